Source: an optimization exercise on an open RTL-to-GDS flow (aim: small area and a short achievable clock period). Production flows keep margins and buffers that such runs may drop.
The RTL was checked by simulation tests, not by an equivalence proof against the original design.
Runs are listed by start time; runs that overlapped did not see each other's results, and the first one shown may already differ from the original design.
Some runs may be left out. An edit can pass the tests and still lose a function that they never use.
The clock port is modelled as an ideal driver; clocking choices that lean on that would not hold on a real chip.

$ cat config.mk
export PLATFORM = sky130hd
export DESIGN_NAME = mem_responder
export DESIGN_NICKNAME = mem_responder
export VERILOG_FILES = /design/flow/design.v
export SDC_FILE = /design/flow/constraint.sdc
export NUM_CORES = 4
export LEC_CHECK = 0
export CAP_MARGIN = 20
export CORE_MARGIN = 2
export CORE_UTILIZATION = 45
export SLEW_MARGIN = 20
export SYNTH_MEMORY_MAX_BITS = 8192
$ cat constraint.sdc
create_clock -name core_clock -period 5.0 [get_ports {clk}]
set_input_delay 1.0000 -clock core_clock [delete_from_list [all_inputs] [get_ports {clk}]]
set_output_delay 1.0000 -clock core_clock [all_outputs]
set_load 0.01 [all_outputs]
$ cat design.v
package cpu_mem_pkg;
  localparam int WORD_W      = 16;   
  localparam int ADDR_W      = 16;   
  localparam int LATENCY_DEF = 4;    
  localparam int CNT_W       = 4;    
  typedef logic [WORD_W-1:0] word_t;
  typedef enum logic {
    IDLE = 1'b0,
    WAIT = 1'b1
  } state_t;
endpackage
module lat_counter #(
  parameter int W = 4
) (
  input  logic         clk,
  input  logic         rst_n,
  input  logic         load,
  input  logic [W-1:0] load_value,
  input  logic         run,
  output logic         zero
);
  logic [W-1:0] cnt;
  always_ff @(posedge clk or negedge rst_n) begin
    if (!rst_n) begin
      cnt <= '0;
    end else if (load) begin
      cnt <= load_value;
    end else if (run && (cnt != '0)) begin
      cnt <= cnt - 1'b1;
    end
  end
  assign zero = (cnt == '0);
endmodule
module mem_responder #(
  parameter int LATENCY    = cpu_mem_pkg::LATENCY_DEF,   
  parameter int DEPTH_LOG2 = 8              
) (
  input  logic                clk,
  input  logic                rst_n,
  input  logic                enable,
  input  logic                wr,
  input  logic [cpu_mem_pkg::ADDR_W-1:0] addr,
  input  logic [cpu_mem_pkg::WORD_W-1:0] data_in,
  output logic [cpu_mem_pkg::WORD_W-1:0] data_out,
  output logic                ready,
  output logic                busy,
  output logic                valid
);
  localparam int                DEPTH    = 1 << DEPTH_LOG2;
  localparam logic [cpu_mem_pkg::CNT_W-1:0]  LOAD_VAL = cpu_mem_pkg::CNT_W'(LATENCY - 1);
  cpu_mem_pkg::state_t                  state;
  cpu_mem_pkg::state_t                  state_nxt;
  logic                    accept;
  logic                    complete;
  logic                    cnt_zero;
  logic [DEPTH_LOG2-1:0]   lat_addr;
  cpu_mem_pkg::word_t                   lat_data;
  logic                    lat_wr;
  cpu_mem_pkg::word_t                   mem [0:DEPTH-1];
  logic                    addr_unused;
  assign addr_unused = ^addr;
  always_ff @(posedge clk or negedge rst_n) begin
    if (!rst_n) begin
      state <= cpu_mem_pkg::IDLE;
    end else begin
      state <= state_nxt;
    end
  end
  always_comb begin
    state_nxt = state;
    case (state)
      cpu_mem_pkg::IDLE:    if (enable) state_nxt = cpu_mem_pkg::WAIT;
      cpu_mem_pkg::WAIT:    if (cnt_zero)   state_nxt = cpu_mem_pkg::IDLE;
      default: state_nxt = cpu_mem_pkg::IDLE;
    endcase
  end
  always_comb begin
    accept    = 1'b0;
    complete  = 1'b0;
    ready = 1'b0;
    busy  = 1'b1;
    case (state)
      cpu_mem_pkg::IDLE: begin
        accept    = enable;
        ready = 1'b1;
        busy  = 1'b0;
      end
      cpu_mem_pkg::WAIT: begin
        complete  = cnt_zero;
      end
      default: ;
    endcase
  end
  lat_counter #(
    .W (cpu_mem_pkg::CNT_W)
  ) u_lat_counter (
    .clk        (clk),
    .rst_n      (rst_n),
    .load       (accept),
    .load_value (LOAD_VAL),
    .run        (state == cpu_mem_pkg::WAIT),
    .zero       (cnt_zero)
  );
  always_ff @(posedge clk or negedge rst_n) begin
    if (!rst_n) begin
      lat_addr     <= '0;
      lat_data     <= '0;
      lat_wr       <= 1'b0;
      valid    <= 1'b0;
      data_out <= '0;
    end else begin
      if (accept) begin
        lat_addr <= addr[DEPTH_LOG2:1];
        lat_data <= data_in;
        lat_wr   <= wr;
      end
      valid <= complete;
      if (complete && !lat_wr) begin
        data_out <= mem[lat_addr];
      end
    end
  end
  always_ff @(posedge clk) begin
    if (complete && lat_wr) begin
      mem[lat_addr] <= lat_data;
    end
  end
endmodule
$ cat run.sh
#!/bin/bash
# synth_recipe.tcl (not shown) runs the flow's synth.tcl, then flattens the netlist and writes it again
# the make line also repeats each setting of config.mk as NAME=value (left out here)
make -C /OpenROAD-flow-scripts/flow DESIGN_CONFIG=/design/flow/config.mk WORK_HOME=/design/flow/orfs CLKGATE_MAP_FILE= SYNTH_SCRIPT=/design/flow/synth_recipe.tcl finish
==> impl_metrics.csv, run 1 <==
group,metric,value,unit
floorplan,floorplan.rows,218,
sta,finalMaxSlewViolations,0,
detailed_routing,vias,79400,
sta,fin_tns_setup,0,ns
final_layout,final_area,183000,sq um
detailed_routing,routed_wl,438,mm
placement,place_congestion,0.860,
grt,grt_max_degree,228,
detailed_routing,drt-pass1-iter-count,6,
yosys,ys_async_sr_fraction,1.13,%
final_layout,layout_commonest_cell,"edfxtp_1",
final_layout,multi_input_area,33300,sq um
yosys,ys_seq_elements,4143,
clocking,cts_inserted_buffers,416,
worst_setup_path,slowest_stage,"nand2_2",
sta,fmax,241,MHz
yosys,synthesis.instances,7228,
sta,setup_viol,0,
floorplan,core,352000,sq um
floorplan,die_h,599,um
clocking,cts-resized-gates,0,
yosys,synth_ff_type,"edfxtp_1",
worst_setup_path,reg2reg_to,"mem[56][15]",
worst_setup_path,setup.worst_path.end_class,"flip-flop",
worst_setup_path,ff2ff_path_depth,10,
yosys,synth_cell_types,65,
grt,antenna_found_initial,21,
yosys,syn_nets,7265,
worst_setup_path,worst-endpoint-arrival,4.79,ns
yosys,syn_area,159000,sq um
final_layout,fillers,27500,
flow_run,maxCapViolCount,0,
worst_setup_path,path_common_cell,"buf_4",
yosys,synth-seq-area-share,78.0,%
placement,place.port_buffers,46,
sta,hold_viol,0,
hold_path,holdCritPathClass,"primary input to asynchronous set/reset pin",
worst_setup_path,critical_path_required,5.64,ns
sta,worst_slew_pin_slew,1.35,ns
clocking,post-cts-setup-buffers,0,
yosys,synth_edf_count,4096,
worst_setup_path,crit_type,"flip-flop to flip-flop",
sta,fin_crit_sh,83.0,%
worst_setup_path,worstSetupStartpointType,"flip-flop",
clocking,h-tree-depth,5,
sta,max_slew_margin,9.86,%
detailed_routing,via_per_inst,6.13,
clocking,cts_tree,"done",
floorplan,ios,55,
worst_setup_path,r2r_setup_slack,0.85,ns
clocking,clkTransAtPathRegs,0.06,ns
grt,grt_overflow,0,
detailed_routing,drtAntennaViolNets,0,
clocking,hold_buffers,0,
placement,post-dp-hpwl,262,mm
sta,fin_crit,4.15,ns
grt,grt_first_pass_wirelength,613,mm
final_layout,final_cell_mix,"edfxtp_1 (4096), mux4_2 (986), buf_4 (512)",
outcome,status,"timing/DRC/antenna clean",
grt,grt_usage,24.3,%
worst_setup_path,r2r-start,"u_lat_counter.cnt[1]",
worst_setup_path,crit_path_max_incr_delay,0.69,ns
floorplan,initial_core_util,45.2,%
final_layout,finalNetCount,7900,
grt,grt_pass1_vias,78600,
clocking,clock_path_buffers,4,
final_layout,drive_gt1_share,29.4,%
sta,rsz0062_at_grt,"no",
floorplan,die_x,599,um
detailed_routing,drc_errors,0,
floorplan,dieArea,359000,sq um
clocking,clockRootBuffer,"clkbuf_16",
worst_setup_path,crit_chain,"inv_1 -> ha_1 -> nor4bb_1 -> buf_4 -> nand2_1 -> nor3_1 -> nand2_2 -> buf_4 -> nor2_1 -> buf_4",
detailed_routing,wire_per_inst,33.8,um
final_layout,syn_to_final_growth,14.8,%
yosys,synth_warnings,2,
placement,place_area,169000,sq um
clocking,clock_latency,0.99,ns
final_layout,regArea,124000,sq um
worst_setup_path,worstPathMaxFanout,12,
clocking,numClockSinks,4143,
yosys,syn_avg_cell_area,22.0,sq um
sta,clock_skew,0.0735,ns
detailed_routing,drt_iter0_markers,10800,
state kept, by name, summed over array words and instances (netlist names):
| register | cells |
|---|---|
| data_out | 16 |
| lat_addr | 8 |
| lat_data | 16 |
| lat_wr | 1 |
| mem | 4096 |
| state | 1 |
| u_lat_counter.cnt | 4 |
| valid | 1 |
critical path, delay by kind of cell, from the launching register on:
kind,cells,cell delay (ns)
simple gates,5,2.08
flops,1,0.40
fa+ha+maj,1,0.20
buf+inv,4,1.09
per-stage QoR:
stage | std cells | setup slack (ns) | hold slack (ns) | utilization [%]
after global placement | 12200 | 0.970 | 0.503 | 48.1
after detailed placement | 12200 | 0.986 | 0.491 | 48.1
after floorplan | 7228 | 1.02 | 0.462 | -
after CTS | 12900 | 0.937 | 0.0516 | 51.8
final | 13000 | 0.851 | 0.0974 | 51.9
after global routing | 12900 | 0.737 | 0.0964 | 51.8
logic make-up after synthesis:
| family | count (synthesis) | synth area share, % |
|---|---|---|
| compound gates | 518 | 2.25 |
| xor+xnor | 1 | 0.00550 |
| fa+ha+maj | 1 | 0.00786 |
| buf+inv | 425 | 1.37 |
| flops | 4143 | 78.0 |
| mux | 1357 | 16.3 |
| simple gates | 783 | 2.07 |
worst max path at each step:
stage	depth (start not counted)	end	from	slack, ns
after floorplan	0	mem[0][0]	lat_data[0]	1.02
after global placement	9	data_out[5]	lat_addr[3]	0.97
after detailed placement	9	data_out[5]	lat_addr[3]	0.99
after CTS	10	mem[56][3]	u_lat_counter.cnt[1]	0.94
after global routing	10	mem[56][3]	u_lat_counter.cnt[1]	0.74
final	10	mem[56][15]	u_lat_counter.cnt[1]	0.85
Yosys cell counts, types with 6 or more instances:
master	instances	area (sq um)
a211oi_1	16	120
o22a_1	14	123
a221oi_1	12	105
nor4_1	6	37.5
nand3_1	78	390
buf_1	42	158
o211ai_1	18	135
a31oi_1	36	225
a22o_1	7	61.3
nor3_1	25	125
a21oi_1	72	360
buf_4	80	601
a2111oi_0	7	61.3
o21ai_0	72	360
nand2_1	292	1100
nor2b_1	16	100
and3_1	8	50.1
buf_2	151	756
mux4_2	986	22200
nand2b_1	7	43.8
nor2_1	313	1170
o221ai_1	7	61.3
buf_6	12	135
nand4_1	6	37.5
o22ai_1	67	419
edfxtp_1	4096	123000
mux2_2	51	574
and2_1	7	43.8
mux2i_1	320	3200
a32oi_1	63	552
dfrtp_1	47	1180
clkbuf_1	133	499
a22oi_1	94	706
layout make-up:
cell class	instances	share of cell area [%]
Multi-Input combinational cell	2660	18.2
Tap cell	4730	3.24
Clock buffer	499	5.95
Sequential cell	4143	68.0
Clock inverter	269	1.32
Inverter	7	0.0199
Antenna cell	16	0.0219
Timing Repair Buffer	635	3.21
metal layers:
| layer | part of all wire, % | vias to the layer above | routed length [um] | GRT usage [%] |
|---|---|---|---|---|
| met4 | 3.8 | 6 | 16800 | 8.51 |
| li1 | - | 31800 | - | - |
| met3 | 8.8 | 672 | 38600 | 4.65 |
| met2 | 48 | 3860 | 208000 | 38.3 |
| met5 | 0.0094 | - | 41 | 0 |
| met1 | 40 | 43100 | 174000 | 34.2 |
Power of run 1 is not shown: the default activity estimate is doubtful for this run.
==> run 2: changes to the inputs <==
==> design.v (replaced) <==
package cpu_mem_pkg;
  localparam int WORD_W      = 16;   
  localparam int ADDR_W      = 16;   
  localparam int LATENCY_DEF = 4;    
  localparam int CNT_W       = 4;    
  typedef logic [WORD_W-1:0] word_t;
  typedef enum logic {
    IDLE = 1'b0,
    WAIT = 1'b1
  } state_t;
endpackage
module lat_counter #(
  parameter int W = 4
) (
  input  logic         clk,
  input  logic         rst_n,
  input  logic         load,
  input  logic [W-1:0] load_value,
  input  logic         run,
  output logic         zero
);
  logic [W-1:0] cnt;
  always_ff @(posedge clk or negedge rst_n) begin
    if (!rst_n) begin
      cnt <= '0;
    end else if (load) begin
      cnt <= load_value;
    end else if (run && (cnt != '0)) begin
      cnt <= cnt - 1'b1;
    end
  end
  assign zero = (cnt == '0);
endmodule
module mem_responder #(
  parameter int LATENCY    = cpu_mem_pkg::LATENCY_DEF,   
  parameter int DEPTH_LOG2 = 8              
) (
  input  logic                clk,
  input  logic                rst_n,
  input  logic                enable,
  input  logic                wr,
  input  logic [cpu_mem_pkg::ADDR_W-1:0] addr,
  input  logic [cpu_mem_pkg::WORD_W-1:0] data_in,
  output logic [cpu_mem_pkg::WORD_W-1:0] data_out,
  output logic                ready,
  output logic                busy,
  output logic                valid
);
  localparam int W      = cpu_mem_pkg::WORD_W;
  localparam int NRING  = (1 << DEPTH_LOG2) / 4;
  localparam int RB     = DEPTH_LOG2 - 2;
  logic [2:0]  st;
  logic        ready_q;
  logic        complete;
  logic        idle_nx;
  assign ready_q  = (st == 3'd0);
  assign complete = st[2];
  assign idle_nx  = ready_q ? ~enable : complete;
  always_ff @(posedge clk or negedge rst_n) begin
    if (!rst_n) begin
      st    <= 3'd0;
      ready <= 1'b1;
      busy  <= 1'b0;
      valid <= 1'b0;
    end else begin
      valid <= complete;
      ready <= idle_nx;
      busy  <= ~idle_nx;
      st    <= idle_nx ? 3'd0 : st + 3'd1;
    end
  end
  logic [DEPTH_LOG2-1:0] lat_addr;
  logic [W-1:0]          lat_data;
  logic                  lat_wr;
  always_ff @(posedge clk) begin
    if (ready_q) begin
      lat_addr <= addr[DEPTH_LOG2:1];
      lat_data <= data_in;
      lat_wr   <= wr;
    end
  end
  logic [2:0] phase;
  logic [2:0] phase_nx;
  assign phase_nx = phase + 3'd1;
  always_ff @(posedge clk) phase <= phase_nx;
  logic                  pend_v;
  logic [DEPTH_LOG2-1:0] pend_addr;
  logic [W-1:0]          pend_data;
  logic                  commit;
  logic [W-1:0]          wdata_n;
  assign commit  = pend_v & ((pend_addr[1:0] + phase[1:0]) == 2'd3);
  assign wdata_n = ~(pend_data ^ {W{phase_nx[2]}});
  always_ff @(posedge clk) begin
    if (complete && lat_wr) begin
      pend_v    <= 1'b1;
      pend_addr <= lat_addr;
      pend_data <= lat_data;
    end else if (commit) begin
      pend_v <= 1'b0;
    end
  end
  logic [W-1:0] s0 [NRING];
  logic [W-1:0] s1 [NRING];
  logic [W-1:0] s2 [NRING];
  logic [W-1:0] s3 [NRING];
  logic [W-1:0] s0_nx [NRING];
  logic [NRING-1:0] wen, wen_n;
  logic [NRING-1:0] rsel_n;
  for (genvar r = 0; r < NRING; r++) begin : g_ring
    assign wen[r]    = commit & (pend_addr[DEPTH_LOG2-1:2] == RB'(r));
    assign wen_n[r]  = ~wen[r];
    assign rsel_n[r] = ~(lat_addr[DEPTH_LOG2-1:2] == RB'(r));
    for (genvar b = 0; b < W; b++) begin : g_bit
      mr_mux_inv u_wr (
        .s_n (wen_n[r]),
        .a   (wdata_n[b]),
        .s   (wen[r]),
        .b   (s3[r][b]),
        .y   (s0_nx[r][b])
      );
    end
    always_ff @(posedge clk) begin
      s0[r] <= s0_nx[r];
      s1[r] <= s0[r];
      s2[r] <= s1[r];
      s3[r] <= s2[r];
    end
  end
  logic [W-1:0] tap;
  logic         at_tap;
  logic [W-1:0] rd_next;
  logic [W-1:0] rd_buf;
  for (genvar b = 0; b < W; b++) begin : g_col
    logic [NRING-1:0] col;
    for (genvar r = 0; r < NRING; r++) begin : g_r
      assign col[r] = s0[r][b];
    end
    mr_read_col #(.N(NRING)) u_col (
      .d      (col),
      .sel_n  (rsel_n),
      .y      (tap[b])
    );
  end
  assign at_tap  = ((lat_addr[1:0] + phase[1:0]) == 2'd0);
  assign rd_next = at_tap ? (tap ^ {W{phase[2]}}) : rd_buf;
  always_ff @(posedge clk) rd_buf <= rd_next;
  always_ff @(posedge clk or negedge rst_n) begin
    if (!rst_n) begin
      data_out <= '0;
    end else if (complete && !lat_wr) begin
      data_out <= rd_next;
    end
  end
endmodule
module mr_mux_inv (
  input  logic s_n,
  input  logic a,
  input  logic s,
  input  logic b,
  output logic y
);
  assign y = ~((s_n | a) & (s | b));
endmodule
module mr_read_col #(
  parameter int N = 64
) (
  input  logic [N-1:0] d,
  input  logic [N-1:0] sel_n,
  output logic         y
);
  logic [N/2-1:0] pair;
  for (genvar i = 0; i < N/2; i++) begin : g_pair
    mr_mux_inv u_pair (
      .s_n (d[2*i]),
      .a   (sel_n[2*i]),
      .s   (d[2*i+1]),
      .b   (sel_n[2*i+1]),
      .y   (pair[i])
    );
  end
  assign y = ~(|pair);
endmodule
--- a/config.mk
+++ b/config.mk
@@ -8,5 +8,7 @@
 export CAP_MARGIN = 20
 export CORE_MARGIN = 2
-export CORE_UTILIZATION = 45
+export CORE_UTILIZATION = 55
+export SETUP_SLACK_MARGIN = 2.5
 export SLEW_MARGIN = 20
+export SYNTH_HIERARCHICAL = 1
 export SYNTH_MEMORY_MAX_BITS = 8192
==> run 2 against run 1 <==
Die area decreased by 50%. Register-to-register slack gained 0.86 ns. Global-route usage rose by 3.1 points. Critical endpoint is now data_out[12]. Largest cell class unchanged. Clock skew down 0.030 ns.
==> impl_metrics.csv, run 2 <==
group,metric,value,unit
hold_path,hold_start,"s1[9][0]",
floorplan,die_x,425,um
yosys,synth_cell_types,36,
sta,setup_viol,0,
grt,grt_first_pass_wirelength,367,mm
yosys,yosysMostFrequentCell,"dfxtp_1",
hold_path,whs_path_depth,0,
clocking,clock_latency,0.95,ns
detailed_routing,drtAntennaViolNets,0,
yosys,syn_nets,6410,
final_layout,drive_gt1_share,19.7,%
worst_setup_path,crit_type,"flip-flop to flip-flop",
detailed_routing,via_per_inst,5.56,
worst_setup_path,r2r-start,"lat_addr[4]",
hold_path,holdCritPathClass,"flip-flop to flip-flop",
sta,hold_viol,0,
clocking,clkTransAtPathRegs,0.06,ns
sta,fin_crit,3.29,ns
clocking,cts_tree,"done",
worst_setup_path,crit_family,"simple AND/OR/NAND/NOR gates",
placement,place_congestion,0.862,
worst_setup_path,crit_chain,"buf_6 -> nand2b_4 -> nor3_4 -> buf_4 -> nand2_2 -> buf_12 -> o22ai_2 -> nor4_4 -> nand4_1 -> nor2_1 -> xor2_1 -> nor3_2 -> o31ai_1",
final_layout,final_cell_mix,"dfxtp_1 (4115), o22ai_1 (1394), clkbuf_16 (394)",
final_layout,layout_commonest_cell,"dfxtp_1",
yosys,yosys.area.top_type,"dfxtp_1",
worst_setup_path,worstPathMaxFanout,16,
grt,grt_overflow,0,
grt,grt_usage,27.5,%
clocking,clockRootBuffer,"clkbuf_16",
yosys,ys_async_sr_fraction,0.525,%
yosys,syn_area,97600,sq um
placement,post-dp-hpwl,145,mm
yosys,synthesis.instances,6369,
worst_setup_path,crit_path_max_incr_delay,0.54,ns
worst_setup_path,setup.worst_path.end_class,"flip-flop",
floorplan,core,176000,sq um
final_layout,syn_to_final_growth,24.0,%
sta,rsz0062_at_grt,"yes",
worst_setup_path,slowest_stage,"nand4_1",
yosys,synth-seq-area-share,86.5,%
outcome,status,"timing/DRC/antenna clean",
placement,place.port_buffers,46,
grt,grt_max_degree,65,
detailed_routing,routed_wl,255,mm
sta,fmax,304,MHz
floorplan,ios,55,
floorplan,dieArea,181000,sq um
worst_setup_path,worstSetupStartpointType,"flip-flop",
yosys,synth_edf_count,49,
sta,fin_tns_setup,0,ns
grt,antenna_found_initial,7,
worst_setup_path,ff2ff_path_depth,13,
detailed_routing,drt_iter0_markers,4748,
yosys,synth_ff_type,"dfxtp_1",
final_layout,finalNetCount,7201,
clocking,h-tree-depth,5,
sta,clock_skew,0.0438,ns
hold_path,whs_endpoint,"s2[9][0]",
floorplan,die_h,425,um
detailed_routing,wire_per_inst,26.1,um
worst_setup_path,path_buf_inv,3,
detailed_routing,drt-pass1-iter-count,5,
detailed_routing,vias,54400,
sta,finalMaxSlewViolations,0,
sta,worst_slew_pin_slew,1.20,ns
sta,max_slew_margin,20.1,%
worst_setup_path,worst-endpoint-arrival,4.12,ns
yosys,syn_avg_cell_area,15.3,sq um
grt,grt_pass1_vias,54200,
yosys,synthTopCellsByCount,"dfxtp_1 (4116), o22ai_1 (1536), nand2_1 (155)",
sta,fin_crit_sh,65.8,%
worst_setup_path,reg2reg_to,"data_out[12]",
flow_run,maxCapViolCount,0,
yosys,synth_warnings,16,
detailed_routing,drc_errors,0,
yosys,yosys-top-cells-area,"dfxtp_1 (84%), o22ai_1 (9.8%), edfxtp_1 (1.5%)",
clocking,clock_path_buffers,4,
floorplan,floorplan.rows,154,
yosys,ys_seq_elements,4187,
clocking,cts_inserted_buffers,383,
yosys,synth_top_area_share,84.4,%
clocking,numClockSinks,4187,
worst_setup_path,r2r_setup_slack,1.71,ns
worst_setup_path,critical_path_required,5.83,ns
floorplan,initial_core_util,55.4,%
-- run 2: logic make-up after synthesis --
logic type | Yosys count | share of synthesized area [%]
compound gates | 1570 | 10.1
xor+xnor | 37 | 0.399
fa+ha+maj | 5 | 0.0641
buf+inv | 50 | 0.215
flops | 4187 | 86.5
simple gates | 520 | 2.79
-- run 2: final cells by class --
class / instances / area [sq um]
timing repair buffer: 446 / 4680
sequential: 4187 / 84400
clock inverter: 120 / 1480
fill: 12000 / 55200
inverter: 6 / 22.5
clock buffer: 554 / 11200
multi-input combinational: 2136 / 16400
tap: 2340 / 2930
antenna: 1 / 2.50
-- run 2: modules after synthesis (local to each module, per instance), a selection --
module	flip-flops and latches	times used	cell area [sq um]	cells
mem_responder	4187	1	86900	4657
mr_mux_inv	0	1536	6.26	1
-- run 2: what timing repair did --
item	CTS	global route
setup endpoints to repair	1075	415
hold buffers	0	0
gates resized for setup	527	291
pin swaps	79	69
endpoints found under the hold margin	0	0
setup buffers	109	53
cloned	7	19
-- run 2: how the worst max path moves through the flow --
stage | depth (start not counted) | end | startpoint
after floorplan | 5 | s0[0][10] | phase[0]
after global placement | 10 | data_out[15] | lat_addr[2]
after detailed placement | 10 | data_out[15] | lat_addr[2]
after CTS | 13 | data_out[12] | lat_addr[6]
after global routing | 13 | data_out[15] | lat_addr[5]
final | 13 | data_out[12] | lat_addr[4]
-- run 2: through the flow --
stage / hold slack (ns) / util [%] / instance area (sq um) / worst slack, ns / instances
CTS: 0.294 / 67.5 / 119000 / 1.86 / 9717
finish: 0.291 / 68.7 / 121000 / 1.71 / 9790
global route: 0.289 / 68.7 / 121000 / 1.69 / 9790
floorplan: 0.310 / - / 97800 / 2.04 / 6369
global placement: 0.310 / 58.5 / 103000 / 0.940 / 8927
detailed placement: 0.312 / 58.5 / 103000 / 0.965 / 8927
-- run 2: layer usage --
| layer | GRT usage, % | wire, um | share of wire [%] |
|---|---|---|---|
| met1 | 40.7 | 120000 | 47 |
| met2 | 39.6 | 110000 | 43 |
| met3 | 4.78 | 16300 | 6.4 |
| met4 | 11.8 | 9340 | 3.7 |
| met5 | 0 | 13 | 0.0051 |
Power of run 2 is not shown: the default activity estimate is doubtful for this run.
==> run 3: changes to the inputs <==
--- a/design.v
+++ b/design.v
@@ -73,4 +73,7 @@
   logic [W-1:0]          lat_data;
   logic                  lat_wr;
+  localparam int HB = RB / 2;           
+  logic [(1<<(RB-HB))-1:0] rsel_hi;
+  logic [(1<<HB)-1:0]      rsel_lo;
   always_ff @(posedge clk) begin
     if (ready_q) begin
@@ -78,4 +81,8 @@
       lat_data <= data_in;
       lat_wr   <= wr;
+      for (int i = 0; i < (1<<(RB-HB)); i++)
+        rsel_hi[i] <= (addr[DEPTH_LOG2:HB+3] == (RB-HB)'(i));
+      for (int i = 0; i < (1<<HB); i++)
+        rsel_lo[i] <= (addr[HB+2:3] == HB'(i));
     end
   end
@@ -110,5 +117,5 @@
     assign wen[r]    = commit & (pend_addr[DEPTH_LOG2-1:2] == RB'(r));
     assign wen_n[r]  = ~wen[r];
-    assign rsel_n[r] = ~(lat_addr[DEPTH_LOG2-1:2] == RB'(r));
+    assign rsel_n[r] = ~(rsel_hi[r >> HB] & rsel_lo[r % (1<<HB)]);
     for (genvar b = 0; b < W; b++) begin : g_bit
       mr_mux_inv u_wr (
--- a/config.mk
+++ b/config.mk
@@ -9,4 +9,6 @@
 export CORE_MARGIN = 2
 export CORE_UTILIZATION = 55
+export CTS_CLUSTER_DIAMETER = 100
+export CTS_CLUSTER_SIZE = 30
 export SETUP_SLACK_MARGIN = 2.5
 export SLEW_MARGIN = 20
==> run 3 against run 2 <==
Critical path depth down 1. Critical endpoint is now data_out[13]. Final area down 6.9%. Worst hold slack better by 0.022 ns. Still clean. Critical path type unchanged. Highest routed layer is now met4.
==> impl_metrics.csv, run 3 <==
group,metric,value,unit
flow_run,maxCapViolCount,0,
sta,worst_slew_pin_slew,0.943,ns
floorplan,floorplan.rows,155,
detailed_routing,drc_errors,0,
grt,grt_pass1_vias,50800,
grt,grt_usage,26.4,%
placement,dp_slack,1.18,ns
sta,post-route-worst-setup-slack,2.17,ns
yosys,synth_warnings,16,
clocking,clock_path_buffers,3,
worst_setup_path,ff2ff_path_depth,12,
detailed_routing,drt-pass1-iter-count,5,
hold_path,holdCritPathClass,"flip-flop to flip-flop",
sta,setup_viol,0,
final_layout,drive_gt1_share,13.6,%
yosys,synth_top_area_share,84.0,%
grt,grt_first_pass_wirelength,351,mm
final_layout,syn_to_final_growth,14.9,%
grt,grt_overflow,0,
clocking,cts_tree,"done",
sta,rsz0062_at_grt,"yes",
placement,place_area,104000,sq um
final_layout,final_area,113000,sq um
worst_setup_path,worstPathMaxFanout,7,
yosys,yosys.area_share.simple,2.71,%
floorplan,initial_core_util,55.2,%
detailed_routing,wire_per_inst,26.5,um
outcome,status,"timing/DRC/antenna clean",
final_layout,fillers,12900,
clocking,numClockSinks,4203,
final_layout,regArea,84900,sq um
clocking,h-tree-depth,4,
detailed_routing,drtAntennaViolNets,0,
yosys,syn_avg_cell_area,15.4,sq um
final_layout,layout_commonest_cell,"dfxtp_1",
sta,fmax,354,MHz
grt,antenna_found_initial,0,
yosys,yosysMostFrequentCell,"dfxtp_1",
yosys,synth_compound_area_share,10.0,%
worst_setup_path,reg2reg_to,"data_out[13]",
yosys,ys_seq_elements,4203,
worst_setup_path,crit_type,"flip-flop to flip-flop",
sta,finalMaxSlewViolations,0,
placement,place.port_buffers,46,
yosys,synth_mux_area_share,0,%
floorplan,dieArea,182000,sq um
clocking,clock_latency,0.87,ns
floorplan,ios,55,
final_layout,final_cell_mix,"dfxtp_1 (4116), o22ai_1 (1461), buf_4 (230)",
grt,grt_max_degree,65,
sta,fin_crit,2.83,ns
hold_path,whs_endpoint,"s2[8][4]",
worst_setup_path,setup.worst_path.end_class,"flip-flop",
yosys,synth-seq-area-share,86.5,%
sta,clock_skew,0.0402,ns
detailed_routing,vias,51900,
sta,max_slew_margin,37.1,%
worst_setup_path,r2r_setup_slack,2.17,ns
yosys,synth_xor_area_share,0.377,%
final_layout,multi_input_area,16200,sq um
sta,fin_crit_sh,56.5,%
floorplan,die_x,426,um
yosys,yosys-top-cells-area,"dfxtp_1 (84%), o22ai_1 (9.8%), edfxtp_1 (2.0%)",
yosys,ys_async_sr_fraction,0.523,%
floorplan,core,178000,sq um
yosys,synthesis.instances,6377,
yosys,synth_ff_type,"dfxtp_1",
yosys,syn_area,98100,sq um
hold_path,hold_start,"s1[8][4]",
yosys,syn_nets,6418,
detailed_routing,drt_iter0_markers,4167,
placement,post-dp-hpwl,144,mm
yosys,synthAdderAreaFrac,0.0638,%
worst_setup_path,cp-startpoint,"rsel_lo[1]",
clocking,cts_inserted_buffers,158,
final_layout,num_antenna_cells,0,
clocking,clkTransAtPathRegs,0.11,ns
clocking,clockRootBuffer,"clkbuf_16",
sta,fin_tns_setup,0,ns
placement,place_congestion,0.825,
worst_setup_path,worst-endpoint-arrival,3.58,ns
yosys,synthTopCellsByCount,"dfxtp_1 (4116), o22ai_1 (1536), nand2_1 (139)",
floorplan,die_h,426,um
hold_path,whs_path_depth,0,
worst_setup_path,r2r-start,"rsel_lo[1]",
worst_setup_path,worstSetupStartpointType,"flip-flop",
yosys,synth_comb_area_leader,"compound AO/OA/AOI/OAI gates",
yosys,synth_cell_types,42,
clocking,hold_buffers,0,
sta,hold_viol,0,
detailed_routing,routed_wl,246,mm
detailed_routing,via_per_inst,5.60,
yosys,yosys.area.top_type,"dfxtp_1",
yosys,synth_edf_count,65,
worst_setup_path,critical_path_required,5.76,ns
final_layout,finalNetCount,6928,
run 3: metal layers:
layer | global-route usage (%) | vias up | wire, um | share of wire [%]
met5 | 0 | - | 0 | 0
met4 | 10.4 | 0 | 9410 | 3.8
met3 | 3.18 | 353 | 11100 | 4.5
met2 | 40.4 | 1284 | 110000 | 45
met1 | 38.4 | 26300 | 115000 | 47
li1 | - | 24000 | - | -
run 3: logic make-up after synthesis:
| family | Yosys count |
|---|---|
| and+or+nand+nor | 504 |
| AOI/OAI and AO/OA | 1570 |
| buffers and inverters | 59 |
| xor gates and xnor gates | 36 |
| DFF | 4203 |
| adders and majority gates | 5 |
run 3: per-module statistics from Yosys, one instance, submodules excluded, a selection:
module	flip-flops and latches	times used	cell area, sq um
mr_mux_inv	0	1536	6.26
mem_responder	4203	1	87400
run 3: final cells by class:
class | instances | share of cell area [%]
well taps | 2355 | 2.61
repair buffers | 398 | 3.85
clock buffers | 178 | 3.67
flip-flops and latches | 4203 | 75.3
inverters | 6 | 0.0200
clock inverters | 9 | 0.0888
multi-input cells | 2120 | 14.4
run 3: worst max-delay path, cell delays in order (launching register included):
cell	delay [ns]
edfxtp_1	0.52
buf_12	0.22
buf_12	0.15
buf_12	0.14
nand2_8	0.11
o22ai_1	0.09
nor4_1	0.23
buf_4	0.22
nand4_1	0.30
nor2_2	0.21
xor2_1	0.19
nor3_2	0.07
o31ai_1	0.26
run 3: worst max path at each step:
stage                    to  slack, ns
3_5_place_dp    data_out[5]       1.18
3_3_place_gp    data_out[3]       1.20
6_report       data_out[13]       2.17
2_1_floorplan     s0[0][10]       2.10
4_1_cts         data_out[5]       2.23
5_1_grt         data_out[1]       2.13
run 3: timing repair:
| item | CTS | global route |
|---|---|---|
| setup endpoints to repair | 1059 | 546 |
| pin swaps | 128 | 85 |
| resized for setup | 570 | 161 |
| setup buffers | 94 | 43 |
| cloned | 9 | 5 |
run 3: per-stage QoR:
step	hold WS, ns	instances	util [%]
floorplan	0.310	6377	-
global placement	0.310	8929	58.2
detailed placement	0.312	8931	58.2
CTS	0.317	9221	62.6
global route	0.319	9269	63.4
finish	0.313	9269	63.4
Power of run 3 is not shown: the default activity estimate is doubtful for this run.
==> run 4: changes to the inputs <==
--- a/config.mk
+++ b/config.mk
@@ -8,5 +8,5 @@
 export CAP_MARGIN = 20
 export CORE_MARGIN = 2
-export CORE_UTILIZATION = 55
+export CORE_UTILIZATION = 65
 export CTS_CLUSTER_DIAMETER = 100
 export CTS_CLUSTER_SIZE = 30
==> run 4 against run 3 <==
Still clean on timing, DRC and antenna. First-iteration DRC count grew 6.0%. Clock-buffer cell count grew 1. Sequential share of layout area grew 0.64 points. Critical path depth shrank 2. Global-route usage grew 4.9 points. Final area shrank 0.84%. Non-clock buffer count shrank 5. Final cell count shrank 3.7%. Synthesized cell count is the same. Utilization grew 11 points. Maximum frequency grew 1.2%. Critical endpoint is now data_out[2].
==> impl_metrics.csv, run 4 <==
group,metric,value,unit
final_layout,finalNetCount,6926,
final_layout,final_area,112000,sq um
sta,worst_slew_pin_slew,0.944,ns
hold_path,whs_endpoint,"s3[8][15]",
worst_setup_path,reg2reg_to,"data_out[2]",
hold_path,whs_path_depth,0,
yosys,yosys.area.top_type,"dfxtp_1",
flow_run,maxCapViolCount,0,
placement,place_congestion,0.888,
yosys,synthesis.instances,6377,
sta,finalMaxSlewViolations,0,
yosys,synth_edf_count,65,
clocking,numClockSinks,4203,
grt,grt_usage,31.2,%
grt,grt_pass1_vias,51000,
sta,fin_tns_setup,0,ns
sta,max_slew_margin,36.9,%
worst_setup_path,path_common_cell,"buf_6",
worst_setup_path,slowest_stage,"nor4_2",
worst_setup_path,crit_family,"simple AND/OR/NAND/NOR gates",
placement,place.port_buffers,46,
worst_setup_path,setup.worst_path.end_class,"flip-flop",
yosys,yosys-top-cells-area,"dfxtp_1 (84%), o22ai_1 (9.8%), edfxtp_1 (2.0%)",
placement,place_area,103000,sq um
floorplan,core,150000,sq um
yosys,ys_seq_elements,4203,
floorplan,dieArea,154000,sq um
clocking,h-tree-depth,4,
detailed_routing,top_layer_used,"met5",
yosys,synth_top_area_share,84.0,%
grt,antenna_found_initial,8,
floorplan,die_x,393,um
sta,fmax,358,MHz
placement,post-dp-hpwl,146,mm
hold_path,hold_start,"s2[8][15]",
sta,fin_crit,2.79,ns
worst_setup_path,path_buf_inv,2,
yosys,syn_avg_cell_area,15.4,sq um
sta,whs,0.298,ns
clocking,clock_latency,0.80,ns
detailed_routing,routed_wl,245,mm
hold_path,holdCritPathClass,"flip-flop to flip-flop",
detailed_routing,drt_iter0_markers,4418,
worst_setup_path,worst-endpoint-arrival,3.50,ns
floorplan,die_h,393,um
detailed_routing,drt-pass1-iter-count,5,
sta,hold_viol,0,
detailed_routing,via_per_inst,5.91,
sta,clock_skew,0.0301,ns
final_layout,drive_gt1_share,13.4,%
clocking,clkTransAtPathRegs,0.11,ns
clocking,clock_path_buffers,3,
grt,grt_first_pass_wirelength,349,mm
yosys,ys_async_sr_fraction,0.523,%
worst_setup_path,crit_chain,"buf_6 -> nand2_4 -> buf_6 -> o22ai_1 -> nor4_2 -> nand4_1 -> nor2_2 -> xor2_1 -> nor3_2 -> o31ai_1",
clocking,cts_tree,"done",
yosys,yosysMostFrequentCell,"dfxtp_1",
yosys,synth_warnings,16,
outcome,status,"timing/DRC/antenna clean",
sta,fin_crit_sh,55.8,%
detailed_routing,vias,52700,
worst_setup_path,r2r-start,"rsel_hi[7]",
worst_setup_path,worstSetupStartpointType,"flip-flop",
final_layout,layout_commonest_cell,"dfxtp_1",
yosys,synth_cell_types,42,
worst_setup_path,crit_type,"flip-flop to flip-flop",
floorplan,initial_core_util,65.5,%
floorplan,floorplan.rows,142,
yosys,synth_ff_type,"dfxtp_1",
clocking,clockRootBuffer,"clkbuf_16",
yosys,synthTopCellsByCount,"dfxtp_1 (4116), o22ai_1 (1536), nand2_1 (139)",
detailed_routing,drt-met1-wl,112,mm
worst_setup_path,ff2ff_path_depth,10,
grt,grt_overflow,0,
detailed_routing,wl_met2,106,mm
clocking,cts_inserted_buffers,158,
detailed_routing,drc_errors,0,
final_layout,final_cell_mix,"dfxtp_1 (4116), o22ai_1 (1464), buf_4 (246)",
floorplan,ios,55,
clocking,hold_buffers,0,
grt,grt_max_degree,65,
yosys,syn_nets,6418,
detailed_routing,wire_per_inst,27.4,um
sta,setup_viol,0,
yosys,syn_area,98100,sq um
yosys,synth-seq-area-share,86.5,%
sta,rsz0062_at_grt,"yes",
worst_setup_path,r2r_setup_slack,2.21,ns
final_layout,syn_to_final_growth,13.9,%
worst_setup_path,critical_path_required,5.71,ns
worst_setup_path,crit_path_max_incr_delay,0.47,ns
worst_setup_path,worstPathMaxFanout,9,
detailed_routing,dr_wl_met3,15.7,mm
detailed_routing,drtAntennaViolNets,0,
-- run 4: cell count changes in the layout (fill, tap and decap cells not counted), moves of 7 or more --
cell,delta
nand2_2,+14
nor2_1,+8
o22ai_2,+8
buf_4,+16
nor2_4,-7
o22ai_4,-11
nand2_4,-14
nor4_1,+10
buf_12,-24
-- run 4: area by class of cell --
| cell class | count | area (sq um) |
|---|---|---|
| diodes | 2 | 5.00 |
| clock buffers | 179 | 4220 |
| clock inverters | 5 | 80.1 |
| fillers | 9386 | 38000 |
| inverters | 6 | 22.5 |
| multi-input cells | 2123 | 16000 |
| flip-flops and latches | 4203 | 84900 |
| well taps | 2016 | 2520 |
| repair buffers | 393 | 4000 |
-- run 4: repair_timing --
item / 4_1_cts / 5_1_grt
setup buffers: 102 / 41
endpoints found under the hold margin: 0 / 0
pin swaps: 116 / 78
setup endpoints to repair: 1071 / 252
resized for setup: 539 / 103
gates cloned: 12 / 2
-- run 4: per-stage QoR --
step / worst slack [ns] / util (%) / std cells
6_report: 2.21 / 74.6 / 8927
5_1_grt: 2.10 / 74.6 / 8926
4_1_cts: 2.30 / 74.0 / 8882
3_5_place_dp: 1.22 / 68.7 / 8584
3_3_place_gp: 1.24 / 68.7 / 8581
2_1_floorplan: 2.10 / - / 6377
-- run 4: Yosys stat by module, one instance, submodules excluded, excerpt --
module | cell area [sq um] | flops+latches | copies in the design | cells inside
mem_responder | 87400 | 4203 | 1 | 4665
mr_mux_inv | 6.26 | 0 | 1536 | 1
-- run 4: worst max path at each step --
| stage | from | end | cells past startpoint | slack, ns |
|---|---|---|---|---|
| after floorplan | phase[0] | s0[0][10] | 5 | 2.10 |
| after CTS | rsel_lo[3] | data_out[9] | 11 | 2.30 |
| after global placement | rsel_lo[5] | data_out[6] | 8 | 1.24 |
| after global routing | rsel_lo[2] | data_out[10] | 11 | 2.10 |
| after detailed placement | rsel_lo[6] | data_out[4] | 8 | 1.22 |
| final | rsel_hi[7] | data_out[2] | 10 | 2.21 |
-- run 4: routing by layer --
layer  vias up  GRT usage, %
li1      24000             -
met5         -             0
met3       403          4.71
met2      1717          46.2
met4         8          12.9
met1     26600          46.4
-- run 4: cell families (layout without fill, tap and decap cells) --
kind of cell | count (synthesis) | count (layout) | synth area share (%)
flops | 4203 | 4203 | 86.5
xor+xnor | 36 | 36 | 0.377
other cells | 0 | 2 | 0
fa+ha+maj | 5 | 5 | 0.0638
buf+inv | 59 | 583 | 0.306
simple gates | 504 | 512 | 2.71
compound gates | 1570 | 1570 | 10.0
-- run 4: worst register-to-register path, delay by kind of cell, from the launching register on --
kind	cells	cell delay [ns]
compound gates	2	0.42
xor+xnor	1	0.21
buf+inv	2	0.40
flops	1	0.42
simple gates	5	1.25
Power of run 4 is not shown: the default activity estimate is doubtful for this run.
==> run 5: changes to the inputs <==
--- a/design.v
+++ b/design.v
@@ -73,7 +73,7 @@
   logic [W-1:0]          lat_data;
   logic                  lat_wr;
-  localparam int HB = RB / 2;           
-  logic [(1<<(RB-HB))-1:0] rsel_hi;
-  logic [(1<<HB)-1:0]      rsel_lo;
+  logic [NRING-1:0] rsel_n;
+  logic [W-1:0]     rd_word;
+  logic             rd_take;
   always_ff @(posedge clk) begin
     if (ready_q) begin
@@ -81,8 +81,8 @@
       lat_data <= data_in;
       lat_wr   <= wr;
-      for (int i = 0; i < (1<<(RB-HB)); i++)
-        rsel_hi[i] <= (addr[DEPTH_LOG2:HB+3] == (RB-HB)'(i));
-      for (int i = 0; i < (1<<HB); i++)
-        rsel_lo[i] <= (addr[HB+2:3] == HB'(i));
+      for (int i = 0; i < NRING; i++)
+        rsel_n[i] <= (addr[DEPTH_LOG2:3] != RB'(i));
+    end else if (rd_take) begin
+      lat_data <= rd_word;
     end
   end
@@ -113,9 +113,7 @@
   logic [W-1:0] s0_nx [NRING];
   logic [NRING-1:0] wen, wen_n;
-  logic [NRING-1:0] rsel_n;
   for (genvar r = 0; r < NRING; r++) begin : g_ring
     assign wen[r]    = commit & (pend_addr[DEPTH_LOG2-1:2] == RB'(r));
     assign wen_n[r]  = ~wen[r];
-    assign rsel_n[r] = ~(rsel_hi[r >> HB] & rsel_lo[r % (1<<HB)]);
     for (genvar b = 0; b < W; b++) begin : g_bit
       mr_mux_inv u_wr (
@@ -137,5 +135,4 @@
   logic         at_tap;
   logic [W-1:0] rd_next;
-  logic [W-1:0] rd_buf;
   for (genvar b = 0; b < W; b++) begin : g_col
     logic [NRING-1:0] col;
@@ -150,6 +147,7 @@
   end
   assign at_tap  = ((lat_addr[1:0] + phase[1:0]) == 2'd0);
-  assign rd_next = at_tap ? (tap ^ {W{phase[2]}}) : rd_buf;
-  always_ff @(posedge clk) rd_buf <= rd_next;
+  assign rd_word = tap ^ {W{phase[2]}};
+  assign rd_take = at_tap & ~lat_wr;
+  assign rd_next = at_tap ? rd_word : lat_data;
   always_ff @(posedge clk or negedge rst_n) begin
     if (!rst_n) begin
--- a/config.mk
+++ b/config.mk
@@ -8,5 +8,5 @@
 export CAP_MARGIN = 20
 export CORE_MARGIN = 2
-export CORE_UTILIZATION = 65
+export CORE_UTILIZATION = 55
 export CTS_CLUSTER_DIAMETER = 100
 export CTS_CLUSTER_SIZE = 30
==> run 5 against run 4 <==
Still clean. Wire length rose by 3.4%. Global-route usage fell by 4.4 points. Clock skew rose by 0.015 ns. Sequential share of layout area fell by 0.63 points. Highest routed layer unchanged.
==> impl_metrics.csv, run 5 <==
group,metric,value,unit
floorplan,floorplan.rows,155,
detailed_routing,vias,53600,
yosys,synth_mux_area_share,0,%
clocking,clockRootBuffer,"clkbuf_16",
floorplan,ios,55,
worst_setup_path,worstSetupStartpointType,"flip-flop",
placement,place.port_buffers,46,
yosys,synth_top_area_share,82.6,%
yosys,syn_nets,6484,
yosys,synthAdderAreaFrac,0.0630,%
grt,grt_usage,26.8,%
yosys,synth_cell_types,36,
sta,fin_tns_setup,0,ns
sta,clock_skew,0.0447,ns
detailed_routing,drc_errors,0,
sta,finalMaxSlewViolations,0,
worst_setup_path,r2r_setup_slack,2.11,ns
sta,rsz0062_at_grt,"yes",
detailed_routing,wire_per_inst,26.7,um
yosys,yosysMostFrequentCell,"dfxtp_1",
grt,grt_max_degree,65,
yosys,synth-seq-area-share,86.6,%
detailed_routing,drt_iter0_markers,4389,
sta,max_slew_margin,24.5,%
grt,grt_pass1_vias,52600,
worst_setup_path,setup.worst_path.end_class,"flip-flop",
yosys,synth_comb_area_leader,"compound AO/OA/AOI/OAI gates",
clocking,cts_inserted_buffers,159,
clocking,hold_buffers,0,
worst_setup_path,worstPathMaxFanout,6,
worst_setup_path,crit_type,"flip-flop to flip-flop",
floorplan,die_x,429,um
yosys,syn_area,99300,sq um
floorplan,die_h,429,um
yosys,yosys-top-cells-area,"dfxtp_1 (83%), o22ai_1 (9.7%), edfxtp_1 (3.4%)",
clocking,clkTransAtPathRegs,0.12,ns
floorplan,core,179000,sq um
yosys,synthesis.instances,6443,
placement,post-dp-hpwl,145,mm
sta,fin_crit,2.89,ns
flow_run,maxCapViolCount,0,
sta,setup_viol,0,
outcome,status,"timing/DRC/antenna clean",
final_layout,final_cell_mix,"dfxtp_1 (4098), o22ai_1 (1496), buf_4 (319)",
sta,fin_crit_sh,57.7,%
clocking,h-tree-depth,4,
floorplan,dieArea,184000,sq um
yosys,yosys.area.top_type,"dfxtp_1",
clocking,numClockSinks,4235,
yosys,synth_xor_area_share,0.368,%
sta,fmax,346,MHz
grt,grt_overflow,0,
yosys,ys_seq_elements,4235,
worst_setup_path,worst-endpoint-arrival,3.65,ns
floorplan,initial_core_util,55.5,%
yosys,synthTopCellsByCount,"dfxtp_1 (4100), o22ai_1 (1536), nand2_1 (158)",
sta,whs,0.125,ns
yosys,synth_warnings,16,
yosys,synth_ff_type,"dfxtp_1",
hold_path,holdCritPathClass,"primary input to asynchronous set/reset pin",
final_layout,syn_to_final_growth,14.9,%
detailed_routing,drt-pass1-iter-count,5,
yosys,synth_compound_area_share,9.98,%
grt,grt_first_pass_wirelength,364,mm
grt,antenna_found_initial,17,
detailed_routing,via_per_inst,5.66,
yosys,ys_async_sr_fraction,0.519,%
final_layout,layout_commonest_cell,"dfxtp_1",
sta,hold_viol,0,
sta,worst_slew_pin_slew,1.13,ns
placement,place_congestion,0.835,
final_layout,drive_gt1_share,13.8,%
detailed_routing,routed_wl,253,mm
clocking,clock_latency,0.85,ns
yosys,yosys.area_share.simple,2.77,%
detailed_routing,drtAntennaViolNets,0,
yosys,synth_edf_count,113,
clocking,clock_path_buffers,3,
clocking,cts_tree,"done",
yosys,syn_avg_cell_area,15.4,sq um
final_layout,finalNetCount,7117,
worst_setup_path,critical_path_required,5.76,ns
run 5: changes by cell type in the layout (fill, tap and decap cells not counted), moves of 18 or more:
cell,delta
o22ai_2,-33
dfxtp_1,-18
buf_12,+43
o22ai_1,+32
edfxtp_1,+48
nor3_2,-24
buf_4,+73
nand2_8,-44
nand2_1,+61
clkbuf_1,+19
run 5: final timing paths:
path | from | to | cells past startpoint
hold / removal | rst_n | data_out[1] | 1
setup / recovery | rsel_n[25] | data_out[1] | 9
hold reg to reg | s1[44][11] | s2[44][11] | 0
setup reg to reg | rsel_n[25] | data_out[1] | 9
min in group core_clock | s1[44][11] | s2[44][11] | 0
max in group asynchronous | rst_n | data_out[11] | 1
run 5: stage by stage:
stage	std cells	utilization [%]	setup slack (ns)	instance area [sq um]
after floorplan	6443	-	2.04	99500
after global placement	8970	58.5	1.39	105000
after detailed placement	8970	58.5	1.37	105000
after CTS	9442	63.2	2.14	113000
after global routing	9476	63.8	2.18	114000
final	9479	63.8	2.11	114000
run 5: Yosys stat by module (local to each module, per instance), a selection:
module	copies in the design	flip-flops and latches
mem_responder	1	4235
mr_mux_inv	1536	0
run 5: final cells by class:
type,count,area [sq um]
Antenna cell,5,12.5
Clock buffer,199,4320
Clock inverter,5,72.6
Fill cell,13100,64900
Inverter,7,33.8
Multi-Input combinational cell,2155,15400
Sequential cell,4235,86000
Tap cell,2355,2950
Timing Repair Buffer,518,5330
run 5: logic make-up after synthesis:
logic type      Yosys count
compound gates         1587
buf+inv                  55
fa+ha+maj                 5
xor+xnor                 36
simple gates            525
flops                  4235
run 5: routing by layer:
layer | up-vias | global-route usage [%] | share of wire [%] | wire length [um]
li1 | 24500 | - | - | -
met3 | 379 | 3.92 | 5.8 | 14600
met4 | 10 | 8.26 | 3.2 | 8180
met2 | 1443 | 40.6 | 44 | 111000
met5 | - | 0 | 0.028 | 71
met1 | 27300 | 39.9 | 47 | 120000
run 5: timing repair:
action | 4_1_cts | 5_1_grt
endpoints found under the setup margin | 1091 | 821
gates cloned | 3 | 6
pin swaps | 85 | 62
gates resized for setup | 343 | 135
setup buffers | 265 | 26
run 5: worst max-delay path, cell delays in order, from the launching register on:
cell	delay, ns
edfxtp_1	0.43
buf_6	0.14
clkbuf_16	0.15
o22ai_2	0.12
nor4_4	0.60
nand4_1	0.56
nor2_2	0.30
xnor2_2	0.12
and3_1	0.19
o31ai_2	0.18
Power of run 5 is not shown: the default activity estimate is doubtful for this run.
==> run 6: changes to the inputs <==
--- a/design.v
+++ b/design.v
@@ -73,7 +73,17 @@
   logic [W-1:0]          lat_data;
   logic                  lat_wr;
-  logic [NRING-1:0] rsel_n;
-  logic [W-1:0]     rd_word;
-  logic             rd_take;
+  localparam int GB = 4;                  
+  localparam int NG = NRING >> GB;        
+  logic [(1<<GB)-1:0] sel_lo_q, sel_lo_d, sel_lo_n;
+  logic [NG-1:0]      sel_hi_q, sel_hi_d;
+  logic [W-1:0]       rd_word;
+  logic               rd_take;
+  for (genvar i = 0; i < (1<<GB); i++) begin : g_slo
+    assign sel_lo_d[i] = (addr[GB+2:3] != GB'(i));
+  end
+  for (genvar i = 0; i < NG; i++) begin : g_shi
+    assign sel_hi_d[i] = (addr[DEPTH_LOG2:GB+3] != (RB-GB)'(i));
+  end
+  assign sel_lo_n = ready_q ? sel_lo_d : sel_lo_q;
   always_ff @(posedge clk) begin
     if (ready_q) begin
@@ -81,6 +91,6 @@
       lat_data <= data_in;
       lat_wr   <= wr;
-      for (int i = 0; i < NRING; i++)
-        rsel_n[i] <= (addr[DEPTH_LOG2:3] != RB'(i));
+      sel_lo_q <= sel_lo_d;
+      sel_hi_q <= sel_hi_d;
     end else if (rd_take) begin
       lat_data <= rd_word;
@@ -132,15 +142,31 @@
     end
   end
+  logic [W-1:0] grp [NG];
   logic [W-1:0] tap;
   logic         at_tap;
   logic [W-1:0] rd_next;
-  for (genvar b = 0; b < W; b++) begin : g_col
-    logic [NRING-1:0] col;
-    for (genvar r = 0; r < NRING; r++) begin : g_r
-      assign col[r] = s0[r][b];
-    end
-    mr_read_col #(.N(NRING)) u_col (
+  for (genvar g = 0; g < NG; g++) begin : g_grp
+    logic [W-1:0] grp_d;
+    for (genvar b = 0; b < W; b++) begin : g_col
+      logic [(1<<GB)-1:0] col;
+      for (genvar r = 0; r < (1<<GB); r++) begin : g_r
+        assign col[r] = s0_nx[g*(1<<GB)+r][b];
+      end
+      mr_read_col #(.N(1<<GB)) u_col (
+        .d      (col),
+        .sel_n  (sel_lo_n),
+        .y      (grp_d[b])
+      );
+    end
+    always_ff @(posedge clk) grp[g] <= grp_d;
+  end
+  for (genvar b = 0; b < W; b++) begin : g_tap
+    logic [NG-1:0] col;
+    for (genvar g = 0; g < NG; g++) begin : g_g
+      assign col[g] = grp[g][b];
+    end
+    mr_read_col #(.N(NG)) u_col (
       .d      (col),
-      .sel_n  (rsel_n),
+      .sel_n  (sel_hi_q),
       .y      (tap[b])
     );
--- a/config.mk
+++ b/config.mk
@@ -8,5 +8,5 @@
 export CAP_MARGIN = 20
 export CORE_MARGIN = 2
-export CORE_UTILIZATION = 55
+export CORE_UTILIZATION = 65
 export CTS_CLUSTER_DIAMETER = 100
 export CTS_CLUSTER_SIZE = 30
==> run 6 against run 5 <==
Worst hold slack improved by 0.19 ns. Critical endpoint is now grp[2][12]. Still clean. Final cell count decreased by 3.0%. Sequential share of layout area fell by 3.5 points. Clock-buffer cell count shrank 21.
==> impl_metrics.csv, run 6 <==
group,metric,value,unit
grt,grt_use_met2,47.5,%
sta,fin_crit_sh,62.8,%
floorplan,core,152000,sq um
clocking,clockRootBuffer,"clkbuf_16",
worst_setup_path,ff2ff_path_depth,12,
worst_setup_path,slowest_stage,"or4_1",
sta,max_slew_margin,42.3,%
grt,grtUsageMet1,49.2,%
clocking,h-tree-depth,4,
yosys,syn_nets,6509,
detailed_routing,vias,56100,
worst_setup_path,crit_type,"flip-flop to flip-flop",
floorplan,dieArea,156000,sq um
yosys,synth_ff_type,"dfxtp_1",
clocking,numClockSinks,4255,
final_layout,layout_commonest_cell,"dfxtp_1",
grt,busiest_layer,"met1",
floorplan,die_h,395,um
final_layout,final_cell_mix,"dfxtp_1 (4178), o22ai_1 (1061), o22ai_2 (350)",
floorplan,initial_core_util,65.4,%
hold_path,holdCritPathClass,"flip-flop to flip-flop",
worst_setup_path,r2r-start,"pend_addr[0]",
sta,fmax,318,MHz
flow_run,maxCapViolCount,0,
final_layout,finalNetCount,7187,
final_layout,post-route-util,78.7,%
sta,fin_crit,3.14,ns
detailed_routing,drt_iter0_markers,6079,
worst_setup_path,worstPathMaxFanout,6,
grt,antenna_found_initial,9,
placement,post-dp-hpwl,135,mm
worst_setup_path,path_buf_inv,4,
sta,fin_tns_setup,0,ns
yosys,synthesis.instances,6468,
grt,grt_overflow,0,
placement,dp_slack,0.969,ns
detailed_routing,drtAntennaViolNets,0,
sta,setup_viol,0,
worst_setup_path,crit_family,"simple AND/OR/NAND/NOR gates",
yosys,yosys.area.top_type,"dfxtp_1",
grt,grt_max_degree,65,
floorplan,die_x,395,um
sta,rsz0062_at_grt,"yes",
final_layout,drive_gt1_share,21.1,%
outcome,status,"timing/DRC/antenna clean",
yosys,syn_area,99300,sq um
grt,grt_first_pass_wirelength,375,mm
worst_setup_path,worst-endpoint-arrival,3.88,ns
detailed_routing,drt-pass1-iter-count,6,
hold_path,hold_start,"s1[9][3]",
yosys,synth_top_area_share,84.3,%
detailed_routing,drc_errors,0,
worst_setup_path,r2r_setup_slack,1.86,ns
sta,post-route-worst-setup-slack,1.86,ns
yosys,synth_warnings,18,
clocking,clkTransAtPathRegs,0.11,ns
placement,place.port_buffers,46,
grt,grt_usage,33.2,%
detailed_routing,routed_wl,270,mm
worst_setup_path,crit_chain,"ha_4 -> xnor3_2 -> nor3_4 -> buf_12 -> buf_6 -> buf_8 -> nand3_4 -> buf_6 -> o22ai_1 -> o22ai_1 -> or4_1 -> nor2_1",
sta,hold_viol,0,
placement,place_congestion,0.854,
sta,whs,0.315,ns
grt,grt_use_met3,6.94,%
worst_setup_path,critical_path_required,5.74,ns
sta,finalMaxSlewViolations,0,
yosys,synth_edf_count,53,
yosys,ys_async_sr_fraction,0.517,%
yosys,synth-seq-area-share,86.5,%
clocking,hold_buffers,0,
yosys,ys_seq_elements,4255,
sta,clock_skew,0.0258,ns
worst_setup_path,crit_cells,12,
clocking,clock_latency,0.83,ns
worst_setup_path,cp-startpoint,"pend_addr[0]",
clocking,clock_path_buffers,3,
worst_setup_path,worstSetupStartpointType,"flip-flop",
sta,worst_slew_pin_slew,0.865,ns
hold_path,whs_path_depth,0,
floorplan,ios,55,
clocking,cts_tree,"done",
floorplan,floorplan.rows,143,
yosys,syn_avg_cell_area,15.3,sq um
worst_setup_path,setup.worst_path.end_class,"flip-flop",
yosys,synthTopCellsByCount,"dfxtp_1 (4180), o22ai_1 (1568), nor2_1 (173)",
grt,grt_pass1_vias,54100,
yosys,yosysMostFrequentCell,"dfxtp_1",
worst_setup_path,crit_path_max_incr_delay,0.61,ns
detailed_routing,via_per_inst,6.10,
final_layout,syn_to_final_growth,20.3,%
clocking,cts_inserted_buffers,159,
yosys,synth_cell_types,40,
detailed_routing,wire_per_inst,29.4,um
yosys,yosys-top-cells-area,"dfxtp_1 (84%), o22ai_1 (9.9%), edfxtp_1 (1.6%)",
==> run 6: modules after synthesis, one instance, submodules excluded, excerpt <==
module         cell area [sq um]  flops+latches  times used
mem_responder              88200           4255           1
mr_mux_inv                  6.26              0        1568
==> run 6: per-stage QoR <==
stage,std cells,instance area (sq um)
after floorplan,6468,99800
after global placement,8655,104000
after detailed placement,8655,104000
after CTS,9102,116000
after global routing,9198,119000
final,9199,119000
==> run 6: worst paths after layout <==
kind | end
max in group asynchronous | ready
min reg2reg | s2[9][3]
max | grp[2][12]
max reg2reg | grp[2][12]
min in group asynchronous | data_out[5]
min | s2[9][3]
==> run 6: kinds of logic (layout without fill, tap and decap cells) <==
group                      after synthesis  after routing  share of synthesized area, %
other                                    0              1                             0
and+or+nand+nor                        487            506                          2.60
buffers and inverters                   50            730                         0.209
xor gates and xnor gates                36             36                         0.368
DFF                                   4255           4255                          86.5
adders and majority gates                5              5                        0.0630
AOI/OAI and AO/OA                     1635           1636                          10.3
==> run 6: repair_timing <==
action | in CTS | in global routing
endpoints found under the setup margin | 1096 | 355
resized for setup | 911 | 493
pin swaps | 146 | 85
endpoints found under the hold margin | 0 | 0
cloned | 46 | 13
setup buffers | 218 | 83
==> run 6: area by class of cell <==
type / instances / area [sq um]
Antenna cell: 1 / 2.50
Clock buffer: 178 / 4220
Clock inverter: 5 / 57.6
Fill cell: 8580 / 32300
Inverter: 7 / 46.3
Multi-Input combinational cell: 2183 / 20000
Sequential cell: 4255 / 85800
Tap cell: 2030 / 2540
Timing Repair Buffer: 539 / 6730
Timing Repair inverter: 1 / 8.76
==> run 6: metal layers <==
| layer | wire (um) | share of wire (%) | up-vias |
|---|---|---|---|
| li1 | - | - | 24700 |
| met1 | 118000 | 44 | 28200 |
| met2 | 115000 | 43 | 2661 |
| met3 | 25000 | 9.3 | 553 |
| met4 | 12100 | 4.5 | 0 |
| met5 | 0 | 0 | - |
Power of run 6 is not shown: the default activity estimate is doubtful for this run.
==> run 7: changes to the inputs <==
--- a/design.v
+++ b/design.v
@@ -101,19 +101,25 @@
   assign phase_nx = phase + 3'd1;
   always_ff @(posedge clk) phase <= phase_nx;
-  logic                  pend_v;
-  logic [DEPTH_LOG2-1:0] pend_addr;
+  logic                  pend_v, pend_v_nx;
+  logic [DEPTH_LOG2-1:0] pend_addr, pend_addr_nx;
   logic [W-1:0]          pend_data;
-  logic                  commit;
+  logic                  commit, commit_nx, commit_q;
+  logic [(1<<GB)-1:0]    wr_lo_q;
+  logic [NG-1:0]         wr_hi_q;
   logic [W-1:0]          wdata_n;
-  assign commit  = pend_v & ((pend_addr[1:0] + phase[1:0]) == 2'd3);
+  assign pend_v_nx    = (complete & lat_wr) | (pend_v & ~commit);
+  assign pend_addr_nx = (complete & lat_wr) ? lat_addr : pend_addr;
+  assign commit_nx    = pend_v_nx & ((pend_addr_nx[1:0] + phase_nx[1:0]) == 2'd3);
+  assign commit       = commit_q;
   assign wdata_n = ~(pend_data ^ {W{phase_nx[2]}});
   always_ff @(posedge clk) begin
-    if (complete && lat_wr) begin
-      pend_v    <= 1'b1;
-      pend_addr <= lat_addr;
-      pend_data <= lat_data;
-    end else if (commit) begin
-      pend_v <= 1'b0;
-    end
+    pend_v    <= pend_v_nx;
+    pend_addr <= pend_addr_nx;
+    commit_q  <= commit_nx;
+    for (int i = 0; i < (1<<GB); i++)
+      wr_lo_q[i] <= commit_nx & (pend_addr_nx[GB+1:2] == GB'(i));
+    for (int i = 0; i < NG; i++)
+      wr_hi_q[i] <= (pend_addr_nx[DEPTH_LOG2-1:GB+2] == (RB-GB)'(i));
+    if (complete && lat_wr) pend_data <= lat_data;
   end
   logic [W-1:0] s0 [NRING];
@@ -124,5 +130,5 @@
   logic [NRING-1:0] wen, wen_n;
   for (genvar r = 0; r < NRING; r++) begin : g_ring
-    assign wen[r]    = commit & (pend_addr[DEPTH_LOG2-1:2] == RB'(r));
+    assign wen[r]    = wr_lo_q[r % (1<<GB)] & wr_hi_q[r >> GB];
     assign wen_n[r]  = ~wen[r];
     for (genvar b = 0; b < W; b++) begin : g_bit
@@ -194,5 +200,5 @@
 endmodule
 module mr_read_col #(
-  parameter int N = 64
+  parameter int N = 16
 ) (
   input  logic [N-1:0] d,
@@ -210,4 +216,31 @@
     );
   end
-  assign y = ~(|pair);
-endmodule
+  if (N == 16) begin : g_16
+    logic [1:0] q;
+    mr_nor4  u_q0 (.a(pair[0]), .b(pair[1]), .c(pair[2]), .d(pair[3]), .y(q[0]));
+    mr_nor4  u_q1 (.a(pair[4]), .b(pair[5]), .c(pair[6]), .d(pair[7]), .y(q[1]));
+    mr_nand2 u_y  (.a(q[0]), .b(q[1]), .y(y));
+  end else begin : g_4
+    logic q;
+    mr_nor2  u_q  (.a(pair[0]), .b(pair[1]), .y(q));
+    assign y = ~q;
+  end
+endmodule
+module mr_nor4 (
+  input  logic a, b, c, d,
+  output logic y
+);
+  assign y = ~(a | b | c | d);
+endmodule
+module mr_nor2 (
+  input  logic a, b,
+  output logic y
+);
+  assign y = ~(a | b);
+endmodule
+module mr_nand2 (
+  input  logic a, b,
+  output logic y
+);
+  assign y = ~(a & b);
+endmodule
==> run 7 against run 6 <==
Still clean. Via count is 1.7% lower. Worst hold slack worse by 0.073 ns. Register-to-register slack improved by 0.42 ns. Synthesized cell count up 0.32%. Sequential share of layout area is 0.34 points higher. Global-route usage decreased by 1.8 points. Die area is 0.91% higher. Non-clock buffer count shrank 67. Critical path depth decreased by 2.
==> impl_metrics.csv, run 7 <==
group,metric,value,unit
grt,antenna_found_initial,17,
placement,post-dp-hpwl,140,mm
yosys,synth_edf_count,45,
yosys,synthesis.instances,6489,
worst_setup_path,slowest_stage,"nor4_2",
placement,place.port_buffers,46,
sta,setup_viol,0,
yosys,synth_cell_types,44,
grt,grt_max_degree,65,
detailed_routing,drtAntennaViolNets,0,
worst_setup_path,crit_path_max_incr_delay,0.51,ns
floorplan,die_h,397,um
final_layout,final_area,119000,sq um
final_layout,final_cell_mix,"dfxtp_1 (4195), o22ai_1 (1058), o22ai_2 (341)",
clocking,clock_path_buffers,3,
clocking,clockRootBuffer,"clkbuf_16",
floorplan,die_x,397,um
yosys,syn_nets,6530,
sta,fmax,368,MHz
detailed_routing,drt-pass1-iter-count,5,
worst_setup_path,crit_type,"flip-flop to flip-flop",
clocking,cts_tree,"done",
placement,place_area,105000,sq um
sta,hold_viol,0,
final_layout,fillers,8892,
flow_run,maxCapViolCount,0,
worst_setup_path,worst-endpoint-arrival,3.41,ns
worst_setup_path,setup.worst_path.end_class,"flip-flop",
floorplan,initial_core_util,65.3,%
sta,fin_tns_setup,0,ns
yosys,yosys.area.top_type,"dfxtp_1",
worst_setup_path,path_common_cell,"buf_12",
detailed_routing,drt_iter0_markers,5119,
clocking,h-tree-depth,4,
sta,clock_skew,0.0298,ns
yosys,ys_async_sr_fraction,0.514,%
outcome,status,"timing/DRC/antenna clean",
clocking,cts_inserted_buffers,160,
yosys,synthTopCellsByCount,"dfxtp_1 (4209), o22ai_1 (1568), nand2_1 (153)",
worst_setup_path,crit_chain,"ha_4 -> xor2_4 -> buf_12 -> buf_16 -> xnor2_4 -> buf_12 -> o22ai_4 -> o22ai_1 -> nor4_2 -> nand2_1",
final_layout,syn_to_final_growth,19.1,%
floorplan,dieArea,157000,sq um
yosys,ys_seq_elements,4276,
sta,worst_slew_pin_slew,1.03,ns
floorplan,core,154000,sq um
yosys,synth_warnings,18,
sta,fin_crit,2.72,ns
clocking,hold_buffers,0,
detailed_routing,vias,55100,
worst_setup_path,worstSetupStartpointType,"flip-flop",
detailed_routing,routed_wl,274,mm
final_layout,drive_gt1_share,20.0,%
floorplan,floorplan.rows,144,
yosys,syn_area,100000,sq um
final_layout,finalNetCount,7140,
clocking,numClockSinks,4276,
detailed_routing,wire_per_inst,29.9,um
worst_setup_path,worstPathMaxFanout,32,
floorplan,ios,55,
worst_setup_path,critical_path_required,5.69,ns
sta,fin_crit_sh,54.4,%
yosys,yosysMostFrequentCell,"dfxtp_1",
hold_path,holdCritPathClass,"primary input to asynchronous set/reset pin",
yosys,synth_ff_type,"dfxtp_1",
grt,grt_usage,31.4,%
clocking,clkTransAtPathRegs,0.11,ns
grt,grt_overflow,0,
final_layout,layout_commonest_cell,"dfxtp_1",
detailed_routing,via_per_inst,6.01,
grt,grt_pass1_vias,51900,
sta,whs,0.242,ns
yosys,synth-seq-area-share,86.0,%
sta,finalMaxSlewViolations,0,
yosys,synth_top_area_share,84.1,%
detailed_routing,drc_errors,0,
yosys,syn_avg_cell_area,15.4,sq um
clocking,clock_latency,0.82,ns
sta,max_slew_margin,31.4,%
placement,place_congestion,0.928,
grt,grt_first_pass_wirelength,357,mm
yosys,yosys-top-cells-area,"dfxtp_1 (84%), o22ai_1 (9.8%), nor4_2 (1.6%)",
sta,rsz0062_at_grt,"yes",
==> run 7: cell count changes in the layout (fill, tap and decap cells not counted), sizes merged, moves of 18 or more <==
cell	before	now
nor4	0	128
or4	128	0
nor2	173	65
buf	495	407
inv	9	94
nand2	92	154
dfxtp	4180	4209
clkbuf	188	215
nand3	21	3
==> run 7: path summary, 6_finish.rpt <==
| path | from | end | slack (ns) | depth (start not counted) |
|---|---|---|---|---|
| max | phase[0] | grp[1][3] | 2.28 | 10 |
| min | rst_n | data_out[3] | 0.24 | 1 |
| max reg2reg | phase[0] | grp[1][3] | 2.28 | 10 |
| min reg2reg | s0[20][3] | s1[20][3] | 0.32 | 0 |
| max in group asynchronous | rst_n | data_out[10] | 4.17 | 1 |
| min in group core_clock | s0[20][3] | s1[20][3] | 0.32 | 0 |
==> run 7: kinds of logic (layout without fill, tap and decap cells) <==
kind of cell,after synthesis,in the layout,synth area share (%)
adders and majority gates,5,5,0.0625
muxes,3,3,0.0350
buffers and inverters,135,766,0.550
DFF,4276,4276,86.0
and+or+nand+nor,410,410,2.78
other,0,1,0
AOI/OAI and AO/OA,1624,1626,10.2
xor gates and xnor gates,36,39,0.366
==> run 7: layout make-up <==
| cell class | count | area, sq um | area share (%) |
|---|---|---|---|
| flip-flops and latches | 4276 | 86200 | 72.2 |
| multi-input cells | 2083 | 19300 | 16.2 |
| repair buffers | 472 | 6470 | 5.42 |
| clock buffers | 182 | 4210 | 3.53 |
| well taps | 2044 | 2560 | 2.14 |
| inverters | 105 | 485 | 0.407 |
| clock inverters | 6 | 67.6 | 0.0566 |
| repair inverters | 1 | 20.0 | 0.0168 |
| diodes | 1 | 2.50 | 0.00210 |
==> run 7: metrics by stage <==
step	util (%)	instances	setup WS, ns
after floorplan	-	6489	2.14
after global placement	68.4	8675	0.910
after detailed placement	68.4	8675	0.919
after CTS	74.0	8999	2.43
after global routing	77.7	9169	2.30
final	77.7	9170	2.28
==> run 7: per-layer routing <==
metal | routed length, um | global-route usage, % | part of all wire [%] | up-vias
met5 | 57 | 0 | 0.021 | -
met4 | 11100 | 11.5 | 4.0 | 10
met3 | 22400 | 6.20 | 8.2 | 527
met2 | 121000 | 46.8 | 44 | 2324
met1 | 120000 | 45.8 | 44 | 27800
li1 | - | - | - | 24500
==> run 7: critical path: cells and delay by family, from the launching register on <==
family	cells	cell delay, ns
buf+inv	3	0.57
xor+xnor	2	0.38
compound gates	2	0.35
fa+ha+maj	1	0.17
flops	1	0.37
simple gates	2	0.61
==> run 7: timing repair <==
item,CTS,global route
gates cloned,24,37
endpoints found under the setup margin,1006,94
endpoints found under the hold margin,0,0
setup buffers,112,133
pin swaps,88,153
resized for setup,570,591
==> run 7: Yosys stat by module, one instance, submodules excluded, excerpt <==
module         cell area, sq um  copies in the design
mem_responder             88400                     1
mr_mux_inv                 6.26                  1568
mr_nand2                   3.75                    64
mr_nor2                    3.75                    16
mr_nor4                    12.5                   128
Power of run 7 is not shown: the default activity estimate is doubtful for this run.
==> run 8: changes to the inputs <==
--- a/design.v
+++ b/design.v
@@ -49,35 +49,42 @@
   localparam int W      = cpu_mem_pkg::WORD_W;
   localparam int NRING  = (1 << DEPTH_LOG2) / 4;
-  localparam int RB     = DEPTH_LOG2 - 2;
-  logic [2:0]  st;
-  logic        ready_q;
+  localparam int RB     = DEPTH_LOG2 - 2;    
+  localparam int GB     = 4;                 
+  localparam int NG     = NRING >> GB;       
+  localparam int GS     = 1 << GB;           
+  logic [2:0]  st, st_nx;
+  logic        idle_q;
   logic        complete;
   logic        idle_nx;
-  assign ready_q  = (st == 3'd0);
   assign complete = st[2];
-  assign idle_nx  = ready_q ? ~enable : complete;
+  assign idle_nx  = idle_q ? ~enable : complete;
+  assign st_nx    = idle_nx ? 3'd0 : st + 3'd1;
   always_ff @(posedge clk or negedge rst_n) begin
     if (!rst_n) begin
-      st    <= 3'd0;
-      ready <= 1'b1;
-      busy  <= 1'b0;
-      valid <= 1'b0;
+      st     <= 3'd0;
+      idle_q <= 1'b1;
+      ready  <= 1'b1;
+      busy   <= 1'b0;
+      valid  <= 1'b0;
     end else begin
-      valid <= complete;
-      ready <= idle_nx;
-      busy  <= ~idle_nx;
-      st    <= idle_nx ? 3'd0 : st + 3'd1;
-    end
-  end
+      valid  <= complete;
+      ready  <= idle_nx;
+      busy   <= ~idle_nx;
+      st     <= st_nx;
+      idle_q <= (st_nx == 3'd0);
+    end
+  end
+  logic [2:0] phase;
+  logic [2:0] phase_nx;
+  assign phase_nx = phase + 3'd1;
+  always_ff @(posedge clk) phase <= phase_nx;
   logic [DEPTH_LOG2-1:0] lat_addr;
   logic [W-1:0]          lat_data;
   logic                  lat_wr;
-  localparam int GB = 4;                  
-  localparam int NG = NRING >> GB;        
-  logic [(1<<GB)-1:0] sel_lo_q, sel_lo_d, sel_lo_n;
-  logic [NG-1:0]      sel_hi_q, sel_hi_d;
-  logic [W-1:0]       rd_word;
-  logic               rd_take;
-  for (genvar i = 0; i < (1<<GB); i++) begin : g_slo
+  logic [GS-1:0]         sel_lo_q, sel_lo_d, sel_lo_n;
+  logic [NG-1:0]         sel_hi_q, sel_hi_d;
+  logic [W-1:0]          rd_word;
+  logic                  rd_take;
+  for (genvar i = 0; i < GS; i++) begin : g_slo
     assign sel_lo_d[i] = (addr[GB+2:3] != GB'(i));
   end
@@ -85,7 +92,7 @@
     assign sel_hi_d[i] = (addr[DEPTH_LOG2:GB+3] != (RB-GB)'(i));
   end
-  assign sel_lo_n = ready_q ? sel_lo_d : sel_lo_q;
+  assign sel_lo_n = idle_q ? sel_lo_d : sel_lo_q;
   always_ff @(posedge clk) begin
-    if (ready_q) begin
+    if (idle_q) begin
       lat_addr <= addr[DEPTH_LOG2:1];
       lat_data <= data_in;
@@ -97,19 +104,14 @@
     end
   end
-  logic [2:0] phase;
-  logic [2:0] phase_nx;
-  assign phase_nx = phase + 3'd1;
-  always_ff @(posedge clk) phase <= phase_nx;
   logic                  pend_v, pend_v_nx;
   logic [DEPTH_LOG2-1:0] pend_addr, pend_addr_nx;
   logic [W-1:0]          pend_data;
-  logic                  commit, commit_nx, commit_q;
-  logic [(1<<GB)-1:0]    wr_lo_q;
+  logic                  commit_q, commit_nx;
+  logic [GS-1:0]         wr_lo_q;
   logic [NG-1:0]         wr_hi_q;
   logic [W-1:0]          wdata_n;
-  assign pend_v_nx    = (complete & lat_wr) | (pend_v & ~commit);
+  assign pend_v_nx    = (complete & lat_wr) | (pend_v & ~commit_q);
   assign pend_addr_nx = (complete & lat_wr) ? lat_addr : pend_addr;
-  assign commit_nx    = pend_v_nx & ((pend_addr_nx[1:0] + phase_nx[1:0]) == 2'd3);
-  assign commit       = commit_q;
+  assign commit_nx    = pend_v_nx & ((pend_addr_nx[1:0] + phase_nx[1:0]) == 2'd0);
   assign wdata_n = ~(pend_data ^ {W{phase_nx[2]}});
   always_ff @(posedge clk) begin
@@ -117,5 +119,5 @@
     pend_addr <= pend_addr_nx;
     commit_q  <= commit_nx;
-    for (int i = 0; i < (1<<GB); i++)
+    for (int i = 0; i < GS; i++)
       wr_lo_q[i] <= commit_nx & (pend_addr_nx[GB+1:2] == GB'(i));
     for (int i = 0; i < NG; i++)
@@ -127,9 +129,9 @@
   logic [W-1:0] s2 [NRING];
   logic [W-1:0] s3 [NRING];
-  logic [W-1:0] s0_nx [NRING];
+  logic [W-1:0] s1_nx [NRING];
   logic [NRING-1:0] wen, wen_n;
   for (genvar r = 0; r < NRING; r++) begin : g_ring
-    assign wen[r]    = wr_lo_q[r % (1<<GB)] & wr_hi_q[r >> GB];
-    assign wen_n[r]  = ~wen[r];
+    assign wen[r]   = wr_lo_q[r % GS] & wr_hi_q[r / GS];
+    assign wen_n[r] = ~wen[r];
     for (genvar b = 0; b < W; b++) begin : g_bit
       mr_mux_inv u_wr (
@@ -137,27 +139,29 @@
         .a   (wdata_n[b]),
         .s   (wen[r]),
-        .b   (s3[r][b]),
-        .y   (s0_nx[r][b])
+        .b   (s0[r][b]),
+        .y   (s1_nx[r][b])
       );
     end
     always_ff @(posedge clk) begin
-      s0[r] <= s0_nx[r];
-      s1[r] <= s0[r];
+      s1[r] <= s1_nx[r];
       s2[r] <= s1[r];
       s3[r] <= s2[r];
+      s0[r] <= s3[r];
     end
   end
   logic [W-1:0] grp [NG];
   logic [W-1:0] tap;
+  logic [2:0]   phase_m3;
   logic         at_tap;
+  logic         fwd;
   logic [W-1:0] rd_next;
   for (genvar g = 0; g < NG; g++) begin : g_grp
     logic [W-1:0] grp_d;
     for (genvar b = 0; b < W; b++) begin : g_col
-      logic [(1<<GB)-1:0] col;
-      for (genvar r = 0; r < (1<<GB); r++) begin : g_r
-        assign col[r] = s0_nx[g*(1<<GB)+r][b];
+      logic [GS-1:0] col;
+      for (genvar r = 0; r < GS; r++) begin : g_r
+        assign col[r] = s3[g*GS+r][b];
       end
-      mr_read_col #(.N(1<<GB)) u_col (
+      mr_read_col #(.N(GS)) u_col (
         .d      (col),
         .sel_n  (sel_lo_n),
@@ -178,8 +182,10 @@
     );
   end
-  assign at_tap  = ((lat_addr[1:0] + phase[1:0]) == 2'd0);
-  assign rd_word = tap ^ {W{phase[2]}};
-  assign rd_take = at_tap & ~lat_wr;
-  assign rd_next = at_tap ? rd_word : lat_data;
+  assign phase_m3 = phase - 3'd3;
+  assign at_tap   = ((lat_addr[1:0] + phase[1:0]) == 2'd0);
+  assign fwd      = pend_v & (pend_addr == lat_addr);
+  assign rd_word  = fwd ? pend_data : (tap ^ {W{phase_m3[2]}});
+  assign rd_take  = at_tap & ~lat_wr;
+  assign rd_next  = at_tap ? rd_word : lat_data;
   always_ff @(posedge clk or negedge rst_n) begin
     if (!rst_n) begin
==> run 8 against run 7 <==
Still clean. Wire length shrank 9.5%. Global-route usage shrank 0.80 points. Sequential cell count grew 1. Critical path depth shrank 7. Worst hold slack gained 0.074 ns. Largest cell class unchanged.
==> impl_metrics.csv, run 8 <==
group,metric,value,unit
outcome,status,"timing/DRC/antenna clean",
detailed_routing,drt-pass1-iter-count,6,
sta,finalMaxSlewViolations,0,
floorplan,floorplan.rows,144,
final_layout,final_area,112000,sq um
final_layout,num_antenna_cells,0,
yosys,syn_area,100000,sq um
detailed_routing,wire_per_inst,27.7,um
final_layout,syn_to_final_growth,11.6,%
grt,grt_overflow,0,
grt,grt_max_degree,57,
yosys,ys_seq_elements,4277,
detailed_routing,via_per_inst,5.90,
sta,max_slew_margin,29.6,%
clocking,cts_inserted_buffers,160,
sta,worst_slew_pin_slew,1.06,ns
sta,fin_crit_sh,50.6,%
final_layout,final_cell_mix,"dfxtp_1 (4207), o22ai_1 (1486), clkbuf_16 (172)",
worst_setup_path,setup.worst_path.end_class,"flip-flop",
grt,antenna_found_initial,8,
yosys,synth_top_area_share,83.9,%
final_layout,layout_commonest_cell,"dfxtp_1",
clocking,cts_tree,"done",
placement,place.port_buffers,46,
clocking,h-tree-depth,4,
yosys,syn_nets,6545,
clocking,clockRootBuffer,"clkbuf_16",
clocking,clock_latency,0.83,ns
placement,dp_slack,1.07,ns
yosys,yosysMostFrequentCell,"dfxtp_1",
worst_setup_path,worst-endpoint-arrival,3.24,ns
yosys,synth_warnings,18,
yosys,synthTopCellsByCount,"dfxtp_1 (4209), o22ai_1 (1568), nand2_1 (148)",
detailed_routing,drt_iter0_markers,4713,
yosys,syn_avg_cell_area,15.4,sq um
clocking,hold_buffers,0,
clocking,clkTransAtPathRegs,0.12,ns
clocking,numClockSinks,4277,
placement,post-dp-hpwl,140,mm
grt,grt_usage,30.6,%
sta,clock_skew,0.0315,ns
floorplan,ios,55,
worst_setup_path,worstSetupStartpointType,"flip-flop",
yosys,synth-seq-area-share,85.8,%
sta,rsz0062_at_grt,"yes",
yosys,yosys.area.top_type,"dfxtp_1",
detailed_routing,drc_errors,0,
worst_setup_path,critical_path_required,5.71,ns
detailed_routing,routed_wl,248,mm
yosys,synthesis.instances,6505,
detailed_routing,drtAntennaViolNets,0,
floorplan,initial_core_util,65.3,%
sta,fmax,395,MHz
worst_setup_path,crit_type,"flip-flop to flip-flop",
yosys,synth_ff_type,"dfxtp_1",
final_layout,finalNetCount,6930,
flow_run,maxCapViolCount,0,
clocking,clock_path_buffers,3,
placement,place_area,106000,sq um
floorplan,die_x,397,um
hold_path,holdCritPathClass,"flip-flop to flip-flop",
sta,setup_viol,0,
sta,fin_crit,2.53,ns
placement,place_congestion,0.866,
floorplan,die_h,397,um
yosys,synth_cell_types,42,
final_layout,drive_gt1_share,10.2,%
grt,grt_pass1_vias,51300,
floorplan,core,154000,sq um
grt,grt_first_pass_wirelength,352,mm
yosys,ys_async_sr_fraction,0.538,%
sta,fin_tns_setup,0,ns
floorplan,dieArea,158000,sq um
detailed_routing,vias,52900,
yosys,synth_edf_count,45,
worst_setup_path,worstPathMaxFanout,17,
yosys,yosys-top-cells-area,"dfxtp_1 (84%), o22ai_1 (9.8%), nor4_2 (1.6%)",
sta,post-route-worst-setup-slack,2.47,ns
sta,hold_viol,0,
run 8: layout make-up:
class,count,area [sq um]
clock buffers,175,4120
multi-input cells,2104,15500
repair buffers,256,3050
flip-flops and latches,4277,86200
well taps,2044,2560
fillers,9973,41600
inverters,91,405
clock inverters,12,171
run 8: final timing paths:
kind,startpoint,endpoint,slack [ns],cells after the start
hold / removal,s1[7][2],s2[7][2],0.32,0
setup / recovery,wr_lo_q[13],s1[29][0],2.47,3
setup reg to reg,wr_lo_q[13],s1[29][0],2.47,3
max in group asynchronous,rst_n,data_out[8],4.12,2
hold reg to reg,s1[7][2],s2[7][2],0.32,0
min in group asynchronous,rst_n,busy,0.54,2
run 8: kinds of logic (layout without fill, tap and decap cells):
| logic type | count (synthesis) | after routing | share of synthesized area (%) |
|---|---|---|---|
| DFF | 4277 | 4277 | 85.8 |
| AOI/OAI and AO/OA | 1659 | 1659 | 10.4 |
| and+or+nand+nor | 389 | 389 | 2.71 |
| buffers and inverters | 125 | 534 | 0.496 |
| xor gates and xnor gates | 44 | 45 | 0.414 |
| muxes | 7 | 7 | 0.0710 |
| adders and majority gates | 4 | 4 | 0.0498 |
run 8: Yosys stat by module, one instance, submodules excluded, excerpt:
module	flip-flops and latches	cells	cell area, sq um
mem_responder	4277	4713	88600
mr_nor4	0	1	12.5
mr_mux_inv	0	1	6.26
mr_nand2	0	1	3.75
mr_nor2	0	1	3.75
run 8: layer usage:
layer | GRT usage (%) | share of wire [%]
met5 | 0 | 0.012
met4 | 9.89 | 3.3
met1 | 47.5 | 47
met2 | 44.1 | 43
met3 | 4.57 | 6.5
run 8: worst max-delay path, stage by stage (launching register included):
cell and delay, ns:
dfxtp_1 0.56, nand2_1 0.79, clkinvlp_4 0.69, o22ai_1 0.34
run 8: per-stage QoR:
| step | utilization [%] | hold slack (ns) | instances |
|---|---|---|---|
| floorplan | - | 0.310 | 6505 |
| global placement | 68.7 | 0.310 | 8694 |
| detailed placement | 68.7 | 0.312 | 8694 |
| CTS | 72.5 | 0.313 | 8939 |
| global route | 72.9 | 0.317 | 8959 |
| finish | 72.9 | 0.316 | 8959 |
run 8: repair_timing:
| action | CTS | global route |
|---|---|---|
| pin swaps | 25 | 31 |
| setup buffers | 45 | 11 |
| gates resized for setup | 175 | 62 |
| gates cloned | 13 | 9 |
| setup endpoints to repair | 992 | 197 |
Power of run 8 is not shown: the default activity estimate is doubtful for this run.
==> run 9: changes to the inputs <==
--- a/design.v
+++ b/design.v
@@ -82,5 +82,5 @@
   logic [W-1:0]          lat_data;
   logic                  lat_wr;
-  logic [GS-1:0]         sel_lo_q, sel_lo_d, sel_lo_n;
+  logic [GS-1:0]         sel_lo_q, sel_lo_d;
   logic [NG-1:0]         sel_hi_q, sel_hi_d;
   logic [W-1:0]          rd_word;
@@ -92,5 +92,4 @@
     assign sel_hi_d[i] = (addr[DEPTH_LOG2:GB+3] != (RB-GB)'(i));
   end
-  assign sel_lo_n = idle_q ? sel_lo_d : sel_lo_q;
   always_ff @(posedge clk) begin
     if (idle_q) begin
@@ -132,6 +131,6 @@
   logic [NRING-1:0] wen, wen_n;
   for (genvar r = 0; r < NRING; r++) begin : g_ring
-    assign wen[r]   = wr_lo_q[r % GS] & wr_hi_q[r / GS];
-    assign wen_n[r] = ~wen[r];
+    mr_and2  u_wen   (.a(wr_lo_q[r % GS]), .b(wr_hi_q[r / GS]), .y(wen[r]));
+    mr_nand2 u_wen_n (.a(wr_lo_q[r % GS]), .b(wr_hi_q[r / GS]), .y(wen_n[r]));
     for (genvar b = 0; b < W; b++) begin : g_bit
       mr_mux_inv u_wr (
@@ -157,5 +156,12 @@
   logic [W-1:0] rd_next;
   for (genvar g = 0; g < NG; g++) begin : g_grp
-    logic [W-1:0] grp_d;
+    logic [W-1:0]  grp_d;
+    logic [GS-1:0] sel_lo_n;
+    mr_sel_mux #(.N(GS)) u_sel (
+      .st  (st),
+      .d   (sel_lo_d),
+      .q   (sel_lo_q),
+      .y   (sel_lo_n)
+    );
     for (genvar b = 0; b < W; b++) begin : g_col
       logic [GS-1:0] col;
@@ -245,4 +251,20 @@
   assign y = ~(a | b);
 endmodule
+module mr_and2 (
+  input  logic a, b,
+  output logic y
+);
+  assign y = a & b;
+endmodule
+module mr_sel_mux #(
+  parameter int N = 16
+) (
+  input  logic [2:0]   st,
+  input  logic [N-1:0] d,
+  input  logic [N-1:0] q,
+  output logic [N-1:0] y
+);
+  assign y = (st == 3'd0) ? d : q;
+endmodule
 module mr_nand2 (
   input  logic a, b,
==> run 9 against run 8 <==
Global-route usage shrank 0.89 points. Clock-buffer cell count grew 4. Clock skew shrank 0.0028 ns. Critical endpoint is now grp[1][0]. Sequential cell count is the same. Sequential share of layout area grew 0.75 points. Final cell count grew 0.51%. Final area shrank 0.80%.
==> impl_metrics.csv, run 9 <==
group,metric,value,unit
outcome,status,"timing/DRC/antenna clean",
detailed_routing,routed_wl,244,mm
yosys,syn_avg_cell_area,15.3,sq um
grt,grt_pass1_vias,52300,
sta,fmax,371,MHz
final_layout,finalNetCount,6952,
yosys,syn_area,102000,sq um
placement,place_congestion,0.913,
yosys,yosysMostFrequentCell,"dfxtp_1",
yosys,synth-seq-area-share,84.5,%
detailed_routing,drtAntennaViolNets,0,
sta,rsz0062_at_grt,"yes",
yosys,synth_edf_count,61,
clocking,numClockSinks,4277,
detailed_routing,drc_errors,0,
placement,dp_slack,1.12,ns
sta,fin_crit,2.70,ns
sta,post-route-worst-setup-slack,2.30,ns
yosys,yosys.area.top_type,"dfxtp_1",
sta,fin_tns_setup,0,ns
yosys,synthesis.instances,6662,
final_layout,regArea,86400,sq um
worst_setup_path,worst-endpoint-arrival,3.46,ns
sta,clock_skew,0.0287,ns
grt,grt_max_degree,65,
sta,max_slew_margin,23.9,%
sta,fin_crit_sh,53.9,%
grt,antenna_found_initial,7,
yosys,synthTopCellsByCount,"dfxtp_1 (4193), o22ai_1 (1584), nand2_1 (142)",
sta,setup_viol,0,
placement,post-dp-hpwl,143,mm
yosys,ys_seq_elements,4277,
detailed_routing,drt-pass1-iter-count,6,
yosys,syn_nets,6702,
yosys,synth_cell_types,47,
detailed_routing,vias,53300,
worst_setup_path,setup.worst_path.end_class,"flip-flop",
hold_path,holdCritPathClass,"primary input to asynchronous set/reset pin",
floorplan,die_x,400,um
placement,place_area,106000,sq um
clocking,cts_inserted_buffers,160,
final_layout,fillers,10500,
final_layout,drive_gt1_share,8.16,%
yosys,yosys-top-cells-area,"dfxtp_1 (82%), o22ai_1 (9.7%), edfxtp_1 (1.8%)",
clocking,clockRootBuffer,"clkbuf_16",
final_layout,syn_to_final_growth,8.79,%
floorplan,floorplan.rows,145,
floorplan,core,156000,sq um
floorplan,dieArea,160000,sq um
detailed_routing,wire_per_inst,27.1,um
grt,grt_use_met2,45.1,%
yosys,synth_ff_type,"dfxtp_1",
clocking,clock_latency,0.82,ns
floorplan,die_h,400,um
worst_setup_path,worstPathMaxFanout,16,
floorplan,ios,55,
detailed_routing,via_per_inst,5.92,
floorplan,initial_core_util,65.4,%
grt,grt_overflow,0,
clocking,clkTransAtPathRegs,0.12,ns
final_layout,post-route-util,71.2,%
clocking,hold_buffers,0,
clocking,h-tree-depth,4,
worst_setup_path,critical_path_required,5.76,ns
clocking,cts_tree,"done",
detailed_routing,drt_iter0_markers,4723,
grt,busiest_layer,"met2",
flow_run,maxCapViolCount,0,
final_layout,final_area,111000,sq um
placement,place.port_buffers,46,
yosys,synth_warnings,18,
grt,grt_use_met3,5.69,%
sta,hold_viol,0,
grt,grt_usage,29.7,%
yosys,ys_async_sr_fraction,0.538,%
sta,worst_slew_pin_slew,1.14,ns
grt,grt_first_pass_wirelength,352,mm
final_layout,final_cell_mix,"dfxtp_1 (4192), o22ai_1 (1557), clkbuf_16 (165)",
clocking,clock_path_buffers,3,
final_layout,layout_commonest_cell,"dfxtp_1",
worst_setup_path,crit_type,"primary input to flip-flop",
yosys,synth_top_area_share,82.2,%
final_layout,multi_input_area,16300,sq um
worst_setup_path,worstSetupStartpointType,"primary input",
sta,finalMaxSlewViolations,0,
grt,grtUsageMet1,42.4,%
==> run 9: changes by cell type after synthesis, moves of 31 or more <==
cell,before,now
a31oi_1,32,0
mux2_2,1,65
a311oi_1,0,31
o31ai_1,32,0
and2_1,4,67
==> run 9: cell type report <==
type	instances	area share, %
well taps	2058	2.32
clock inverters	11	0.146
inverters	75	0.253
diodes	7	0.0158
flip-flops and latches	4277	77.7
multi-input cells	2266	14.6
repair buffers	132	1.19
clock buffers	179	3.74
==> run 9: critical path: stages <==
cell,delay (ns)
dlygate4sd2_1,0.48
nor2b_2,0.36
nand2_1,0.31
mux2_4,0.49
o22ai_1,0.51
nor4_2,0.15
nand2_1,0.11
==> run 9: per-stage QoR <==
| stage | hold WS (ns) | std cells |
|---|---|---|
| after detailed placement | 0.312 | 8758 |
| after global placement | 0.310 | 8757 |
| after global routing | 0.186 | 8998 |
| after floorplan | 0.310 | 6662 |
| final | 0.187 | 9005 |
| after CTS | 0.141 | 8994 |
==> run 9: what timing repair did <==
item                                    CTS  global route
endpoints found under the setup margin  918           105
gates resized for setup                 160            56
setup buffers                            46             3
cloned                                    0             1
pin swaps                                 9             1
==> run 9: per-module statistics from Yosys (local to each module, per instance), excerpt <==
module / flops+latches / cells inside / times used
mr_mux_inv: 0 / 1 / 1568
mr_and2: 0 / 1 / 64
mr_nand2: 0 / 1 / 128
mem_responder: 4277 / 4670 / 1
mr_nor4: 0 / 1 / 128
mr_nor2: 0 / 1 / 16
==> run 9: worst paths after layout <==
kind / startpoint / to / slack, ns / cells after the start
hold / removal: rst_n / data_out[0] / 0.19 / 1
min in group core_clock: s1[11][2] / s2[11][2] / 0.32 / 0
hold reg to reg: s1[11][2] / s2[11][2] / 0.32 / 0
setup / recovery: addr[3] / grp[1][0] / 2.30 / 7
setup reg to reg: sel_hi_q[1] / lat_data[9] / 2.41 / 6
max in group asynchronous: rst_n / st[1] / 4.36 / 1
==> run 9: cells by family after synthesis <==
group,after synthesis,share of synthesized area [%]
buf+inv,119,0.538
mux,71,0.775
flops,4277,84.5
xor+xnor,44,0.409
compound gates,1674,10.5
simple gates,473,3.22
fa+ha+maj,4,0.0490
==> run 9: layer usage <==
| metal | wire length [um] | part of all wire [%] |
|---|---|---|
| met2 | 109000 | 44 |
| met3 | 16600 | 6.8 |
| met5 | 40 | 0.016 |
| met1 | 109000 | 45 |
| met4 | 9680 | 4.0 |
Power of run 9 is not shown: the default activity estimate is doubtful for this run.
==> run 10: changes to the inputs <==
--- a/design.v
+++ b/design.v
@@ -82,5 +82,5 @@
   logic [W-1:0]          lat_data;
   logic                  lat_wr;
-  logic [GS-1:0]         sel_lo_q, sel_lo_d;
+  logic [GS-1:0]         sel_lo_q, sel_lo_d, sel_lo_n;
   logic [NG-1:0]         sel_hi_q, sel_hi_d;
   logic [W-1:0]          rd_word;
@@ -92,4 +92,5 @@
     assign sel_hi_d[i] = (addr[DEPTH_LOG2:GB+3] != (RB-GB)'(i));
   end
+  assign sel_lo_n = idle_q ? sel_lo_d : sel_lo_q;
   always_ff @(posedge clk) begin
     if (idle_q) begin
@@ -131,6 +132,6 @@
   logic [NRING-1:0] wen, wen_n;
   for (genvar r = 0; r < NRING; r++) begin : g_ring
-    mr_and2  u_wen   (.a(wr_lo_q[r % GS]), .b(wr_hi_q[r / GS]), .y(wen[r]));
-    mr_nand2 u_wen_n (.a(wr_lo_q[r % GS]), .b(wr_hi_q[r / GS]), .y(wen_n[r]));
+    assign wen[r]   = wr_lo_q[r % GS] & wr_hi_q[r / GS];
+    assign wen_n[r] = ~wen[r];
     for (genvar b = 0; b < W; b++) begin : g_bit
       mr_mux_inv u_wr (
@@ -156,12 +157,5 @@
   logic [W-1:0] rd_next;
   for (genvar g = 0; g < NG; g++) begin : g_grp
-    logic [W-1:0]  grp_d;
-    logic [GS-1:0] sel_lo_n;
-    mr_sel_mux #(.N(GS)) u_sel (
-      .st  (st),
-      .d   (sel_lo_d),
-      .q   (sel_lo_q),
-      .y   (sel_lo_n)
-    );
+    logic [W-1:0] grp_d;
     for (genvar b = 0; b < W; b++) begin : g_col
       logic [GS-1:0] col;
@@ -251,20 +245,4 @@
   assign y = ~(a | b);
 endmodule
-module mr_and2 (
-  input  logic a, b,
-  output logic y
-);
-  assign y = a & b;
-endmodule
-module mr_sel_mux #(
-  parameter int N = 16
-) (
-  input  logic [2:0]   st,
-  input  logic [N-1:0] d,
-  input  logic [N-1:0] q,
-  output logic [N-1:0] y
-);
-  assign y = (st == 3'd0) ? d : q;
-endmodule
 module mr_nand2 (
   input  logic a, b,
--- a/config.mk
+++ b/config.mk
@@ -8,7 +8,8 @@
 export CAP_MARGIN = 20
 export CORE_MARGIN = 2
-export CORE_UTILIZATION = 65
+export CORE_UTILIZATION = 75
 export CTS_CLUSTER_DIAMETER = 100
 export CTS_CLUSTER_SIZE = 30
+export PLACE_DENSITY = 0.8
 export SETUP_SLACK_MARGIN = 2.5
 export SLEW_MARGIN = 20
==> run 10 against run 9 <==
Sequential cell count stayed put. Still clean. Clock-buffer cell count increased by 1. Critical path depth stayed put. Critical path type is now flip-flop to flip-flop. Utilization grew 14 points. Final area is 1.6% higher. Register-to-register slack got worse by 0.24 ns. Die area down 15%. Wire length rose by 22%.
==> impl_metrics.csv, run 10 <==
group,metric,value,unit
outcome,status,"timing/DRC/antenna clean",
yosys,yosys.area.top_type,"dfxtp_1",
worst_setup_path,worst-endpoint-arrival,3.54,ns
grt,grt_first_pass_wirelength,391,mm
floorplan,ios,55,
sta,finalMaxSlewViolations,0,
sta,whs,0.317,ns
detailed_routing,routed_wl,297,mm
worst_setup_path,setup.worst_path.end_class,"flip-flop",
final_layout,stdcell_count,8745,
sta,setup_viol,0,
placement,place.port_buffers,46,
yosys,synth_ff_type,"dfxtp_1",
worst_setup_path,worstSetupStartpointType,"flip-flop",
detailed_routing,drt-pass1-iter-count,8,
sta,fin_crit_sh,56.5,%
clocking,cts_tree,"done",
worst_setup_path,crit_type,"flip-flop to flip-flop",
final_layout,syn_to_final_growth,12.4,%
final_layout,layout_commonest_cell,"dfxtp_1",
detailed_routing,vias,59000,
yosys,synth_cell_types,42,
yosys,ys_seq_elements,4277,
yosys,syn_area,100000,sq um
yosys,synth_edf_count,45,
floorplan,die_h,370,um
detailed_routing,drt_iter0_markers,8281,
hold_path,hold_start,"s2[22][6]",
worst_setup_path,worstPathMaxFanout,15,
placement,dpl.cell_count,8420,
final_layout,drive_gt1_share,11.1,%
final_layout,post-route-util,84.8,%
worst_setup_path,r2r-start,"idle_q",
clocking,h-tree-depth,4,
placement,place_congestion,0.916,
clocking,numClockSinks,4277,
grt,grt_usage,39.6,%
worst_setup_path,cp-startpoint,"idle_q",
floorplan,dieArea,137000,sq um
floorplan,initial_core_util,75.4,%
detailed_routing,drc_errors,0,
clocking,clockRootBuffer,"clkbuf_16",
hold_path,holdCritPathClass,"flip-flop to flip-flop",
floorplan,core,133000,sq um
detailed_routing,via_per_inst,6.75,
detailed_routing,drtAntennaViolNets,0,
yosys,synth_top_area_share,83.9,%
sta,clock_skew,0.0367,ns
detailed_routing,wire_per_inst,34.0,um
yosys,yosysMostFrequentCell,"dfxtp_1",
flow_run,maxCapViolCount,0,
clocking,clock_latency,0.87,ns
yosys,synthesis.instances,6505,
final_layout,finalNetCount,6993,
yosys,synth_warnings,18,
yosys,synth-seq-area-share,85.8,%
sta,rsz0062_at_grt,"yes",
sta,fin_tns_setup,0,ns
placement,post-dp-hpwl,141,mm
yosys,ys_async_sr_fraction,0.538,%
yosys,syn_avg_cell_area,15.4,sq um
floorplan,die_x,370,um
clocking,clock_path_buffers,3,
clocking,clkTransAtPathRegs,0.12,ns
final_layout,final_cell_mix,"dfxtp_1 (4206), o22ai_1 (1481), clkbuf_16 (177)",
grt,grt_pass1_vias,57600,
sta,worst_slew_pin_slew,1.26,ns
grt,grt_overflow,0,
grt,antenna_found_initial,10,
clocking,cts_inserted_buffers,160,
floorplan,floorplan.rows,134,
sta,hold_viol,0,
worst_setup_path,critical_path_required,5.72,ns
sta,max_slew_margin,15.8,%
sta,fin_crit,2.83,ns
grt,grt_max_degree,65,
yosys,syn_nets,6545,
yosys,yosys-top-cells-area,"dfxtp_1 (84%), o22ai_1 (9.8%), nor4_2 (1.6%)",
sta,fmax,354,MHz
yosys,synthTopCellsByCount,"dfxtp_1 (4209), o22ai_1 (1568), nand2_1 (148)",
==> run 10: path summary, 6_finish.rpt <==
path                        endpoint  slack, ns  cells after the start
setup reg to reg           grp[2][2]       2.17                      7
min in group asynchronous      st[0]       0.53                      2
hold / removal             s3[22][6]       0.32                      0
setup / recovery           grp[2][2]       2.17                      7
hold reg to reg            s3[22][6]       0.32                      0
max in group asynchronous      ready       4.16                      2
==> run 10: Yosys stat by module (local to each module, per instance), excerpt <==
module / cells inside / flops+latches
mr_nand2: 1 / 0
mem_responder: 4713 / 4277
mr_nor4: 1 / 0
mr_mux_inv: 1 / 0
mr_nor2: 1 / 0
==> run 10: final cells by class <==
type / count / area (sq um)
Antenna cell: 1 / 2.50
Clock inverter: 5 / 66.3
Sequential cell: 4277 / 86200
Inverter: 91 / 402
Fill cell: 5572 / 20200
Clock buffer: 180 / 4230
Timing Repair Buffer: 316 / 3990
Multi-Input combinational cell: 2107 / 15800
Tap cell: 1768 / 2210
==> run 10: critical path, cell delays in order, from the launching register on <==
cell     delay (ns)
dfstp_4        0.70
buf_12         0.12
nor2_1         0.08
a31oi_4        0.31
buf_6          0.32
o22ai_1        0.29
nor4_4         0.73
nand2_1        0.11
==> run 10: what timing repair did <==
| item | 4_1_cts | 5_1_grt |
|---|---|---|
| hold buffers | 0 | 0 |
| gates cloned | 20 | 13 |
| setup buffers | 60 | 46 |
| setup endpoints to repair | 1040 | 422 |
| resized for setup | 208 | 104 |
| pin swaps | 28 | 50 |
==> run 10: cell families after synthesis <==
kind of cell / count (synthesis) / synth area share (%)
fa+ha+maj: 4 / 0.0498
xor+xnor: 44 / 0.414
buf+inv: 125 / 0.496
compound gates: 1659 / 10.4
mux: 7 / 0.0710
simple gates: 389 / 2.71
flops: 4277 / 85.8
==> run 10: layer usage <==
layer  part of all wire (%)  track usage (%)  routed length, um  vias up
met5                  0.013                0                 40        -
met4                    7.9             24.2              23400        8
met3                     11             8.27              32600     1180
met2                     45             61.0             134000     4320
met1                     36             52.1             107000    29300
li1                       -                -                  -    24200
==> run 10: stage by stage <==
stage          cell area, sq um  setup WS (ns)
2_1_floorplan            101000           1.99
3_3_place_gp             105000          0.954
3_5_place_dp             105000          0.951
4_1_cts                  112000           2.40
5_1_grt                  113000           2.24
6_report                 113000           2.17
Power of run 10 is not shown: the default activity estimate is doubtful for this run.
==> run 11: changes to the inputs <==
==> design.v (replaced) <==
package cpu_mem_pkg;
  localparam int WORD_W      = 16;   
  localparam int ADDR_W      = 16;   
  localparam int LATENCY_DEF = 4;    
  localparam int CNT_W       = 4;    
  typedef logic [WORD_W-1:0] word_t;
  typedef enum logic {
    IDLE = 1'b0,
    WAIT = 1'b1
  } state_t;
endpackage
module lat_counter #(
  parameter int W = 4
) (
  input  logic         clk,
  input  logic         rst_n,
  input  logic         load,
  input  logic [W-1:0] load_value,
  input  logic         run,
  output logic         zero
);
  logic [W-1:0] cnt;
  always_ff @(posedge clk or negedge rst_n) begin
    if (!rst_n) begin
      cnt <= '0;
    end else if (load) begin
      cnt <= load_value;
    end else if (run && (cnt != '0)) begin
      cnt <= cnt - 1'b1;
    end
  end
  assign zero = (cnt == '0);
endmodule
module mem_responder #(
  parameter int LATENCY    = cpu_mem_pkg::LATENCY_DEF,   
  parameter int DEPTH_LOG2 = 8              
) (
  input  logic                clk,
  input  logic                rst_n,
  input  logic                enable,
  input  logic                wr,
  input  logic [cpu_mem_pkg::ADDR_W-1:0] addr,
  input  logic [cpu_mem_pkg::WORD_W-1:0] data_in,
  output logic [cpu_mem_pkg::WORD_W-1:0] data_out,
  output logic                ready,
  output logic                busy,
  output logic                valid
);
  localparam int W      = cpu_mem_pkg::WORD_W;
  localparam int NRING  = 64;
  localparam int NG     = 4;                 
  localparam int GS     = 16;                
  logic [2:0]  st, st_nx;
  logic        idle_q, busy_i;
  logic        complete;
  logic        idle_nx;
  logic        accept;
  assign complete = st[2];
  assign ready    = ~busy;
  assign accept   = idle_q & enable;
  assign idle_nx  = idle_q ? ~enable : complete;
  assign st_nx    = idle_nx ? 3'd0 : st + 3'd1;
  always_ff @(posedge clk or negedge rst_n) begin
    if (!rst_n) begin
      st     <= 3'd0;
      idle_q <= 1'b1;
      busy_i <= 1'b0;
      busy   <= 1'b0;
      valid  <= 1'b0;
    end else begin
      valid  <= complete;
      busy   <= ~idle_nx;
      st     <= st_nx;
      idle_q <= (st_nx == 3'd0);
      busy_i <= (st_nx != 3'd0);
    end
  end
  logic [2:0] phase;
  logic [2:0] phase_nx;
  assign phase_nx = phase + 3'd1;
  always_ff @(posedge clk) phase <= phase_nx;
  logic [7:0]   lat_addr, lat_addr_nx;
  logic [W-1:0] lat_data;
  logic         lat_wr, lat_wr_nx;
  assign lat_addr_nx = idle_q ? addr[8:1] : lat_addr;
  assign lat_wr_nx   = idle_q ? wr : lat_wr;
  logic [GS-1:0] sel_lo_q, sel_lo_d;
  logic [3:0]    sel_pa, sel_pb;
  logic [NG-1:0] sel_hi_q;
  for (genvar i = 0; i < GS; i++) begin : g_slo
    assign sel_lo_d[i] = (addr[6:3] == 4'(i));
  end
  for (genvar i = 0; i < 4; i++) begin : g_spre
    assign sel_pa[i] = ~busy_i & (addr[4:3] == 2'(i));
    assign sel_pb[i] = (addr[6:5] == 2'(i));
  end
  logic d_t0, d_t1, d_pd, d_lt, d_hold;
  logic l_t0, l_t1, l_pd, l_hold;
  logic fwd_nx, rd_take_nx, rd_done_nx;
  logic at_tap_nx;
  logic [2:0] pol_nx;
  assign pol_nx = phase_nx - 3'd3;
  logic         pend_v, pend_v_nx;
  logic [7:0]   pend_addr, pend_addr_nx;
  logic [W-1:0] pend_data;
  logic         commit_q, commit_nx;
  logic [NRING-1:0] wen_q;
  logic [W-1:0] wdata_n;
  assign pend_v_nx    = (complete & lat_wr) | (pend_v & ~commit_q);
  assign pend_addr_nx = (complete & lat_wr) ? lat_addr : pend_addr;
  assign commit_nx    = pend_v_nx & ((pend_addr_nx[1:0] + phase_nx[1:0]) == 2'd0);
  assign wdata_n = ~(pend_data ^ {W{phase_nx[2]}});
  assign at_tap_nx = ((lat_addr_nx[1:0] + phase_nx[1:0]) == 2'd0);
  assign fwd_nx     = pend_v_nx & (pend_addr_nx == lat_addr_nx);
  assign rd_take_nx = ~idle_nx & at_tap_nx & ~lat_wr_nx;
  assign rd_done_nx = st_nx[2] & ~lat_wr_nx;
  always_ff @(posedge clk or negedge rst_n) begin
    if (!rst_n) begin
      sel_lo_q <= '0;
      d_t0     <= 1'b0;
      d_t1     <= 1'b0;
      d_pd     <= 1'b0;
      d_lt     <= 1'b0;
      d_hold   <= 1'b1;
    end else begin
      if (idle_q)
        sel_lo_q <= enable ? sel_lo_d : '0;
      else if (complete)
        sel_lo_q <= '0;
      d_t0   <= rd_done_nx & at_tap_nx & ~fwd_nx & ~pol_nx[2];
      d_t1   <= rd_done_nx & at_tap_nx & ~fwd_nx & pol_nx[2];
      d_pd   <= rd_done_nx & at_tap_nx & fwd_nx;
      d_lt   <= rd_done_nx & ~at_tap_nx;
      d_hold <= ~rd_done_nx;
    end
  end
  always_ff @(posedge clk) begin
    pend_v    <= pend_v_nx;
    pend_addr <= pend_addr_nx;
    commit_q  <= commit_nx;
    for (int i = 0; i < NRING; i++)
      wen_q[i] <= commit_nx & (pend_addr_nx[7:2] == 6'(i));
    if (complete && lat_wr) pend_data <= lat_data;
    lat_addr <= lat_addr_nx;
    lat_wr   <= lat_wr_nx;
    if (idle_q) begin
      for (int i = 0; i < NG; i++)
        sel_hi_q[i] <= (addr[8:7] != 2'(i));
    end
    if (idle_q)
      lat_data <= data_in;
    else
      lat_data <= ({W{l_t0}} & tap) | ({W{l_t1}} & ~tap) |
                  ({W{l_pd}} & pend_data) | ({W{l_hold}} & lat_data);
    l_t0   <= rd_take_nx & ~fwd_nx & ~pol_nx[2];
    l_t1   <= rd_take_nx & ~fwd_nx & pol_nx[2];
    l_pd   <= rd_take_nx & fwd_nx;
    l_hold <= ~idle_nx & ~rd_take_nx;
  end
  logic [W-1:0] s0 [NRING];
  logic [W-1:0] s1 [NRING];
  logic [W-1:0] s2 [NRING];
  logic [W-1:0] s3 [NRING];
  logic [W-1:0] s1_nx [NRING];
  for (genvar r = 0; r < NRING; r++) begin : g_ring
    logic wen_n;
    assign wen_n = ~wen_q[r];
    for (genvar b = 0; b < W; b++) begin : g_bit
      mr_mux_inv u_wr (
        .s_n (wen_n),
        .a   (wdata_n[b]),
        .s   (wen_q[r]),
        .b   (s0[r][b]),
        .y   (s1_nx[r][b])
      );
    end
    always_ff @(posedge clk) begin
      s1[r] <= s1_nx[r];
      s2[r] <= s1[r];
      s3[r] <= s2[r];
      s0[r] <= s3[r];
    end
  end
  logic [W-1:0] grp [NG];
  logic [W-1:0] tap;
  for (genvar g = 0; g < NG; g++) begin : g_grp
    logic [W-1:0]  grp_d;
    logic [GS-1:0] sel;
    mr_sel_lo u_sel (
      .pa  (sel_pa),
      .pb  (sel_pb),
      .q   (sel_lo_q),
      .y   (sel)
    );
    for (genvar b = 0; b < W; b++) begin : g_col
      logic [GS-1:0] col;
      for (genvar r = 0; r < GS; r++) begin : g_r
        assign col[r] = s3[g*GS+r][b];
      end
      mr_read_col #(.N(GS)) u_col (
        .d   (col),
        .sel_n (sel),
        .y     (grp_d[b])
      );
    end
    always_ff @(posedge clk) grp[g] <= grp_d;
  end
  for (genvar b = 0; b < W; b++) begin : g_tap
    logic [NG-1:0] col;
    for (genvar g = 0; g < NG; g++) begin : g_g
      assign col[g] = grp[g][b];
    end
    mr_read_col #(.N(NG)) u_col (
      .d   (col),
      .sel_n (sel_hi_q),
      .y     (tap[b])
    );
  end
  always_ff @(posedge clk or negedge rst_n) begin
    if (!rst_n) begin
      data_out <= '0;
    end else begin
      data_out <= ({W{d_t0}} & tap) | ({W{d_t1}} & ~tap) | ({W{d_pd}} & pend_data) |
                  ({W{d_lt}} & lat_data) | ({W{d_hold}} & data_out);
    end
  end
endmodule
module mr_mux_inv (
  input  logic s_n,
  input  logic a,
  input  logic s,
  input  logic b,
  output logic y
);
  assign y = ~((s_n | a) & (s | b));
endmodule
module mr_read_col #(
  parameter int N = 16
) (
  input  logic [N-1:0] d,
  input  logic [N-1:0] sel_n,
  output logic         y
);
  logic [N/2-1:0] pair;
  for (genvar i = 0; i < N/2; i++) begin : g_pair
    mr_mux_inv u_pair (
      .s_n (d[2*i]),
      .a   (sel_n[2*i]),
      .s   (d[2*i+1]),
      .b   (sel_n[2*i+1]),
      .y   (pair[i])
    );
  end
  if (N == 16) begin : g_16
    logic [3:0] a;
    logic [1:0] b;
    for (genvar i = 0; i < 4; i++) begin : g_a
      mr_nor2 u_a (.a(pair[2*i]), .b(pair[2*i+1]), .y(a[i]));
    end
    mr_nand2 u_b0 (.a(a[0]), .b(a[1]), .y(b[0]));
    mr_nand2 u_b1 (.a(a[2]), .b(a[3]), .y(b[1]));
    mr_nor2  u_y  (.a(b[0]), .b(b[1]), .y(y));
  end else begin : g_4
    mr_nor2  u_y  (.a(pair[0]), .b(pair[1]), .y(y));
  end
endmodule
module mr_sel_lo (
  input  logic [3:0]  pa,
  input  logic [3:0]  pb,
  input  logic [15:0] q,
  output logic [15:0] y
);
  for (genvar i = 0; i < 16; i++) begin : g_y
    assign y[i] = ~((pa[i % 4] & pb[i / 4]) | q[i]);
  end
endmodule
module mr_nand2 (
  input  logic a, b,
  output logic y
);
  assign y = ~(a & b);
endmodule
module mr_nor2 (
  input  logic a, b,
  output logic y
);
  assign y = ~(a | b);
endmodule
--- a/config.mk
+++ b/config.mk
@@ -8,10 +8,10 @@
 export CAP_MARGIN = 20
 export CORE_MARGIN = 2
-export CORE_UTILIZATION = 75
+export CORE_UTILIZATION = 65
 export CTS_CLUSTER_DIAMETER = 100
 export CTS_CLUSTER_SIZE = 30
-export PLACE_DENSITY = 0.8
-export SETUP_SLACK_MARGIN = 2.5
+export SETUP_SLACK_MARGIN = 2.7
 export SLEW_MARGIN = 20
 export SYNTH_HIERARCHICAL = 1
 export SYNTH_MEMORY_MAX_BITS = 8192
+export TNS_END_PERCENT = 20
==> run 11 against run 10 <==
Still clean on timing, DRC and antenna. Via count decreased by 7.6%. Synthesized area up 1.6%. Global-route usage shrank 10 points. Non-clock buffer count increased by 25. Worst setup slack gained 0.34 ns. Worst hold slack lost 0.0077 ns. Critical path type is now primary input to flip-flop.
==> impl_metrics.csv, run 11 <==
group,metric,value,unit
grt,grt_pass1_vias,54200,
floorplan,core,156000,sq um
yosys,syn_area,102000,sq um
worst_setup_path,crit_path_max_incr_delay,0.51,ns
sta,max_slew_margin,37.0,%
yosys,synth_ff_type,"dfxtp_1",
clocking,cts_tree,"done",
sta,fin_tns_setup,0,ns
yosys,ys_seq_elements,4330,
floorplan,dieArea,160000,sq um
detailed_routing,vias,54500,
floorplan,die_h,400,um
sta,fmax,402,MHz
clocking,hold_buffers,0,
sta,worst_slew_pin_slew,0.944,ns
grt,grt_overflow,0,
sta,whs,0.309,ns
yosys,synth_warnings,18,
placement,dpl.cell_count,9115,
grt,grtUsageMet1,42.7,%
worst_setup_path,crit_type,"primary input to flip-flop",
final_layout,stdcell_count,9494,
sta,fin_crit,2.49,ns
worst_setup_path,cp-startpoint,"addr[6]",
worst_setup_path,setup.worst_path.end_class,"flip-flop",
clocking,clockRootBuffer,"clkbuf_16",
detailed_routing,routed_wl,242,mm
final_layout,multi_input_area,15800,sq um
floorplan,ios,55,
sta,hold_viol,0,
yosys,synth_cell_types,58,
yosys,syn_nets,6975,
final_layout,regArea,87100,sq um
grt,grt_use_met3,4.88,%
placement,post-dp-hpwl,144,mm
final_layout,finalNetCount,7448,
grt,grt_use_met2,45.5,%
final_layout,drive_gt1_share,9.28,%
yosys,synthTopCellsByCount,"dfxtp_1 (4266), o22ai_1 (1568), nor2_1 (416)",
sta,finalMaxSlewViolations,0,
floorplan,die_x,400,um
yosys,yosysMostFrequentCell,"dfxtp_1",
hold_path,holdCritPathClass,"flip-flop to flip-flop",
final_layout,fillers,10300,
clocking,cts_inserted_buffers,162,
worst_setup_path,r2r_setup_slack,2.52,ns
final_layout,syn_to_final_growth,11.6,%
yosys,ys_async_sr_fraction,1.02,%
yosys,syn_avg_cell_area,14.7,sq um
worst_setup_path,worstSetupStartpointType,"primary input",
sta,clock_skew,0.0252,ns
yosys,synthesis.instances,6934,
clocking,clock_latency,0.81,ns
clocking,clock_path_buffers,3,
placement,place.port_buffers,46,
grt,grt_first_pass_wirelength,353,mm
detailed_routing,via_per_inst,5.74,
worst_setup_path,crit_family,"buffers and inverters",
worst_setup_path,path_buf_inv,5,
final_layout,layout_commonest_cell,"dfxtp_1",
hold_path,hold_start,"s2[30][3]",
clocking,h-tree-depth,4,
floorplan,initial_core_util,65.4,%
grt,antenna_found_initial,9,
yosys,yosys-top-cells-area,"dfxtp_1 (84%), o22ai_1 (9.6%), nor2_1 (1.5%)",
sta,fin_crit_sh,49.7,%
worst_setup_path,slowest_stage,"clkdlybuf4s50_1",
worst_setup_path,crit_chain,"clkdlybuf4s50_1 -> buf_4 -> nor2b_4 -> buf_12 -> buf_12 -> a21oi_2 -> buf_4 -> o22ai_1 -> nor2_1 -> nand2_1 -> nor2_1",
worst_setup_path,r2r-start,"phase[0]",
grt,busiest_layer,"met2",
yosys,synth_edf_count,20,
clocking,clkTransAtPathRegs,0.10,ns
detailed_routing,drt_iter0_markers,4523,
clocking,numClockSinks,4330,
sta,rsz0062_at_grt,"yes",
yosys,synth_top_area_share,83.7,%
outcome,status,"timing/DRC/antenna clean",
sta,setup_viol,0,
worst_setup_path,worst-endpoint-arrival,3.24,ns
yosys,synth-seq-area-share,85.4,%
worst_setup_path,critical_path_required,5.75,ns
detailed_routing,drc_errors,0,
floorplan,floorplan.rows,145,
flow_run,maxCapViolCount,0,
yosys,yosys.area.top_type,"dfxtp_1",
final_layout,final_cell_mix,"dfxtp_1 (4265), o22ai_1 (1564), nor2_1 (381)",
placement,place_congestion,0.887,
detailed_routing,drt-pass1-iter-count,9,
detailed_routing,wire_per_inst,25.5,um
worst_setup_path,worstPathMaxFanout,16,
grt,grt_usage,29.6,%
grt,grt_max_degree,65,
detailed_routing,drtAntennaViolNets,0,
## run 11: changes by cell type in the layout (fill, tap and decap cells not counted), moves of 21 or more
cell,change
nand3_1,+21
o22ai_1,+83
buf_4,+61
nor2_2,+24
nor2_1,+330
mux2i_1,+28
dfxtp_1,+59
nand2_1,+28
o22ai_2,-82
nor4_4,-82
nor4_2,-44
a21oi_4,+45
o31ai_1,-29
edfxtp_1,-25
## run 11: layer usage
metal / vias up / wire length [um]
met2: 1487 / 108000
met4: 4 / 9060
li1: 25500 / -
met1: 27200 / 111000
met3: 398 / 13500
met5: - / 24
## run 11: per-stage QoR
stage,instance area [sq um],util [%],setup slack (ns)
6_report,114000,73.0,2.51
5_1_grt,114000,73.0,2.46
4_1_cts,114000,72.8,2.38
3_5_place_dp,106000,68.2,0.828
3_3_place_gp,106000,68.2,0.845
2_1_floorplan,103000,-,2.32
## run 11: repair_timing
item                                    in CTS  in global routing
gates resized for setup                    226                 69
endpoints found under the setup margin    1092                810
gates cloned                                 4                  0
pin swaps                                   72                  7
setup buffers                              164                 18
## run 11: layout make-up
| cell class | count | area share, % |
|---|---|---|
| clock buffers | 181 | 3.74 |
| multi-input cells | 2490 | 13.9 |
| flip-flops and latches | 4330 | 76.6 |
| well taps | 2058 | 2.26 |
| repair inverters | 1 | 0.00769 |
| clock inverters | 10 | 0.123 |
| inverters | 81 | 0.281 |
| repair buffers | 341 | 3.14 |
| diodes | 2 | 0.00440 |
## run 11: worst reg2reg max path, delay by kind of cell (launching register included)
family	cells	cell delay, ns
fa+ha+maj	1	0.46
buf+inv	2	0.29
flops	1	0.36
simple gates	2	0.91
xor+xnor	2	0.37
## run 11: logic make-up after synthesis
logic type	synth area share (%)
multiplexers	0.443
buffers and inverters	0.452
flip-flops	85.4
XOR/XNOR	0.335
AO/OA/AOI/OAI	10.7
adder cells (fa/ha/maj)	0.0613
AND/OR/NAND/NOR	2.67
## run 11: worst paths after layout
check | end | cells past startpoint
max | grp[0][2] | 11
min | s3[30][3] | 0
max reg2reg | wen_q[29] | 7
min reg2reg | s3[30][3] | 0
max in group asynchronous | valid | 2
min in group asynchronous | data_out[7] | 2
## run 11: modules after synthesis (local to each module, per instance), a selection
module,cells,times used,area [sq um]
mr_nor2,1,336,3.75
mr_sel_lo,16,4,80.1
mr_mux_inv,1,1568,6.26
mr_nand2,1,128,3.75
mem_responder,4838,1,90200
Power of run 11 is not shown: the default activity estimate is doubtful for this run.
==> run 12: changes to the inputs <==
==> flow/run.sh (new file) <==
#!/bin/bash
# Layout flow: the standard ORFS flow (standard.sh, all steps through
# finish), with one change: the port buffers that global placement inserts
# are sky130_fd_sc_hd__buf_4 cells instead of the delay-type buffer that
# buffer_ports picks by default, which is slow on the input paths.
# The make output goes to standard_flow.log here; each ORFS step keeps its
# own log under orfs/logs/.
set -euo pipefail
export BUFFER_PORTS_ARGS="-buffer_cell sky130_fd_sc_hd__buf_4"
bash standard.sh finish > standard_flow.log 2>&1
==> standard.sh (new file) <==
#!/bin/bash
# synth_recipe.tcl (not shown) runs the flow's synth.tcl, then flattens the netlist and writes it again
# the make line also repeats each setting of config.mk as NAME=value (left out here)
make -C /OpenROAD-flow-scripts/flow DESIGN_CONFIG=/design/flow/config.mk WORK_HOME=/design/flow/orfs CLKGATE_MAP_FILE= SYNTH_SCRIPT=/design/flow/synth_recipe.tcl "${@:-finish}"
removed: run.sh
==> run 12 against run 11 <==
Still clean on timing, DRC and antenna. Clock skew grew 0.0046 ns. Wire length increased by 1.1%. Maximum frequency is 1.5% lower. Synthesized area unchanged. Critical path type is now flip-flop to primary output.
==> impl_metrics.csv, run 12 <==
group,metric,value,unit
floorplan,floorplan.rows,145,
sta,fmax,396,MHz
clocking,clkTransAtPathRegs,0.12,ns
sta,max_slew_margin,37.1,%
floorplan,die_h,400,um
yosys,synth_top_area_share,83.7,%
worst_setup_path,setup.worst_path.end_class,"primary output",
worst_setup_path,worstSetupStartpointType,"flip-flop",
worst_setup_path,ff2ff_path_depth,7,
detailed_routing,dr_wl_met3,15.1,mm
yosys,syn_avg_cell_area,14.7,sq um
final_layout,layout_commonest_cell,"dfxtp_1",
sta,hold_viol,0,
outcome,status,"timing/DRC/antenna clean",
yosys,synth_cell_types,58,
grt,grt_first_pass_wirelength,352,mm
worst_setup_path,r2r-start,"phase[1]",
detailed_routing,wire_per_inst,25.9,um
grt,grt_pass1_vias,53200,
yosys,synth-seq-area-share,85.4,%
yosys,synthTopCellsByCount,"dfxtp_1 (4266), o22ai_1 (1568), nor2_1 (416)",
detailed_routing,drt-met1-wl,110,mm
worst_setup_path,worstPathMaxFanout,2,
yosys,yosysMostFrequentCell,"dfxtp_1",
sta,fin_crit,2.52,ns
grt,grt_max_degree,57,
sta,rsz0062_at_grt,"yes",
floorplan,initial_core_util,65.4,%
detailed_routing,routed_wl,244,mm
clocking,clock_path_buffers,3,
detailed_routing,wl_met2,110,mm
yosys,yosys.area.top_type,"dfxtp_1",
detailed_routing,drt-pass1-iter-count,7,
worst_setup_path,reg2reg_to,"s1[5][1]",
placement,place.port_buffers,46,
clocking,h-tree-depth,4,
placement,place_congestion,0.873,
grt,grt_usage,29.7,%
final_layout,multi_input_area,15700,sq um
detailed_routing,drc_errors,0,
detailed_routing,via_per_inst,5.80,
flow_run,maxCapViolCount,0,
yosys,synth_warnings,18,
grt,antenna_found_initial,7,
detailed_routing,drtAntennaViolNets,0,
detailed_routing,vias,54600,
final_layout,regArea,87100,sq um
yosys,synth_ff_type,"dfxtp_1",
floorplan,die_x,400,um
final_layout,finalNetCount,7381,
yosys,ys_seq_elements,4330,
yosys,ys_async_sr_fraction,1.02,%
yosys,syn_nets,6975,
detailed_routing,drt_iter0_markers,4727,
clocking,clock_latency,0.85,ns
final_layout,syn_to_final_growth,10.8,%
floorplan,dieArea,160000,sq um
clocking,clockRootBuffer,"clkbuf_16",
clocking,numClockSinks,4330,
floorplan,core,156000,sq um
worst_setup_path,critical_path_required,4.00,ns
placement,place_area,106000,sq um
sta,setup_viol,0,
yosys,synth_edf_count,20,
sta,worst_slew_pin_slew,0.941,ns
detailed_routing,top_layer_used,"met5",
grt,grt_overflow,0,
clocking,cts_tree,"done",
sta,fin_crit_sh,50.5,%
final_layout,fillers,10400,
yosys,yosys-top-cells-area,"dfxtp_1 (84%), o22ai_1 (9.6%), nor2_1 (1.5%)",
worst_setup_path,worst-endpoint-arrival,1.52,ns
worst_setup_path,r2r_setup_slack,2.59,ns
sta,finalMaxSlewViolations,0,
yosys,synthesis.instances,6934,
hold_path,holdCritPathClass,"primary input to asynchronous set/reset pin",
placement,post-dp-hpwl,144,mm
clocking,cts_inserted_buffers,162,
sta,clock_skew,0.0299,ns
floorplan,ios,55,
sta,fin_tns_setup,0,ns
final_layout,final_area,113000,sq um
final_layout,final_cell_mix,"dfxtp_1 (4265), o22ai_1 (1567), nor2_1 (402)",
worst_setup_path,crit_type,"flip-flop to primary output",
final_layout,drive_gt1_share,8.45,%
yosys,syn_area,102000,sq um
[run 12: layout make-up]
type | count | share of cell area, %
repair inverters | 1 | 0.00775
repair buffers | 274 | 2.59
diodes | 3 | 0.00664
flip-flops and latches | 4330 | 77.1
multi-input cells | 2490 | 13.9
well taps | 2058 | 2.28
inverters | 81 | 0.288
clock inverters | 11 | 0.138
clock buffers | 177 | 3.69
[run 12: cell families after synthesis]
logic type	Yosys count	synth area share [%]
AO/OA/AOI/OAI	1735	10.7
buffers and inverters	117	0.452
XOR/XNOR	39	0.335
multiplexers	43	0.443
AND/OR/NAND/NOR	665	2.67
flip-flops	4330	85.4
adder cells (fa/ha/maj)	5	0.0613
[run 12: how the worst max path moves through the flow]
stage | to | depth (start not counted) | from
finish | ready | 2 | busy
global route | data_out[2] | 1 | data_out[2]
CTS | data_out[11] | 1 | data_out[11]
detailed placement | grp[2][2] | 8 | addr[3]
global placement | grp[2][13] | 9 | addr[4]
floorplan | grp[0][0] | 8 | addr[3]
[run 12: routing by layer]
metal  vias up  global-route usage, %
met4        10                   9.97
met2      1585                   45.6
met5         -                      0
met3       401                   4.89
met1     27300                   43.1
li1      25400                      -
[run 12: modules after synthesis, one instance, submodules excluded, a selection]
module	flip-flops and latches	cells inside
mr_sel_lo	0	16
mem_responder	4330	4838
mr_nor2	0	1
mr_nand2	0	1
mr_mux_inv	0	1
[run 12: metrics by stage]
step                worst slack [ns]  hold WS (ns)  std cells  util, %
finish                          2.48         0.164       9425     72.5
global route                    2.44         0.187       9423     72.5
CTS                             2.45         0.165       9336     71.5
detailed placement              1.35         0.312       9094     68.1
global placement                1.23         0.310       9092     68.0
floorplan                       2.32         0.310       6934        -
[run 12: critical path, stage by stage (launching register included)]
cell,delay [ns]
dfrtp_2,0.50
inv_2,0.08
buf_6,0.09
[run 12: timing repair]
item / CTS / global route
endpoints found under the setup margin: 1162 / 777
setup buffers: 51 / 83
pin swaps: 37 / 37
gates resized for setup: 118 / 76
cloned: 3 / 3
hold buffers: 0 / 0
Power of run 12 is not shown: the default activity estimate is doubtful for this run.
==> run 13: changes to the inputs <==
--- a/design.v
+++ b/design.v
@@ -85,4 +85,5 @@
   assign lat_addr_nx = idle_q ? addr[8:1] : lat_addr;
   assign lat_wr_nx   = idle_q ? wr : lat_wr;
+  logic [W-1:0]  tap;
   logic [GS-1:0] sel_lo_q, sel_lo_d;
   logic [3:0]    sel_pa, sel_pb;
@@ -183,5 +184,4 @@
   end
   logic [W-1:0] grp [NG];
-  logic [W-1:0] tap;
   for (genvar g = 0; g < NG; g++) begin : g_grp
     logic [W-1:0]  grp_d;
==> run 13 against run 12 <==
Final area unchanged. Non-clock buffer count did not move. Worst setup slack unchanged. Wire length is the same. Die area did not move. Sequential cell count did not move. Final cell count is the same. Synthesized area is the same. First-iteration DRC count did not move. Synthesized cell count unchanged. Still clean.
==> impl_metrics.csv, run 13 <==
group,metric,value,unit
detailed_routing,drc_errors,0,
clocking,clock_latency,0.85,ns
grt,grt_first_pass_wirelength,352,mm
final_layout,post-route-util,72.5,%
detailed_routing,drt-met1-wl,110,mm
final_layout,layout_commonest_cell,"dfxtp_1",
final_layout,regArea,87100,sq um
detailed_routing,drt_iter0_markers,4727,
yosys,syn_nets,6975,
yosys,syn_avg_cell_area,14.7,sq um
detailed_routing,drtAntennaViolNets,0,
final_layout,fillers,10400,
clocking,h-tree-depth,4,
detailed_routing,via_per_inst,5.80,
final_layout,multi_input_area,15700,sq um
clocking,cts_inserted_buffers,162,
yosys,ys_seq_elements,4330,
worst_setup_path,crit_family,"flip-flops",
floorplan,ios,55,
flow_run,maxCapViolCount,0,
detailed_routing,wl_met2,110,mm
yosys,yosys.area.top_type,"dfxtp_1",
sta,max_slew_margin,37.1,%
detailed_routing,top_layer_used,"met5",
sta,clock_skew,0.0299,ns
placement,place_congestion,0.873,
yosys,syn_area,102000,sq um
grt,grt_usage,29.7,%
yosys,synthesis.instances,6934,
final_layout,final_cell_mix,"dfxtp_1 (4265), o22ai_1 (1567), nor2_1 (402)",
clocking,clkTransAtPathRegs,0.12,ns
worst_setup_path,crit_chain,"inv_2 -> buf_6",
detailed_routing,drt-pass1-iter-count,7,
yosys,synth_warnings,18,
worst_setup_path,worstPathMaxFanout,2,
clocking,clock_path_buffers,3,
yosys,yosys-top-cells-area,"dfxtp_1 (84%), o22ai_1 (9.6%), nor2_1 (1.5%)",
detailed_routing,wire_per_inst,25.9,um
sta,setup_viol,0,
floorplan,initial_core_util,65.4,%
placement,post-dp-hpwl,144,mm
sta,rsz0062_at_grt,"yes",
grt,grt_pass1_vias,53200,
worst_setup_path,worst-endpoint-arrival,1.52,ns
sta,fin_crit,2.52,ns
worst_setup_path,crit_path_max_incr_delay,0.50,ns
sta,hold_viol,0,
worst_setup_path,crit_type,"flip-flop to primary output",
sta,fmax,396,MHz
floorplan,dieArea,160000,sq um
yosys,ys_async_sr_fraction,1.02,%
clocking,cts_tree,"done",
worst_setup_path,crit_cells,2,
yosys,synth_ff_type,"dfxtp_1",
detailed_routing,vias,54600,
clocking,numClockSinks,4330,
yosys,yosysMostFrequentCell,"dfxtp_1",
worst_setup_path,slowest_stage,"dfrtp_2",
worst_setup_path,critical_path_required,4.00,ns
worst_setup_path,worstSetupStartpointType,"flip-flop",
detailed_routing,dr_wl_met3,15.1,mm
clocking,hold_buffers,0,
floorplan,die_x,400,um
grt,grt_max_degree,57,
yosys,synth_edf_count,20,
grt,grt_overflow,0,
sta,fin_tns_setup,0,ns
placement,place.port_buffers,46,
outcome,status,"timing/DRC/antenna clean",
final_layout,drive_gt1_share,8.45,%
floorplan,core,156000,sq um
worst_setup_path,setup.worst_path.end_class,"primary output",
sta,finalMaxSlewViolations,0,
final_layout,syn_to_final_growth,10.8,%
final_layout,finalNetCount,7381,
worst_setup_path,ff2ff_path_depth,7,
clocking,clockRootBuffer,"clkbuf_16",
yosys,synth_cell_types,58,
hold_path,holdCritPathClass,"primary input to asynchronous set/reset pin",
worst_setup_path,path_buf_inv,2,
grt,antenna_found_initial,7,
floorplan,floorplan.rows,145,
detailed_routing,routed_wl,244,mm
sta,worst_slew_pin_slew,0.941,ns
yosys,synth-seq-area-share,85.4,%
sta,fin_crit_sh,50.5,%
yosys,synth_top_area_share,83.7,%
yosys,synthTopCellsByCount,"dfxtp_1 (4266), o22ai_1 (1568), nor2_1 (416)",
floorplan,die_h,400,um
## run 13: what timing repair did
item / 4_1_cts / 5_1_grt
pin swaps: 37 / 37
gates resized for setup: 118 / 76
endpoints found under the setup margin: 1162 / 777
cloned: 3 / 3
setup buffers: 51 / 83
## run 13: metal layers
layer,up-vias,track usage [%]
li1,25400,-
met1,27300,43.1
met2,1585,45.6
met3,401,4.89
met4,10,9.97
met5,-,0
## run 13: logic make-up (layout without fill, tap and decap cells)
kind of cell | count (synthesis) | in the layout | synth area share, %
simple gates | 665 | 666 | 2.67
fa+ha+maj | 5 | 5 | 0.0613
compound gates | 1735 | 1736 | 10.7
mux | 43 | 43 | 0.443
xor+xnor | 39 | 40 | 0.335
other cells | 0 | 3 | 0
flops | 4330 | 4330 | 85.4
buf+inv | 117 | 544 | 0.452
## run 13: per-module statistics from Yosys (local to each module, per instance), a selection
module         flip-flops and latches  area, sq um
mr_nor2                             0         3.75
mr_nand2                            0         3.75
mr_sel_lo                           0         80.1
mem_responder                    4330        90200
mr_mux_inv                          0         6.26
## run 13: cell type report
type,count,share of cell area [%]
repair inverters,1,0.00775
multi-input cells,2490,13.9
clock buffers,177,3.69
flip-flops and latches,4330,77.1
repair buffers,274,2.59
inverters,81,0.288
clock inverters,11,0.138
diodes,3,0.00664
well taps,2058,2.28
## run 13: path summary, 6_finish.rpt
path | startpoint | end | slack, ns
max | busy | ready | 2.48
min | rst_n | data_out[7] | 0.16
max reg2reg | phase[1] | s1[5][1] | 2.59
min reg2reg | s1[22][2] | s2[22][2] | 0.32
max in group asynchronous | rst_n | valid | 4.29
min in group core_clock | s1[22][2] | s2[22][2] | 0.32
## run 13: through the flow
stage	setup WS [ns]	std cells	hold WS (ns)	cell area (sq um)
after floorplan	2.32	6934	0.310	103000
after global placement	1.23	9092	0.310	106000
after detailed placement	1.35	9094	0.312	106000
after CTS	2.45	9336	0.165	112000
after global routing	2.44	9423	0.187	113000
final	2.48	9425	0.164	113000
## run 13: worst register-to-register path, stage by stage (launching register included)
cell	delay (ns)
dfxtp_1	0.39
ha_2	0.30
xor2_4	0.28
buf_12	0.23
buf_12	0.15
xnor2_4	0.16
buf_6	0.50
o22ai_1	0.26
Power of run 13 is not shown: the default activity estimate is doubtful for this run.
==> run 14: changes to the inputs <==
==> flow/run.sh (replaced) <==
#!/bin/bash
# Layout flow: the standard ORFS flow (standard.sh, all steps through
# finish), with two changes:
# - the port buffers that global placement inserts are
#   sky130_fd_sc_hd__buf_4 cells instead of the delay-type buffer that
#   buffer_ports picks by default, which is slow on the input paths;
# - before clock tree synthesis, flow/pre_cts.tcl moves each flip-flop that
#   drives an output-port buffer next to that buffer (then legalizes), so
#   the flip-flop's output wire is short.
# The make output goes to standard_flow.log here; each ORFS step keeps its
# own log under orfs/logs/.
set -euo pipefail
here=$(pwd)
export BUFFER_PORTS_ARGS="-buffer_cell sky130_fd_sc_hd__buf_4"
export PRE_CTS_TCL="$here/flow/pre_cts.tcl"
bash standard.sh finish > standard_flow.log 2>&1
==> flow/pre_cts.tcl (new file) <==
# Move each flip-flop that drives an output-port buffer next to that buffer,
# then legalize: shortens the flip-flop's output wire.
set block [ord::get_db_block]
set moved 0
foreach bterm [$block getBTerms] {
  if {[$bterm getIoType] ne "OUTPUT"} continue
  set net [$bterm getNet]
  if {$net eq "NULL"} continue
  set buf ""
  foreach it [$net getITerms] { if {[$it isOutputSignal]} { set buf [$it getInst] } }
  if {$buf eq ""} continue
  set innet ""
  foreach it [$buf getITerms] { if {[$it isInputSignal] && [$it getNet] ne "NULL"} { set innet [$it getNet] } }
  if {$innet eq ""} continue
  set drv ""
  foreach it [$innet getITerms] { if {[$it isOutputSignal]} { set drv [$it getInst] } }
  if {$drv eq ""} continue
  if {![string match "*__df*" [[$drv getMaster] getName]]} continue
  set loc [$buf getLocation]
  $drv setLocation [lindex $loc 0] [lindex $loc 1]
  $drv setPlacementStatus PLACED
  incr moved
}
puts "pre_cts hook: moved $moved output flip-flops next to their port buffers"
detailed_placement
==> run 14 against run 13 <==
Still clean on timing, DRC and antenna. Die area did not move. Via count barely moved. First-iteration DRC count is 0.78% higher. Sequential share of layout area grew 0.096 points. Final area decreased by 0.12%. Synthesized area unchanged. Clock skew increased by 0.00092 ns. Clock-buffer cell count up 12. Final cell count did not move. Critical endpoint is now wen_q[3]. Largest cell class unchanged.
==> impl_metrics.csv, run 14 <==
group,metric,value,unit
detailed_routing,drc_errors,0,
floorplan,die_x,400,um
sta,clock_skew,0.0308,ns
detailed_routing,drt_iter0_markers,4764,
worst_setup_path,ff2ff_path_depth,11,
final_layout,finalNetCount,7372,
worst_setup_path,reg2reg_to,"wen_q[3]",
hold_path,hold_start,"s2[31][1]",
grt,antenna_found_initial,10,
floorplan,core,156000,sq um
worst_setup_path,r2r-start,"st[2]",
yosys,synth_top_area_share,83.7,%
final_layout,layout_commonest_cell,"dfxtp_1",
sta,fin_tns_setup,0,ns
yosys,synth_ff_type,"dfxtp_1",
worst_setup_path,critical_path_required,5.76,ns
hold_path,whs_endpoint,"s3[31][1]",
sta,setup_viol,0,
clocking,clkTransAtPathRegs,0.12,ns
placement,place.port_buffers,46,
grt,grt_overflow,0,
hold_path,whs_path_depth,0,
grt,grt_pass1_vias,53400,
yosys,yosysMostFrequentCell,"dfxtp_1",
placement,post-dp-hpwl,144,mm
yosys,synth_cell_types,58,
yosys,yosys-top-cells-area,"dfxtp_1 (84%), o22ai_1 (9.6%), nor2_1 (1.5%)",
yosys,synth_edf_count,20,
worst_setup_path,crit_type,"flip-flop to flip-flop",
sta,hold_viol,0,
floorplan,ios,55,
grt,grt_usage,30.0,%
detailed_routing,routed_wl,246,mm
sta,finalMaxSlewViolations,0,
outcome,status,"timing/DRC/antenna clean",
hold_path,holdCritPathClass,"flip-flop to flip-flop",
clocking,cts_inserted_buffers,162,
placement,place_congestion,0.873,
yosys,syn_area,102000,sq um
floorplan,die_h,400,um
yosys,synthTopCellsByCount,"dfxtp_1 (4266), o22ai_1 (1568), nor2_1 (416)",
yosys,yosys.area.top_type,"dfxtp_1",
yosys,synth_warnings,18,
final_layout,final_cell_mix,"dfxtp_1 (4265), o22ai_1 (1568), nor2_1 (400)",
grt,grt_first_pass_wirelength,355,mm
sta,max_slew_margin,32.8,%
worst_setup_path,cp-startpoint,"st[2]",
detailed_routing,vias,54600,
worst_setup_path,setup.worst_path.end_class,"flip-flop",
final_layout,drive_gt1_share,8.34,%
floorplan,initial_core_util,65.4,%
yosys,synthesis.instances,6934,
detailed_routing,drt-pass1-iter-count,6,
grt,grt_max_degree,57,
worst_setup_path,worst-endpoint-arrival,3.15,ns
detailed_routing,via_per_inst,5.80,
sta,rsz0062_at_grt,"yes",
detailed_routing,wire_per_inst,26.0,um
floorplan,floorplan.rows,145,
flow_run,maxCapViolCount,0,
worst_setup_path,worstSetupStartpointType,"flip-flop",
sta,worst_slew_pin_slew,1.01,ns
yosys,synth-seq-area-share,85.4,%
sta,fin_crit,2.39,ns
final_layout,post-route-util,72.4,%
clocking,numClockSinks,4330,
clocking,clock_latency,0.82,ns
final_layout,fillers,10400,
worst_setup_path,worstPathMaxFanout,8,
final_layout,syn_to_final_growth,10.6,%
yosys,ys_seq_elements,4330,
detailed_routing,drtAntennaViolNets,0,
sta,fmax,418,MHz
clocking,cts_tree,"done",
sta,fin_crit_sh,47.8,%
worst_setup_path,r2r_setup_slack,2.61,ns
floorplan,dieArea,160000,sq um
yosys,syn_nets,6975,
yosys,ys_async_sr_fraction,1.02,%
yosys,syn_avg_cell_area,14.7,sq um
## run 14: cell counts after synthesis
No cell type changed its count.
## run 14: area by class of cell
cell class / count / area [sq um] / area share (%)
antenna: 2 / 5.00 / 0.00443
clock buffer: 189 / 4300 / 3.81
clock inverter: 9 / 135 / 0.120
inverter: 81 / 325 / 0.288
multi-input combinational: 2489 / 15700 / 13.9
sequential: 4330 / 87100 / 77.2
tap: 2058 / 2570 / 2.28
timing repair buffer: 266 / 2700 / 2.39
timing repair inverter: 1 / 8.76 / 0.00776
## run 14: worst max path at each step
stage | to | slack, ns | cells after the start
after floorplan | grp[0][0] | 2.32 | 8
after global placement | grp[2][13] | 1.23 | 9
after detailed placement | grp[2][2] | 1.35 | 8
after CTS | ready | 2.53 | 2
after global routing | ready | 2.54 | 2
final | wen_q[3] | 2.61 | 11
## run 14: modules after synthesis, one instance, submodules excluded, a selection
module	flops+latches	cell area, sq um
mem_responder	4330	90200
mr_sel_lo	0	80.1
mr_mux_inv	0	6.26
mr_nand2	0	3.75
mr_nor2	0	3.75
## run 14: kinds of logic after synthesis
kind of cell / Yosys count / share of synthesized area (%)
flops: 4330 / 85.4
fa+ha+maj: 5 / 0.0613
simple gates: 665 / 2.67
xor+xnor: 39 / 0.335
buf+inv: 117 / 0.452
compound gates: 1735 / 10.7
mux: 43 / 0.443
## run 14: metrics by stage
stage                     area (sq um)  instances  hold slack (ns)  setup slack, ns
final                           113000       9425            0.308             2.61
after global routing            113000       9424            0.316             2.54
after CTS                       112000       9364            0.300             2.53
after detailed placement        106000       9094            0.312             1.35
after global placement          106000       9092            0.310             1.23
after floorplan                 103000       6934            0.310             2.32
## run 14: repair_timing
action	in CTS	in global routing
endpoints found under the setup margin	1162	877
cloned	4	0
setup buffers	68	59
resized for setup	132	53
pin swaps	45	27
hold buffers	0	0
## run 14: metal layers
| metal | global-route usage (%) | wire length [um] |
|---|---|---|
| met1 | 44.0 | 112000 |
| met5 | 0 | 41 |
| met2 | 46.2 | 111000 |
| met3 | 4.27 | 14600 |
| met4 | 9.72 | 8290 |
## run 14: worst max-delay path: stages (launching register included)
cell and delay [ns]:
dfrtp_4 0.53, nand2_8 0.13, buf_6 0.12, nand2_4 0.05, nand2_4 0.07, ha_4 0.16
xnor2_4 0.09, xnor2_4 0.16, buf_12 0.15, or4b_4 0.61, buf_12 0.18, nor2_4 0.07
Power of run 14 is not shown: the default activity estimate is doubtful for this run.
==> run 15: changes to the inputs <==
--- a/config.mk
+++ b/config.mk
@@ -10,5 +10,5 @@
 export CORE_UTILIZATION = 65
 export CTS_CLUSTER_DIAMETER = 100
-export CTS_CLUSTER_SIZE = 30
+export CTS_CLUSTER_SIZE = 26
 export SETUP_SLACK_MARGIN = 2.7
 export SLEW_MARGIN = 20
==> run 15 against run 14 <==
Sequential share of layout area is 0.36 points lower. Clock skew is 0.0018 ns higher. Utilization is 0.34 points higher. Sequential cell count stayed put. Non-clock buffer count is 11 lower. Clock-buffer cell count is 19 higher. Final area is 0.47% higher. Worst setup slack worse by 0.0018 ns. Register-to-register slack hardly changed. Via count is 0.16% higher. Maximum frequency hardly changed. Worst hold slack better by 0.0070 ns. Critical path type unchanged. Highest routed layer unchanged.
==> impl_metrics.csv, run 15 <==
group,metric,value,unit
yosys,syn_avg_cell_area,14.7,sq um
final_layout,drive_gt1_share,8.51,%
sta,fmax,418,MHz
yosys,syn_area,102000,sq um
yosys,synth_xor_area_share,0.335,%
yosys,yosys.area.top_type,"dfxtp_1",
clocking,cts_inserted_buffers,184,
clocking,clock_latency,0.83,ns
yosys,synth_mux_area_share,0.443,%
worst_setup_path,path_common_cell,"nand2_4",
detailed_routing,drc_errors,0,
sta,fin_tns_setup,0,ns
yosys,synth_warnings,18,
yosys,ys_seq_elements,4330,
placement,post-dp-hpwl,144,mm
grt,antenna_found_initial,10,
clocking,clkTransAtPathRegs,0.11,ns
final_layout,finalNetCount,7384,
worst_setup_path,worstPathMaxFanout,8,
detailed_routing,drt-pass1-iter-count,6,
floorplan,ios,55,
yosys,synth_compound_area_share,10.7,%
worst_setup_path,crit_type,"flip-flop to flip-flop",
worst_setup_path,crit_chain,"nand2_8 -> buf_6 -> nand2_4 -> nand2_4 -> ha_4 -> a21o_4 -> buf_4 -> or4b_4 -> nor2_1",
grt,grt_usage,29.9,%
worst_setup_path,setup.worst_path.end_class,"flip-flop",
final_layout,syn_to_final_growth,11.2,%
clocking,cts_tree,"done",
clocking,numClockSinks,4330,
clocking,hold_buffers,0,
yosys,synth_top_area_share,83.7,%
sta,worst_slew_pin_slew,0.949,ns
sta,fin_crit_sh,47.9,%
yosys,synth_comb_area_leader,"compound AO/OA/AOI/OAI gates",
sta,clock_skew,0.0325,ns
sta,setup_viol,0,
placement,place.port_buffers,46,
floorplan,floorplan.rows,145,
yosys,yosys-top-cells-area,"dfxtp_1 (84%), o22ai_1 (9.6%), nor2_1 (1.5%)",
grt,grt_max_degree,57,
sta,finalMaxSlewViolations,0,
yosys,yosys.area_share.simple,2.67,%
worst_setup_path,crit_family,"simple AND/OR/NAND/NOR gates",
worst_setup_path,critical_path_required,5.75,ns
final_layout,layout_commonest_cell,"dfxtp_1",
detailed_routing,drt_iter0_markers,4695,
floorplan,dieArea,160000,sq um
detailed_routing,via_per_inst,5.80,
floorplan,initial_core_util,65.4,%
floorplan,core,156000,sq um
yosys,syn_nets,6975,
yosys,synth_ff_type,"dfxtp_1",
yosys,synth-seq-area-share,85.4,%
detailed_routing,drtAntennaViolNets,0,
yosys,synthAdderAreaFrac,0.0613,%
hold_path,holdCritPathClass,"flip-flop to flip-flop",
floorplan,die_h,400,um
worst_setup_path,crit_path_max_incr_delay,0.71,ns
floorplan,die_x,400,um
worst_setup_path,worstSetupStartpointType,"flip-flop",
sta,hold_viol,0,
placement,dpl.cell_count,9094,
yosys,synth_edf_count,20,
grt,grt_overflow,0,
placement,place_congestion,0.873,
detailed_routing,vias,54700,
outcome,status,"timing/DRC/antenna clean",
worst_setup_path,slowest_stage,"or4b_4",
final_layout,stdcell_count,9439,
sta,max_slew_margin,36.7,%
worst_setup_path,worst-endpoint-arrival,3.15,ns
yosys,synthTopCellsByCount,"dfxtp_1 (4266), o22ai_1 (1568), nor2_1 (416)",
yosys,yosysMostFrequentCell,"dfxtp_1",
yosys,synthesis.instances,6934,
detailed_routing,wire_per_inst,26.0,um
worst_setup_path,path_buf_inv,2,
sta,fin_crit,2.39,ns
detailed_routing,routed_wl,245,mm
yosys,synth_cell_types,58,
final_layout,final_cell_mix,"dfxtp_1 (4265), o22ai_1 (1567), nor2_1 (401)",
sta,rsz0062_at_grt,"yes",
flow_run,maxCapViolCount,0,
final_layout,post-route-util,72.7,%
yosys,ys_async_sr_fraction,1.02,%
grt,grt_pass1_vias,53400,
grt,grt_first_pass_wirelength,355,mm
-- run 15: area by class of cell --
| type | instances | area, sq um |
|---|---|---|
| well taps | 2058 | 2570 |
| repair buffers | 255 | 2640 |
| fillers | 10300 | 42600 |
| clock inverters | 13 | 219 |
| clock buffers | 208 | 4760 |
| inverters | 81 | 325 |
| diodes | 3 | 7.51 |
| repair inverters | 1 | 8.76 |
| multi-input cells | 2490 | 15800 |
| flip-flops and latches | 4330 | 87100 |
-- run 15: kinds of logic (layout without fill, tap and decap cells) --
kind of cell	count (synthesis)	in the layout
fa+ha+maj	5	5
buf+inv	117	558
xor+xnor	39	40
simple gates	665	666
flops	4330	4330
other cells	0	3
mux	43	43
compound gates	1735	1736
-- run 15: worst paths after layout --
| kind | from | to | slack, ns | cells after the start |
|---|---|---|---|---|
| max | st[2] | wen_q[30] | 2.61 | 9 |
| min in group asynchronous | rst_n | sel_lo_q[9] | 0.33 | 1 |
| max reg2reg | st[2] | wen_q[30] | 2.61 | 9 |
| max in group asynchronous | rst_n | st[2] | 3.99 | 1 |
| min | s1[20][0] | s2[20][0] | 0.31 | 0 |
| min reg2reg | s1[20][0] | s2[20][0] | 0.31 | 0 |
-- run 15: stage by stage --
step	setup slack, ns	area, sq um	hold slack, ns
after floorplan	2.32	103000	0.310
after global placement	1.23	106000	0.310
after detailed placement	1.35	106000	0.312
after CTS	2.48	112000	0.292
after global routing	2.54	113000	0.319
final	2.61	113000	0.315
-- run 15: timing repair --
item                        CTS  global route
setup endpoints to repair  1162           853
gates resized for setup     134            53
cloned                        3             2
pin swaps                    52            24
setup buffers                61            55
-- run 15: layer usage --
layer | wire, um | GRT usage [%]
met1 | 111000 | 43.8
met5 | 53 | 0
met3 | 15800 | 4.73
met4 | 7850 | 9.40
met2 | 110000 | 46.2
-- run 15: per-module statistics from Yosys (local to each module, per instance), excerpt --
module         cell area, sq um  times used  cells  flops+latches
mr_nor2                    3.75         336      1              0
mem_responder             90200           1   4838           4330
mr_mux_inv                 6.26        1568      1              0
mr_nand2                   3.75         128      1              0
mr_sel_lo                  80.1           4     16              0
-- run 15: worst register-to-register path, delay by kind of cell (launching register included) --
family	cells	cell delay [ns]
and+or+nand+nor	5	1.09
DFF	1	0.52
buffers and inverters	2	0.28
AOI/OAI and AO/OA	1	0.22
adders and majority gates	1	0.20
Power of run 15 is not shown: the default activity estimate is doubtful for this run.
==> run 16: changes to the inputs <==
--- a/config.mk
+++ b/config.mk
@@ -10,6 +10,6 @@
 export CORE_UTILIZATION = 65
 export CTS_CLUSTER_DIAMETER = 100
-export CTS_CLUSTER_SIZE = 26
-export SETUP_SLACK_MARGIN = 2.7
+export CTS_CLUSTER_SIZE = 30
+export SETUP_SLACK_MARGIN = 2.6
 export SLEW_MARGIN = 20
 export SYNTH_HIERARCHICAL = 1
==> run 16 against run 15 <==
Global-route usage is 0.45 points lower. Die area unchanged. Synthesized cell count did not move. Maximum frequency shrank 6.4%. Clock-buffer cell count is 23 lower. Non-clock buffer count is 33 lower. Wire length down 0.87%. Synthesized area unchanged. Clock skew rose by 0.0026 ns. Critical path type is now flip-flop to primary output. Largest cell class unchanged. Highest routed layer unchanged.
==> impl_metrics.csv, run 16 <==
group,metric,value,unit
hold_path,holdCritPathClass,"primary input to asynchronous set/reset pin",
yosys,syn_area,102000,sq um
flow_run,maxCapViolCount,0,
sta,fin_tns_setup,0,ns
grt,grt_first_pass_wirelength,350,mm
worst_setup_path,path_buf_inv,1,
final_layout,drive_gt1_share,7.41,%
grt,grt_pass1_vias,53300,
final_layout,syn_to_final_growth,9.90,%
worst_setup_path,reg2reg_to,"s1[31][15]",
floorplan,dieArea,160000,sq um
final_layout,layout_commonest_cell,"dfxtp_1",
grt,antenna_found_initial,13,
clocking,cts_tree,"done",
yosys,synth-seq-area-share,85.4,%
outcome,status,"timing/DRC/antenna clean",
worst_setup_path,crit_path_max_incr_delay,0.56,ns
yosys,synth_cell_types,58,
worst_setup_path,crit_chain,"buf_4",
yosys,ys_async_sr_fraction,1.02,%
floorplan,die_x,400,um
yosys,synth_warnings,18,
clocking,clkTransAtPathRegs,0.10,ns
floorplan,floorplan.rows,145,
detailed_routing,wire_per_inst,25.9,um
sta,max_slew_margin,20.6,%
yosys,synth_edf_count,20,
worst_setup_path,crit_type,"flip-flop to primary output",
worst_setup_path,critical_path_required,4.00,ns
detailed_routing,drtAntennaViolNets,0,
floorplan,die_h,400,um
yosys,synthTopCellsByCount,"dfxtp_1 (4266), o22ai_1 (1568), nor2_1 (416)",
placement,place.port_buffers,46,
sta,clock_skew,0.0352,ns
yosys,synth_ff_type,"dfxtp_1",
yosys,synth_top_area_share,83.7,%
yosys,syn_nets,6975,
clocking,numClockSinks,4330,
floorplan,ios,55,
sta,rsz0062_at_grt,"yes",
sta,fin_crit_sh,51.1,%
yosys,yosys-top-cells-area,"dfxtp_1 (84%), o22ai_1 (9.6%), nor2_1 (1.5%)",
clocking,cts_inserted_buffers,162,
yosys,yosysMostFrequentCell,"dfxtp_1",
clocking,clock_latency,0.82,ns
clocking,hold_buffers,0,
worst_setup_path,worstSetupStartpointType,"flip-flop",
worst_setup_path,r2r-start,"phase[1]",
worst_setup_path,setup.worst_path.end_class,"primary output",
grt,grt_overflow,0,
worst_setup_path,worstPathMaxFanout,2,
detailed_routing,vias,54300,
final_layout,finalNetCount,7328,
yosys,syn_avg_cell_area,14.7,sq um
sta,fmax,391,MHz
detailed_routing,drt-pass1-iter-count,7,
worst_setup_path,worst-endpoint-arrival,1.56,ns
detailed_routing,drt_iter0_markers,4501,
sta,worst_slew_pin_slew,1.19,ns
yosys,yosys.area.top_type,"dfxtp_1",
placement,post-dp-hpwl,144,mm
yosys,synthesis.instances,6934,
final_layout,final_cell_mix,"dfxtp_1 (4265), o22ai_1 (1568), nor2_1 (410)",
yosys,ys_seq_elements,4330,
detailed_routing,via_per_inst,5.79,
sta,setup_viol,0,
sta,finalMaxSlewViolations,0,
worst_setup_path,r2r_setup_slack,2.50,ns
grt,grt_usage,29.5,%
floorplan,initial_core_util,65.4,%
floorplan,core,156000,sq um
sta,hold_viol,0,
detailed_routing,drc_errors,0,
worst_setup_path,ff2ff_path_depth,7,
sta,fin_crit,2.56,ns
worst_setup_path,crit_family,"flip-flops",
sta,whs,0.264,ns
grt,grt_max_degree,45,
detailed_routing,routed_wl,243,mm
worst_setup_path,slowest_stage,"dfrtp_1",
placement,place_congestion,0.879,
[run 16: layout make-up]
| cell class | instances | area [sq um] |
|---|---|---|
| inverters | 81 | 325 |
| repair inverters | 1 | 8.76 |
| fillers | 10300 | 43900 |
| well taps | 2058 | 2570 |
| clock inverters | 11 | 149 |
| diodes | 1 | 2.50 |
| multi-input cells | 2489 | 15600 |
| flip-flops and latches | 4330 | 87100 |
| clock buffers | 185 | 4230 |
| repair buffers | 222 | 2100 |
[run 16: worst max-delay path by stage]
stage	startpoint	end	slack (ns)	cells after the start
floorplan	addr[3]	grp[0][0]	2.32	8
global placement	addr[4]	grp[2][15]	1.32	9
detailed placement	addr[4]	grp[2][15]	1.25	9
CTS	busy_i	grp[1][15]	2.22	7
global route	data_out[9]	data_out[9]	2.43	1
finish	data_out[9]	data_out[9]	2.44	1
[run 16: layer usage]
layer | wire length [um] | track usage [%] | up-vias
met3 | 15600 | 5.50 | 379
met5 | 53 | 0 | -
met1 | 110000 | 42.5 | 27100
met2 | 108000 | 44.9 | 1527
met4 | 8870 | 10.5 | 8
li1 | - | - | 25200
[run 16: Yosys stat by module, one instance, submodules excluded, excerpt]
module / cells / times used
mr_nor2: 1 / 336
mr_mux_inv: 1 / 1568
mem_responder: 4838 / 1
mr_sel_lo: 16 / 4
mr_nand2: 1 / 128
[run 16: kinds of logic after synthesis]
family,synth area share (%)
DFF,85.4
AOI/OAI and AO/OA,10.7
and+or+nand+nor,2.67
buffers and inverters,0.452
muxes,0.443
xor gates and xnor gates,0.335
adders and majority gates,0.0613
[run 16: timing repair]
| action | CTS | global route |
|---|---|---|
| cloned | 1 | 2 |
| gates resized for setup | 50 | 58 |
| pin swaps | 9 | 25 |
| endpoints found under the setup margin | 1094 | 532 |
| setup buffers | 14 | 70 |
[run 16: per-stage QoR]
stage | setup slack [ns] | utilization (%) | std cells | cell area, sq um
2_1_floorplan | 2.32 | - | 6934 | 103000
5_1_grt | 2.43 | 71.9 | 9378 | 112000
6_report | 2.44 | 71.9 | 9378 | 112000
3_3_place_gp | 1.32 | 68.0 | 9093 | 106000
3_5_place_dp | 1.25 | 68.0 | 9093 | 106000
4_1_cts | 2.22 | 71.0 | 9304 | 111000
Power of run 16 is not shown: the default activity estimate is doubtful for this run.
==> run 17: changes to the inputs <==
--- a/design.v
+++ b/design.v
@@ -186,11 +186,13 @@
   for (genvar g = 0; g < NG; g++) begin : g_grp
     logic [W-1:0]  grp_d;
-    logic [GS-1:0] sel;
-    mr_sel_lo u_sel (
-      .pa  (sel_pa),
-      .pb  (sel_pb),
-      .q   (sel_lo_q),
-      .y   (sel)
-    );
+    logic [GS-1:0] sel [2];
+    for (genvar h = 0; h < 2; h++) begin : g_half
+      mr_sel_lo u_sel (
+        .pa  (sel_pa),
+        .pb  (sel_pb),
+        .q   (sel_lo_q),
+        .y   (sel[h])
+      );
+    end
     for (genvar b = 0; b < W; b++) begin : g_col
       logic [GS-1:0] col;
@@ -200,5 +202,5 @@
       mr_read_col #(.N(GS)) u_col (
         .d   (col),
-        .sel_n (sel),
+        .sel_n (sel[b / (W / 2)]),
         .y     (grp_d[b])
       );
--- a/config.mk
+++ b/config.mk
@@ -11,5 +11,5 @@
 export CTS_CLUSTER_DIAMETER = 100
 export CTS_CLUSTER_SIZE = 30
-export SETUP_SLACK_MARGIN = 2.6
+export SETUP_SLACK_MARGIN = 2.7
 export SLEW_MARGIN = 20
 export SYNTH_HIERARCHICAL = 1
==> run 17 against run 16 <==
Die area grew 0.31%. Clock-buffer cell count decreased by 1. Critical path type is now flip-flop to flip-flop. Via count increased by 1.0%. Critical path depth rose by 7. Utilization grew 0.11 points. Sequential share of layout area shrank 0.29 points. Global-route usage rose by 0.40 points.
==> impl_metrics.csv, run 17 <==
group,metric,value,unit
outcome,status,"timing/DRC/antenna clean",
detailed_routing,drtAntennaViolNets,0,
grt,grt_max_degree,45,
placement,place.port_buffers,46,
sta,fin_crit_sh,48.5,%
yosys,synthesis.instances,6998,
hold_path,holdCritPathClass,"primary input to asynchronous set/reset pin",
worst_setup_path,worstSetupStartpointType,"flip-flop",
grt,grt_usage,29.9,%
worst_setup_path,setup.worst_path.end_class,"flip-flop",
final_layout,finalNetCount,7384,
yosys,syn_area,102000,sq um
clocking,cts_inserted_buffers,162,
sta,rsz0062_at_grt,"yes",
final_layout,layout_commonest_cell,"dfxtp_1",
detailed_routing,drc_errors,0,
yosys,synth_warnings,22,
worst_setup_path,worstPathMaxFanout,14,
yosys,synthTopCellsByCount,"dfxtp_1 (4266), o22ai_1 (1568), nor2_1 (416)",
clocking,clock_latency,0.85,ns
yosys,synth_top_area_share,83.4,%
worst_setup_path,r2r_setup_slack,2.57,ns
floorplan,core,156000,sq um
sta,fmax,412,MHz
detailed_routing,wire_per_inst,25.9,um
grt,grt_first_pass_wirelength,356,mm
detailed_routing,vias,54900,
grt,grt_pass1_vias,53800,
floorplan,dieArea,161000,sq um
floorplan,initial_core_util,65.5,%
yosys,synth_ff_type,"dfxtp_1",
flow_run,maxCapViolCount,0,
sta,fin_tns_setup,0,ns
yosys,syn_nets,7039,
clocking,hold_buffers,0,
grt,antenna_found_initial,15,
sta,finalMaxSlewViolations,0,
clocking,numClockSinks,4330,
final_layout,final_cell_mix,"dfxtp_1 (4265), o22ai_1 (1568), nor2_1 (396)",
worst_setup_path,critical_path_required,5.76,ns
yosys,yosysMostFrequentCell,"dfxtp_1",
worst_setup_path,worst-endpoint-arrival,3.18,ns
detailed_routing,via_per_inst,5.81,
yosys,yosys.area.top_type,"dfxtp_1",
clocking,clkTransAtPathRegs,0.11,ns
yosys,yosys-top-cells-area,"dfxtp_1 (83%), o22ai_1 (9.6%), nor2_1 (1.5%)",
floorplan,floorplan.rows,145,
final_layout,syn_to_final_growth,9.97,%
yosys,ys_async_sr_fraction,1.02,%
detailed_routing,drt-pass1-iter-count,6,
floorplan,die_x,401,um
worst_setup_path,crit_type,"flip-flop to flip-flop",
yosys,synth_cell_types,58,
sta,hold_viol,0,
grt,grt_overflow,0,
yosys,synth-seq-area-share,85.1,%
final_layout,fillers,10400,
yosys,synth_edf_count,20,
floorplan,die_h,401,um
placement,place_congestion,0.898,
detailed_routing,routed_wl,245,mm
detailed_routing,drt_iter0_markers,4422,
sta,fin_crit,2.43,ns
sta,worst_slew_pin_slew,1.22,ns
yosys,ys_seq_elements,4330,
placement,post-dp-hpwl,151,mm
final_layout,drive_gt1_share,8.57,%
floorplan,ios,55,
sta,max_slew_margin,18.4,%
yosys,syn_avg_cell_area,14.6,sq um
clocking,cts_tree,"done",
sta,clock_skew,0.0269,ns
sta,setup_viol,0,
## run 17: cell types whose count changed in the layout (fill, tap and decap cells not counted), moves of 5 or more
| cell | before | now |
|---|---|---|
| dfrtp_1 | 33 | 27 |
| buf_4 | 179 | 153 |
| nor2_2 | 2 | 12 |
| nor2_4 | 5 | 10 |
| diode_2 | 1 | 6 |
| nor2_1 | 410 | 396 |
| buf_6 | 12 | 44 |
| a21oi_2 | 5 | 103 |
| a21oi_4 | 53 | 21 |
| buf_8 | 0 | 5 |
| dfrtp_2 | 8 | 14 |
| buf_12 | 31 | 10 |
## run 17: metrics by stage
stage	utilization [%]	hold WS [ns]	instances	cell area, sq um	setup WS (ns)
floorplan	-	0.310	6998	103000	2.32
global placement	67.9	0.310	9161	106000	1.41
detailed placement	68.0	0.312	9162	106000	1.34
CTS	71.6	0.221	9416	112000	2.54
global route	72.0	0.239	9436	113000	2.54
finish	72.0	0.235	9438	113000	2.57
## run 17: cell type report
| class | instances | area, sq um | area share, % |
|---|---|---|---|
| Timing Repair Buffer | 214 | 1980 | 1.76 |
| Clock inverter | 11 | 149 | 0.132 |
| Tap cell | 2058 | 2570 | 2.29 |
| Inverter | 81 | 320 | 0.285 |
| Clock buffer | 184 | 4240 | 3.77 |
| Timing Repair inverter | 1 | 8.76 | 0.00778 |
| Antenna cell | 6 | 15.0 | 0.0133 |
| Sequential cell | 4330 | 87100 | 77.4 |
| Multi-Input combinational cell | 2553 | 16100 | 14.3 |
## run 17: logic make-up (layout without fill, tap and decap cells)
group                      after synthesis  in the layout  synth area share, %
buffers and inverters                  117            491                0.451
other                                    0              6                    0
AOI/OAI and AO/OA                     1799           1799                 11.0
DFF                                   4330           4330                 85.1
muxes                                   43             43                0.441
adders and majority gates                5              5               0.0611
and+or+nand+nor                        665            666                 2.66
xor gates and xnor gates                39             40                0.334
## run 17: worst paths after layout
path / start / to / depth (start not counted)
min in group core_clock: s1[22][3] / s2[22][3] / 0
worst min register to register: s1[22][3] / s2[22][3] / 0
worst max register to register: st[2] / wen_q[5] / 8
worst max-delay path: st[2] / wen_q[5] / 8
max in group asynchronous: rst_n / data_out[14] / 1
worst min-delay path: rst_n / valid / 1
## run 17: worst max-delay path, cell delays in order (launching register included)
cell and delay [ns]:
dfrtp_4 0.48, nand2_8 0.09, buf_6 0.14, buf_4 0.14, buf_4 0.18, nor3b_1 0.21
a31oi_1 0.12, or4_4 0.74, nor2_1 0.24
## run 17: repair_timing
item,in CTS,in global routing
pin swaps,45,13
resized for setup,205,99
cloned,3,1
setup buffers,56,14
endpoints found under the setup margin,1067,717
## run 17: modules after synthesis (local to each module, per instance), excerpt
| module | flip-flops and latches | cells inside | copies in the design |
|---|---|---|---|
| mem_responder | 4330 | 4838 | 1 |
| mr_mux_inv | 0 | 1 | 1568 |
| mr_nand2 | 0 | 1 | 128 |
| mr_nor2 | 0 | 1 | 336 |
| mr_sel_lo | 0 | 16 | 8 |
## run 17: routing by layer
layer | track usage [%] | vias to the layer above | wire length (um) | share of wire (%)
li1 | - | 25500 | - | -
met1 | 42.6 | 27400 | 111000 | 45
met2 | 44.8 | 1564 | 107000 | 44
met3 | 5.95 | 425 | 15900 | 6.5
met4 | 12.9 | 17 | 10900 | 4.5
met5 | 0 | - | 260 | 0.11
Power of run 17 is not shown: the default activity estimate is doubtful for this run.
==> run 18: changes to the inputs <==
--- a/config.mk
+++ b/config.mk
@@ -10,5 +10,5 @@
 export CORE_UTILIZATION = 65
 export CTS_CLUSTER_DIAMETER = 100
-export CTS_CLUSTER_SIZE = 30
+export CTS_CLUSTER_SIZE = 26
 export SETUP_SLACK_MARGIN = 2.7
 export SLEW_MARGIN = 20
==> run 18 against run 17 <==
Still clean on timing, DRC and antenna. Register-to-register slack hardly changed. Via count is 0.31% higher. Worst hold slack better by 0.016 ns. Sequential cell count stayed put. Synthesized area stayed put. Critical path depth is 1 higher. Non-clock buffer count is 8 lower. Wire length hardly changed. Clock skew hardly changed. Critical endpoint is now grp[3][4]. Highest routed layer unchanged.
==> impl_metrics.csv, run 18 <==
group,metric,value,unit
outcome,status,"timing/DRC/antenna clean",
yosys,syn_avg_cell_area,14.6,sq um
final_layout,syn_to_final_growth,10.3,%
placement,post-dp-hpwl,151,mm
yosys,synth_compound_area_share,11.0,%
yosys,syn_area,102000,sq um
sta,fin_tns_setup,0,ns
sta,worst_slew_pin_slew,1.30,ns
yosys,synthesis.instances,6998,
yosys,ys_seq_elements,4330,
yosys,synth_xor_area_share,0.334,%
worst_setup_path,critical_path_required,5.72,ns
floorplan,ios,55,
detailed_routing,wire_per_inst,25.9,um
final_layout,drive_gt1_share,8.56,%
floorplan,die_h,401,um
grt,grt_overflow,0,
placement,dpl.cell_count,9162,
floorplan,dieArea,161000,sq um
yosys,synth-seq-area-share,85.1,%
yosys,ys_async_sr_fraction,1.02,%
yosys,synth_cell_types,58,
sta,hold_viol,0,
sta,fin_crit_sh,48.8,%
clocking,cts_tree,"done",
yosys,synth_comb_area_leader,"compound AO/OA/AOI/OAI gates",
detailed_routing,drtAntennaViolNets,0,
detailed_routing,vias,55000,
sta,max_slew_margin,13.3,%
yosys,synth_edf_count,20,
detailed_routing,drt-pass1-iter-count,6,
detailed_routing,drt_iter0_markers,4487,
sta,setup_viol,0,
hold_path,holdCritPathClass,"primary input to asynchronous set/reset pin",
yosys,yosysMostFrequentCell,"dfxtp_1",
placement,place.port_buffers,46,
clocking,numClockSinks,4330,
yosys,yosys.area.top_type,"dfxtp_1",
worst_setup_path,worst-endpoint-arrival,3.16,ns
yosys,synth_warnings,22,
clocking,clock_latency,0.83,ns
final_layout,fillers,10400,
yosys,synthTopCellsByCount,"dfxtp_1 (4266), o22ai_1 (1568), nor2_1 (416)",
floorplan,core,156000,sq um
grt,grt_usage,29.9,%
floorplan,die_x,401,um
detailed_routing,drc_errors,0,
floorplan,floorplan.rows,145,
clocking,hold_buffers,0,
placement,place_congestion,0.898,
final_layout,finalNetCount,7398,
sta,finalMaxSlewViolations,0,
final_layout,stdcell_count,9453,
detailed_routing,routed_wl,245,mm
floorplan,initial_core_util,65.5,%
sta,rsz0062_at_grt,"yes",
yosys,yosys.area_share.simple,2.66,%
final_layout,layout_commonest_cell,"dfxtp_1",
flow_run,maxCapViolCount,0,
yosys,synth_ff_type,"dfxtp_1",
sta,clock_skew,0.0267,ns
sta,fin_crit,2.44,ns
yosys,synthAdderAreaFrac,0.0611,%
yosys,synth_mux_area_share,0.441,%
grt,antenna_found_initial,14,
grt,grt_pass1_vias,54000,
final_layout,final_cell_mix,"dfxtp_1 (4265), o22ai_1 (1568), nor2_1 (402)",
clocking,cts_inserted_buffers,184,
yosys,syn_nets,7039,
detailed_routing,via_per_inst,5.82,
yosys,yosys-top-cells-area,"dfxtp_1 (83%), o22ai_1 (9.6%), nor2_1 (1.5%)",
yosys,synth_top_area_share,83.4,%
worst_setup_path,ff2ff_path_depth,5,
worst_setup_path,worstPathMaxFanout,10,
clocking,clkTransAtPathRegs,0.09,ns
grt,grt_max_degree,45,
sta,fmax,410,MHz
worst_setup_path,setup.worst_path.end_class,"flip-flop",
worst_setup_path,worstSetupStartpointType,"primary input",
worst_setup_path,crit_type,"primary input to flip-flop",
grt,grt_first_pass_wirelength,356,mm
## run 18: worst paths after layout
check / startpoint / end / slack, ns
worst min register to register: s2[21][6] / s3[21][6] / 0.32
worst max register to register: sel_lo_q[0] / grp[0][9] / 2.58
max in group asynchronous: rst_n / data_out[14] / 4.08
worst max-delay path: addr[4] / grp[3][4] / 2.56
min in group core_clock: s2[21][6] / s3[21][6] / 0.32
worst min-delay path: rst_n / valid / 0.25
## run 18: worst max-delay path, cell delays in order
cell,delay (ns)
buf_4,0.17
nand2b_2,0.29
nor2_4,0.44
buf_4,0.43
a21oi_2,0.22
o22ai_1,0.22
nor2_1,0.13
nand2_1,0.17
nor2_1,0.07
## run 18: per-layer routing
layer | routed length, um | track usage, % | share of wire [%] | vias up
li1 | - | - | - | 25500
met1 | 110000 | 42.8 | 45 | 27300
met2 | 106000 | 44.3 | 43 | 1708
met3 | 16600 | 5.59 | 6.8 | 460
met4 | 12200 | 14.3 | 5.0 | 14
met5 | 92 | 0 | 0.038 | -
## run 18: modules after synthesis (local to each module, per instance), excerpt
| module | flops+latches | cell area (sq um) |
|---|---|---|
| mr_sel_lo | 0 | 80.1 |
| mr_nand2 | 0 | 3.75 |
| mem_responder | 4330 | 90200 |
| mr_nor2 | 0 | 3.75 |
| mr_mux_inv | 0 | 6.26 |
## run 18: per-stage QoR
step	hold WS (ns)	util, %	setup slack, ns	instance area [sq um]
floorplan	0.310	-	2.32	103000
global placement	0.310	67.9	1.41	106000
detailed placement	0.312	68.0	1.34	106000
CTS	0.242	71.9	2.56	112000
global route	0.273	72.2	2.55	113000
finish	0.251	72.2	2.56	113000
## run 18: final cells by class
type	instances	area, sq um	share of cell area [%]
repair inverters	1	8.76	0.00776
repair buffers	206	1880	1.66
well taps	2058	2570	2.28
inverters	81	320	0.284
multi-input cells	2553	16000	14.2
clock inverters	8	115	0.102
clock buffers	207	4800	4.25
diodes	9	22.5	0.0199
flip-flops and latches	4330	87100	77.2
## run 18: cells by family after synthesis
| group | after synthesis |
|---|---|
| compound gates | 1799 |
| buf+inv | 117 |
| simple gates | 665 |
| mux | 43 |
| fa+ha+maj | 5 |
| xor+xnor | 39 |
| flops | 4330 |
## run 18: timing repair
item                       4_1_cts  5_1_grt
resized for setup              181       98
setup endpoints to repair     1012      961
gates cloned                     3        1
pin swaps                       49        6
setup buffers                   55        8
Power of run 18 is not shown: the default activity estimate is doubtful for this run.

[re-timing with driven ports]
The results above use ideal ports. As a check the final layouts listed here were re-extracted and re-timed, cells and wires unchanged.
Step 1 assumes that a clkbuf_16 drives the clock port and a buf_2 every other input.
Step 2 adds t to the input delays and takes it off the output delays; t is the mean of the earliest and latest rising clock arrival at the registers after step 1. Input paths then give back, and output paths get back, about the clock's delay inside the block.
a / b / c = ideal ports / drivers / drivers and shift; a / b = the first two.
| run | t, ns | setup WS [ns] | worst hold slack (ns) | worst register clock-pin slew, ns | cell pins on the clock port's net |
|---|---|---|---|---|---|
| run 1 | 1.063 | 0.851 / 0.851 / 0.851 | 0.097 / 0.023 / 0.505 | 0.07 / 0.07 | 1 |
| run 2 | 1.022 | 1.709 / 1.709 / 1.709 | 0.291 / 0.291 / 0.291 | 0.07 / 0.07 | 1 |
| run 3 | 0.939 | 2.175 / 2.175 / 2.175 | 0.313 / 0.313 / 0.313 | 0.12 / 0.12 | 1 |
| run 4 | 0.881 | 2.209 / 2.209 / 2.209 | 0.298 / 0.298 / 0.298 | 0.11 / 0.11 | 1 |
| run 5 | 0.915 | 2.114 / 2.114 / 1.674 | 0.125 / 0.062 / 0.313 | 0.12 / 0.12 | 1 |
| run 6 | 0.911 | 1.859 / 1.859 / 1.261 | 0.315 / 0.315 / 0.315 | 0.12 / 0.12 | 1 |
| run 7 | 0.893 | 2.280 / 2.280 / 1.525 | 0.242 / 0.182 / 0.320 | 0.12 / 0.12 | 1 |
| run 8 | 0.893 | 2.470 / 2.413 / 1.736 | 0.316 / 0.316 / 0.316 | 0.12 / 0.12 | 1 |
| run 9 | 0.895 | 2.305 / 2.264 / 1.370 | 0.187 / 0.123 / 0.317 | 0.12 / 0.12 | 1 |
| run 10 | 0.932 | 2.175 / 2.175 / 1.424 | 0.317 / 0.317 / 0.317 | 0.12 / 0.12 | 1 |
| run 11 | 0.891 | 2.514 / 2.433 / 1.601 | 0.309 / 0.262 / 0.309 | 0.12 / 0.12 | 1 |
| run 12 | 0.923 | 2.477 / 2.390 / 1.755 | 0.164 / 0.217 / 0.318 | 0.12 / 0.12 | 1 |
| run 13 | 0.923 | 2.477 / 2.390 / 1.755 | 0.164 / 0.217 / 0.318 | 0.12 / 0.12 | 1 |
| run 14 | 0.898 | 2.609 / 2.519 / 1.725 | 0.308 / 0.308 / 0.308 | 0.12 / 0.12 | 1 |
| run 15 | 0.906 | 2.607 / 2.515 / 1.740 | 0.315 / 0.315 / 0.315 | 0.11 / 0.11 | 1 |
| run 16 | 0.895 | 2.444 / 2.355 / 1.628 | 0.264 / 0.197 / 0.311 | 0.12 / 0.12 | 1 |
| run 17 | 0.923 | 2.573 / 2.497 / 1.732 | 0.235 / 0.257 / 0.316 | 0.12 / 0.12 | 1 |
| run 18 | 0.905 | 2.560 / 2.519 / 1.650 | 0.251 / 0.287 / 0.317 | 0.11 / 0.11 | 1 |
After both steps setup and hold are still met in every run listed. The setup slack of run 9, which loses most, moves by -0.041 ns with the drivers and by -0.935 ns with both steps.
